This is an optimization exercise on Yosys and OpenROAD, whose aim is small area, not a production implementation.
Where RTL was checked, it was by simulation tests only, not by an equivalence proof against the original.
The runs stand in the order in which they began. Some may have run side by side, so a run need not build on the results above it, and the first need not be the original design.
The series may have gaps, and a smaller design here may also do less where the tests do not look.
No functional check of the RTL was part of runs 6, 7, 11, 14 to 16 and 19 to 21.
No activity file was given, so power comes from the tool's default toggle rates. No driver is modelled on the clock port, so clocking that relies on it looks cheaper here than on a real chip.

`flow/config.mk`:
```
export PLATFORM = sky130hd
export DESIGN_NAME = stride_prefetcher
export DESIGN_NICKNAME = stride_prefetcher
export VERILOG_FILES = /design/flow/design.v
export SDC_FILE = /design/flow/constraint.sdc
export NUM_CORES = 4
export LEC_CHECK = 0
export CAP_MARGIN = 20
export CORE_MARGIN = 2
export CORE_UTILIZATION = 40
export SLEW_MARGIN = 20
```
`flow/constraint.sdc`:
```
create_clock -name core_clock -period 10.0 [get_ports {clk_i}]
set_input_delay 2.0000 -clock core_clock [delete_from_list [all_inputs] [get_ports {clk_i}]]
set_output_delay 2.0000 -clock core_clock [all_outputs]
set_load 0.01 [all_outputs]
```
`flow/design.v`:
```
package pf_pkg;
    localparam int unsigned ADDR_W = 32;
    localparam int unsigned PAGE_OFFSET_W = 12;
    localparam int unsigned LINE_OFFSET_W = 6;
    localparam int unsigned TAG_W = ADDR_W - PAGE_OFFSET_W;
    localparam int unsigned COUNT_W = 8;
    localparam int unsigned NBLOCKS_RESET = 8;
    typedef logic signed [PAGE_OFFSET_W:0] stride_t;
    typedef enum logic [1:0] {
        TS_INIT,
        TS_STRIDE,
        TS_HIT1,
        TS_HIT2
    } train_state_e;
endpackage
`timescale 1ns/1ps
module stride_prefetcher #(
    parameter int unsigned TABLE_ENTRIES = 8,
    parameter int unsigned FIFO_DEPTH    = 8,
    parameter int unsigned MAX_CREDITS   = 2
) (
    input  logic                       clk_i,
    input  logic                       rst_ni,
    input  logic                       snoop_valid_i,
    input  logic [pf_pkg::ADDR_W-1:0]  snoop_addr_i,
    input  logic                       cfg_valid_i,
    input  logic [pf_pkg::COUNT_W-1:0] cfg_nblocks_i,
    output logic                       req_valid_o,
    output logic [pf_pkg::ADDR_W-1:0]  req_addr_o,
    input  logic                       credit_i
);
    localparam int unsigned NE    = TABLE_ENTRIES;
    localparam int unsigned IDX_W = (NE > 1) ? $clog2(NE) : 1;
    localparam int unsigned VC_W  = $clog2(NE + 1);
    localparam int unsigned ND    = FIFO_DEPTH;
    localparam int unsigned PTR_W = (ND > 1) ? $clog2(ND) : 1;
    localparam int unsigned CNT_W = $clog2(ND + 1);
    localparam int unsigned CRED_W = $clog2(MAX_CREDITS + 1);
    localparam int unsigned TAG_W = pf_pkg::TAG_W;
    localparam int unsigned OFF_W = pf_pkg::PAGE_OFFSET_W;
    localparam int unsigned BASE_W = pf_pkg::ADDR_W - pf_pkg::LINE_OFFSET_W;
    localparam int unsigned NB_W  = pf_pkg::COUNT_W;
    logic [NB_W-1:0] nblocks_q;
    always_ff @(posedge clk_i or negedge rst_ni) begin
        if (!rst_ni) begin
            nblocks_q <= NB_W'(pf_pkg::NBLOCKS_RESET);
        end else if (cfg_valid_i) begin
            nblocks_q <= cfg_nblocks_i;
        end
    end
    logic [VC_W-1:0]  vcnt_q;
    logic [TAG_W-1:0] tag_q [NE];
    logic [OFF_W-1:0] idx_q [NE];
    logic [OFF_W:0]   str_q [NE];
    logic [1:0]       st_q  [NE];
    logic             mru_q [NE][NE];
    logic [TAG_W-1:0] snoop_tag;
    logic [OFF_W-1:0] snoop_idx;
    logic [NE-1:0]    hit_vec;
    logic [NE-1:0]    lru_vec;
    logic [NE-1:0]    free_vec;
    logic [NE-1:0]    sel_vec;
    logic             hit;
    logic             free_found;
    logic [OFF_W-1:0] h_idx;
    logic [OFF_W:0]   h_str;
    logic [1:0]       h_st;
    logic [OFF_W:0]   new_stride;
    logic             stride_match;
    logic [1:0]       new_state;
    logic             emit;
    logic [pf_pkg::ADDR_W-1:0] target_addr;
    assign snoop_tag  = snoop_addr_i[pf_pkg::ADDR_W-1:OFF_W];
    assign snoop_idx  = snoop_addr_i[OFF_W-1:0];
    assign free_found = (vcnt_q != VC_W'(NE));
    always_comb begin
        for (int i = 0; i < NE; i++) begin
            hit_vec[i]  = (VC_W'(i) < vcnt_q) && (tag_q[i] == snoop_tag);
            free_vec[i] = (vcnt_q == VC_W'(i));
            lru_vec[i]  = 1'b1;
            for (int j = 0; j < NE; j++) begin
                if (j < i) lru_vec[i] = lru_vec[i] & mru_q[j][i];
                if (j > i) lru_vec[i] = lru_vec[i] & !mru_q[i][j];
            end
        end
    end
    assign hit     = |hit_vec;
    assign sel_vec = hit ? hit_vec : (free_found ? free_vec : lru_vec);
    always_comb begin
        h_idx = '0;
        h_str = '0;
        h_st  = '0;
        for (int i = 0; i < NE; i++) begin
            h_idx = h_idx | (idx_q[i] & {OFF_W{hit_vec[i]}});
            h_str = h_str | (str_q[i] & {(OFF_W+1){hit_vec[i]}});
            h_st  = h_st  | (st_q[i]  & {2{hit_vec[i]}});
        end
    end
    assign new_stride   = {1'b0, snoop_idx} - {1'b0, h_idx};
    assign stride_match = (new_stride == h_str) && (snoop_idx != h_idx);
    always_comb begin
        if (!hit) begin
            new_state = 2'd0;
        end else if (h_st == 2'd0 || !stride_match) begin
            new_state = 2'd1;
        end else begin
            new_state = h_st + 2'd1;
        end
    end
    assign emit = snoop_valid_i && hit && (h_st == 2'd3) && stride_match;
    assign target_addr = snoop_addr_i
                       + {{(pf_pkg::ADDR_W - OFF_W - 1){new_stride[OFF_W]}}, new_stride};
    always_ff @(posedge clk_i or negedge rst_ni) begin
        if (!rst_ni) begin
            vcnt_q <= '0;
        end else if (snoop_valid_i && !hit && free_found) begin
            vcnt_q <= vcnt_q + 1'b1;
        end
    end
    always_ff @(posedge clk_i) begin
        for (int i = 0; i < NE; i++) begin
            if (snoop_valid_i && sel_vec[i]) begin
                tag_q[i] <= snoop_tag;
                idx_q[i] <= snoop_idx;
                str_q[i] <= new_stride;
                st_q[i]  <= new_state;
            end
            for (int j = i + 1; j < NE; j++) begin
                if (snoop_valid_i && (sel_vec[i] || sel_vec[j])) begin
                    mru_q[i][j] <= sel_vec[i];
                end
            end
        end
    end
    logic [BASE_W-1:0] fb_q [ND];
    logic [OFF_W:0]    fs_q [ND];
    logic [NB_W-1:0]   fn_q [ND];
    logic [PTR_W-1:0]  wptr_q;
    logic [PTR_W-1:0]  rptr_q;
    logic [PTR_W-1:0]  rptr_next;
    logic [CNT_W-1:0]  cnt_q;
    logic              pend_q;
    logic              full;
    logic              pop;
    logic              rd_adv;
    assign full      = (cnt_q == CNT_W'(ND));
    assign rd_adv    = pop || (pend_q && full);
    assign rptr_next = rd_adv ? rptr_q + 1'b1 : rptr_q;
    always_ff @(posedge clk_i or negedge rst_ni) begin
        if (!rst_ni) begin
            wptr_q <= '0;
            rptr_q <= '0;
            cnt_q  <= '0;
            pend_q <= 1'b0;
        end else begin
            pend_q <= emit;
            if (emit) begin
                wptr_q <= wptr_q + 1'b1;
            end
            rptr_q <= rptr_next;
            if (pend_q && !rd_adv) begin
                cnt_q <= cnt_q + 1'b1;
            end else if (rd_adv && !pend_q) begin
                cnt_q <= cnt_q - 1'b1;
            end
        end
    end
    always_ff @(posedge clk_i) begin
        for (int i = 0; i < ND; i++) begin
            if (emit && (wptr_q == PTR_W'(i))) begin
                fb_q[i] <= target_addr[pf_pkg::ADDR_W-1:pf_pkg::LINE_OFFSET_W];
                fs_q[i] <= new_stride;
                fn_q[i] <= nblocks_q;
            end
        end
    end
    logic              busy_q;
    logic              oop_q;
    logic [pf_pkg::ADDR_W-1:0] addr_q;
    logic [OFF_W:0]    stride_q;
    logic [NB_W-1:0]   remain_q;
    logic [CRED_W-1:0] credits_q;
    logic              busy_next;
    logic              last_req;
    logic [OFF_W+1:0]  step;
    assign pop         = !busy_q && (cnt_q != '0);
    assign req_valid_o = busy_q && !oop_q && (credits_q != '0);
    assign req_addr_o  = {addr_q[pf_pkg::ADDR_W-1:pf_pkg::LINE_OFFSET_W], {pf_pkg::LINE_OFFSET_W{1'b0}}};
    assign last_req    = req_valid_o && (remain_q == NB_W'(1));
    assign busy_next   = pop ? (remain_q != '0) : (busy_q && !oop_q && !last_req);
    assign step = {2'b00, addr_q[OFF_W-1:0]} + {stride_q[OFF_W], stride_q};
    always_ff @(posedge clk_i or negedge rst_ni) begin
        if (!rst_ni) begin
            busy_q    <= 1'b0;
            credits_q <= CRED_W'(MAX_CREDITS);
        end else begin
            busy_q    <= busy_next;
            credits_q <= credits_q - CRED_W'(req_valid_o) + CRED_W'(credit_i);
        end
    end
    always_ff @(posedge clk_i) begin
        if (!busy_next) begin
            addr_q   <= {fb_q[rptr_next], {pf_pkg::LINE_OFFSET_W{1'b0}}};
            stride_q <= fs_q[rptr_next];
            remain_q <= fn_q[rptr_next];
            oop_q    <= 1'b0;
        end else if (req_valid_o) begin
            addr_q[OFF_W-1:0] <= step[OFF_W-1:0];
            remain_q          <= remain_q - 1'b1;
            oop_q             <= |step[OFF_W+1:OFF_W];
        end
    end
endmodule
```
`flow/run.sh`:
```
#!/bin/bash
# synth_recipe.tcl (not shown) runs the flow's synth.tcl, then flattens the netlist and writes it again
# the make line also repeats each setting of config.mk as NAME=value (left out here)
make -C /OpenROAD-flow-scripts/flow DESIGN_CONFIG=/design/flow/config.mk WORK_HOME=/design/flow/orfs CLKGATE_MAP_FILE= SYNTH_SCRIPT=/design/flow/synth_recipe.tcl finish
```
==> impl_metrics.yaml, run 1 <==
clock_network:
  cts.sinks: 860
  clock_latency_ps: 650
  post-cts-setup-buffers: 0
  cts_made_buffers: 92
  clkTransAtPathRegs_ps: 60
  h-tree-depth: 3
  clockBufferDepth: 3
  cts_tree: "built"
  ctsRootBufferMaster: "clkbuf_16"
  hold_buffers: 0
  ctsResizeCount: 0
floorplanning:
  start_util: 0.403
  ioPinCount: 78
  num_rows: 110
  dieArea_mm2: 0.0928
  core-area_mm2: 0.0897
  die_y_um: 305
  die_x_um: 305
global_route:
  grt_pass1_wl_mm: 139
  grt_start_max_net_pins: 63
  grt-ovfl-total: 0
  grt_util_all_layers: 0.198
  antenna_found_initial: 0
  grt_pass1_vias: 21785
route:
  drtIter0Drc: 2070
  drcViolationCount: 0
  drt_wl_total_mm: 93.1
  viasPerCell: 5.61
  num_vias: 21663
  wl_per_cell_um: 24.1
  ant_nets: 0
  drt_pre_antenna_iters: 5
pwr:
  p_per_area_mw_per_mm2: 199
  p_leak_uw: 0.0139
  peakVddDrop_v: 0.000161
critical_path:
  path_class: "primary input to register"
  reg2reg_depth: 24
  cp-endpoint: "fb_q[4][25]"
  r2r_end: "fb_q[4][25]"
  worst_ep_required_time_ps: 10370
  r2r_start: "vcnt_q[3]"
  crit_arrival_ps: 9290
  r2r_slack_ps: 2680
  crit_start: "snoop_addr_i[30]"
  cp-start-kind: "primary input"
  worstPathMaxFanout: 15
  end_kind: "register"
synthesis:
  synthCells: 2481
  synth_area_leaders: "edfxtp_1, xnor2_1, a21oi_1, ha_1, nand2_1"
  synth_cell_types: 86
  synth-edff-count: 827
  synth.yosys.seq_area_share: 0.709
  ys.flop_type: "edfxtp_1"
  synth_top_area_cell: "edfxtp_1"
  ys_warn_count: 9
  synth_area_mm2: 0.0361
  synth_area_per_cell_um2: 14.6
  async_flop_share: 0.0302
  ys_seq_elements: 860
  yosys.area.top_type_share: 0.687
place:
  hpwl_mm: 58.0
  pre_cts_slack_ps: 524
  placed_cell_area_mm2: 0.0387
  place_inst: 3699
  place_congestion: 0.878
  port_buffers: 71
timing:
  rsz0062_at_grt: "no"
  skew_ps: 27.5
  min_period_over_period: 0.891
  worstMarginPinSlew_ps: 1220
  final-setup-viol-count: 0
  fin_ws_ps: 1090
  fmax_ghz: 0.112
  maxSlewHeadroom: 0.178
  fin_crit_ps: 8910
  slew_viol_final: 0
  hold_viol: 0
run:
  drv_cap: 0
finish:
  nNetsFinal: 2739
  mostFrequentLayoutCells: "edfxtp_1, nand2_1, a21oi_1"
  fin_cells: 3862
  antenna_cells: 0
  drive_gt1_frac: 0.112
  final_common_cell: "edfxtp_1"
  final_area_mm2: 0.0415
  fin_util: 0.462
  area_delta_synth_final_pct: 14.8
outcome:
  status: "no timing/DRC/antenna violations"
hold_path:
  min_path_type: "register to register"
cell families (layout without fill, tap and decap cells):
logic type,after synthesis,in the layout,synth area share
muxes,21,21,0.00803
DFF,860,860,0.709
and+or+nand+nor,600,600,0.0832
xor gates and xnor gates,223,223,0.0541
adders and majority gates,77,77,0.0273
AOI/OAI and AO/OA,506,506,0.0929
buffers and inverters,193,393,0.0251
other,1,6,0.000104
registers in the layout, indices dropped and copies added, names as in the netlist:
register and flops:
fb_q 208, tag_q 160, fs_q 104, str_q 104, idx_q 96, fn_q 64, addr_q 32, mru_q 28
st_q 16, stride_q 13, nblocks_q 8, remain_q 8, cnt_q 4, vcnt_q 4, rptr_q 3, wptr_q 3
credits_q 2, busy_q 1, oop_q 1, pend_q 1
routing by layer:
metal  track usage  up-vias  wire [um]  part of all wire
li1              -     9759          -                 -
met1         0.266    11029      40000              0.43
met2         0.330      713      44700              0.48
met3        0.0313      162       5890             0.063
met4        0.0614        0       2520             0.027
met5             0        -          0                 0
final cells by class:
cell class                 instances  area, um^2
clock buffer                     124        2520
clock inverter                    39         288
fill                            7811       48300
inverter                          55         208
multi-input combinational       1433        9800
sequential                       860       25600
tap                             1176        1470
timing repair buffer             175        1550
worst max-delay path, cell delays in order:
cell and delay [ps]:
clkdlybuf4s50_1 730, buf_4 330, xor2_1 160, nor4_1 590
nand2_1 210, nor3_2 290, buf_4 300, a22o_1 160
a221oi_1 40, and3_1 200, fa_1 410, a21oi_1 190
o21a_1 160, o21ai_0 110, and2_1 170, a221o_1 460
inv_1 120, buf_4 210, ha_1 300, o21ai_0 200
nand2b_1 90, a41oi_1 440, o21ai_1 220, a211oi_1 350
a21oi_1 170, a311oi_1 350, xnor2_1 300
metrics by stage:
step | power, uW | TNS [ps] | hold slack, ps
global placement | 5120 | 0 | 442
CTS | 8310 | 0 | 460
floorplan | 4800 | -142910 | 436
global route | 8520 | 0 | 475
detailed placement | 5130 | 0 | 451
finish | 8250 | 0 | 458
synth_stat cells (6+ instances only):
cell and number:
nand4_1 44, mux2_2 9, and3_1 23, a22o_1 50, a22oi_1 56, o221ai_1 7
nor4_1 37, dfxtp_1 7, inv_1 46, a311oi_1 8, a21o_1 10, nand2b_1 8
a21oi_1 189, o21a_1 8, or4_1 8, nor2b_1 10, clkbuf_1 70, nand3_1 69
a221oi_1 35, and2_1 12, a211oi_1 17, nor2_1 75, xor2_1 85, nor3_1 29
o2111ai_1 7, a31oi_1 10, dfrtp_1 24, ha_1 74, o22ai_1 14, edfxtp_1 827
xnor2_1 138, nand4b_1 6, nand2_1 236, o21ai_0 50, buf_1 9, inv_2 8
buf_4 39, buf_2 18
worst min-delay path by stage:
stage | startpoint | end | slack, ps | depth (start not counted)
after floorplan | addr_q[2] | addr_q[2] | 440 | 2
after global placement | addr_q[3] | addr_q[3] | 440 | 2
after detailed placement | addr_q[2] | addr_q[2] | 450 | 2
after CTS | addr_q[2] | addr_q[2] | 460 | 2
after global routing | addr_q[2] | addr_q[2] | 480 | 2
final | addr_q[2] | addr_q[2] | 460 | 2
power breakdown:
group / internal (uW) / switching [uW] / total (uW)
clock network: 1810 / 1370 / 3190
registers: 4250 / 88.8 / 4340
logic: 210 / 511 / 721
total: 6280 / 1970 / 8250
==> run 2, diff against run 1 <==
--- a/flow/config.mk
+++ b/flow/config.mk
@@ -9,3 +9,5 @@
 export CORE_MARGIN = 2
 export CORE_UTILIZATION = 40
+export CTS_CLUSTER_DIAMETER = 70
+export CTS_CLUSTER_SIZE = 36
 export SLEW_MARGIN = 20
==> run 2 against run 1 <==
Compared with the run above:
- largest cell class unchanged
- highest routed layer unchanged
- register-to-register slack better by 30 ps
- setup slack better by 31 ps
- wire length is 1.6% lower
- synthesized cell count stayed put
- largest power group unchanged
- first-iteration DRC count is 2.8% lower
==> impl_metrics.yaml, run 2 <==
run:
  drv_cap: 0
clock_network:
  cts_made_buffers: 47
  h-tree-depth: 2
  clockBufferDepth: 3
  cts.sinks: 860
  ctsResizeCount: 0
  cts_tree: "built"
  post-cts-setup-buffers: 0
  clock_latency_ps: 650
  hold_buffers: 0
  ctsRootBufferMaster: "clkbuf_16"
  clkTransAtPathRegs_ps: 110
place:
  pre_cts_slack_ps: 524
  place_congestion: 0.878
  place_inst: 3699
  port_buffers: 71
  hpwl_mm: 58.0
critical_path:
  end_kind: "register"
  slowest_delay_ps: 730
  r2r_start: "vcnt_q[3]"
  reg2reg_depth: 24
  crit_arrival_ps: 9230
  cp-start-kind: "primary input"
  r2r_end: "fb_q[3][25]"
  r2r_slack_ps: 2710
  worst_ep_required_time_ps: 10350
  cp_slowest_cell: "clkdlybuf4s50_1"
  crit_top_cell: "buf_4"
  path_class: "primary input to register"
  worstPathMaxFanout: 15
route:
  drcViolationCount: 0
  num_vias: 21365
  wl_per_cell_um: 24.2
  ant_nets: 0
  viasPerCell: 5.65
  drt_pre_antenna_iters: 5
  drt_wl_total_mm: 91.6
  drtIter0Drc: 2012
finish:
  multi_input_area_mm2: 0.00980
  nNetsFinal: 2694
  area_delta_synth_final_pct: 12.0
  fillers: 7890
  reg.largest.list: "fb_q x208, tag_q x160"
  seqCellArea_mm2: 0.0256
  fin_cells: 3784
  mostFrequentLayoutCells: "edfxtp_1, nand2_1, a21oi_1"
  drive_gt1_frac: 0.102
  regMostFlops: "fb_q"
  final_common_cell: "edfxtp_1"
  antenna_cells: 0
  largest_register_ffs: 208
pwr:
  p_per_area_mw_per_mm2: 184
  p_leak_uw: 0.0134
  power_frac_comb: 0.097
  total_power_uw: 7450
  swShare: 0.268
  power.internal_uw: 5450
  pwr-share-clk: 0.321
  peakVddDrop_v: 0.000148
  p_seq_frac: 0.582
  p_switching_uw: 1990
hold_path:
  hp-start: "addr_q[2]"
  min_path_type: "register to register"
  holdPathStages: 2
  worstHoldEndpoint: "addr_q[2]"
synthesis:
  async_flop_share: 0.0302
  yosys.area.top_type_share: 0.687
  synth_common_cells: "edfxtp_1, nand2_1, a21oi_1, xnor2_1, xor2_1"
  synth-edff-count: 827
  ys.flop_type: "edfxtp_1"
  synth_area_mm2: 0.0361
  ys_warn_count: 9
  synth_top_area_cell: "edfxtp_1"
  ys_seq_elements: 860
  synthCells: 2481
  synth_area_per_cell_um2: 14.6
  yosysMostFrequentCell: "edfxtp_1"
  synth.yosys.seq_area_share: 0.709
  synth_area_leaders: "edfxtp_1, xnor2_1, a21oi_1, ha_1, nand2_1"
  synth_cell_types: 86
floorplanning:
  dieArea_mm2: 0.0928
  die_x_um: 305
  ioPinCount: 78
  start_util: 0.403
  die_y_um: 305
  core-area_mm2: 0.0897
  num_rows: 110
timing:
  fin_ws_ps: 1120
  rsz0062_at_grt: "no"
  skew_ps: 49.5
  final-setup-viol-count: 0
  fin_crit_ps: 8880
  hold_ws_ps: 464
  maxSlewHeadroom: 0.230
  finalSetupTns_ps: 0
  slew_viol_final: 0
  worstMarginPinSlew_ps: 1150
  min_period_over_period: 0.888
  hold_viol: 0
  fmax_ghz: 0.113
global_route:
  grt_pass1_vias: 21248
  grt_start_max_net_pins: 63
  grt-ovfl-total: 0
  grt_util_all_layers: 0.194
  grt_pass1_wl_mm: 137
  antenna_found_initial: 0
outcome:
  status: "no timing/DRC/antenna violations"
-- run 2: how the worst max path moves through the flow --
stage	start	endpoint	slack [ps]	depth (start not counted)
after floorplan	snoop_addr_i[30]	fb_q[3][0]	-880	25
after global placement	snoop_addr_i[30]	fb_q[2][24]	710	26
after detailed placement	snoop_addr_i[29]	fb_q[7][25]	520	26
after CTS	snoop_addr_i[29]	fb_q[3][25]	1160	26
after global routing	snoop_addr_i[30]	fb_q[3][25]	620	27
final	snoop_addr_i[30]	fb_q[3][25]	1120	27
-- run 2: logic make-up after synthesis --
family | share of synthesized area
compound gates | 0.0929
fa+ha+maj | 0.0273
flops | 0.709
buf+inv | 0.0251
mux | 0.00803
xor+xnor | 0.0541
simple gates | 0.0832
other cells | 0.000104
-- run 2: final cells by class --
type	count	area share
clock buffer	47	0.0291
clock inverter	38	0.0159
inverter	55	0.00513
multi-input combinational	1433	0.242
sequential	860	0.633
tap	1176	0.0363
timing repair buffer	175	0.0384
-- run 2: power groups by stage --
stage | combinational, uW | clock [uW] | sequential [uW]
after floorplan | 421 | 0 | 4380
after global placement | 704 | 0 | 4410
after detailed placement | 719 | 0 | 4420
after CTS | 722 | 2440 | 4330
after global routing | 779 | 2560 | 4350
final | 721 | 2390 | 4330
-- run 2: worst max-delay path, delay by kind of cell --
kind | cells | cell delay (ps)
AO/OA/AOI/OAI | 12 | 2810
XOR/XNOR | 2 | 470
adder cells (fa/ha/maj) | 2 | 710
buffers and inverters | 5 | 1680
AND/OR/NAND/NOR | 6 | 1550
-- run 2: layer usage --
metal,routed length [um],global-route usage,up-vias
met3,5110,0.0223,94
met4,1450,0.0366,0
met2,45300,0.333,686
met1,39800,0.267,10955
li1,-,-,9630
met5,0,0,-
-- run 2: per-stage QoR --
step,utilization,instance area (um^2)
2_1_floorplan,-,36200
3_3_place_gp,0.431,38700
3_5_place_dp,0.431,38700
4_1_cts,0.451,40500
5_1_grt,0.451,40500
6_report,0.451,40500
==> run 3, diff against run 2 <==
--- a/flow/config.mk
+++ b/flow/config.mk
@@ -9,5 +9,5 @@
 export CORE_MARGIN = 2
 export CORE_UTILIZATION = 40
-export CTS_CLUSTER_DIAMETER = 70
-export CTS_CLUSTER_SIZE = 36
+export CTS_CLUSTER_DIAMETER = 100
+export CTS_CLUSTER_SIZE = 30
 export SLEW_MARGIN = 20
==> run 3 against run 2 <==
Compared with the run above:
- final cell count decreased by 0.69%
- synthesized cell count unchanged
- via count decreased by 0.25%
- hold slack improved by 1.6 ps
- highest routed layer unchanged
- flip-flop and latch count unchanged
- clock skew decreased by 8.6 ps
- critical endpoint is now fb_q[4][25]
- maximum frequency decreased by 0.37%
- sequential share of layout area increased by 1.1 points
- core utilization decreased by 0.79 points
- setup slack got worse by 33 ps
- sequential power about the same
==> impl_metrics.yaml, run 3 <==
outcome:
  status: "no timing/DRC/antenna violations"
global_route:
  grt_util_all_layers: 0.193
  grt_pass1_vias: 21138
  grt_pass1_wl_mm: 137
  grt_start_max_net_pins: 63
  antenna_found_initial: 0
  grt-ovfl-total: 0
finish:
  area_delta_synth_final_pct: 10.1
  final_area_mm2: 0.0398
  reg.largest.list: "fb_q x208, tag_q x160"
  fin_cells: 3758
  regMostFlops: "fb_q"
  largest_register_ffs: 208
  fin_util: 0.443
  antenna_cells: 0
  mostFrequentLayoutCells: "edfxtp_1, nand2_1, a21oi_1"
  nNetsFinal: 2683
  final_common_cell: "edfxtp_1"
  drive_gt1_frac: 0.0871
route:
  wl_per_cell_um: 24.3
  drt_wl_total_mm: 91.4
  drt_pre_antenna_iters: 5
  drtIter0Drc: 2254
  drcViolationCount: 0
  viasPerCell: 5.67
  num_vias: 21311
  ant_nets: 0
critical_path:
  cp-start-kind: "primary input"
  worst_ep_required_time_ps: 10330
  slowest_delay_ps: 820
  worstPathMaxFanout: 15
  path_class: "primary input to register"
  end_kind: "register"
  cp_slowest_cell: "clkdlybuf4s50_1"
  crit_arrival_ps: 9250
floorplanning:
  dieArea_mm2: 0.0928
  start_util: 0.403
  die_x_um: 305
  die_y_um: 305
  num_rows: 110
  core-area_mm2: 0.0897
  ioPinCount: 78
synthesis:
  synth_top_area_cell: "edfxtp_1"
  synth_comb_area_leader: "compound AO/OA/AOI/OAI gates"
  ys.flop_type: "edfxtp_1"
  ys_warn_count: 9
  synth_compound_area_frac: 0.0929
  synth_area_leaders: "edfxtp_1, xnor2_1, a21oi_1, ha_1, nand2_1"
  async_flop_share: 0.0302
  synth.yosys.seq_area_share: 0.709
  synth_xor_area_frac: 0.0541
  yosys.area.top_type_share: 0.687
  synth_area_per_cell_um2: 14.6
  synth_common_cells: "edfxtp_1, nand2_1, a21oi_1, xnor2_1, xor2_1"
  ys_seq_elements: 860
  yosysMostFrequentCell: "edfxtp_1"
  synth_area_mm2: 0.0361
  synthMuxAreaShare: 0.00803
  synth_cell_types: 86
  synthAdderAreaFrac: 0.0273
  synth_simple_gate_area_frac: 0.0832
  synthCells: 2481
  synth-edff-count: 827
timing:
  finalSetupTns_ps: 0
  fin_crit_ps: 8910
  skew_ps: 40.9
  min_period_over_period: 0.891
  fmax_ghz: 0.112
  rsz0062_at_grt: "no"
  hold_viol: 0
  hold_ws_ps: 466
  final-setup-viol-count: 0
  worstMarginPinSlew_ps: 1130
  slew_viol_final: 0
  maxSlewHeadroom: 0.243
clock_network:
  clkTransAtPathRegs_ps: 110
  post-cts-setup-buffers: 0
  ctsRootBufferMaster: "clkbuf_16"
  h-tree-depth: 2
  cts.sinks: 860
  clockBufferDepth: 3
  clock_latency_ps: 610
  cts_made_buffers: 36
  ctsResizeCount: 0
  hold_buffers: 0
  cts_tree: "built"
pwr:
  p_switching_uw: 1700
  swShare: 0.246
  peakVddDrop_v: 0.000132
  power_frac_comb: 0.104
  power.internal_uw: 5220
  p_leak_uw: 0.0131
  p_per_area_mw_per_mm2: 174
  pwr-share-clk: 0.269
  p_seq_frac: 0.626
run:
  drv_cap: 0
place:
  port_buffers: 71
  place_congestion: 0.878
  placed_cell_area_mm2: 0.0387
  hpwl_mm: 58.0
  place_inst: 3699
hold_path:
  min_path_type: "register to register"
==> run 3: worst max-delay path, delay by kind of cell <==
family	cells	cell delay, ps
adder cells (fa/ha/maj)	2	720
buffers and inverters	4	1440
AO/OA/AOI/OAI	12	2830
XOR/XNOR	2	620
AND/OR/NAND/NOR	6	1600
==> run 3: worst paths after layout <==
kind | slack [ps] | cells past startpoint | end | startpoint
min in group asynchronous | 1820 | 2 | busy_q | rst_ni
worst max register to register | 2690 | 24 | fb_q[4][25] | vcnt_q[3]
worst min-delay path | 470 | 2 | addr_q[2] | addr_q[2]
worst min register to register | 470 | 2 | addr_q[2] | addr_q[2]
max in group asynchronous | 7830 | 2 | credits_q[1] | rst_ni
worst max-delay path | 1090 | 26 | fb_q[4][25] | snoop_addr_i[29]
==> run 3: through the flow <==
| step | total power [uW] | setup slack [ps] |
|---|---|---|
| detailed placement | 5130 | 524 |
| global placement | 5120 | 709 |
| global route | 7150 | 593 |
| floorplan | 4800 | -876 |
| CTS | 6960 | 1130 |
| finish | 6920 | 1090 |
==> run 3: logic make-up after synthesis <==
logic type,after synthesis
AOI/OAI and AO/OA,506
xor gates and xnor gates,223
adders and majority gates,77
buffers and inverters,193
DFF,860
muxes,21
other,1
and+or+nand+nor,600
==> run 3: power groups by stage <==
| stage | combinational (uW) | sequential [uW] | clock (uW) |
|---|---|---|---|
| 3_3_place_gp | 704 | 4410 | 0 |
| 2_1_floorplan | 421 | 4380 | 0 |
| 4_1_cts | 722 | 4330 | 1900 |
| 6_report | 721 | 4330 | 1860 |
| 5_1_grt | 778 | 4350 | 2020 |
| 3_5_place_dp | 719 | 4420 | 0 |
==> run 3: cell type report <==
class / instances / area, um^2
sequential: 860 / 25600
multi-input combinational: 1433 / 9800
tap: 1176 / 1470
clock inverter: 8 / 136
clock buffer: 51 / 978
fill: 7952 / 50000
inverter: 55 / 208
timing repair buffer: 175 / 1550
==> run 3: routing by layer <==
metal  track usage  vias to the layer above  routed length, um
met4        0.0356                        0               1440
met2         0.333                      712              45100
li1              -                     9581                  -
met3        0.0195                       94               5110
met1         0.268                    10924              39700
met5             0                        -                  0
==> run 4, diff against run 3 <==
--- a/flow/design.v
+++ b/flow/design.v
@@ -71,4 +71,5 @@
     logic             emit;
     logic [pf_pkg::ADDR_W-1:0] target_addr;
+    logic [OFF_W+1:0] sum2;
     assign snoop_tag  = snoop_addr_i[pf_pkg::ADDR_W-1:OFF_W];
     assign snoop_idx  = snoop_addr_i[OFF_W-1:0];
@@ -98,5 +99,6 @@
     end
     assign new_stride   = {1'b0, snoop_idx} - {1'b0, h_idx};
-    assign stride_match = (new_stride == h_str) && (snoop_idx != h_idx);
+    assign stride_match = ({1'b0, snoop_idx} == h_str) && (snoop_idx != h_idx);
+    assign sum2         = {1'b0, snoop_idx, 1'b0} - {2'b00, h_idx};
     always_comb begin
         if (!hit) begin
@@ -109,6 +111,17 @@
     end
     assign emit = snoop_valid_i && hit && (h_st == 2'd3) && stride_match;
-    assign target_addr = snoop_addr_i
-                       + {{(pf_pkg::ADDR_W - OFF_W - 1){new_stride[OFF_W]}}, new_stride};
+    always_comb begin
+        logic up, down, c_inc, c_dec;
+        up    = !sum2[OFF_W+1] && sum2[OFF_W];
+        down  = sum2[OFF_W+1];
+        c_inc = 1'b1;
+        c_dec = 1'b1;
+        for (int b = 0; b < TAG_W; b++) begin
+            target_addr[OFF_W+b] = snoop_tag[b] ^ ((up && c_inc) || (down && c_dec));
+            c_inc = c_inc && snoop_tag[b];
+            c_dec = c_dec && !snoop_tag[b];
+        end
+        target_addr[OFF_W-1:0] = sum2[OFF_W-1:0];
+    end
     always_ff @(posedge clk_i or negedge rst_ni) begin
         if (!rst_ni) begin
@@ -123,5 +136,5 @@
                 tag_q[i] <= snoop_tag;
                 idx_q[i] <= snoop_idx;
-                str_q[i] <= new_stride;
+                str_q[i] <= sum2[OFF_W:0];
                 st_q[i]  <= new_state;
             end
@@ -137,6 +150,6 @@
     logic [NB_W-1:0]   fn_q [ND];
     logic [PTR_W-1:0]  wptr_q;
-    logic [PTR_W-1:0]  rptr_q;
-    logic [PTR_W-1:0]  rptr_next;
+    logic [ND-1:0]     rptr_q;      
+    logic [ND-1:0]     rptr_next;
     logic [CNT_W-1:0]  cnt_q;
     logic              pend_q;
@@ -146,9 +159,9 @@
     assign full      = (cnt_q == CNT_W'(ND));
     assign rd_adv    = pop || (pend_q && full);
-    assign rptr_next = rd_adv ? rptr_q + 1'b1 : rptr_q;
+    assign rptr_next = rd_adv ? {rptr_q[ND-2:0], rptr_q[ND-1]} : rptr_q;
     always_ff @(posedge clk_i or negedge rst_ni) begin
         if (!rst_ni) begin
             wptr_q <= '0;
-            rptr_q <= '0;
+            rptr_q <= ND'(1);
             cnt_q  <= '0;
             pend_q <= 1'b0;
@@ -199,9 +212,22 @@
         end
     end
+    logic [BASE_W-1:0] head_b;
+    logic [OFF_W:0]    head_s;
+    logic [NB_W-1:0]   head_n;
+    always_comb begin
+        head_b = '0;
+        head_s = '0;
+        head_n = '0;
+        for (int i = 0; i < ND; i++) begin
+            head_b = head_b | (fb_q[i] & {BASE_W{rptr_next[i]}});
+            head_s = head_s | (fs_q[i] & {(OFF_W+1){rptr_next[i]}});
+            head_n = head_n | (fn_q[i] & {NB_W{rptr_next[i]}});
+        end
+    end
     always_ff @(posedge clk_i) begin
         if (!busy_next) begin
-            addr_q   <= {fb_q[rptr_next], {pf_pkg::LINE_OFFSET_W{1'b0}}};
-            stride_q <= fs_q[rptr_next];
-            remain_q <= fn_q[rptr_next];
+            addr_q   <= {head_b, {pf_pkg::LINE_OFFSET_W{1'b0}}};
+            stride_q <= head_s;
+            remain_q <= head_n;
             oop_q    <= 1'b0;
         end else if (req_valid_o) begin
--- a/flow/config.mk
+++ b/flow/config.mk
@@ -9,5 +9,5 @@
 export CORE_MARGIN = 2
 export CORE_UTILIZATION = 40
-export CTS_CLUSTER_DIAMETER = 100
-export CTS_CLUSTER_SIZE = 30
+export CTS_CLUSTER_DIAMETER = 80
+export CTS_CLUSTER_SIZE = 24
 export SLEW_MARGIN = 20
==> run 4 against run 3 <==
Compared with the run above:
- total power is essentially flat
- global-route usage grew 0.097 points
- clock power grew 12%
==> impl_metrics.yaml, run 4 <==
clock_network:
  clkTransAtPathRegs_ps: 90
  clock_latency_ps: 640
  h-tree-depth: 2
  cts.sinks: 865
  hold_buffers: 0
  cts_tree: "built"
  clockBufferDepth: 3
  post-cts-setup-buffers: 0
  ctsResizeCount: 0
  ctsRootBufferMaster: "clkbuf_16"
  cts_made_buffers: 45
floorplanning:
  dieArea_mm2: 0.0913
  start_util: 0.403
  die_y_um: 302
  num_rows: 109
  die_x_um: 302
  ioPinCount: 78
  core-area_mm2: 0.0882
global_route:
  met3_usage: 0.0228
  grtUsageMet1: 0.274
  grt_pass1_vias: 20360
  grt-ovfl-total: 0
  grt_pass1_wl_mm: 132
  grt_util_all_layers: 0.194
  antenna_found_initial: 1
  use_met2: 0.324
  grt_start_max_net_pins: 49
  grt.busiest_layer: "met2"
pwr:
  p_per_area_mw_per_mm2: 177
  p_leak_uw: 0.0127
  peakVddDrop_v: 0.000150
critical_path:
  end_kind: "register"
  cpLargestDelayFamily: "simple AND/OR/NAND/NOR gates"
  crit_arrival_ps: 8670
  crit_top_cell: "xnor2_1"
  worstPathMaxFanout: 16
  slowest_delay_ps: 1020
  critical_path.cell_chain: "clkdlybuf4s50_1 > xnor2_1 > nand4_1 > nor4_1 > buf_4 > and2_1 > a2111o_1 > nor2_1 > xnor2_1 > ha_1 > a21o_1 > a21o_1 > and3_1 > o41ai_1 > a211o_1 > o211ai_1 > a211o_1 > inv_2 > and2_4 > and2_1 > a2bb2oi_1 > xnor2_1"
  path_class: "primary input to register"
  cp-start-kind: "primary input"
  cp_slowest_cell: "clkdlybuf4s50_1"
  path_buf_inv: 3
  worst_ep_required_time_ps: 10290
synthesis:
  ys_seq_elements: 865
  ys_warn_count: 9
  yosys.area.top_type_share: 0.699
  synth_area_mm2: 0.0355
  synth.yosys.seq_area_share: 0.725
  synth_cell_types: 80
  async_flop_share: 0.0358
  synth_common_cells: "edfxtp_1, a22oi_1, xnor2_1, nand2_1, xor2_1"
  synth_area_per_cell_um2: 15.8
  yosysMostFrequentCell: "edfxtp_1"
  ys.flop_type: "edfxtp_1"
  synth_top_area_cell: "edfxtp_1"
  synth_area_leaders: "edfxtp_1, a22oi_1, xnor2_1, xor2_1, dfrtp_1"
  synth-edff-count: 827
  synthCells: 2255
finish:
  final_common_cell: "edfxtp_1"
  seqCellArea_mm2: 0.0258
  mostFrequentLayoutCells: "edfxtp_1, a22oi_1, xnor2_1"
  fillers: 7688
  drive_gt1_frac: 0.0925
  nNetsFinal: 2432
  regMostFlops: "fb_q"
  multi_input_area_mm2: 0.00888
  reg.largest.list: "fb_q x208, tag_q x160"
  final_area_mm2: 0.0391
  area_delta_synth_final_pct: 10.0
  largest_register_ffs: 208
place:
  placed_cell_area_mm2: 0.0377
  hpwl_mm: 57.0
  port_buffers: 71
  place_congestion: 0.893
  pre_cts_slack_ps: 1080
route:
  drcViolationCount: 0
  wl_per_cell_um: 25.4
  drt_pre_antenna_iters: 5
  num_vias: 20298
  ant_nets: 0
  drt_wl_total_mm: 89.5
  viasPerCell: 5.76
  drtIter0Drc: 2262
hold_path:
  min_path_type: "register to register"
timing:
  fmax_ghz: 0.119
  min_period_over_period: 0.838
  final-setup-viol-count: 0
  fin_crit_ps: 8380
  rsz0062_at_grt: "no"
  worstMarginPinSlew_ps: 1130
  fin_ws_ps: 1620
  maxSlewHeadroom: 0.249
  hold_viol: 0
  slew_viol_final: 0
  finalSetupTns_ps: 0
  skew_ps: 54.4
outcome:
  status: "no timing/DRC/antenna violations"
run:
  drv_cap: 0
## run 4: worst paths after layout
kind,from,end,slack (ps),cells after the start
max,snoop_addr_i[13],fb_q[4][20],1620,22
min,addr_q[5],addr_q[5],460,2
max reg2reg,vcnt_q[1],fb_q[4][20],3150,22
min reg2reg,addr_q[5],addr_q[5],460,2
max in group asynchronous,rst_ni,rptr_q[5],7960,1
min in group asynchronous,rst_ni,vcnt_q[0],1500,1
## run 4: cell type report
type,count,share of cell area
diodes,1,0.0000640
clock buffers,60,0.0316
clock inverters,13,0.00438
inverters,49,0.00470
multi-input cells,1212,0.227
flip-flops and latches,865,0.658
well taps,1165,0.0373
repair buffers,159,0.0365
## run 4: where the power goes
group	switching, uW	total (uW)	internal [uW]
clock	1150	2090	944
combinational	385	538	153
sequential	93.2	4290	4200
## run 4: layer usage
layer,part of all wire,vias up,wire [um]
li1,-,8977,-
met1,0.44,10453,39000
met2,0.49,770,43500
met3,0.060,98,5380
met4,0.018,0,1590
met5,0,-,0
## run 4: cell families after synthesis
group / after synthesis / share of synthesized area
xor+xnor: 234 / 0.0577
compound gates: 451 / 0.0956
mux: 21 / 0.00658
simple gates: 444 / 0.0680
other cells: 1 / 0.000106
fa+ha+maj: 56 / 0.0201
buf+inv: 183 / 0.0274
flops: 865 / 0.725
## run 4: through the flow
step / utilization / hold slack (ps) / power [uW] / cells
after CTS: 0.443 / 467 / 6960 / 3523
final: 0.443 / 465 / 6920 / 3524
after global placement: 0.427 / 449 / 4890 / 3450
after global routing: 0.443 / 476 / 7150 / 3524
after floorplan: - / 436 / 4660 / 2260
after detailed placement: 0.427 / 454 / 4910 / 3450
## run 4: worst min-delay path, stage by stage, from the launching register on
cell,delay (ps)
dfxtp_1,320
nand2_1,50
a21oi_1,50
==> run 5, diff against run 4 <==
--- a/flow/config.mk
+++ b/flow/config.mk
@@ -9,5 +9,5 @@
 export CORE_MARGIN = 2
 export CORE_UTILIZATION = 40
-export CTS_CLUSTER_DIAMETER = 80
-export CTS_CLUSTER_SIZE = 24
+export CTS_CLUSTER_DIAMETER = 100
+export CTS_CLUSTER_SIZE = 30
 export SLEW_MARGIN = 20
==> run 5 against run 4 <==
Compared with the run above:
- wire length down 0.30%
- largest power group unchanged
- setup slack worse by 40 ps
- core utilization down 0.42 points
- hold slack better by 3.9 ps
- clock power down 15%
- critical endpoint unchanged
- clock skew down 20 ps
- sequential share of layout area up 0.63 points
- maximum frequency down 0.48%
==> impl_metrics.yaml, run 5 <==
finish:
  drive_gt1_frac: 0.0851
  mostFrequentLayoutCells: "edfxtp_1, a22oi_1, xnor2_1"
  final_common_cell: "edfxtp_1"
  final_area_mm2: 0.0387
  nNetsFinal: 2422
  area_delta_synth_final_pct: 9.00
  regMostFlops: "fb_q"
  largest_register_ffs: 208
  reg.largest.list: "fb_q x208, tag_q x160"
  fin_cells: 3505
synthesis:
  ys_warn_count: 9
  async_flop_share: 0.0358
  yosysMostFrequentCell: "edfxtp_1"
  ys_seq_elements: 865
  synth_top_area_cell: "edfxtp_1"
  synth_common_cells: "edfxtp_1, a22oi_1, xnor2_1, nand2_1, xor2_1"
  synth_area_per_cell_um2: 15.8
  synthCells: 2255
  synth-edff-count: 827
  synth_cell_types: 80
  yosys.area.top_type_share: 0.699
  synth.yosys.seq_area_share: 0.725
  ys.flop_type: "edfxtp_1"
  synth_area_mm2: 0.0355
  synth_area_leaders: "edfxtp_1, a22oi_1, xnor2_1, xor2_1, dfrtp_1"
pwr:
  p_leak_uw: 0.0125
  p_per_area_mw_per_mm2: 171
  peakVddDrop_v: 0.000124
  total_power_uw: 6610
floorplanning:
  dieArea_mm2: 0.0913
  die_x_um: 302
  core-area_mm2: 0.0882
  num_rows: 109
  ioPinCount: 78
  die_y_um: 302
  start_util: 0.403
timing:
  fin_crit_ps: 8420
  rsz0062_at_grt: "no"
  worstMarginPinSlew_ps: 1110
  final-setup-viol-count: 0
  finalSetupTns_ps: 0
  maxSlewHeadroom: 0.256
  hold_viol: 0
  skew_ps: 33.9
  fmax_ghz: 0.119
  slew_viol_final: 0
  min_period_over_period: 0.842
place:
  place_congestion: 0.893
  hpwl_mm: 57.0
  place_inst: 3450
  port_buffers: 71
  placed_cell_area_mm2: 0.0377
route:
  wl_per_cell_um: 25.5
  drcViolationCount: 0
  drt_pre_antenna_iters: 6
  drt_wl_total_mm: 89.2
  viasPerCell: 5.77
  ant_nets: 0
  num_vias: 20219
  drtIter0Drc: 2046
global_route:
  grt_start_max_net_pins: 49
  grt_pass1_wl_mm: 132
  antenna_found_initial: 1
  grt_pass1_vias: 20190
  grt_util_all_layers: 0.193
  grt-ovfl-total: 0
clock_network:
  clkTransAtPathRegs_ps: 110
  cts_made_buffers: 35
  clockBufferDepth: 3
  ctsResizeCount: 0
  h-tree-depth: 2
  hold_buffers: 0
  cts_tree: "built"
  cts.sinks: 865
  ctsRootBufferMaster: "clkbuf_16"
  clock_latency_ps: 610
  post-cts-setup-buffers: 0
hold_path:
  min_path_type: "register to register"
  holdPathStages: 2
  worstHoldEndpoint: "addr_q[5]"
  hp-start: "addr_q[5]"
critical_path:
  path_buf_inv: 3
  r2r_end: "fb_q[4][20]"
  path_class: "primary input to register"
  cpLargestDelayFamily: "simple AND/OR/NAND/NOR gates"
  r2r_start: "vcnt_q[1]"
  cp-start-kind: "primary input"
  critical_path.cell_chain: "clkdlybuf4s50_1 > xnor2_1 > nand4_1 > nor4_1 > buf_4 > and2_1 > a2111o_1 > nor2_1 > xnor2_1 > ha_1 > a21o_1 > a21o_1 > and3_1 > o41ai_1 > a211o_1 > o211ai_1 > a211o_1 > inv_2 > and2_4 > and2_1 > a2bb2oi_1 > xnor2_1"
  crit_top_cell: "xnor2_1"
  end_kind: "register"
  crit_arrival_ps: 8680
  r2r_slack_ps: 3100
  cp_slowest_cell: "clkdlybuf4s50_1"
  reg2reg_depth: 22
  worst_ep_required_time_ps: 10260
  worstPathMaxFanout: 16
  slowest_delay_ps: 1000
run:
  drv_cap: 0
outcome:
  status: "no timing/DRC/antenna violations"
## run 5: logic make-up after synthesis
family	after synthesis	share of synthesized area
DFF	865	0.725
AOI/OAI and AO/OA	451	0.0956
and+or+nand+nor	444	0.0680
xor gates and xnor gates	234	0.0577
buffers and inverters	183	0.0274
adders and majority gates	56	0.0201
muxes	21	0.00658
other	1	0.000106
## run 5: power by group
part / internal [uW] / switching [uW]
clock network: 722 / 1060
logic: 153 / 385
registers: 4200 / 93.3
## run 5: layout make-up
| type | count | area, um^2 |
|---|---|---|
| diodes | 1 | 2.50 |
| clock buffers | 48 | 967 |
| clock inverters | 6 | 71.3 |
| fillers | 7733 | 49500 |
| inverters | 49 | 184 |
| multi-input cells | 1212 | 8880 |
| flip-flops and latches | 865 | 25800 |
| well taps | 1165 | 1460 |
| repair buffers | 159 | 1430 |
## run 5: per-layer routing
metal / share of wire / track usage / vias to the layer above
met5: 0 / 0 / -
li1: - / - / 8923
met1: 0.44 / 0.273 / 10430
met3: 0.061 / 0.0204 / 94
met4: 0.017 / 0.0396 / 0
met2: 0.49 / 0.325 / 772
## run 5: worst max path at each step
stage / end / cells after the start / start
after floorplan: fb_q[4][0] / 21 / snoop_addr_i[26]
after global placement: fb_q[5][19] / 21 / snoop_addr_i[22]
after detailed placement: fb_q[1][19] / 22 / snoop_addr_i[13]
after CTS: fb_q[1][19] / 22 / snoop_addr_i[13]
after global routing: fb_q[1][18] / 22 / snoop_addr_i[13]
final: fb_q[4][20] / 22 / snoop_addr_i[13]
## run 5: worst reg2reg max path, stage by stage (launching register included)
cell and delay, ps:
dfrtp_1 540, inv_1 210, ha_1 290, nor2b_1 220, o21ai_0 150, nor4_2 500, and3_1 760, a22o_1 240
a221oi_1 50, and3_1 240, ha_1 340, a21o_1 180, a21o_1 180, and3_1 170, o41ai_1 440, a211o_1 210
o211ai_1 90, a211o_1 350, inv_2 170, and2_4 220, and2_1 180, a2bb2oi_1 100, xnor2_1 700
## run 5: through the flow
stage	worst slack, ps	util	hold WS [ps]
global route	1100	0.439	479
floorplan	2850	-	436
CTS	1700	0.439	470
global placement	1220	0.427	449
finish	1580	0.439	469
detailed placement	1080	0.427	454
==> run 6, diff against run 5 <==
--- a/flow/design.v
+++ b/flow/design.v
@@ -52,5 +52,5 @@
     logic [TAG_W-1:0] tag_q [NE];
     logic [OFF_W-1:0] idx_q [NE];
-    logic [OFF_W:0]   str_q [NE];
+    logic [OFF_W-1:0] str_q [NE];
     logic [1:0]       st_q  [NE];
     logic             mru_q [NE][NE];
@@ -64,5 +64,5 @@
     logic             free_found;
     logic [OFF_W-1:0] h_idx;
-    logic [OFF_W:0]   h_str;
+    logic [OFF_W-1:0] h_str;
     logic [1:0]       h_st;
     logic [OFF_W:0]   new_stride;
@@ -72,4 +72,5 @@
     logic [pf_pkg::ADDR_W-1:0] target_addr;
     logic [OFF_W+1:0] sum2;
+    logic             pred_ok;
     assign snoop_tag  = snoop_addr_i[pf_pkg::ADDR_W-1:OFF_W];
     assign snoop_idx  = snoop_addr_i[OFF_W-1:0];
@@ -94,15 +95,16 @@
         for (int i = 0; i < NE; i++) begin
             h_idx = h_idx | (idx_q[i] & {OFF_W{hit_vec[i]}});
-            h_str = h_str | (str_q[i] & {(OFF_W+1){hit_vec[i]}});
+            h_str = h_str | (str_q[i] & {OFF_W{hit_vec[i]}});
             h_st  = h_st  | (st_q[i]  & {2{hit_vec[i]}});
         end
     end
     assign new_stride   = {1'b0, snoop_idx} - {1'b0, h_idx};
-    assign stride_match = ({1'b0, snoop_idx} == h_str) && (snoop_idx != h_idx);
     assign sum2         = {1'b0, snoop_idx, 1'b0} - {2'b00, h_idx};
-    always_comb begin
-        if (!hit) begin
+    assign stride_match = (h_st != 2'd0) && (snoop_idx == h_str);
+    assign pred_ok      = (sum2[OFF_W+1:OFF_W] == 2'b00) && (snoop_idx != h_idx);
+    always_comb begin
+        if (!hit || !pred_ok) begin
             new_state = 2'd0;
-        end else if (h_st == 2'd0 || !stride_match) begin
+        end else if (!stride_match) begin
             new_state = 2'd1;
         end else begin
@@ -136,5 +138,5 @@
                 tag_q[i] <= snoop_tag;
                 idx_q[i] <= snoop_idx;
-                str_q[i] <= sum2[OFF_W:0];
+                str_q[i] <= sum2[OFF_W-1:0];
                 st_q[i]  <= new_state;
             end
==> run 6 against run 5 <==
Compared with the run above:
- still clean
- sequential share of layout area down 0.81 points
- core utilization up 0.13 points
- total power rose by 2.1%
- synthesized area barely moved
- hold slack gained 13 ps
- flip-flop and latch count shrank 8
- global-route usage rose by 0.77 points
- critical endpoint is now fb_q[1][25]
- largest power group unchanged
==> impl_metrics.yaml, run 6 <==
outcome:
  status: "no timing/DRC/antenna violations"
floorplanning:
  ioPinCount: 78
  core-area_mm2: 0.0882
  die_x_um: 302
  num_rows: 109
  dieArea_mm2: 0.0913
  die_y_um: 302
  start_util: 0.403
finish:
  final_common_cell: "edfxtp_1"
  reg.largest.list: "fb_q x208, tag_q x160, fs_q x104"
  regMostFlops: "fb_q"
  nNetsFinal: 2452
  drive_gt1_frac: 0.0883
  largest_register_ffs: 208
  fin_cells: 3545
  mostFrequentLayoutCells: "edfxtp_1, a22oi_1, xor2_1"
  area_delta_synth_final_pct: 9.31
synthesis:
  yosysMostFrequentCell: "edfxtp_1"
  synth-edff-count: 819
  ys_warn_count: 9
  synth_cell_types: 84
  async_flop_share: 0.0362
  synth_top_area_cell: "edfxtp_1"
  ys_seq_elements: 857
  synth.yosys.seq_area_share: 0.718
  synth_area_leaders: "edfxtp_1, xor2_1, a22oi_1, xnor2_1, dfrtp_1"
  ys.flop_type: "edfxtp_1"
  synth_area_per_cell_um2: 15.5
  synth_area_mm2: 0.0355
  synth_common_cells: "edfxtp_1, a22oi_1, xor2_1, nand3_1"
  yosys.area.top_type_share: 0.692
  synthCells: 2300
hold_path:
  holdPathStages: 2
  min_path_type: "register to register"
  worstHoldEndpoint: "addr_q[5]"
  hp-start: "addr_q[5]"
pwr:
  power_frac_comb: 0.093
  p_seq_frac: 0.632
  swShare: 0.245
  power.internal_uw: 5100
  pwr-share-clk: 0.275
  p_switching_uw: 1650
  peakVddDrop_v: 0.000122
  p_leak_uw: 0.0125
  p_per_area_mw_per_mm2: 174
critical_path:
  path_class: "primary input to register"
  worst_ep_required_time_ps: 10270
  worstPathMaxFanout: 19
  r2r_end: "fb_q[1][25]"
  end_kind: "register"
  crit_arrival_ps: 8630
  cp_slowest_cell: "clkdlybuf4s50_1"
  r2r_slack_ps: 3760
  r2r_start: "vcnt_q[3]"
  critical_path.cell_chain: "clkdlybuf4s50_1 > xor2_1 > nor4_1 > nand2_1 > nor3_4 > a222oi_1 > nand4_1 > fa_1 > nor2b_1 > o21ai_0 > a21boi_0 > o311a_1 > o221ai_1 > nand4b_1 > o211a_4 > nor4_2 > a31oi_1 > xnor2_1"
  cp-start-kind: "primary input"
  reg2reg_depth: 16
  slowest_delay_ps: 980
timing:
  fin_crit_ps: 8360
  hold_viol: 0
  slew_viol_final: 0
  worstMarginPinSlew_ps: 1110
  min_period_over_period: 0.836
  maxSlewHeadroom: 0.260
  finalSetupTns_ps: 0
  final-setup-viol-count: 0
  rsz0062_at_grt: "no"
  skew_ps: 34.2
  fin_ws_ps: 1640
  fmax_ghz: 0.120
route:
  drt_wl_total_mm: 92.6
  drcViolationCount: 0
  viasPerCell: 5.86
  wl_per_cell_um: 26.1
  num_vias: 20774
  ant_nets: 0
  drt_pre_antenna_iters: 9
  drtIter0Drc: 2017
global_route:
  grt_start_max_net_pins: 49
  grt_util_all_layers: 0.201
  grt_pass1_wl_mm: 137
  grt-ovfl-total: 0
  grt_pass1_vias: 20752
  antenna_found_initial: 2
clock_network:
  clock_latency_ps: 610
  cts.sinks: 857
  post-cts-setup-buffers: 0
  cts_made_buffers: 36
  clkTransAtPathRegs_ps: 110
  clockBufferDepth: 3
  hold_buffers: 0
  ctsResizeCount: 0
  cts_tree: "built"
  h-tree-depth: 2
  ctsRootBufferMaster: "clkbuf_16"
place:
  port_buffers: 71
  place_inst: 3477
  place_congestion: 0.868
  pre_cts_slack_ps: 1100
  hpwl_mm: 56.6
run:
  drv_cap: 0
[run 6: metrics by stage]
step	hold WS (ps)	total power, uW	util	cell area, um^2
finish	481	6750	0.440	38900
global route	509	6960	0.440	38900
CTS	485	6790	0.440	38900
detailed placement	465	4970	0.427	37700
global placement	447	4950	0.427	37700
floorplan	436	4680	-	35600
[run 6: how the worst max path moves through the flow]
stage | start | end | cells after the start
final | snoop_addr_i[26] | fb_q[1][25] | 18
after global routing | snoop_addr_i[26] | fb_q[3][25] | 18
after CTS | snoop_addr_i[26] | fb_q[6][25] | 18
after detailed placement | snoop_addr_i[26] | fb_q[4][25] | 18
after global placement | snoop_addr_i[20] | fb_q[2][25] | 19
after floorplan | snoop_addr_i[20] | st_q[0][1] | 20
[run 6: cell families after synthesis]
family,Yosys count,share of synthesized area
compound gates,423,0.0895
xor+xnor,228,0.0564
fa+ha+maj,57,0.0209
buf+inv,201,0.0278
flops,857,0.718
mux,26,0.00803
other cells,1,0.000105
simple gates,507,0.0795
[run 6: layout make-up]
cell class | count | area, um^2
timing repair buffer | 151 | 1390
clock inverter | 9 | 98.8
sequential | 857 | 25500
fill | 7731 | 49400
antenna | 2 | 5.00
clock buffer | 57 | 1040
inverter | 57 | 214
multi-input combinational | 1247 | 9130
tap | 1165 | 1460
[run 6: critical path: cells and delay by family]
| family | cells | cell delay [ps] |
|---|---|---|
| and+or+nand+nor | 7 | 2410 |
| adders and majority gates | 1 | 300 |
| buffers and inverters | 1 | 980 |
| xor gates and xnor gates | 2 | 1130 |
| AOI/OAI and AO/OA | 7 | 1740 |
[run 6: layer usage]
layer	global-route usage	vias to the layer above	routed length [um]
met5	0	-	0
met2	0.334	870	44700
met1	0.278	10654	39100
met4	0.0601	0	2570
li1	-	9094	-
met3	0.0226	156	6220
[run 6: power by group through the flow]
stage | registers, uW | clock network, uW | logic [uW]
after floorplan | 4310 | 0 | 374
after global placement | 4340 | 0 | 608
after detailed placement | 4340 | 0 | 626
after CTS | 4260 | 1900 | 627
after global routing | 4280 | 2010 | 675
final | 4270 | 1860 | 627
==> run 7, diff against run 6 <==
==> flow/flow/run.sh (new file) <==
#!/bin/bash
# Standard layout, with the port buffers made from the smallest buffer cell.
set -euo pipefail
export BUFFER_PORTS_ARGS="-buffer_cell sky130_fd_sc_hd__buf_1"
bash standard.sh > standard.log 2>&1
==> flow/standard.sh (new file) <==
#!/bin/bash
# synth_recipe.tcl (not shown) runs the flow's synth.tcl, then flattens the netlist and writes it again
# the make line also repeats each setting of config.mk as NAME=value (left out here)
make -C /OpenROAD-flow-scripts/flow DESIGN_CONFIG=/design/flow/config.mk WORK_HOME=/design/flow/orfs CLKGATE_MAP_FILE= SYNTH_SCRIPT=/design/flow/synth_recipe.tcl "${@:-finish}"
removed: flow/run.sh
==> run 7 against run 6 <==
Compared with the run above:
- synthesized cell count stayed put
- non-clock buffer count is 2 higher
- clock skew is 6.3 ps lower
- total power is 1.4% lower
- global-route usage hardly changed
- register-to-register slack hardly changed
- sequential share of layout area is 1.0 points higher
- wire length is 0.22% higher
- cell area is 1.5% lower
- hold slack worse by 6.9 ps
- via count is 0.21% higher
- critical path type unchanged
==> impl_metrics.yaml, run 7 <==
pwr:
  total_power_uw: 6650
  peakVddDrop_v: 0.000146
  p_leak_uw: 0.0123
  p_per_area_mw_per_mm2: 174
route:
  ant_nets: 0
  viasPerCell: 5.88
  wl_per_cell_um: 26.2
  drt_wl_total_mm: 92.8
  drtIter0Drc: 2108
  drt_pre_antenna_iters: 6
  drcViolationCount: 0
  num_vias: 20818
floorplanning:
  dieArea_mm2: 0.0913
  start_util: 0.403
  die_y_um: 302
  num_rows: 109
  core-area_mm2: 0.0882
  die_x_um: 302
  ioPinCount: 78
timing:
  final-setup-viol-count: 0
  skew_ps: 27.9
  worstMarginPinSlew_ps: 1230
  min_period_over_period: 0.781
  rsz0062_at_grt: "no"
  fin_crit_ps: 7810
  maxSlewHeadroom: 0.175
  fmax_ghz: 0.128
  hold_viol: 0
  finalSetupTns_ps: 0
  slew_viol_final: 0
synthesis:
  async_flop_share: 0.0362
  ys.flop_type: "edfxtp_1"
  ys_seq_elements: 857
  synth_cell_types: 84
  synth.yosys.seq_area_share: 0.718
  synth-edff-count: 819
  synth_area_per_cell_um2: 15.5
  synth_top_area_cell: "edfxtp_1"
  synthCells: 2300
  synth_common_cells: "edfxtp_1, a22oi_1, xor2_1, nand3_1"
  ys_warn_count: 9
  synth_area_mm2: 0.0355
  synth_area_leaders: "edfxtp_1, xor2_1, a22oi_1, xnor2_1, dfrtp_1"
  yosysMostFrequentCell: "edfxtp_1"
  yosys.area.top_type_share: 0.692
clock_network:
  clock_latency_ps: 610
  cts_tree: "built"
  post-cts-setup-buffers: 0
  clkTransAtPathRegs_ps: 110
  hold_buffers: 0
  ctsRootBufferMaster: "clkbuf_16"
  cts_made_buffers: 35
  cts.sinks: 857
  clockBufferDepth: 3
  h-tree-depth: 2
  ctsResizeCount: 0
outcome:
  status: "no timing/DRC/antenna violations"
place:
  placed_cell_area_mm2: 0.0372
  hpwl_mm: 56.2
  port_buffers: 71
  place_inst: 3479
  place_congestion: 0.824
global_route:
  grt_start_max_net_pins: 52
  grt-ovfl-total: 0
  grt_pass1_wl_mm: 137
  grt_util_all_layers: 0.201
  grt_pass1_vias: 21014
  antenna_found_initial: 1
hold_path:
  min_path_type: "register to register"
  holdPathStages: 1
critical_path:
  worstPathMaxFanout: 18
  worst_ep_required_time_ps: 10290
  path_class: "primary input to register"
  crit_arrival_ps: 8100
  cp-start-kind: "primary input"
  end_kind: "register"
  reg2reg_depth: 19
finish:
  antenna_cells: 0
  mostFrequentLayoutCells: "edfxtp_1, a22oi_1, xor2_1"
  nNetsFinal: 2453
  regMostFlops: "fb_q"
  reg.largest.list: "fb_q x208, tag_q x160, fs_q x104"
  drive_gt1_frac: 0.0880
  fin_cells: 3539
  final_area_mm2: 0.0383
  largest_register_ffs: 208
  area_delta_synth_final_pct: 7.67
  final_common_cell: "edfxtp_1"
run:
  drv_cap: 0
## run 7: changes by cell type in the layout (fill, tap and decap cells not counted), sizes merged
cell and change:
clkdlybuf4s50 -70, buf +71, clkinvlp -2, clkbuf -3
diode -2
## run 7: worst max-delay path: stages
cell and delay [ps]:
buf_1 690, buf_4 320, xor2_1 90, nor4_1 360
nand2_1 470, nor3_4 300, buf_4 310, a222oi_1 150
nand4_1 380, fa_1 290, nor2b_1 50, o21ai_0 220
a21boi_0 210, o311a_1 380, o221ai_1 260, nand4b_1 160
o211a_4 310, nor4_2 380, nor2_1 100, xnor2_1 620
## run 7: cell families after synthesis
group | synth area share
flops | 0.718
simple gates | 0.0795
compound gates | 0.0895
xor+xnor | 0.0564
buf+inv | 0.0278
fa+ha+maj | 0.0209
mux | 0.00803
other cells | 0.000105
## run 7: stage by stage
stage | setup slack [ps] | hold WS [ps] | utilization
2_1_floorplan | 3320 | 436 | -
3_3_place_gp | 1760 | 446 | 0.422
3_5_place_dp | 1610 | 459 | 0.422
4_1_cts | 2240 | 477 | 0.434
5_1_grt | 1630 | 511 | 0.434
6_report | 2190 | 475 | 0.434
## run 7: routing by layer
metal	GRT usage	part of all wire	routed length (um)	vias to the layer above
li1	-	-	-	9088
met1	0.280	0.43	39900	10684
met2	0.338	0.48	44800	877
met3	0.0232	0.062	5800	167
met4	0.0507	0.024	2230	2
met5	0	0.00013	12	-
## run 7: path summary, 6_finish.rpt
kind	from	to	slack [ps]
worst max-delay path	snoop_addr_i[21]	fb_q[4][23]	2190
worst min-delay path	cnt_q[3]	cnt_q[3]	470
worst max register to register	tag_q[6][3]	fb_q[4][23]	3750
worst min register to register	cnt_q[3]	cnt_q[3]	470
max in group asynchronous	rst_ni	wptr_q[0]	7800
min in group asynchronous	rst_ni	nblocks_q[5]	1560
## run 7: area by class of cell
class                   count  area, um^2
flip-flops and latches    857       25500
repair buffers            153         897
multi-input cells        1247        9150
fillers                  7787       50000
inverters                  57         214
clock inverters             7        76.3
clock buffers              53         965
well taps                1165        1460
## run 7: report_power, final
group          switching (uW)  total [uW]  internal, uW
Combinational             456         613           158
Clock                    1080        1780           697
Sequential               91.1        4260          4170
==> run 8, diff against run 7 <==
--- a/flow/design.v
+++ b/flow/design.v
@@ -52,5 +52,5 @@
     logic [TAG_W-1:0] tag_q [NE];
     logic [OFF_W-1:0] idx_q [NE];
-    logic [OFF_W-1:0] str_q [NE];
+    logic [OFF_W:0]   str_q [NE];
     logic [1:0]       st_q  [NE];
     logic             mru_q [NE][NE];
@@ -64,5 +64,5 @@
     logic             free_found;
     logic [OFF_W-1:0] h_idx;
-    logic [OFF_W-1:0] h_str;
+    logic [OFF_W:0]   h_str;
     logic [1:0]       h_st;
     logic [OFF_W:0]   new_stride;
@@ -72,5 +72,4 @@
     logic [pf_pkg::ADDR_W-1:0] target_addr;
     logic [OFF_W+1:0] sum2;
-    logic             pred_ok;
     assign snoop_tag  = snoop_addr_i[pf_pkg::ADDR_W-1:OFF_W];
     assign snoop_idx  = snoop_addr_i[OFF_W-1:0];
@@ -95,16 +94,15 @@
         for (int i = 0; i < NE; i++) begin
             h_idx = h_idx | (idx_q[i] & {OFF_W{hit_vec[i]}});
-            h_str = h_str | (str_q[i] & {OFF_W{hit_vec[i]}});
+            h_str = h_str | (str_q[i] & {(OFF_W+1){hit_vec[i]}});
             h_st  = h_st  | (st_q[i]  & {2{hit_vec[i]}});
         end
     end
     assign new_stride   = {1'b0, snoop_idx} - {1'b0, h_idx};
+    assign stride_match = ({1'b0, snoop_idx} == h_str) && (snoop_idx != h_idx);
     assign sum2         = {1'b0, snoop_idx, 1'b0} - {2'b00, h_idx};
-    assign stride_match = (h_st != 2'd0) && (snoop_idx == h_str);
-    assign pred_ok      = (sum2[OFF_W+1:OFF_W] == 2'b00) && (snoop_idx != h_idx);
-    always_comb begin
-        if (!hit || !pred_ok) begin
+    always_comb begin
+        if (!hit) begin
             new_state = 2'd0;
-        end else if (!stride_match) begin
+        end else if (h_st == 2'd0 || !stride_match) begin
             new_state = 2'd1;
         end else begin
@@ -138,5 +136,5 @@
                 tag_q[i] <= snoop_tag;
                 idx_q[i] <= snoop_idx;
-                str_q[i] <= sum2[OFF_W-1:0];
+                str_q[i] <= sum2[OFF_W:0];
                 st_q[i]  <= new_state;
             end
--- a/flow/config.mk
+++ b/flow/config.mk
@@ -8,5 +8,5 @@
 export CAP_MARGIN = 20
 export CORE_MARGIN = 2
-export CORE_UTILIZATION = 40
+export CORE_UTILIZATION = 60
 export CTS_CLUSTER_DIAMETER = 100
 export CTS_CLUSTER_SIZE = 30
==> run 8 against run 7 <==
Compared with the run above:
- synthesized area is essentially flat
- sequential share of layout area is 1.7 points higher
- final cell count fell by 12%
- setup slack got worse by 180 ps
- combinational power fell by 14%
- critical path type unchanged
==> impl_metrics.yaml, run 8 <==
timing:
  rsz0062_at_grt: "no"
  hold_viol: 0
  finalSetupTns_ps: 0
  min_period_over_period: 0.799
  final-setup-viol-count: 0
  fin_crit_ps: 7990
  worstMarginPinSlew_ps: 1220
  fmax_ghz: 0.125
  skew_ps: 31.7
  fin_ws_ps: 2010
  maxSlewHeadroom: 0.177
  slew_viol_final: 0
clock_network:
  clkTransAtPathRegs_ps: 100
  cts_made_buffers: 36
  clock_latency_ps: 600
  cts.sinks: 865
  ctsResizeCount: 0
  ctsRootBufferMaster: "clkbuf_16"
  h-tree-depth: 2
  cts_tree: "built"
  clockBufferDepth: 3
  post-cts-setup-buffers: 0
  hold_buffers: 0
synthesis:
  synth_area_mm2: 0.0355
  ys_warn_count: 9
  yosys.area.top_type_share: 0.699
  synthCells: 2255
  synth_top_area_cell: "edfxtp_1"
  synth_common_cells: "edfxtp_1, a22oi_1, xnor2_1, nand2_1, xor2_1"
  synth_cell_types: 80
  synth_area_leaders: "edfxtp_1, a22oi_1, xnor2_1, xor2_1, dfrtp_1"
  synth_area_per_cell_um2: 15.8
  synth-edff-count: 827
  yosysMostFrequentCell: "edfxtp_1"
  ys_seq_elements: 865
  ys.flop_type: "edfxtp_1"
  async_flop_share: 0.0358
  synth.yosys.seq_area_share: 0.725
finish:
  nNetsFinal: 2410
  final_common_cell: "edfxtp_1"
  regMostFlops: "fb_q"
  drive_gt1_frac: 0.0811
  area_delta_synth_final_pct: 6.05
  mostFrequentLayoutCells: "edfxtp_1, a22oi_1, xnor2_1"
  reg.largest.list: "fb_q x208, tag_q x160"
  largest_register_ffs: 208
pwr:
  p_leak_uw: 0.0123
  p_per_area_mw_per_mm2: 175
  peakVddDrop_v: 0.000136
route:
  ant_nets: 0
  drcViolationCount: 0
  drtIter0Drc: 1924
  num_vias: 19894
  drt_wl_total_mm: 84.3
  wl_per_cell_um: 27.1
  drt_pre_antenna_iters: 5
  viasPerCell: 6.41
hold_path:
  min_path_type: "register to register"
global_route:
  grt_start_max_net_pins: 49
  grt_pass1_vias: 19854
  grt_pass1_wl_mm: 125
  antenna_found_initial: 2
  grt-ovfl-total: 0
  grt_util_all_layers: 0.278
critical_path:
  critical_path.cell_chain: "buf_1 > buf_4 > xnor2_1 > nand4_1 > nor3_1 > and3_1 > a22o_1 > a221oi_1 > and3_1 > ha_1 > a21o_1 > a21o_1 > and3_1 > o41ai_1 > a211o_1 > o211ai_1 > a211o_1 > inv_2 > and2_4 > nand2_1 > o21ai_0 > xor2_1"
  crit_arrival_ps: 8320
  worstPathMaxFanout: 13
  end_kind: "register"
  crit_top_cell: "and3_1"
  slowest_delay_ps: 750
  cp-start-kind: "primary input"
  worst_ep_required_time_ps: 10330
  path_class: "primary input to register"
  cp_slowest_cell: "and3_1"
floorplanning:
  dieArea_mm2: 0.0612
  core-area_mm2: 0.0588
  die_y_um: 247
  num_rows: 89
  ioPinCount: 78
  die_x_um: 247
  start_util: 0.605
outcome:
  status: "no timing/DRC/antenna violations"
place:
  place_congestion: 0.915
  port_buffers: 71
  hpwl_mm: 51.9
  pre_cts_slack_ps: 1490
run:
  drv_cap: 0
run 8: changes by cell type after synthesis, moves of 15 or more:
| cell | delta |
|---|---|
| nor4_1 | -15 |
| a22oi_1 | +61 |
| o22ai_1 | -20 |
| xnor2_1 | +44 |
| xor2_1 | -37 |
| nand3_1 | -39 |
| o32ai_1 | -22 |
run 8: routing by layer:
metal / GRT usage / part of all wire / vias to the layer above
li1: - / - / 8916
met1: 0.384 / 0.42 / 10177
met2: 0.475 / 0.50 / 684
met3: 0.0319 / 0.056 / 115
met4: 0.0768 / 0.026 / 2
met5: 0 / 0.00015 / -
run 8: critical path, delay by kind of cell:
| family | cells | cell delay, ps |
|---|---|---|
| AO/OA/AOI/OAI | 9 | 1970 |
| adder cells (fa/ha/maj) | 1 | 340 |
| XOR/XNOR | 2 | 610 |
| AND/OR/NAND/NOR | 7 | 2260 |
| buffers and inverters | 3 | 1120 |
run 8: path summary, 6_finish.rpt:
| check | start | end | slack [ps] | cells past startpoint |
|---|---|---|---|---|
| setup / recovery | snoop_addr_i[26] | fb_q[5][18] | 2010 | 22 |
| hold / removal | addr_q[0] | addr_q[0] | 470 | 2 |
| setup reg to reg | vcnt_q[1] | fb_q[5][18] | 3260 | 22 |
| hold reg to reg | addr_q[0] | addr_q[0] | 470 | 2 |
| max in group asynchronous | rst_ni | credits_q[0] | 7870 | 1 |
| min in group asynchronous | rst_ni | nblocks_q[5] | 1510 | 1 |
run 8: cell families after synthesis:
| logic type | Yosys count | synth area share |
|---|---|---|
| AOI/OAI and AO/OA | 451 | 0.0956 |
| adders and majority gates | 56 | 0.0201 |
| buffers and inverters | 183 | 0.0274 |
| and+or+nand+nor | 444 | 0.0680 |
| DFF | 865 | 0.725 |
| muxes | 21 | 0.00658 |
| xor gates and xnor gates | 234 | 0.0577 |
| other | 1 | 0.000106 |
run 8: power by group:
part           leakage (uW)  total [uW]  internal, uW  switching, uW
Combinational       0.00371         528           144            384
Clock              0.000519        1790           714           1080
Sequential          0.00805        4280          4200           83.5
run 8: final cells by class:
cell class,count,area (um^2)
Sequential cell,865,25800
Fill cell,4233,21100
Multi-Input combinational cell,1212,8870
Clock buffer,50,975
Tap cell,773,967
Timing Repair Buffer,146,841
Inverter,49,184
Clock inverter,9,98.8
Antenna cell,1,2.50
run 8: through the flow:
| stage | area (um^2) | util | hold WS (ps) | total power, uW | cells |
|---|---|---|---|---|---|
| after floorplan | 35600 | - | 436 | 4660 | 2260 |
| after global placement | 36600 | 0.622 | 447 | 4870 | 3044 |
| after detailed placement | 36600 | 0.622 | 463 | 4890 | 3045 |
| after CTS | 37700 | 0.641 | 479 | 6630 | 3104 |
| after global routing | 37700 | 0.641 | 491 | 6810 | 3104 |
| final | 37700 | 0.641 | 475 | 6600 | 3105 |
==> run 9, diff against run 8 <==
--- a/flow/config.mk
+++ b/flow/config.mk
@@ -8,5 +8,5 @@
 export CAP_MARGIN = 20
 export CORE_MARGIN = 2
-export CORE_UTILIZATION = 60
+export CORE_UTILIZATION = 40
 export CTS_CLUSTER_DIAMETER = 100
 export CTS_CLUSTER_SIZE = 30
==> run 9 against run 8 <==
Compared with the run above:
- first-iteration DRC count shrank 5.7%
- setup slack lost 120 ps
- register-to-register slack is essentially flat
- sequential share of layout area shrank 0.85 points
- global-route usage shrank 8.8 points
- non-clock buffer count shrank 7
- critical path depth grew 1
- sequential power is essentially flat
- count of clock-buffer cells in the layout grew 1
- synthesized cell count is the same
- critical path type unchanged
==> impl_metrics.yaml, run 9 <==
pwr:
  power_frac_comb: 0.079
  p_seq_frac: 0.651
  p_switching_uw: 1540
  peakVddDrop_v: 0.000114
  pwr-share-clk: 0.270
  p_leak_uw: 0.0123
  swShare: 0.234
  p_per_area_mw_per_mm2: 172
  power.internal_uw: 5040
critical_path:
  crit_arrival_ps: 8400
  path_class: "primary input to register"
  end_kind: "register"
  crit_top_cell: "xnor2_1"
  slowest_delay_ps: 640
  cp-start-kind: "primary input"
  crit_start: "snoop_addr_i[19]"
  worst_ep_required_time_ps: 10290
  r2r_start: "vcnt_q[1]"
  critical_path.cell_chain: "buf_1 > buf_4 > xnor2_1 > nand4_1 > nor4_1 > buf_4 > and2_1 > a2111o_1 > nor2_1 > xnor2_1 > ha_1 > a21o_1 > a21o_1 > and3_1 > o41ai_1 > a211o_1 > o211ai_1 > a211o_1 > inv_2 > and2_4 > and2_1 > a21oi_1 > xnor2_1"
  cp_slowest_cell: "nor4_1"
  worstPathMaxFanout: 12
place:
  port_buffers: 71
  hpwl_mm: 53.6
  place_congestion: 0.847
  placed_cell_area_mm2: 0.0371
synthesis:
  synthCells: 2255
  synth-edff-count: 827
  synth_area_per_cell_um2: 15.8
  yosysMostFrequentCell: "edfxtp_1"
  ys_seq_elements: 865
  yosys.area.top_type_share: 0.699
  async_flop_share: 0.0358
  synth.yosys.seq_area_share: 0.725
  synth_top_area_cell: "edfxtp_1"
  ys.flop_type: "edfxtp_1"
  synth_cell_types: 80
  synth_common_cells: "edfxtp_1, a22oi_1, xnor2_1, nand2_1, xor2_1"
  synth_area_mm2: 0.0355
  ys_warn_count: 9
  synth_area_leaders: "edfxtp_1, a22oi_1, xnor2_1, xor2_1, dfrtp_1"
outcome:
  status: "no timing/DRC/antenna violations"
finish:
  seqCellArea_mm2: 0.0258
  fillers: 7807
  multi_input_area_mm2: 0.00888
  reg.largest.list: "fb_q x208, tag_q x160"
  mostFrequentLayoutCells: "edfxtp_1, a22oi_1, xnor2_1"
  nNetsFinal: 2402
  drive_gt1_frac: 0.0770
  final_area_mm2: 0.0382
  largest_register_ffs: 208
  regMostFlops: "fb_q"
  final_common_cell: "edfxtp_1"
  area_delta_synth_final_pct: 7.39
clock_network:
  cts_tree: "built"
  clock_latency_ps: 600
  cts.sinks: 865
  post-cts-setup-buffers: 0
  ctsRootBufferMaster: "clkbuf_16"
  clkTransAtPathRegs_ps: 110
  clockBufferDepth: 3
  h-tree-depth: 2
  ctsResizeCount: 0
  cts_made_buffers: 35
  hold_buffers: 0
route:
  wl_per_cell_um: 25.2
  viasPerCell: 5.74
  drt_pre_antenna_iters: 7
  ant_nets: 0
  drtIter0Drc: 1815
  num_vias: 20020
  drt_wl_total_mm: 88.0
  drcViolationCount: 0
floorplanning:
  num_rows: 109
  dieArea_mm2: 0.0913
  core-area_mm2: 0.0882
  die_y_um: 302
  die_x_um: 302
  start_util: 0.403
  ioPinCount: 78
timing:
  skew_ps: 19.1
  fin_crit_ps: 8110
  rsz0062_at_grt: "no"
  fmax_ghz: 0.123
  finalSetupTns_ps: 0
  worstMarginPinSlew_ps: 1120
  maxSlewHeadroom: 0.252
  slew_viol_final: 0
  min_period_over_period: 0.811
  final-setup-viol-count: 0
  hold_viol: 0
global_route:
  antenna_found_initial: 3
  grt_util_all_layers: 0.191
  grt_pass1_vias: 20143
  grt_start_max_net_pins: 49
  grt_pass1_wl_mm: 130
  grt-ovfl-total: 0
hold_path:
  min_path_type: "register to register"
  hp-start: "cnt_q[3]"
run:
  drv_cap: 0
## run 9: cell counts after synthesis
Identical to the previous run, type by type.
## run 9: per-layer routing
metal  track usage  part of all wire  vias to the layer above
li1              -                 -                     8904
met1         0.259              0.44                    10426
met2         0.332              0.50                      590
met3        0.0172             0.045                       98
met4        0.0441             0.020                        2
met5             0           0.00010                        -
## run 9: through the flow
stage	power (uW)	util	hold slack, ps	std cells	setup slack [ps]
6_report	6580	0.433	483	3490	1890
5_1_grt	6800	0.433	521	3490	1310
4_1_cts	6630	0.432	482	3488	1810
3_5_place_dp	4890	0.421	460	3429	1210
3_3_place_gp	4860	0.420	450	3429	1320
2_1_floorplan	4660	-	436	2260	2850
## run 9: logic make-up (layout without fill, tap and decap cells)
group	count (synthesis)	in the layout	synth area share
flip-flops	865	865	0.725
AO/OA/AOI/OAI	451	451	0.0956
AND/OR/NAND/NOR	444	444	0.0680
XOR/XNOR	234	234	0.0577
buffers and inverters	183	247	0.0274
adder cells (fa/ha/maj)	56	56	0.0201
multiplexers	21	21	0.00658
other	1	7	0.000106
## run 9: critical path: cells and delay by family
kind	cells	cell delay [ps]
compound gates	8	1910
xor+xnor	3	930
fa+ha+maj	1	210
buf+inv	4	1370
simple gates	7	1960
## run 9: worst paths after layout
path	endpoint	slack [ps]	cells after the start
worst max-delay path	fb_q[0][14]	1890	23
worst min-delay path	cnt_q[3]	480	1
worst max register to register	fb_q[0][14]	3270	22
worst min register to register	cnt_q[3]	480	1
max in group asynchronous	wptr_q[2]	7910	1
min in group asynchronous	nblocks_q[4]	1520	1
## run 9: final cells by class
cell class,instances,area share
Tap cell,1165,0.0382
Multi-Input combinational cell,1212,0.233
Clock inverter,8,0.00246
Timing Repair Buffer,139,0.0227
Sequential cell,865,0.675
Antenna cell,1,0.0000656
Clock buffer,51,0.0245
Inverter,49,0.00485
## run 9: power by group through the flow
stage	registers [uW]	logic, uW	clock network [uW]
2_1_floorplan	4330	332	0
3_3_place_gp	4360	502	0
3_5_place_dp	4370	517	0
4_1_cts	4290	519	1820
5_1_grt	4300	563	1930
6_report	4290	518	1780
==> run 10, diff against run 9 <==
==> flow/flow/run.sh (replaced) <==
#!/bin/bash
# Standard layout, with the port buffers made from the smallest buffer cell and the
# synthesis buffers removed at floorplan (placement is not timing driven, so it would not).
set -euo pipefail
export BUFFER_PORTS_ARGS="-buffer_cell sky130_fd_sc_hd__buf_1"
export REMOVE_ABC_BUFFERS=1
bash standard.sh > standard.log 2>&1
--- a/flow/config.mk
+++ b/flow/config.mk
@@ -11,3 +11,4 @@
 export CTS_CLUSTER_DIAMETER = 100
 export CTS_CLUSTER_SIZE = 30
+export GPL_TIMING_DRIVEN = 0
 export SLEW_MARGIN = 20
==> run 10 against run 9 <==
Compared with the run above:
- critical path depth shrank 2
- sequential share of layout area grew 0.17 points
- via count shrank 2.5%
- flip-flop and latch count is the same
- total power shrank 1.4%
- count of clock-buffer cells in the layout grew 3
- cell area shrank 0.26%
- wire length shrank 5.5%
- synthesized area is the same
- first-iteration DRC count grew 8.5%
- register-to-register slack lost 550 ps
- sequential power is essentially flat
- largest power group unchanged
==> impl_metrics.yaml, run 10 <==
synthesis:
  async_flop_share: 0.0358
  synthCells: 2255
  synth_area_per_cell_um2: 15.8
  ys_seq_elements: 865
  synth.yosys.seq_area_share: 0.725
  synth_common_cells: "edfxtp_1, a22oi_1, xnor2_1, nand2_1, xor2_1"
  yosys.area.top_type_share: 0.699
  synth-edff-count: 827
  synth_area_mm2: 0.0355
  synth_top_area_cell: "edfxtp_1"
  yosysMostFrequentCell: "edfxtp_1"
  ys_warn_count: 9
  synth_area_leaders: "edfxtp_1, a22oi_1, xnor2_1, xor2_1, dfrtp_1"
  synth_cell_types: 80
  ys.flop_type: "edfxtp_1"
critical_path:
  end_kind: "register"
  worstPathMaxFanout: 26
  worst_ep_required_time_ps: 10280
  cp-start-kind: "primary input"
  crit_arrival_ps: 8620
  path_class: "primary input to register"
  r2r_start: "vcnt_q[1]"
  r2r_end: "fb_q[0][18]"
  reg2reg_depth: 22
  r2r_slack_ps: 2720
pwr:
  swShare: 0.228
  total_power_uw: 6490
  p_seq_frac: 0.659
  p_switching_uw: 1480
  power.internal_uw: 5010
  power_frac_comb: 0.077
  pwr-share-clk: 0.263
  p_per_area_mw_per_mm2: 171
  p_leak_uw: 0.0121
  peakVddDrop_v: 0.000132
clock_network:
  h-tree-depth: 2
  ctsResizeCount: 0
  cts.sinks: 865
  cts_tree: "built"
  clkTransAtPathRegs_ps: 110
  ctsRootBufferMaster: "clkbuf_16"
  cts_made_buffers: 34
  post-cts-setup-buffers: 0
  clock_latency_ps: 600
  clockBufferDepth: 3
  hold_buffers: 0
finish:
  antenna_cells: 0
  mostFrequentLayoutCells: "edfxtp_1, a22oi_1, xnor2_1"
  final_common_cell: "edfxtp_1"
  nNetsFinal: 2353
  regMostFlops: "fb_q"
  reg.largest.list: "fb_q x208, tag_q x160"
  largest_register_ffs: 208
  drive_gt1_frac: 0.0704
  final_area_mm2: 0.0381
  area_delta_synth_final_pct: 7.11
  fin_cells: 3438
timing:
  fmax_ghz: 0.120
  rsz0062_at_grt: "no"
  maxSlewHeadroom: 0.300
  hold_viol: 0
  skew_ps: 29.4
  worstMarginPinSlew_ps: 1040
  min_period_over_period: 0.834
  hold_ws_ps: 472
  finalSetupTns_ps: 0
  final-setup-viol-count: 0
  slew_viol_final: 0
  fin_crit_ps: 8340
floorplanning:
  core-area_mm2: 0.0882
  ioPinCount: 78
  die_x_um: 302
  num_rows: 109
  dieArea_mm2: 0.0913
  die_y_um: 302
  start_util: 0.403
hold_path:
  holdPathStages: 2
  hp-start: "addr_q[5]"
  worstHoldEndpoint: "addr_q[5]"
  min_path_type: "register to register"
place:
  placed_cell_area_mm2: 0.0371
  port_buffers: 71
  place_inst: 3382
  hpwl_mm: 49.2
  place_congestion: 0.863
global_route:
  grt_util_all_layers: 0.179
  grt_start_max_net_pins: 49
  grt-ovfl-total: 0
  grt_pass1_wl_mm: 123
  antenna_found_initial: 0
  grt_pass1_vias: 19753
outcome:
  status: "no timing/DRC/antenna violations"
route:
  drcViolationCount: 0
  num_vias: 19517
  drt_pre_antenna_iters: 5
  viasPerCell: 5.68
  ant_nets: 0
  drt_wl_total_mm: 83.1
  wl_per_cell_um: 24.2
  drtIter0Drc: 1969
run:
  drv_cap: 0
-- run 10: cell counts after synthesis --
No cell type changed its count.
-- run 10: area by class of cell --
cell class | count | area (um^2)
flip-flops and latches | 865 | 25800
clock buffers | 54 | 957
clock inverters | 2 | 13.8
well taps | 1165 | 1460
inverters | 49 | 206
fillers | 7735 | 50200
repair buffers | 91 | 712
multi-input cells | 1212 | 8970
-- run 10: power groups by stage --
stage	Clock, uW	Combinational (uW)	Sequential, uW
6_report	1710	503	4280
2_1_floorplan	0	297	4340
5_1_grt	1870	550	4300
3_5_place_dp	0	502	4360
3_3_place_gp	0	469	4370
4_1_cts	1750	504	4280
-- run 10: cells by family (layout without fill, tap and decap cells) --
group	after synthesis	count (layout)	share of synthesized area
multiplexers	21	21	0.00658
flip-flops	865	865	0.725
other	1	6	0.000106
buffers and inverters	183	196	0.0274
adder cells (fa/ha/maj)	56	56	0.0201
XOR/XNOR	234	234	0.0577
AND/OR/NAND/NOR	444	444	0.0680
AO/OA/AOI/OAI	451	451	0.0956
-- run 10: critical path, stage by stage --
cell and delay, ps:
buf_2 480, xnor2_1 180, nand4_1 130, nor3_1 740, and3_2 860, a22o_1 230, a221oi_1 50, and3_1 270
ha_1 380, a21o_1 180, a21o_1 190, and3_1 190, o41ai_1 460, a211o_1 200, o211ai_1 90, a211o_1 400
inv_2 220, and2_4 230, nand2_1 160, o21ai_0 250, xor2_1 680
-- run 10: metrics by stage --
stage | utilization | setup slack (ps)
floorplan | - | 3000
global placement | 0.414 | -1180
detailed placement | 0.420 | 1120
CTS | 0.431 | 1740
global route | 0.431 | 1380
finish | 0.431 | 1660
-- run 10: how the worst max path moves through the flow --
stage                startpoint     endpoint
3_3_place_gp   snoop_addr_i[26]   fb_q[5][8]
3_5_place_dp   snoop_addr_i[21]  fb_q[2][18]
2_1_floorplan  snoop_addr_i[29]   fb_q[0][0]
6_report       snoop_addr_i[21]  fb_q[0][18]
4_1_cts        snoop_addr_i[26]  fb_q[2][18]
5_1_grt        snoop_addr_i[21]  fb_q[0][18]
-- run 10: layer usage --
layer	part of all wire	wire, um	GRT usage
met5	0	0	0
met3	0.056	4660	0.0267
met2	0.49	40500	0.303
met4	0.017	1390	0.0367
met1	0.44	36600	0.248
==> run 11, diff against run 10 <==
--- a/flow/design.v
+++ b/flow/design.v
@@ -52,5 +52,5 @@
     logic [TAG_W-1:0] tag_q [NE];
     logic [OFF_W-1:0] idx_q [NE];
-    logic [OFF_W:0]   str_q [NE];
+    logic [OFF_W-1:0] str_q [NE];
     logic [1:0]       st_q  [NE];
     logic             mru_q [NE][NE];
@@ -64,5 +64,5 @@
     logic             free_found;
     logic [OFF_W-1:0] h_idx;
-    logic [OFF_W:0]   h_str;
+    logic [OFF_W-1:0] h_str;
     logic [1:0]       h_st;
     logic [OFF_W:0]   new_stride;
@@ -72,4 +72,5 @@
     logic [pf_pkg::ADDR_W-1:0] target_addr;
     logic [OFF_W+1:0] sum2;
+    logic             pred_ok;
     assign snoop_tag  = snoop_addr_i[pf_pkg::ADDR_W-1:OFF_W];
     assign snoop_idx  = snoop_addr_i[OFF_W-1:0];
@@ -94,15 +95,16 @@
         for (int i = 0; i < NE; i++) begin
             h_idx = h_idx | (idx_q[i] & {OFF_W{hit_vec[i]}});
-            h_str = h_str | (str_q[i] & {(OFF_W+1){hit_vec[i]}});
+            h_str = h_str | (str_q[i] & {OFF_W{hit_vec[i]}});
             h_st  = h_st  | (st_q[i]  & {2{hit_vec[i]}});
         end
     end
     assign new_stride   = {1'b0, snoop_idx} - {1'b0, h_idx};
-    assign stride_match = ({1'b0, snoop_idx} == h_str) && (snoop_idx != h_idx);
     assign sum2         = {1'b0, snoop_idx, 1'b0} - {2'b00, h_idx};
-    always_comb begin
-        if (!hit) begin
+    assign stride_match = (h_st != 2'd0) && (snoop_idx == h_str);
+    assign pred_ok      = (sum2[OFF_W+1:OFF_W] == 2'b00) && (snoop_idx != h_idx);
+    always_comb begin
+        if (!hit || !pred_ok) begin
             new_state = 2'd0;
-        end else if (h_st == 2'd0 || !stride_match) begin
+        end else if (!stride_match) begin
             new_state = 2'd1;
         end else begin
@@ -136,5 +138,5 @@
                 tag_q[i] <= snoop_tag;
                 idx_q[i] <= snoop_idx;
-                str_q[i] <= sum2[OFF_W:0];
+                str_q[i] <= sum2[OFF_W-1:0];
                 st_q[i]  <= new_state;
             end
--- a/flow/config.mk
+++ b/flow/config.mk
@@ -9,5 +9,5 @@
 export CORE_MARGIN = 2
 export CORE_UTILIZATION = 40
-export CTS_CLUSTER_DIAMETER = 100
+export CTS_CLUSTER_DIAMETER = 80
 export CTS_CLUSTER_SIZE = 30
 export GPL_TIMING_DRIVEN = 0
==> run 11 against run 10 <==
Compared with the run above:
- synthesized cell count grew 2.0%
- final cell count grew 2.0%
- register-to-register slack lost 110 ps
- combinational power grew 18%
- sequential power is essentially flat
- hold slack lost 6.5 ps
- critical endpoint is now st_q[4][1]
- largest cell class unchanged
- largest power group unchanged
==> impl_metrics.yaml, run 11 <==
finish:
  nNetsFinal: 2415
  drive_gt1_frac: 0.0892
  final_common_cell: "edfxtp_1"
  final_area_mm2: 0.0387
  regMostFlops: "fb_q"
  fillers: 7672
  fin_util: 0.438
  reg.largest.list: "fb_q x208, tag_q x160, fs_q x104"
  area_delta_synth_final_pct: 8.76
  antenna_cells: 0
  mostFrequentLayoutCells: "edfxtp_1, a22oi_1, xor2_1"
  largest_register_ffs: 208
  fin_cells: 3507
pwr:
  p_leak_uw: 0.0123
  pwr-share-clk: 0.285
  power_frac_comb: 0.087
  peakVddDrop_v: 0.000136
  power.internal_uw: 5130
  swShare: 0.245
  p_per_area_mw_per_mm2: 176
  p_seq_frac: 0.627
  p_switching_uw: 1660
synthesis:
  yosysMostFrequentCell: "edfxtp_1"
  ys_seq_elements: 857
  yosys.area.top_type_share: 0.692
  ys.flop_type: "edfxtp_1"
  async_flop_share: 0.0362
  synth_top_area_cell: "edfxtp_1"
  synth.yosys.seq_area_share: 0.718
  ys_warn_count: 9
  synth_area_per_cell_um2: 15.5
  synth_cell_types: 84
  synthCells: 2300
  synth_area_mm2: 0.0355
  synth_area_leaders: "edfxtp_1, xor2_1, a22oi_1, xnor2_1, dfrtp_1"
  synth_common_cells: "edfxtp_1, a22oi_1, xor2_1, nand3_1"
  synth-edff-count: 819
hold_path:
  holdPathStages: 2
  hp-start: "addr_q[0]"
  min_path_type: "register to register"
clock_network:
  cts.sinks: 857
  clock_latency_ps: 620
  clkTransAtPathRegs_ps: 110
  post-cts-setup-buffers: 0
  ctsRootBufferMaster: "clkbuf_16"
  hold_buffers: 0
  h-tree-depth: 2
  clockBufferDepth: 3
  cts_tree: "built"
  cts_made_buffers: 38
  ctsResizeCount: 0
timing:
  fin_crit_ps: 8650
  maxSlewHeadroom: 0.280
  final-setup-viol-count: 0
  hold_ws_ps: 465
  rsz0062_at_grt: "no"
  worstMarginPinSlew_ps: 1080
  fin_ws_ps: 1350
  slew_viol_final: 0
  hold_viol: 0
  skew_ps: 32.1
  fmax_ghz: 0.116
  min_period_over_period: 0.865
critical_path:
  cp-start-kind: "primary input"
  worstPathMaxFanout: 22
  end_kind: "register"
  path_class: "primary input to register"
  r2r_start: "vcnt_q[0]"
  worst_ep_required_time_ps: 10320
  crit_start: "snoop_addr_i[20]"
  reg2reg_depth: 19
  crit_arrival_ps: 8970
floorplanning:
  start_util: 0.403
  core-area_mm2: 0.0882
  die_x_um: 302
  dieArea_mm2: 0.0913
  ioPinCount: 78
  die_y_um: 302
  num_rows: 109
route:
  ant_nets: 0
  viasPerCell: 5.87
  drt_pre_antenna_iters: 5
  drt_wl_total_mm: 88.9
  num_vias: 20592
  drtIter0Drc: 2106
  wl_per_cell_um: 25.4
  drcViolationCount: 0
place:
  place_congestion: 0.830
  port_buffers: 71
  pre_cts_slack_ps: 826
  placed_cell_area_mm2: 0.0374
  place_inst: 3438
  hpwl_mm: 52.9
global_route:
  grt_pass1_wl_mm: 132
  grt-ovfl-total: 0
  grt_start_max_net_pins: 49
  grt_util_all_layers: 0.192
  grt_pass1_vias: 20659
  antenna_found_initial: 1
run:
  drv_cap: 0
outcome:
  status: "no timing/DRC/antenna violations"
-- run 11: cell count changes in the layout (fill, tap and decap cells not counted), sizes merged, moves of 13 or more --
cell | before | now
a22oi | 195 | 134
xnor2 | 141 | 97
and3 | 30 | 17
buf | 91 | 112
o32ai | 0 | 22
xor2 | 93 | 131
nor4 | 32 | 53
o22ai | 7 | 28
nand3 | 64 | 103
a21o | 22 | 9
-- run 11: worst paths after layout --
check	end	slack (ps)
worst max register to register	st_q[4][1]	2610
min in group asynchronous	nblocks_q[5]	1380
worst max-delay path	st_q[4][1]	1350
worst min register to register	addr_q[0]	470
worst min-delay path	addr_q[0]	470
max in group asynchronous	credits_q[1]	8020
-- run 11: power by group through the flow --
stage	sequential, uW	clock (uW)	combinational (uW)
finish	4260	1940	594
global route	4280	2090	644
floorplan	4320	0	332
CTS	4260	1980	595
global placement	4340	0	538
detailed placement	4340	0	593
-- run 11: cell type report --
| type | count | area [um^2] | area share |
|---|---|---|---|
| multi-input cells | 1247 | 9280 | 0.240 |
| repair buffers | 112 | 926 | 0.0239 |
| clock inverters | 14 | 161 | 0.00418 |
| clock buffers | 55 | 1090 | 0.0282 |
| flip-flops and latches | 857 | 25500 | 0.660 |
| inverters | 57 | 235 | 0.00608 |
| well taps | 1165 | 1460 | 0.0377 |
-- run 11: critical path, stage by stage --
cell	delay [ps]
buf_2	510
xor2_1	140
nor4_1	350
nand4_1	780
nor3_4	1160
a221oi_1	190
and3_1	320
ha_1	360
nor2b_1	150
o21ai_0	200
a21boi_0	240
o311a_1	400
o221ai_1	370
a21boi_0	160
o21ai_0	240
nand2_1	270
or3_1	460
nor3_1	610
-- run 11: metrics by stage --
stage,TNS [ps],total power [uW]
after global routing,0,7020
after CTS,0,6830
after floorplan,0,4650
after global placement,-1578580,4880
final,0,6800
after detailed placement,0,4930
-- run 11: per-layer routing --
| metal | share of wire | GRT usage | vias up |
|---|---|---|---|
| met1 | 0.43 | 0.264 | 10677 |
| met2 | 0.50 | 0.330 | 756 |
| li1 | - | - | 9030 |
| met4 | 0.018 | 0.0434 | 2 |
| met5 | 0.00018 | 0 | - |
| met3 | 0.060 | 0.0196 | 127 |
-- run 11: kinds of logic (layout without fill, tap and decap cells) --
| logic type | after synthesis | after routing | synth area share |
|---|---|---|---|
| buf+inv | 201 | 238 | 0.0278 |
| compound gates | 423 | 423 | 0.0895 |
| fa+ha+maj | 57 | 57 | 0.0209 |
| simple gates | 507 | 507 | 0.0795 |
| other cells | 1 | 6 | 0.000105 |
| flops | 857 | 857 | 0.718 |
| mux | 26 | 26 | 0.00803 |
| xor+xnor | 228 | 228 | 0.0564 |
==> run 12, diff against run 11 <==
--- a/flow/design.v
+++ b/flow/design.v
@@ -52,5 +52,5 @@
     logic [TAG_W-1:0] tag_q [NE];
     logic [OFF_W-1:0] idx_q [NE];
-    logic [OFF_W-1:0] str_q [NE];
+    logic [OFF_W:0]   str_q [NE];
     logic [1:0]       st_q  [NE];
     logic             mru_q [NE][NE];
@@ -64,5 +64,5 @@
     logic             free_found;
     logic [OFF_W-1:0] h_idx;
-    logic [OFF_W-1:0] h_str;
+    logic [OFF_W:0]   h_str;
     logic [1:0]       h_st;
     logic [OFF_W:0]   new_stride;
@@ -72,5 +72,4 @@
     logic [pf_pkg::ADDR_W-1:0] target_addr;
     logic [OFF_W+1:0] sum2;
-    logic             pred_ok;
     assign snoop_tag  = snoop_addr_i[pf_pkg::ADDR_W-1:OFF_W];
     assign snoop_idx  = snoop_addr_i[OFF_W-1:0];
@@ -95,16 +94,15 @@
         for (int i = 0; i < NE; i++) begin
             h_idx = h_idx | (idx_q[i] & {OFF_W{hit_vec[i]}});
-            h_str = h_str | (str_q[i] & {OFF_W{hit_vec[i]}});
+            h_str = h_str | (str_q[i] & {(OFF_W+1){hit_vec[i]}});
             h_st  = h_st  | (st_q[i]  & {2{hit_vec[i]}});
         end
     end
     assign new_stride   = {1'b0, snoop_idx} - {1'b0, h_idx};
+    assign stride_match = ({1'b0, snoop_idx} == h_str) && (snoop_idx != h_idx);
     assign sum2         = {1'b0, snoop_idx, 1'b0} - {2'b00, h_idx};
-    assign stride_match = (h_st != 2'd0) && (snoop_idx == h_str);
-    assign pred_ok      = (sum2[OFF_W+1:OFF_W] == 2'b00) && (snoop_idx != h_idx);
-    always_comb begin
-        if (!hit || !pred_ok) begin
+    always_comb begin
+        if (!hit) begin
             new_state = 2'd0;
-        end else if (!stride_match) begin
+        end else if (h_st == 2'd0 || !stride_match) begin
             new_state = 2'd1;
         end else begin
@@ -138,5 +136,5 @@
                 tag_q[i] <= snoop_tag;
                 idx_q[i] <= snoop_idx;
-                str_q[i] <= sum2[OFF_W-1:0];
+                str_q[i] <= sum2[OFF_W:0];
                 st_q[i]  <= new_state;
             end
==> run 12 against run 11 <==
Compared with the run above:
- largest cell class unchanged
- synthesized area is essentially flat
- core utilization shrank 0.34 points
- critical path type unchanged
- clock power is essentially flat
- global-route usage shrank 1.2 points
==> impl_metrics.yaml, run 12 <==
outcome:
  status: "no timing/DRC/antenna violations"
critical_path:
  crit_start: "snoop_addr_i[21]"
  r2r_end: "fb_q[5][18]"
  r2r_start: "vcnt_q[1]"
  cp-start-kind: "primary input"
  end_kind: "register"
  worst_ep_required_time_ps: 10280
  r2r_slack_ps: 2710
  crit_arrival_ps: 8650
  path_class: "primary input to register"
  cp-endpoint: "fb_q[5][18]"
  reg2reg_depth: 22
  worstPathMaxFanout: 26
timing:
  fin_ws_ps: 1630
  fmax_ghz: 0.119
  hold_viol: 0
  finalSetupTns_ps: 0
  min_period_over_period: 0.837
  hold_ws_ps: 473
  skew_ps: 31.6
  fin_crit_ps: 8370
  final-setup-viol-count: 0
  slew_viol_final: 0
  worstMarginPinSlew_ps: 1030
  maxSlewHeadroom: 0.311
  rsz0062_at_grt: "no"
global_route:
  grt-ovfl-total: 0
  grt_pass1_vias: 19763
  antenna_found_initial: 1
  grt_start_max_net_pins: 49
  grt_util_all_layers: 0.180
  grt_pass1_wl_mm: 123
place:
  hpwl_mm: 49.2
  pre_cts_slack_ps: 1120
  placed_cell_area_mm2: 0.0371
  place_congestion: 0.863
  port_buffers: 71
synthesis:
  synth_area_leaders: "edfxtp_1, a22oi_1, xnor2_1, xor2_1, dfrtp_1"
  async_flop_share: 0.0358
  synth_area_mm2: 0.0355
  synth.yosys.seq_area_share: 0.725
  synth-edff-count: 827
  ys.flop_type: "edfxtp_1"
  synth_top_area_cell: "edfxtp_1"
  yosysMostFrequentCell: "edfxtp_1"
  ys_warn_count: 9
  synth_cell_types: 80
  synth_area_per_cell_um2: 15.8
  synth_common_cells: "edfxtp_1, a22oi_1, xnor2_1, nand2_1, xor2_1"
  yosys.area.top_type_share: 0.699
  ys_seq_elements: 865
  synthCells: 2255
floorplanning:
  start_util: 0.403
  num_rows: 109
  dieArea_mm2: 0.0913
  core-area_mm2: 0.0882
  die_y_um: 302
  ioPinCount: 78
  die_x_um: 302
pwr:
  peakVddDrop_v: 0.000154
  p_leak_uw: 0.0122
  total_power_uw: 6730
  p_per_area_mw_per_mm2: 175
finish:
  regMostFlops: "fb_q"
  largest_register_ffs: 208
  fillers: 7737
  reg.largest.list: "fb_q x208, tag_q x160"
  final_common_cell: "edfxtp_1"
  final_area_mm2: 0.0384
  multi_input_area_mm2: 0.00897
  mostFrequentLayoutCells: "edfxtp_1, a22oi_1, xnor2_1"
  drive_gt1_frac: 0.0771
  area_delta_synth_final_pct: 7.93
  seqCellArea_mm2: 0.0258
  nNetsFinal: 2357
clock_network:
  ctsResizeCount: 0
  cts_tree: "built"
  post-cts-setup-buffers: 0
  clkTransAtPathRegs_ps: 110
  h-tree-depth: 2
  hold_buffers: 0
  cts.sinks: 865
  clockBufferDepth: 3
  ctsRootBufferMaster: "clkbuf_16"
  clock_latency_ps: 610
  cts_made_buffers: 38
route:
  drtIter0Drc: 1852
  ant_nets: 0
  drt_pre_antenna_iters: 6
  num_vias: 19610
  drcViolationCount: 0
  viasPerCell: 5.69
  wl_per_cell_um: 24.1
  drt_wl_total_mm: 83.2
run:
  drv_cap: 0
hold_path:
  min_path_type: "register to register"
-- run 12: layout make-up --
| cell class | count | share of cell area |
|---|---|---|
| Clock buffer | 49 | 0.0264 |
| Sequential cell | 865 | 0.671 |
| Multi-Input combinational cell | 1212 | 0.234 |
| Tap cell | 1165 | 0.0380 |
| Clock inverter | 16 | 0.00639 |
| Inverter | 49 | 0.00538 |
| Antenna cell | 1 | 0.0000652 |
| Timing Repair Buffer | 91 | 0.0186 |
-- run 12: power by group --
group	switching (uW)	leakage [uW]	total (uW)	internal, uW
Combinational	366	0.00357	505	139
Clock	1110	0.000608	1940	835
Sequential	85.4	0.00805	4280	4200
Total	1560	0.0122	6730	5170
-- run 12: worst min path at each step --
stage	to	startpoint	cells past startpoint	slack [ps]
4_1_cts	addr_q[0]	addr_q[0]	2	480
2_1_floorplan	addr_q[5]	addr_q[5]	2	440
6_report	addr_q[5]	addr_q[5]	2	470
3_3_place_gp	addr_q[5]	addr_q[5]	2	450
5_1_grt	cnt_q[3]	cnt_q[3]	1	510
3_5_place_dp	addr_q[0]	addr_q[0]	2	460
-- run 12: layer usage --
| layer | part of all wire | vias to the layer above | GRT usage |
|---|---|---|---|
| met5 | 0 | - | 0 |
| met3 | 0.059 | 103 | 0.0255 |
| met1 | 0.44 | 10065 | 0.247 |
| li1 | - | 8816 | - |
| met2 | 0.48 | 626 | 0.302 |
| met4 | 0.022 | 0 | 0.0446 |
-- run 12: cell families (layout without fill, tap and decap cells) --
logic type,count (synthesis),after routing,synth area share
simple gates,444,444,0.0680
xor+xnor,234,234,0.0577
compound gates,451,451,0.0956
flops,865,865,0.725
other cells,1,7,0.000106
fa+ha+maj,56,56,0.0201
buf+inv,183,205,0.0274
mux,21,21,0.00658
-- run 12: critical path, stage by stage --
cell and delay (ps):
buf_2 490, xnor2_1 190, nand4_1 140, nor3_1 760, and3_2 870, a22o_1 230
a221oi_1 50, and3_1 270, ha_1 380, a21o_1 180, a21o_1 190, and3_1 190
o41ai_1 450, a211o_1 200, o211ai_1 90, a211o_1 400, inv_2 210, and2_4 220
nand2_1 160, o21ai_0 260, xor2_1 690
-- run 12: metrics by stage --
stage | std cells | util
final | 3448 | 0.435
after global routing | 3448 | 0.435
after CTS | 3447 | 0.434
after detailed placement | 3382 | 0.420
after global placement | 3362 | 0.414
after floorplan | 2126 | -
==> run 13, diff against run 12 <==
==> flow/flow/run.sh (replaced) <==
#!/bin/bash
# Standard layout, with the port buffers made from the smallest buffer cell and a clock
# tree built without dummy loads.
set -euo pipefail
export BUFFER_PORTS_ARGS="-buffer_cell sky130_fd_sc_hd__buf_1"
export CTS_ARGS="-sink_clustering_enable -repair_clock_nets -sink_clustering_size 30 -sink_clustering_max_diameter 100 -dont_use_dummy_load"
bash standard.sh > standard.log 2>&1
--- a/flow/config.mk
+++ b/flow/config.mk
@@ -9,6 +9,5 @@
 export CORE_MARGIN = 2
 export CORE_UTILIZATION = 40
-export CTS_CLUSTER_DIAMETER = 80
+export CTS_CLUSTER_DIAMETER = 100
 export CTS_CLUSTER_SIZE = 30
-export GPL_TIMING_DRIVEN = 0
 export SLEW_MARGIN = 20
==> run 13 against run 12 <==
Compared with the run above:
- highest routed layer unchanged
- flip-flop and latch count is the same
- core utilization shrank 0.39 points
- first-iteration DRC count grew 1.7%
- synthesized cell count is the same
- still clean
- register-to-register slack gained 530 ps
- die area is the same
- sequential share of layout area grew 0.61 points
==> impl_metrics.yaml, run 13 <==
global_route:
  grt-ovfl-total: 0
  grt_util_all_layers: 0.190
  grt_start_max_net_pins: 49
  antenna_found_initial: 2
  grt_pass1_vias: 20041
  grt_pass1_wl_mm: 130
finish:
  regMostFlops: "fb_q"
  mostFrequentLayoutCells: "edfxtp_1, a22oi_1, xnor2_1"
  fin_cells: 3467
  nNetsFinal: 2402
  final_common_cell: "edfxtp_1"
  seqCellArea_mm2: 0.0258
  final_area_mm2: 0.0380
  area_delta_synth_final_pct: 6.96
  reg.largest.list: "fb_q x208, tag_q x160"
  largest_register_ffs: 208
  fillers: 7808
  multi_input_area_mm2: 0.00888
  drive_gt1_frac: 0.0743
clock_network:
  hold_buffers: 0
  clkTransAtPathRegs_ps: 110
  ctsResizeCount: 0
  post-cts-setup-buffers: 0
  cts_made_buffers: 35
  ctsRootBufferMaster: "clkbuf_16"
  cts.sinks: 865
  cts_tree: "built"
  clock_latency_ps: 600
  h-tree-depth: 2
  clockBufferDepth: 3
critical_path:
  crit_arrival_ps: 8390
  worstPathMaxFanout: 12
  path_class: "primary input to register"
  worst_ep_required_time_ps: 10280
  end_kind: "register"
  cp-start-kind: "primary input"
timing:
  skew_ps: 46.3
  fmax_ghz: 0.123
  min_period_over_period: 0.811
  maxSlewHeadroom: 0.270
  hold_ws_ps: 479
  final-setup-viol-count: 0
  finalSetupTns_ps: 0
  slew_viol_final: 0
  fin_crit_ps: 8110
  rsz0062_at_grt: "no"
  worstMarginPinSlew_ps: 1100
  hold_viol: 0
synthesis:
  async_flop_share: 0.0358
  yosysMostFrequentCell: "edfxtp_1"
  synth_area_per_cell_um2: 15.8
  ys.flop_type: "edfxtp_1"
  ys_warn_count: 9
  synth.yosys.seq_area_share: 0.725
  synth_common_cells: "edfxtp_1, a22oi_1, xnor2_1, nand2_1, xor2_1"
  synth_top_area_cell: "edfxtp_1"
  synthCells: 2255
  synth_area_mm2: 0.0355
  synth-edff-count: 827
  synth_area_leaders: "edfxtp_1, a22oi_1, xnor2_1, xor2_1, dfrtp_1"
  synth_cell_types: 80
  yosys.area.top_type_share: 0.699
  ys_seq_elements: 865
floorplanning:
  core-area_mm2: 0.0882
  die_y_um: 302
  start_util: 0.403
  ioPinCount: 78
  num_rows: 109
  dieArea_mm2: 0.0913
  die_x_um: 302
outcome:
  status: "no timing/DRC/antenna violations"
route:
  viasPerCell: 5.75
  drt_pre_antenna_iters: 7
  ant_nets: 0
  drtIter0Drc: 1884
  num_vias: 19925
  drt_wl_total_mm: 87.9
  drcViolationCount: 0
  wl_per_cell_um: 25.4
place:
  place_congestion: 0.847
  hpwl_mm: 53.6
  placed_cell_area_mm2: 0.0371
  place_inst: 3429
  port_buffers: 71
pwr:
  total_power_uw: 6470
  peakVddDrop_v: 0.000199
  p_leak_uw: 0.0122
  p_per_area_mw_per_mm2: 170
hold_path:
  min_path_type: "register to register"
run:
  drv_cap: 0
## run 13: changes by cell type in the layout (fill, tap and decap cells not counted), moves of 6 or more
| cell | previous run | this run |
|---|---|---|
| buf_4 | 0 | 60 |
| buf_2 | 21 | 0 |
| buf_1 | 50 | 70 |
| clkbuf_1 | 10 | 0 |
| inv_4 | 9 | 0 |
| inv_2 | 1 | 9 |
| mux2_2 | 11 | 19 |
| mux2_4 | 8 | 0 |
| and3_4 | 7 | 1 |
## run 13: worst max-delay path: stages
cell,delay (ps)
buf_1,620
buf_4,320
xnor2_1,140
nand4_1,100
nor4_1,640
buf_4,250
and2_1,510
a2111o_1,370
nor2_1,140
xnor2_1,180
ha_1,210
a21o_1,180
a21o_1,180
and3_1,170
o41ai_1,440
a211o_1,190
o211ai_1,90
a211o_1,350
inv_2,170
and2_4,220
and2_1,180
a21oi_1,100
xnor2_1,610
## run 13: kinds of logic (layout without fill, tap and decap cells)
kind of cell / Yosys count / count (layout) / synth area share
xor gates and xnor gates: 234 / 234 / 0.0577
DFF: 865 / 865 / 0.725
other: 1 / 8 / 0.000106
AOI/OAI and AO/OA: 451 / 451 / 0.0956
muxes: 21 / 21 / 0.00658
adders and majority gates: 56 / 56 / 0.0201
buffers and inverters: 183 / 223 / 0.0274
and+or+nand+nor: 444 / 444 / 0.0680
## run 13: power breakdown
part	internal, uW	leakage (uW)	switching, uW
registers	4200	0.00805	89.9
logic	140	0.00371	378
clock network	637	0.000431	1020
## run 13: final timing paths
path                                   from           end  slack (ps)  cells after the start
hold / removal                     cnt_q[3]      cnt_q[3]         480                      1
min in group asynchronous            rst_ni  nblocks_q[4]        1520                      1
max in group asynchronous            rst_ni  nblocks_q[6]        7890                      1
setup reg to reg                  vcnt_q[1]   fb_q[5][14]        3240                     22
setup / recovery           snoop_addr_i[19]   fb_q[5][14]        1890                     23
hold reg to reg                    cnt_q[3]      cnt_q[3]         480                      1
## run 13: per-layer routing
| metal | track usage | up-vias | share of wire |
|---|---|---|---|
| li1 | - | 8887 | - |
| met1 | 0.259 | 10305 | 0.43 |
| met2 | 0.332 | 630 | 0.50 |
| met3 | 0.0161 | 103 | 0.048 |
| met4 | 0.0438 | 0 | 0.021 |
| met5 | 0 | - | 0 |
## run 13: stage by stage
stage | util | setup WS [ps]
6_report | 0.431 | 1890
3_3_place_gp | 0.420 | 1320
4_1_cts | 0.430 | 1800
2_1_floorplan | - | 2850
3_5_place_dp | 0.421 | 1210
5_1_grt | 0.431 | 1290
## run 13: final cells by class
type,instances,share of cell area
repair buffers,139,0.0228
multi-input cells,1212,0.233
well taps,1165,0.0383
flip-flops and latches,865,0.677
clock buffers,35,0.0230
diodes,2,0.000132
inverters,49,0.00487
==> run 14, diff against run 13 <==
--- a/flow/design.v
+++ b/flow/design.v
@@ -52,5 +52,5 @@
     logic [TAG_W-1:0] tag_q [NE];
     logic [OFF_W-1:0] idx_q [NE];
-    logic [OFF_W:0]   str_q [NE];
+    logic [OFF_W-1:0] str_q [NE];
     logic [1:0]       st_q  [NE];
     logic             mru_q [NE][NE];
@@ -64,5 +64,5 @@
     logic             free_found;
     logic [OFF_W-1:0] h_idx;
-    logic [OFF_W:0]   h_str;
+    logic [OFF_W-1:0] h_str;
     logic [1:0]       h_st;
     logic [OFF_W:0]   new_stride;
@@ -72,4 +72,5 @@
     logic [pf_pkg::ADDR_W-1:0] target_addr;
     logic [OFF_W+1:0] sum2;
+    logic             pred_ok;
     assign snoop_tag  = snoop_addr_i[pf_pkg::ADDR_W-1:OFF_W];
     assign snoop_idx  = snoop_addr_i[OFF_W-1:0];
@@ -94,15 +95,16 @@
         for (int i = 0; i < NE; i++) begin
             h_idx = h_idx | (idx_q[i] & {OFF_W{hit_vec[i]}});
-            h_str = h_str | (str_q[i] & {(OFF_W+1){hit_vec[i]}});
+            h_str = h_str | (str_q[i] & {OFF_W{hit_vec[i]}});
             h_st  = h_st  | (st_q[i]  & {2{hit_vec[i]}});
         end
     end
     assign new_stride   = {1'b0, snoop_idx} - {1'b0, h_idx};
-    assign stride_match = ({1'b0, snoop_idx} == h_str) && (snoop_idx != h_idx);
     assign sum2         = {1'b0, snoop_idx, 1'b0} - {2'b00, h_idx};
-    always_comb begin
-        if (!hit) begin
+    assign stride_match = (h_st != 2'd0) && (snoop_idx == h_str);
+    assign pred_ok      = (sum2[OFF_W+1:OFF_W] == 2'b00) && (snoop_idx != h_idx);
+    always_comb begin
+        if (!hit || !pred_ok) begin
             new_state = 2'd0;
-        end else if (h_st == 2'd0 || !stride_match) begin
+        end else if (!stride_match) begin
             new_state = 2'd1;
         end else begin
@@ -136,5 +138,5 @@
                 tag_q[i] <= snoop_tag;
                 idx_q[i] <= snoop_idx;
-                str_q[i] <= sum2[OFF_W:0];
+                str_q[i] <= sum2[OFF_W-1:0];
                 st_q[i]  <= new_state;
             end
==> run 14 against run 13 <==
Compared with the run above:
- still clean
- global-route usage is 1.1 points higher
- final cell count is 1.4% higher
- flip-flop and latch count is 8 lower
- critical path type unchanged
- critical endpoint is now fb_q[4][23]
- largest cell class unchanged
- largest power group unchanged
==> impl_metrics.yaml, run 14 <==
place:
  place_congestion: 0.824
  hpwl_mm: 56.2
  port_buffers: 71
clock_network:
  cts_tree: "built"
  clockBufferDepth: 3
  cts_made_buffers: 35
  h-tree-depth: 2
  clkTransAtPathRegs_ps: 110
  cts.sinks: 857
  ctsRootBufferMaster: "clkbuf_16"
  post-cts-setup-buffers: 0
  clock_latency_ps: 610
  hold_buffers: 0
  ctsResizeCount: 0
hold_path:
  hp-start: "cnt_q[3]"
  min_path_type: "register to register"
  worstHoldEndpoint: "cnt_q[3]"
  holdPathStages: 1
critical_path:
  crit_arrival_ps: 8080
  r2r_end: "fb_q[4][23]"
  cp-start-kind: "primary input"
  worst_ep_required_time_ps: 10280
  end_kind: "register"
  r2r_start: "tag_q[6][3]"
  path_class: "primary input to register"
  r2r_slack_ps: 3730
  worstPathMaxFanout: 18
  reg2reg_depth: 19
global_route:
  grt_util_all_layers: 0.201
  grt_start_max_net_pins: 52
  grt-ovfl-total: 0
  grt_pass1_wl_mm: 137
  antenna_found_initial: 1
  grt_pass1_vias: 21013
floorplanning:
  dieArea_mm2: 0.0913
  start_util: 0.403
  die_x_um: 302
  die_y_um: 302
  num_rows: 109
  ioPinCount: 78
  core-area_mm2: 0.0882
finish:
  antenna_cells: 0
  final_common_cell: "edfxtp_1"
  largest_register_ffs: 208
  fin_util: 0.432
  drive_gt1_frac: 0.0856
  area_delta_synth_final_pct: 7.21
  regMostFlops: "fb_q"
  mostFrequentLayoutCells: "edfxtp_1, a22oi_1, xor2_1"
  reg.largest.list: "fb_q x208, tag_q x160, fs_q x104"
  nNetsFinal: 2453
timing:
  rsz0062_at_grt: "no"
  fin_crit_ps: 7800
  min_period_over_period: 0.780
  slew_viol_final: 0
  worstMarginPinSlew_ps: 1290
  skew_ps: 57.8
  fmax_ghz: 0.128
  final-setup-viol-count: 0
  maxSlewHeadroom: 0.137
  hold_viol: 0
  finalSetupTns_ps: 0
synthesis:
  synth_common_cells: "edfxtp_1, a22oi_1, xor2_1, nand3_1"
  synthCells: 2300
  synth_area_leaders: "edfxtp_1, xor2_1, a22oi_1, xnor2_1, dfrtp_1"
  synth_top_area_cell: "edfxtp_1"
  synth_cell_types: 84
  synth_area_per_cell_um2: 15.5
  ys_seq_elements: 857
  synth_area_mm2: 0.0355
  synth.yosys.seq_area_share: 0.718
  yosys.area.top_type_share: 0.692
  ys_warn_count: 9
  ys.flop_type: "edfxtp_1"
  yosysMostFrequentCell: "edfxtp_1"
  async_flop_share: 0.0362
  synth-edff-count: 819
route:
  drt_pre_antenna_iters: 7
  ant_nets: 0
  wl_per_cell_um: 26.4
  drtIter0Drc: 2163
  drcViolationCount: 0
  viasPerCell: 5.90
  drt_wl_total_mm: 92.8
  num_vias: 20733
run:
  drv_cap: 0
pwr:
  peakVddDrop_v: 0.000155
  p_per_area_mw_per_mm2: 172
  p_leak_uw: 0.0122
outcome:
  status: "no timing/DRC/antenna violations"
[run 14: cell count changes after synthesis, sizes merged, moves of 21 or more]
cell   delta
nor4     +21
nand3    +39
o32ai    +22
a22oi    -61
xnor2    -44
xor2     +38
o22ai    +21
[run 14: cell type report]
type                       count  area (um^2)
multi-input combinational   1247         9150
tap                         1165         1460
inverter                      57          214
timing repair buffer         153          897
clock buffer                  35          876
sequential                   857        25500
fill                        7793        50100
[run 14: stage by stage]
stage | total power, uW | instances | setup WS, ps | area, um^2 | hold WS [ps]
after floorplan | 4680 | 2305 | 3320 | 35600 | 436
after global placement | 4930 | 3479 | 1760 | 37200 | 446
after detailed placement | 4950 | 3479 | 1610 | 37200 | 459
after CTS | 6570 | 3514 | 2220 | 38100 | 475
after global routing | 6750 | 3514 | 1600 | 38100 | 509
final | 6540 | 3514 | 2200 | 38100 | 473
[run 14: worst max path at each step]
stage	from	end	cells past startpoint
after floorplan	snoop_addr_i[20]	st_q[0][1]	20
after global placement	snoop_addr_i[31]	fb_q[7][23]	20
after detailed placement	snoop_addr_i[21]	fb_q[2][23]	20
after CTS	snoop_addr_i[21]	fb_q[5][23]	20
after global routing	snoop_addr_i[21]	st_q[1][1]	20
final	snoop_addr_i[21]	fb_q[4][23]	20
[run 14: routing by layer]
metal,vias up,part of all wire,global-route usage
li1,9063,-,-
met1,10657,0.43,0.279
met2,846,0.48,0.337
met3,165,0.061,0.0241
met4,2,0.025,0.0514
met5,-,0.00012,0
[run 14: kinds of logic (layout without fill, tap and decap cells)]
group | Yosys count | in the layout | share of synthesized area
other | 1 | 6 | 0.000105
multiplexers | 26 | 26 | 0.00803
flip-flops | 857 | 857 | 0.718
buffers and inverters | 201 | 245 | 0.0278
XOR/XNOR | 228 | 228 | 0.0564
AO/OA/AOI/OAI | 423 | 423 | 0.0895
adder cells (fa/ha/maj) | 57 | 57 | 0.0209
AND/OR/NAND/NOR | 507 | 507 | 0.0795
[run 14: power by group]
| group | internal [uW] | total, uW | switching [uW] |
|---|---|---|---|
| combinational | 158 | 614 | 456 |
| sequential | 4170 | 4260 | 91.0 |
| clock | 636 | 1660 | 1030 |
| total | 4970 | 6540 | 1580 |
[run 14: critical path: stages]
cell and delay [ps]:
buf_1 700, buf_4 320, xor2_1 90, nor4_1 350
nand2_1 470, nor3_4 300, buf_4 320, a222oi_1 150
nand4_1 370, fa_1 290, nor2b_1 50, o21ai_0 230
a21boi_0 210, o311a_1 380, o221ai_1 260, nand4b_1 160
o211a_4 310, nor4_2 380, nor2_1 100, xnor2_1 610
==> run 15, diff against run 14 <==
==> flow/flow/run.sh (replaced) <==
#!/bin/bash
# Standard layout, with the port buffers made from the smallest buffer cell, the synthesis
# buffers removed at floorplan (placement is not timing driven) and a clock tree built
# without dummy loads.
set -euo pipefail
export BUFFER_PORTS_ARGS="-buffer_cell sky130_fd_sc_hd__buf_1"
export REMOVE_ABC_BUFFERS=1
export CTS_ARGS="-sink_clustering_enable -repair_clock_nets -sink_clustering_size 30 -sink_clustering_max_diameter 90 -dont_use_dummy_load"
bash standard.sh > standard.log 2>&1
--- a/flow/config.mk
+++ b/flow/config.mk
@@ -9,5 +9,6 @@
 export CORE_MARGIN = 2
 export CORE_UTILIZATION = 40
-export CTS_CLUSTER_DIAMETER = 100
+export CTS_CLUSTER_DIAMETER = 90
 export CTS_CLUSTER_SIZE = 30
+export GPL_TIMING_DRIVEN = 0
 export SLEW_MARGIN = 20
==> run 15 against run 14 <==
Compared with the run above:
- sequential share of layout area is 0.31 points lower
- sequential power about the same
- count of clock-buffer cells in the layout unchanged
- maximum frequency shrank 10%
==> impl_metrics.yaml, run 15 <==
critical_path:
  critical_path.cell_chain: "buf_2 > xor2_1 > a211oi_1 > nand4_1 > nor2_2 > buf_6 > a22oi_1 > and3_1 > ha_1 > nor2b_1 > o21ai_0 > a21boi_0 > o311a_1 > o221ai_1 > a21boi_0 > o21ai_0 > nand2_1 > or3_1 > nor3_1"
  cp_slowest_cell: "nand4_1"
  worst_ep_required_time_ps: 10290
  path_buf_inv: 2
  crit_arrival_ps: 8990
  slowest_delay_ps: 960
  worstPathMaxFanout: 21
  r2r_slack_ps: 2540
  end_kind: "register"
  cpLargestDelayFamily: "simple AND/OR/NAND/NOR gates"
  path_class: "primary input to register"
  cp-start-kind: "primary input"
clock_network:
  ctsRootBufferMaster: "clkbuf_16"
  cts_tree: "built"
  clockBufferDepth: 3
  ctsResizeCount: 0
  hold_buffers: 0
  h-tree-depth: 2
  cts_made_buffers: 35
  cts.sinks: 857
  clock_latency_ps: 600
  clkTransAtPathRegs_ps: 110
  post-cts-setup-buffers: 0
timing:
  worstMarginPinSlew_ps: 1110
  maxSlewHeadroom: 0.256
  fmax_ghz: 0.115
  min_period_over_period: 0.869
  hold_viol: 0
  fin_crit_ps: 8690
  rsz0062_at_grt: "no"
  skew_ps: 62.9
  slew_viol_final: 0
  final-setup-viol-count: 0
synthesis:
  synth_common_cells: "edfxtp_1, a22oi_1, xor2_1, nand3_1"
  async_flop_share: 0.0362
  synth_area_leaders: "edfxtp_1, xor2_1, a22oi_1, xnor2_1, dfrtp_1"
  synth_area_mm2: 0.0355
  synthCells: 2300
  synth.yosys.seq_area_share: 0.718
  synth_top_area_cell: "edfxtp_1"
  ys_warn_count: 9
  yosysMostFrequentCell: "edfxtp_1"
  synth_area_per_cell_um2: 15.5
  yosys.area.top_type_share: 0.692
  ys_seq_elements: 857
  synth_cell_types: 84
  synth-edff-count: 819
  ys.flop_type: "edfxtp_1"
finish:
  largest_register_ffs: 208
  nNetsFinal: 2412
  mostFrequentLayoutCells: "edfxtp_1, a22oi_1, xor2_1"
  drive_gt1_frac: 0.0819
  final_common_cell: "edfxtp_1"
  area_delta_synth_final_pct: 7.71
  fin_util: 0.434
  reg.largest.list: "fb_q x208, tag_q x160, fs_q x104"
  regMostFlops: "fb_q"
  antenna_cells: 0
route:
  drtIter0Drc: 2029
  viasPerCell: 5.88
  met3_length_mm: 5.75
  drt_wl_total_mm: 88.4
  dr_wl_met2_mm: 43.6
  highest_layer: "met5"
  wl_met1_mm: 37.3
  wl_per_cell_um: 25.5
  num_vias: 20411
  ant_nets: 0
  drcViolationCount: 0
  drt_pre_antenna_iters: 6
floorplanning:
  die_x_um: 302
  die_y_um: 302
  start_util: 0.403
  dieArea_mm2: 0.0913
  core-area_mm2: 0.0882
  num_rows: 109
  ioPinCount: 78
pwr:
  swShare: 0.237
  power_frac_comb: 0.091
  p_per_area_mw_per_mm2: 170
  power.internal_uw: 4960
  p_seq_frac: 0.655
  peakVddDrop_v: 0.000204
  p_leak_uw: 0.0122
  total_power_uw: 6510
  p_switching_uw: 1540
  pwr-share-clk: 0.254
global_route:
  grt_start_max_net_pins: 49
  antenna_found_initial: 1
  grt-ovfl-total: 0
  grt_pass1_wl_mm: 131
  grt_pass1_vias: 20604
  grt_util_all_layers: 0.192
outcome:
  status: "no timing/DRC/antenna violations"
place:
  port_buffers: 71
  hpwl_mm: 52.9
  place_congestion: 0.830
run:
  drv_cap: 0
hold_path:
  min_path_type: "register to register"
## run 15: cell counts after synthesis
Identical to the previous run, type by type.
## run 15: cell families (layout without fill, tap and decap cells)
kind of cell / after synthesis / count (layout) / share of synthesized area
flops: 857 / 857 / 0.718
simple gates: 507 / 507 / 0.0795
compound gates: 423 / 423 / 0.0895
xor+xnor: 228 / 228 / 0.0564
buf+inv: 201 / 204 / 0.0278
fa+ha+maj: 57 / 57 / 0.0209
mux: 26 / 26 / 0.00803
other cells: 1 / 6 / 0.000105
## run 15: worst paths after layout
path	startpoint	cells after the start	endpoint
max	snoop_addr_i[27]	19	st_q[4][1]
min in group asynchronous	rst_ni	1	nblocks_q[5]
min reg2reg	addr_q[0]	2	addr_q[0]
min	addr_q[0]	2	addr_q[0]
max reg2reg	vcnt_q[0]	19	st_q[4][1]
max in group asynchronous	rst_ni	2	rptr_q[0]
## run 15: power groups by stage
stage	Sequential, uW	Combinational [uW]	Clock [uW]
after floorplan	4320	332	0
after global placement	4340	538	0
after detailed placement	4340	593	0
after CTS	4260	595	1690
after global routing	4280	644	1810
final	4260	592	1650
## run 15: area by class of cell
cell class	count	area, um^2
fillers	7707	50000
well taps	1165	1460
multi-input cells	1247	9280
inverters	57	235
flip-flops and latches	857	25500
repair buffers	112	926
clock buffers	35	876
## run 15: routing by layer
layer  vias up  global-route usage
li1       8989                   -
met1     10505               0.263
met3       126              0.0203
met2       789               0.329
met5         -                   0
met4         2              0.0459
## run 15: worst min-delay path, cell delays in order, from the launching register on
cell and delay [ps]:
dfxtp_1 330, nand2_1 50, a21oi_1 50
## run 15: through the flow
stage,instance area [um^2],setup TNS [ps],hold slack [ps],instances,setup slack (ps)
after CTS,38300,0,470,3473,1470
after detailed placement,37400,0,455,3438,826
after global placement,36500,-1578580,444,3397,-2680
final,38300,0,467,3473,1310
after floorplan,34800,0,436,2161,2960
after global routing,38300,0,495,3473,951
==> run 16, diff against run 15 <==
--- a/flow/design.v
+++ b/flow/design.v
@@ -52,5 +52,5 @@
     logic [TAG_W-1:0] tag_q [NE];
     logic [OFF_W-1:0] idx_q [NE];
-    logic [OFF_W-1:0] str_q [NE];
+    logic [OFF_W:0]   str_q [NE];
     logic [1:0]       st_q  [NE];
     logic             mru_q [NE][NE];
@@ -64,5 +64,5 @@
     logic             free_found;
     logic [OFF_W-1:0] h_idx;
-    logic [OFF_W-1:0] h_str;
+    logic [OFF_W:0]   h_str;
     logic [1:0]       h_st;
     logic [OFF_W:0]   new_stride;
@@ -72,5 +72,4 @@
     logic [pf_pkg::ADDR_W-1:0] target_addr;
     logic [OFF_W+1:0] sum2;
-    logic             pred_ok;
     assign snoop_tag  = snoop_addr_i[pf_pkg::ADDR_W-1:OFF_W];
     assign snoop_idx  = snoop_addr_i[OFF_W-1:0];
@@ -95,16 +94,15 @@
         for (int i = 0; i < NE; i++) begin
             h_idx = h_idx | (idx_q[i] & {OFF_W{hit_vec[i]}});
-            h_str = h_str | (str_q[i] & {OFF_W{hit_vec[i]}});
+            h_str = h_str | (str_q[i] & {(OFF_W+1){hit_vec[i]}});
             h_st  = h_st  | (st_q[i]  & {2{hit_vec[i]}});
         end
     end
     assign new_stride   = {1'b0, snoop_idx} - {1'b0, h_idx};
+    assign stride_match = ({1'b0, snoop_idx} == h_str) && (snoop_idx != h_idx);
     assign sum2         = {1'b0, snoop_idx, 1'b0} - {2'b00, h_idx};
-    assign stride_match = (h_st != 2'd0) && (snoop_idx == h_str);
-    assign pred_ok      = (sum2[OFF_W+1:OFF_W] == 2'b00) && (snoop_idx != h_idx);
-    always_comb begin
-        if (!hit || !pred_ok) begin
+    always_comb begin
+        if (!hit) begin
             new_state = 2'd0;
-        end else if (!stride_match) begin
+        end else if (h_st == 2'd0 || !stride_match) begin
             new_state = 2'd1;
         end else begin
@@ -135,8 +133,10 @@
     always_ff @(posedge clk_i) begin
         for (int i = 0; i < NE; i++) begin
+            if (snoop_valid_i && !hit && sel_vec[i]) begin
+                tag_q[i] <= snoop_tag;
+            end
             if (snoop_valid_i && sel_vec[i]) begin
-                tag_q[i] <= snoop_tag;
                 idx_q[i] <= snoop_idx;
-                str_q[i] <= sum2[OFF_W-1:0];
+                str_q[i] <= sum2[OFF_W:0];
                 st_q[i]  <= new_state;
             end
==> run 16 against run 15 <==
Compared with the run above:
- clock skew grew 3.2 ps
- clock power grew 3%
- cell area grew 0.92%
- critical path type unchanged
- critical endpoint is now fb_q[6][20]
- hold slack lost 2.4 ps
- total power grew 1.5%
- core utilization grew 0.20 points
- via count shrank 0.35%
- combinational power grew 2%
==> impl_metrics.yaml, run 16 <==
finish:
  fin_cells: 3488
  seqCellArea_mm2: 0.0258
  largest_register_ffs: 208
  regMostFlops: "fb_q"
  fillers: 7808
  nNetsFinal: 2425
  mostFrequentLayoutCells: "edfxtp_1, a22oi_1, xor2_1"
  final_area_mm2: 0.0386
  multi_input_area_mm2: 0.00946
  reg.largest.list: "fb_q x208, tag_q x160"
  final_common_cell: "edfxtp_1"
  drive_gt1_frac: 0.0900
  area_delta_synth_final_pct: 7.54
critical_path:
  path_class: "primary input to register"
  end_kind: "register"
  crit_arrival_ps: 9200
  slowest_delay_ps: 950
  critical_path.cell_chain: "buf_2 > xor2_1 > nor3_1 > and2_1 > and3_1 > a22oi_1 > nand2_1 > or2_2 > inv_1 > fa_1 > a21o_1 > a21oi_1 > o21ai_0 > a311oi_1 > o21bai_1 > xnor2_2 > o211ai_2 > nor2_1 > mux2i_1 > xnor2_1"
  worst_ep_required_time_ps: 10270
  worstPathMaxFanout: 22
  cp_slowest_cell: "and3_1"
  cp-start-kind: "primary input"
pwr:
  total_power_uw: 6600
  p_per_area_mw_per_mm2: 171
  peakVddDrop_v: 0.000135
  p_leak_uw: 0.0123
global_route:
  grt-ovfl-total: 0
  grt_start_max_net_pins: 49
  grt_pass1_vias: 20344
  use_met2: 0.323
  grt_pass1_wl_mm: 130
  grt.busiest_layer: "met2"
  antenna_found_initial: 3
  grt_util_all_layers: 0.186
  met3_usage: 0.0200
  grtUsageMet1: 0.248
synthesis:
  synth_area_leaders: "edfxtp_1, a22oi_1, xnor2_1, xor2_1, dfrtp_1"
  synth_area_mm2: 0.0359
  async_flop_share: 0.0358
  synthCells: 2307
  synth_area_per_cell_um2: 15.6
  synth_common_cells: "edfxtp_1, a22oi_1, xnor2_1, xor2_1, nand2_1"
  yosysMostFrequentCell: "edfxtp_1"
  synthAdderAreaFrac: 0.0207
  synth_comb_area_leader: "compound AO/OA/AOI/OAI gates"
  ys_warn_count: 9
  synth-edff-count: 827
  yosys.area.top_type_share: 0.691
  synth_compound_area_frac: 0.0925
  ys_seq_elements: 865
  synthMuxAreaShare: 0.00766
  synth_top_area_cell: "edfxtp_1"
  synth_xor_area_frac: 0.0569
  synth.yosys.seq_area_share: 0.717
  synth_simple_gate_area_frac: 0.0780
  ys.flop_type: "edfxtp_1"
  synth_cell_types: 94
route:
  ant_nets: 0
  num_vias: 20340
  wl_per_cell_um: 25.2
  drcViolationCount: 0
  drt_pre_antenna_iters: 6
  drtIter0Drc: 2267
  drt_wl_total_mm: 88.0
  viasPerCell: 5.83
floorplanning:
  core-area_mm2: 0.0886
  dieArea_mm2: 0.0922
  die_y_um: 304
  num_rows: 109
  start_util: 0.405
  ioPinCount: 78
  die_x_um: 304
clock_network:
  cts_made_buffers: 37
  hold_buffers: 0
  clockBufferDepth: 3
  post-cts-setup-buffers: 0
  cts_tree: "built"
  ctsResizeCount: 0
  clkTransAtPathRegs_ps: 100
  h-tree-depth: 2
  cts.sinks: 865
  ctsRootBufferMaster: "clkbuf_16"
  clock_latency_ps: 610
timing:
  worstMarginPinSlew_ps: 1170
  hold_viol: 0
  skew_ps: 66.1
  fin_crit_ps: 8930
  fin_ws_ps: 1070
  hold_ws_ps: 464
  maxSlewHeadroom: 0.217
  min_period_over_period: 0.893
  fmax_ghz: 0.112
  rsz0062_at_grt: "no"
  slew_viol_final: 0
  final-setup-viol-count: 0
place:
  place_congestion: 0.830
  placed_cell_area_mm2: 0.0377
  pre_cts_slack_ps: 485
  port_buffers: 71
  hpwl_mm: 54.4
  place_inst: 3449
hold_path:
  min_path_type: "register to register"
run:
  drv_cap: 0
outcome:
  status: "no timing/DRC/antenna violations"
[run 16: cell families (layout without fill, tap and decap cells)]
kind of cell,after synthesis,in the layout
mux,25,25
buf+inv,188,197
simple gates,507,507
fa+ha+maj,57,57
compound gates,433,433
xor+xnor,231,231
flops,865,865
other cells,1,8
[run 16: path summary, 6_finish.rpt]
path	startpoint	end	slack, ps	cells past startpoint
min in group asynchronous	rst_ni	nblocks_q[6]	1210	1
min	addr_q[5]	addr_q[5]	460	2
max reg2reg	vcnt_q[3]	fb_q[6][20]	2360	19
max	snoop_addr_i[25]	fb_q[6][20]	1070	20
min reg2reg	addr_q[5]	addr_q[5]	460	2
max in group asynchronous	rst_ni	credits_q[1]	8340	2
[run 16: report_power, final]
group | switching, uW | leakage (uW) | internal, uW
Sequential | 86.5 | 0.00806 | 4210
Clock | 1030 | 0.000456 | 670
Combinational | 440 | 0.00382 | 167
Total | 1560 | 0.0123 | 5040
[run 16: critical path: cells and delay by family]
family	cells	cell delay (ps)
simple gates	6	2960
buf+inv	2	560
mux	1	140
fa+ha+maj	1	440
xor+xnor	3	1440
compound gates	7	1640
[run 16: layer usage]
| layer | vias to the layer above | share of wire |
|---|---|---|
| li1 | 9040 | - |
| met1 | 10459 | 0.42 |
| met2 | 705 | 0.50 |
| met3 | 136 | 0.055 |
| met4 | 0 | 0.028 |
| met5 | - | 0 |
[run 16: final cells by class]
cell class                 instances  share of cell area
antenna                            2            0.000130
clock buffer                      37              0.0240
inverter                          53             0.00518
multi-input combinational       1259               0.245
sequential                       865               0.667
tap                             1165              0.0377
timing repair buffer             107              0.0217
[run 16: stage by stage]
stage / setup TNS (ps) / util
2_1_floorplan: 0 / -
3_3_place_gp: -2060520 / 0.416
3_5_place_dp: 0 / 0.425
4_1_cts: 0 / 0.436
5_1_grt: 0 / 0.436
6_report: 0 / 0.436
==> run 17, diff against run 16 <==
--- a/flow/design.v
+++ b/flow/design.v
@@ -133,8 +133,6 @@
     always_ff @(posedge clk_i) begin
         for (int i = 0; i < NE; i++) begin
-            if (snoop_valid_i && !hit && sel_vec[i]) begin
+            if (snoop_valid_i && sel_vec[i]) begin
                 tag_q[i] <= snoop_tag;
-            end
-            if (snoop_valid_i && sel_vec[i]) begin
                 idx_q[i] <= snoop_idx;
                 str_q[i] <= sum2[OFF_W:0];
==> run 17 against run 16 <==
Compared with the run above:
- sequential power hardly changed
- count of clock-buffer cells in the layout decreased by 2
- total power decreased by 2.6%
- cell area down 1.7%
- setup slack better by 560 ps
- core utilization decreased by 0.55 points
- final cell count decreased by 2.0%
- synthesized area shrank 1.1%
- wire length is 5.7% lower
- non-clock buffer count decreased by 16
- hold slack gained 9.4 ps
- via count decreased by 4.0%
==> impl_metrics.yaml, run 17 <==
clock_network:
  ctsResizeCount: 0
  hold_buffers: 0
  clkTransAtPathRegs_ps: 110
  ctsRootBufferMaster: "clkbuf_16"
  clockBufferDepth: 3
  clock_latency_ps: 600
  cts_made_buffers: 35
  post-cts-setup-buffers: 0
  cts_tree: "built"
  cts.sinks: 865
  h-tree-depth: 2
synthesis:
  async_flop_share: 0.0358
  synth_cell_types: 80
  ys_warn_count: 9
  synth_area_leaders: "edfxtp_1, a22oi_1, xnor2_1, xor2_1, dfrtp_1"
  synth-edff-count: 827
  yosys.area.top_type_share: 0.699
  ys_seq_elements: 865
  synth.yosys.seq_area_share: 0.725
  ys.flop_type: "edfxtp_1"
  synth_top_area_cell: "edfxtp_1"
  synth_area_mm2: 0.0355
  synth_common_cells: "edfxtp_1, a22oi_1, xnor2_1, nand2_1, xor2_1"
  synthCells: 2255
  synth_area_per_cell_um2: 15.8
  yosysMostFrequentCell: "edfxtp_1"
route:
  viasPerCell: 5.71
  ant_nets: 0
  drt_pre_antenna_iters: 5
  wl_per_cell_um: 24.3
  num_vias: 19520
  drtIter0Drc: 1924
  drt_wl_total_mm: 83.0
  drcViolationCount: 0
global_route:
  grt_pass1_wl_mm: 123
  grt_start_max_net_pins: 49
  antenna_found_initial: 0
  grt_util_all_layers: 0.179
  grt_pass1_vias: 19663
  grt-ovfl-total: 0
pwr:
  swShare: 0.226
  total_power_uw: 6430
  p_per_area_mw_per_mm2: 169
  pwr-share-clk: 0.255
  power.internal_uw: 4970
  p_seq_frac: 0.666
  power_frac_comb: 0.078
  peakVddDrop_v: 0.000150
  p_leak_uw: 0.0121
  p_switching_uw: 1460
timing:
  fmax_ghz: 0.119
  min_period_over_period: 0.838
  maxSlewHeadroom: 0.276
  rsz0062_at_grt: "no"
  hold_ws_ps: 474
  hold_viol: 0
  skew_ps: 49.7
  final-setup-viol-count: 0
  fin_crit_ps: 8380
  slew_viol_final: 0
  finalSetupTns_ps: 0
  worstMarginPinSlew_ps: 1080
floorplanning:
  num_rows: 109
  dieArea_mm2: 0.0913
  die_y_um: 302
  start_util: 0.403
  ioPinCount: 78
  die_x_um: 302
  core-area_mm2: 0.0882
finish:
  drive_gt1_frac: 0.0697
  fillers: 7740
  antenna_cells: 0
  final_common_cell: "edfxtp_1"
  area_delta_synth_final_pct: 6.85
  regMostFlops: "fb_q"
  mostFrequentLayoutCells: "edfxtp_1, a22oi_1, xnor2_1"
  reg.largest.list: "fb_q x208, tag_q x160"
  nNetsFinal: 2354
  fin_cells: 3417
  largest_register_ffs: 208
critical_path:
  end_kind: "register"
  reg2reg_depth: 22
  crit_arrival_ps: 8650
  r2r_slack_ps: 2750
  cp-start-kind: "primary input"
  worst_ep_required_time_ps: 10270
  crit_start: "snoop_addr_i[21]"
  path_class: "primary input to register"
  worstPathMaxFanout: 26
  r2r_start: "vcnt_q[1]"
outcome:
  status: "no timing/DRC/antenna violations"
place:
  hpwl_mm: 49.2
  place_congestion: 0.863
  port_buffers: 71
  place_inst: 3382
run:
  drv_cap: 0
hold_path:
  min_path_type: "register to register"
  hp-start: "addr_q[5]"
  holdPathStages: 2
## run 17: stage by stage
step | worst slack, ps | util | instance area (um^2)
4_1_cts | 1740 | 0.430 | 37900
2_1_floorplan | 3000 | - | 34800
5_1_grt | 1370 | 0.430 | 38000
3_5_place_dp | 1120 | 0.420 | 37100
6_report | 1620 | 0.430 | 38000
3_3_place_gp | -1180 | 0.414 | 36500
## run 17: kinds of logic after synthesis
kind of cell               share of synthesized area
AOI/OAI and AO/OA                             0.0956
buffers and inverters                         0.0274
muxes                                        0.00658
other                                       0.000106
and+or+nand+nor                               0.0680
adders and majority gates                     0.0201
xor gates and xnor gates                      0.0577
DFF                                            0.725
## run 17: power by group through the flow
stage                     Combinational (uW)  Sequential (uW)  Clock, uW
after CTS                                504             4280       1680
after global routing                     550             4300       1800
after floorplan                          297             4340          0
after global placement                   469             4370          0
after detailed placement                 502             4360          0
final                                    503             4280       1640
## run 17: per-layer routing
| metal | vias to the layer above | share of wire | GRT usage |
|---|---|---|---|
| met2 | 613 | 0.48 | 0.301 |
| li1 | 8784 | - | - |
| met4 | 0 | 0.020 | 0.0403 |
| met3 | 94 | 0.058 | 0.0264 |
| met1 | 10029 | 0.44 | 0.247 |
| met5 | - | 0 | 0 |
## run 17: final cells by class
class | instances | area, um^2 | area share
Sequential cell | 865 | 25800 | 0.678
Multi-Input combinational cell | 1212 | 8970 | 0.236
Tap cell | 1165 | 1460 | 0.0384
Clock buffer | 35 | 876 | 0.0231
Timing Repair Buffer | 91 | 712 | 0.0187
Inverter | 49 | 206 | 0.00544
## run 17: path summary, 6_finish.rpt
check,end
setup reg to reg,fb_q[7][18]
hold reg to reg,addr_q[5]
max in group asynchronous,rptr_q[0]
min in group asynchronous,nblocks_q[0]
setup / recovery,fb_q[7][18]
hold / removal,addr_q[5]
## run 17: worst max-delay path, cell delays in order
cell and delay (ps):
buf_2 480, xnor2_1 190, nand4_1 130, nor3_1 750, and3_2 850, a22o_1 220
a221oi_1 50, and3_1 260, ha_1 370, a21o_1 180, a21o_1 190, and3_1 190
o41ai_1 450, a211o_1 200, o211ai_1 90, a211o_1 410, inv_2 220, and2_4 230
nand2_1 160, o21ai_0 260, xor2_1 720
==> run 18, diff against run 17 <==
--- a/flow/config.mk
+++ b/flow/config.mk
@@ -8,5 +8,5 @@
 export CAP_MARGIN = 20
 export CORE_MARGIN = 2
-export CORE_UTILIZATION = 40
+export CORE_UTILIZATION = 65
 export CTS_CLUSTER_DIAMETER = 90
 export CTS_CLUSTER_SIZE = 30
==> run 18 against run 17 <==
Compared with the run above:
- sequential power hardly changed
- critical path depth rose by 1
- synthesized cell count did not move
- die area down 38%
- maximum frequency rose by 0.28%
- via count increased by 0.76%
- synthesized area stayed put
- first-iteration DRC count up 7.8%
- global-route usage rose by 10 points
- flip-flop and latch count unchanged
==> impl_metrics.yaml, run 18 <==
global_route:
  grt_pass1_wl_mm: 118
  use_met2: 0.464
  antenna_found_initial: 1
  grt-ovfl-total: 0
  grtUsageMet1: 0.397
  grt_util_all_layers: 0.279
  met3_usage: 0.0371
  grt_start_max_net_pins: 49
  grt_pass1_vias: 19498
  grt.busiest_layer: "met2"
place:
  port_buffers: 71
  hpwl_mm: 45.8
  place_inst: 2909
  place_congestion: 0.877
  pre_cts_slack_ps: 793
clock_network:
  clock_latency_ps: 600
  clockBufferDepth: 3
  post-cts-setup-buffers: 0
  cts_tree: "built"
  hold_buffers: 0
  ctsRootBufferMaster: "clkbuf_16"
  h-tree-depth: 2
  cts_made_buffers: 36
  ctsResizeCount: 0
  cts.sinks: 865
  clkTransAtPathRegs_ps: 100
critical_path:
  critical_path.cell_chain: "buf_2 > xnor2_1 > nand4_1 > nor3_1 > and3_2 > buf_16 > a22o_1 > a221oi_1 > and3_1 > ha_1 > a21o_1 > a21o_1 > and3_1 > o41ai_1 > a211o_1 > o211ai_1 > a211o_1 > inv_2 > and2_4 > nand2_1 > o21ai_0 > xor2_1"
  crit_arrival_ps: 8640
  cp-start-kind: "primary input"
  cp_slowest_cell: "nor3_1"
  end_kind: "register"
  worst_ep_required_time_ps: 10290
  path_class: "primary input to register"
  worstPathMaxFanout: 21
  slowest_delay_ps: 910
floorplanning:
  num_rows: 85
  start_util: 0.659
  ioPinCount: 78
  dieArea_mm2: 0.0566
  die_x_um: 238
  core-area_mm2: 0.0539
  die_y_um: 238
synthesis:
  synth_cell_types: 80
  synth.yosys.seq_area_share: 0.725
  yosys.area.top_type_share: 0.699
  ys_seq_elements: 865
  synth_area_leaders: "edfxtp_1, a22oi_1, xnor2_1, xor2_1, dfrtp_1"
  synthCells: 2255
  yosysMostFrequentCell: "edfxtp_1"
  synth_top_area_cell: "edfxtp_1"
  async_flop_share: 0.0358
  synth-edff-count: 827
  ys.flop_type: "edfxtp_1"
  synth_area_mm2: 0.0355
  ys_warn_count: 9
  synth_common_cells: "edfxtp_1, a22oi_1, xnor2_1, nand2_1, xor2_1"
  synth_area_per_cell_um2: 15.8
route:
  num_vias: 19669
  drt_pre_antenna_iters: 5
  drcViolationCount: 0
  drt_wl_total_mm: 78.6
  wl_per_cell_um: 26.7
  ant_nets: 0
  drtIter0Drc: 2074
  viasPerCell: 6.68
timing:
  slew_viol_final: 0
  skew_ps: 52.0
  fin_ws_ps: 1650
  fin_crit_ps: 8350
  hold_viol: 0
  maxSlewHeadroom: 0.245
  fmax_ghz: 0.120
  worstMarginPinSlew_ps: 1120
  rsz0062_at_grt: "no"
  finalSetupTns_ps: 0
  final-setup-viol-count: 0
  min_period_over_period: 0.835
finish:
  mostFrequentLayoutCells: "edfxtp_1, a22oi_1, xnor2_1"
  drive_gt1_frac: 0.0680
  regMostFlops: "fb_q"
  fillers: 3540
  fin_cells: 2946
  largest_register_ffs: 208
  fin_util: 0.692
  nNetsFinal: 2352
  antenna_cells: 0
  area_delta_synth_final_pct: 5.05
  reg.largest.list: "fb_q x208, tag_q x160"
  final_common_cell: "edfxtp_1"
pwr:
  p_per_area_mw_per_mm2: 172
  p_leak_uw: 0.0120
  peakVddDrop_v: 0.000213
outcome:
  status: "no timing/DRC/antenna violations"
hold_path:
  min_path_type: "register to register"
run:
  drv_cap: 0
-- run 18: power breakdown --
part	leakage, uW	internal (uW)	switching, uW
clock	0.000444	653	1010
combinational	0.00355	134	357
sequential	0.00805	4200	85.1
total	0.0120	4980	1450
-- run 18: layout make-up --
| class | instances | area (um^2) | area share |
|---|---|---|---|
| Multi-Input combinational cell | 1212 | 8960 | 0.240 |
| Timing Repair Buffer | 88 | 648 | 0.0174 |
| Tap cell | 696 | 871 | 0.0233 |
| Sequential cell | 865 | 25800 | 0.690 |
| Clock buffer | 36 | 901 | 0.0241 |
| Inverter | 49 | 204 | 0.00546 |
-- run 18: logic make-up (layout without fill, tap and decap cells) --
group | Yosys count | count (layout) | synth area share
simple gates | 444 | 444 | 0.0680
fa+ha+maj | 56 | 56 | 0.0201
compound gates | 451 | 451 | 0.0956
mux | 21 | 21 | 0.00658
buf+inv | 183 | 173 | 0.0274
xor+xnor | 234 | 234 | 0.0577
other cells | 1 | 6 | 0.000106
flops | 865 | 865 | 0.725
-- run 18: metal layers --
| layer | part of all wire | vias to the layer above |
|---|---|---|
| met5 | 0 | - |
| met3 | 0.076 | 102 |
| met4 | 0.021 | 0 |
| met2 | 0.49 | 773 |
| met1 | 0.41 | 10010 |
| li1 | - | 8784 |
-- run 18: worst paths after layout --
check | end | from | depth (start not counted) | slack [ps]
max reg2reg | fb_q[3][18] | vcnt_q[1] | 23 | 2970
min | addr_q[5] | addr_q[5] | 2 | 480
max | fb_q[3][18] | snoop_addr_i[21] | 22 | 1650
min in group asynchronous | nblocks_q[0] | rst_ni | 1 | 1200
max in group asynchronous | rptr_q[0] | rst_ni | 2 | 8340
min reg2reg | addr_q[5] | addr_q[5] | 2 | 480
-- run 18: worst max-delay path, delay by kind of cell --
family / cells / cell delay [ps]
fa+ha+maj: 1 / 370
xor+xnor: 2 / 850
buf+inv: 3 / 930
simple gates: 7 / 2470
compound gates: 9 / 2010
-- run 18: per-stage QoR --
| stage | hold WS [ps] | power [uW] | area [um^2] |
|---|---|---|---|
| 2_1_floorplan | 436 | 4630 | 34800 |
| 3_3_place_gp | 447 | 4830 | 35900 |
| 3_5_place_dp | 464 | 4850 | 36400 |
| 4_1_cts | 479 | 6460 | 37300 |
| 5_1_grt | 489 | 6620 | 37300 |
| 6_report | 475 | 6430 | 37300 |
==> run 19, diff against run 18 <==
--- a/flow/design.v
+++ b/flow/design.v
@@ -98,7 +98,25 @@
         end
     end
-    assign new_stride   = {1'b0, snoop_idx} - {1'b0, h_idx};
+    always_comb begin
+        logic c, a, b;
+        c = 1'b1;
+        for (int k = 0; k <= OFF_W; k++) begin
+            a = (k < OFF_W) ? snoop_idx[k] : 1'b0;
+            b = (k < OFF_W) ? !h_idx[k] : 1'b1;
+            new_stride[k] = a ^ b ^ c;
+            c = (a & b) | (a & c) | (b & c);
+        end
+    end
     assign stride_match = ({1'b0, snoop_idx} == h_str) && (snoop_idx != h_idx);
-    assign sum2         = {1'b0, snoop_idx, 1'b0} - {2'b00, h_idx};
+    always_comb begin
+        logic c, a, b;
+        c = 1'b1;
+        for (int k = 0; k <= OFF_W + 1; k++) begin
+            a = (k >= 1 && k <= OFF_W) ? snoop_idx[k-1] : 1'b0;
+            b = (k < OFF_W) ? !h_idx[k] : 1'b1;
+            sum2[k] = a ^ b ^ c;
+            c = (a & b) | (a & c) | (b & c);
+        end
+    end
     always_comb begin
         if (!hit) begin
==> run 19 against run 18 <==
Compared with the run above:
- still clean
- core utilization increased by 2.2 points
- combinational power increased by 9.0%
- clock power about the same
- global-route usage increased by 0.95 points
- critical path depth increased by 11
- non-clock buffer count increased by 79
- flip-flop and latch count unchanged
- register-to-register slack got worse by 2600 ps
- critical endpoint is now fb_q[3][24]
==> impl_metrics.yaml, run 19 <==
floorplanning:
  start_util: 0.655
  dieArea_mm2: 0.0559
  num_rows: 85
  die_y_um: 236
  core-area_mm2: 0.0536
  ioPinCount: 78
  die_x_um: 236
finish:
  reg.largest.list: "fb_q x208, tag_q x160"
  final_common_cell: "edfxtp_1"
  drive_gt1_frac: 0.125
  mostFrequentLayoutCells: "edfxtp_1, a22oi_1, xor2_1"
  nNetsFinal: 2326
  fin_cells: 2906
  seqCellArea_mm2: 0.0258
  regMostFlops: "fb_q"
  fillers: 3407
  area_delta_synth_final_pct: 9.17
  antenna_cells: 0
  multi_input_area_mm2: 0.00903
  largest_register_ffs: 208
synthesis:
  synth_area_leaders: "edfxtp_1, a22oi_1, xor2_1, xnor2_1, dfrtp_1"
  synth_area_per_cell_um2: 16.5
  synth_top_area_cell: "edfxtp_1"
  synth-edff-count: 827
  ys_warn_count: 9
  async_flop_share: 0.0358
  yosys.area.top_type_share: 0.708
  yosysMostFrequentCell: "edfxtp_1"
  synth_area_mm2: 0.0351
  ys_seq_elements: 865
  synth_common_cells: "edfxtp_1, a22oi_1, xor2_1, xnor2_1, nand3_1"
  synthCells: 2133
  synth_cell_types: 71
  ys.flop_type: "edfxtp_1"
  synth.yosys.seq_area_share: 0.734
timing:
  maxSlewHeadroom: 0.274
  skew_ps: 44.2
  rsz0062_at_grt: "yes"
  final-setup-viol-count: 0
  slew_viol_final: 0
  min_period_over_period: 0.984
  fmax_ghz: 0.102
  hold_ws_ps: 493
  hold_viol: 0
  worstMarginPinSlew_ps: 1090
  fin_crit_ps: 9840
global_route:
  grt_pass1_wl_mm: 120
  antenna_found_initial: 1
  grt-ovfl-total: 0
  grt_start_max_net_pins: 49
  grt_util_all_layers: 0.289
  grt_pass1_vias: 19292
route:
  ant_nets: 0
  wl_per_cell_um: 27.9
  drt_wl_total_mm: 81.2
  drcViolationCount: 0
  viasPerCell: 6.72
  drtIter0Drc: 2098
  num_vias: 19540
  drt_pre_antenna_iters: 6
clock_network:
  hold_buffers: 0
  cts_made_buffers: 36
  ctsRootBufferMaster: "clkbuf_16"
  clockBufferDepth: 3
  h-tree-depth: 2
  cts.sinks: 865
  cts_tree: "built"
  clock_latency_ps: 600
  clkTransAtPathRegs_ps: 100
critical_path:
  end_kind: "register"
  crit_arrival_ps: 10240
  cp-start-kind: "primary input"
  crit_top_cell: "fa_2"
  slowest_delay_ps: 460
  worst_ep_required_time_ps: 10390
  reg2reg_depth: 33
  r2r_slack_ps: 340
  worstPathMaxFanout: 19
  r2r_start: "vcnt_q[3]"
  cp-endpoint: "fb_q[3][24]"
  r2r_end: "fb_q[3][24]"
  cp_slowest_cell: "or4_4"
  path_class: "primary input to register"
  crit_start: "snoop_addr_i[21]"
place:
  hpwl_mm: 46.4
  place_inst: 2810
  place_congestion: 0.877
  port_buffers: 71
pwr:
  p_per_area_mw_per_mm2: 169
  peakVddDrop_v: 0.000189
  p_leak_uw: 0.0125
run:
  drv_cap: 0
hold_path:
  min_path_type: "register to register"
outcome:
  status: "no timing/DRC/antenna violations"
[run 19: cell count changes in the layout (fill, tap and decap cells not counted), sizes merged, moves of 19 or more]
cell | previous run | this run
o21ai | 31 | 12
nand2 | 97 | 69
xor2 | 93 | 122
buf | 86 | 165
fa | 2 | 24
xnor2 | 141 | 95
a22oi | 195 | 173
[run 19: how the worst min path moves through the flow]
| stage | start | to | slack, ps | cells past startpoint |
|---|---|---|---|---|
| floorplan | cnt_q[3] | cnt_q[3] | 440 | 1 |
| global placement | cnt_q[3] | cnt_q[3] | 470 | 1 |
| detailed placement | cnt_q[3] | cnt_q[3] | 470 | 1 |
| CTS | cnt_q[3] | cnt_q[3] | 490 | 1 |
| global route | cnt_q[3] | cnt_q[3] | 510 | 1 |
| finish | cnt_q[3] | cnt_q[3] | 490 | 1 |
[run 19: per-layer routing]
metal,GRT usage,part of all wire
met5,0,0
met4,0.0798,0.025
met3,0.0321,0.074
met2,0.480,0.49
met1,0.412,0.41
[run 19: cell type report]
cell class,instances,share of cell area
sequential,865,0.672
timing repair buffer,167,0.0410
multi-input combinational,1098,0.236
clock buffer,36,0.0235
tap,696,0.0227
inverter,44,0.00483
[run 19: timing repair]
item	CTS	global route
setup buffers	42	22
pin swaps	31	21
gates resized for setup	88	52
cloned	1	2
endpoints found under the hold margin	0	0
setup endpoints to repair	201	80
[run 19: stage by stage]
| stage | power, uW | setup slack, ps | TNS [ps] | cell area [um^2] | util |
|---|---|---|---|---|---|
| 6_report | 6470 | 156 | 0 | 38300 | 0.715 |
| 5_1_grt | 6650 | -127 | -1870 | 38300 | 0.715 |
| 4_1_cts | 6470 | 16.7 | 0 | 37800 | 0.705 |
| 3_5_place_dp | 4830 | -3590 | -451380 | 36300 | 0.677 |
| 3_3_place_gp | 4810 | -7510 | -3699910 | 35600 | 0.663 |
| 2_1_floorplan | 4610 | -1980 | -164240 | 34400 | - |
[run 19: critical path: cells and delay by family]
family,cells,cell delay (ps)
adder cells (fa/ha/maj),12,4210
AND/OR/NAND/NOR,13,2830
buffers and inverters,5,630
XOR/XNOR,2,450
AO/OA/AOI/OAI,1,100
[run 19: cells by family (layout without fill, tap and decap cells)]
logic type	count (synthesis)	count (layout)	synth area share
flops	865	865	0.734
other cells	1	6	0.000107
xor+xnor	217	217	0.0548
compound gates	372	372	0.0812
simple gates	405	406	0.0670
mux	28	28	0.00870
buf+inv	176	247	0.0246
fa+ha+maj	69	69	0.0297
[run 19: power by group]
group	total, uW	leakage, uW	switching (uW)	internal (uW)
Combinational	535	0.00399	379	156
Clock	1670	0.000444	1020	653
Sequential	4260	0.00804	88.7	4170
==> run 20, diff against run 19 <==
--- a/flow/design.v
+++ b/flow/design.v
@@ -109,14 +109,5 @@
     end
     assign stride_match = ({1'b0, snoop_idx} == h_str) && (snoop_idx != h_idx);
-    always_comb begin
-        logic c, a, b;
-        c = 1'b1;
-        for (int k = 0; k <= OFF_W + 1; k++) begin
-            a = (k >= 1 && k <= OFF_W) ? snoop_idx[k-1] : 1'b0;
-            b = (k < OFF_W) ? !h_idx[k] : 1'b1;
-            sum2[k] = a ^ b ^ c;
-            c = (a & b) | (a & c) | (b & c);
-        end
-    end
+    assign sum2         = {1'b0, snoop_idx, 1'b0} - {2'b00, h_idx};
     always_comb begin
         if (!hit) begin
==> run 20 against run 19 <==
Compared with the run above:
- non-clock buffer count fell by 67
- core utilization fell by 1.9 points
- register-to-register slack improved by 950 ps
- setup slack improved by 150 ps
- via count down 0.45%
- global-route usage down 0.13 points
- clock skew up 7.4 ps
- sequential power hardly changed
- die area grew 0.57%
- total power is 0.12% lower
- wire length shrank 1.4%
- largest power group unchanged
==> impl_metrics.yaml, run 20 <==
outcome:
  status: "no timing/DRC/antenna violations"
place:
  hpwl_mm: 46.5
  port_buffers: 71
  place_inst: 2856
  place_congestion: 0.854
  pre_cts_slack_ps: -996
finish:
  reg.largest.list: "fb_q x208, tag_q x160"
  regMostFlops: "fb_q"
  final_common_cell: "edfxtp_1"
  mostFrequentLayoutCells: "edfxtp_1, a22oi_1, xor2_1"
  largest_register_ffs: 208
  area_delta_synth_final_pct: 5.87
  drive_gt1_frac: 0.0732
  antenna_cells: 0
  nNetsFinal: 2312
  fin_cells: 2894
clock_network:
  clkTransAtPathRegs_ps: 100
  clockBufferDepth: 3
  hold_buffers: 0
  cts_tree: "built"
  clock_latency_ps: 610
  cts_made_buffers: 36
  ctsRootBufferMaster: "clkbuf_16"
  cts.sinks: 865
  h-tree-depth: 2
run:
  drv_cap: 0
pwr:
  p_per_area_mw_per_mm2: 173
  total_power_uw: 6460
  p_leak_uw: 0.0121
  peakVddDrop_v: 0.000165
timing:
  skew_ps: 51.6
  min_period_over_period: 0.969
  maxSlewHeadroom: 0.288
  slew_viol_final: 0
  hold_ws_ps: 468
  worstMarginPinSlew_ps: 1060
  hold_viol: 0
  fin_ws_ps: 310
  final-setup-viol-count: 0
  fmax_ghz: 0.103
  rsz0062_at_grt: "no"
  fin_crit_ps: 9690
floorplanning:
  dieArea_mm2: 0.0562
  ioPinCount: 78
  num_rows: 85
  die_x_um: 237
  core-area_mm2: 0.0537
  start_util: 0.657
  die_y_um: 237
synthesis:
  synth_area_mm2: 0.0353
  ys_seq_elements: 865
  synth_cell_types: 75
  synth_area_leaders: "edfxtp_1, a22oi_1, xor2_1, dfrtp_1, ha_1"
  synth_common_cells: "edfxtp_1, a22oi_1, xor2_1, nand2_1, xnor2_1"
  ys.flop_type: "edfxtp_1"
  yosysMostFrequentCell: "edfxtp_1"
  synthCells: 2185
  synth_area_per_cell_um2: 16.2
  yosys.area.top_type_share: 0.704
  synth-edff-count: 827
  async_flop_share: 0.0358
  ys_warn_count: 9
  synth.yosys.seq_area_share: 0.730
  synth_top_area_cell: "edfxtp_1"
critical_path:
  worstPathMaxFanout: 26
  path_class: "primary input to register"
  cp-start-kind: "primary input"
  end_kind: "register"
  crit_arrival_ps: 10060
  worst_ep_required_time_ps: 10370
route:
  drt_wl_total_mm: 80.1
  drcViolationCount: 0
  dr_wl_met2_mm: 39.4
  wl_per_cell_um: 27.7
  ant_nets: 0
  highest_layer: "met4"
  wl_met1_mm: 33.1
  met3_length_mm: 5.51
  num_vias: 19452
  drt_pre_antenna_iters: 8
  drtIter0Drc: 2096
  viasPerCell: 6.72
global_route:
  antenna_found_initial: 0
  grt_pass1_vias: 19484
  grt_pass1_wl_mm: 120
  grt_start_max_net_pins: 49
  grt_util_all_layers: 0.287
  grt-ovfl-total: 0
hold_path:
  min_path_type: "register to register"
run 20: cells by family after synthesis:
kind of cell / share of synthesized area
fa+ha+maj: 0.0267
mux: 0.00748
compound gates: 0.0869
buf+inv: 0.0252
simple gates: 0.0682
flops: 0.730
other cells: 0.000106
xor+xnor: 0.0557
run 20: metrics by stage:
stage	instance area [um^2]	TNS (ps)	utilization
final	37400	0	0.696
after global routing	37400	0	0.696
after CTS	37300	0	0.694
after detailed placement	36300	-20110	0.677
after global placement	35700	-2433690	0.665
after floorplan	34600	0	-
run 20: critical path: stages:
cell	delay (ps)
buf_2	500
xor2_1	140
a211oi_1	530
and4_1	420
and3_4	500
a21oi_1	170
nand4_1	420
ha_1	250
inv_1	50
fa_1	410
fa_1	420
fa_1	440
fa_1	430
fa_1	430
fa_1	440
fa_1	450
fa_1	460
fa_1	430
fa_1	420
fa_1	720
run 20: final timing paths:
path | from | end | slack, ps | cells past startpoint
max in group asynchronous | rst_ni | credits_q[1] | 8240 | 2
worst min register to register | addr_q[2] | addr_q[2] | 470 | 2
worst max-delay path | snoop_addr_i[17] | fs_q[5][11] | 310 | 20
worst max register to register | vcnt_q[3] | fs_q[5][11] | 1290 | 19
worst min-delay path | addr_q[2] | addr_q[2] | 470 | 2
min in group asynchronous | rst_ni | nblocks_q[5] | 1220 | 1
run 20: final cells by class:
cell class | instances | area (um^2)
Timing Repair Buffer | 100 | 781
Inverter | 43 | 183
Multi-Input combinational cell | 1154 | 8880
Clock buffer | 36 | 901
Sequential cell | 865 | 25800
Fill cell | 3500 | 16300
Tap cell | 696 | 871
run 20: timing repair:
item	in CTS	in global routing
setup buffers	2	0
endpoints found under the setup margin	16	16
pin swaps	1	1
gates resized for setup	3	10
endpoints found under the hold margin	0	0
run 20: power breakdown:
part | switching (uW) | internal [uW] | total, uW
combinational | 376 | 134 | 510
sequential | 88.1 | 4200 | 4290
clock | 1010 | 653 | 1660
total | 1470 | 4990 | 6460
run 20: routing by layer:
layer,global-route usage,vias to the layer above
met4,0.0867,0
li1,-,8589
met5,0,-
met3,0.0365,116
met1,0.405,9972
met2,0.478,775
==> run 21, diff against run 20 <==
--- a/flow/design.v
+++ b/flow/design.v
@@ -52,5 +52,5 @@
     logic [TAG_W-1:0] tag_q [NE];
     logic [OFF_W-1:0] idx_q [NE];
-    logic [OFF_W:0]   str_q [NE];
+    logic [OFF_W-1:0] str_q [NE];
     logic [1:0]       st_q  [NE];
     logic             mru_q [NE][NE];
@@ -64,5 +64,5 @@
     logic             free_found;
     logic [OFF_W-1:0] h_idx;
-    logic [OFF_W:0]   h_str;
+    logic [OFF_W-1:0] h_str;
     logic [1:0]       h_st;
     logic [OFF_W:0]   new_stride;
@@ -72,4 +72,5 @@
     logic [pf_pkg::ADDR_W-1:0] target_addr;
     logic [OFF_W+1:0] sum2;
+    logic             pred_ok;
     assign snoop_tag  = snoop_addr_i[pf_pkg::ADDR_W-1:OFF_W];
     assign snoop_idx  = snoop_addr_i[OFF_W-1:0];
@@ -94,5 +95,5 @@
         for (int i = 0; i < NE; i++) begin
             h_idx = h_idx | (idx_q[i] & {OFF_W{hit_vec[i]}});
-            h_str = h_str | (str_q[i] & {(OFF_W+1){hit_vec[i]}});
+            h_str = h_str | (str_q[i] & {OFF_W{hit_vec[i]}});
             h_st  = h_st  | (st_q[i]  & {2{hit_vec[i]}});
         end
@@ -108,10 +109,11 @@
         end
     end
-    assign stride_match = ({1'b0, snoop_idx} == h_str) && (snoop_idx != h_idx);
+    assign stride_match = (h_st != 2'd0) && (snoop_idx == h_str);
+    assign pred_ok      = (sum2[OFF_W+1:OFF_W] == 2'b00) && (snoop_idx != h_idx);
     assign sum2         = {1'b0, snoop_idx, 1'b0} - {2'b00, h_idx};
     always_comb begin
-        if (!hit) begin
+        if (!hit || !pred_ok) begin
             new_state = 2'd0;
-        end else if (h_st == 2'd0 || !stride_match) begin
+        end else if (!stride_match) begin
             new_state = 2'd1;
         end else begin
@@ -145,5 +147,5 @@
                 tag_q[i] <= snoop_tag;
                 idx_q[i] <= snoop_idx;
-                str_q[i] <= sum2[OFF_W:0];
+                str_q[i] <= sum2[OFF_W-1:0];
                 st_q[i]  <= new_state;
             end
@@ -211,5 +213,14 @@
     assign last_req    = req_valid_o && (remain_q == NB_W'(1));
     assign busy_next   = pop ? (remain_q != '0) : (busy_q && !oop_q && !last_req);
-    assign step = {2'b00, addr_q[OFF_W-1:0]} + {stride_q[OFF_W], stride_q};
+    always_comb begin
+        logic c, a, b;
+        c = 1'b0;
+        for (int k = 0; k <= OFF_W + 1; k++) begin
+            a = (k < OFF_W) ? addr_q[k] : 1'b0;
+            b = (k <= OFF_W) ? stride_q[k] : stride_q[OFF_W];
+            step[k] = a ^ b ^ c;
+            c = (a & b) | (a & c) | (b & c);
+        end
+    end
     always_ff @(posedge clk_i or negedge rst_ni) begin
         if (!rst_ni) begin
==> run 21 against run 20 <==
Compared with the run above:
- still clean on timing, DRC and antenna
- flip-flop and latch count is 8 lower
- clock skew is 27 ps higher
- register-to-register slack better by 80 ps
- final cell count is 1.3% higher
- sequential power is 0.9% lower
- synthesized area is 0.11% lower
- hold slack better by 3.3 ps
- global-route usage is 0.84 points higher
- critical endpoint is now fs_q[6][11]
- largest cell class unchanged
==> impl_metrics.yaml, run 21 <==
critical_path:
  path_buf_inv: 4
  critical_path.cell_chain: "buf_2 > xor2_1 > nor3_4 > buf_4 > nand2_1 > nor4_4 > buf_4 > a22oi_1 > nand4_1 > ha_1 > inv_1 > fa_1 > fa_1 > fa_1 > fa_1 > fa_1 > fa_1 > fa_1 > fa_1 > fa_1 > fa_1 > fa_1"
  r2r_end: "fs_q[6][11]"
  crit_top_cell: "fa_1"
  worstPathMaxFanout: 17
  worst_ep_required_time_ps: 10400
  r2r_slack_ps: 1370
  cpLargestDelayFamily: "adder cells"
  crit_arrival_ps: 10160
  cp_slowest_cell: "fa_1"
  reg2reg_depth: 21
  end_kind: "register"
  slowest_delay_ps: 720
  r2r_start: "vcnt_q[3]"
  path_class: "primary input to register"
  cp-start-kind: "primary input"
route:
  drtIter0Drc: 2141
  num_vias: 19732
  viasPerCell: 6.73
  wl_per_cell_um: 28.0
  drt_wl_total_mm: 82.0
  drcViolationCount: 0
  ant_nets: 0
  drt_pre_antenna_iters: 6
synthesis:
  synth_cell_types: 80
  ys_warn_count: 9
  yosys.area.top_type_share: 0.698
  async_flop_share: 0.0362
  synth.yosys.seq_area_share: 0.724
  synth_area_leaders: "edfxtp_1, a22oi_1, xnor2_1, xor2_1, dfrtp_1"
  synth-edff-count: 819
  yosysMostFrequentCell: "edfxtp_1"
  ys_seq_elements: 857
  synth_area_mm2: 0.0353
  ys.flop_type: "edfxtp_1"
  synth_common_cells: "edfxtp_1, a22oi_1, xnor2_1, xor2_1, nand2_1"
  synthCells: 2239
  synth_area_per_cell_um2: 15.7
  synth_top_area_cell: "edfxtp_1"
finish:
  regMostFlops: "fb_q"
  fillers: 3557
  fin_cells: 2933
  nNetsFinal: 2349
  final_common_cell: "edfxtp_1"
  largest_register_ffs: 208
  drive_gt1_frac: 0.0792
  mostFrequentLayoutCells: "edfxtp_1, a22oi_1, xnor2_1"
  final_area_mm2: 0.0372
  reg.largest.list: "fb_q x208, tag_q x160, fs_q x104"
  fin_util: 0.693
  area_delta_synth_final_pct: 5.59
hold_path:
  hp-start: "addr_q[0]"
  min_path_type: "register to register"
  holdPathStages: 2
  worstHoldEndpoint: "addr_q[0]"
place:
  place_congestion: 0.846
  placed_cell_area_mm2: 0.0362
  pre_cts_slack_ps: -1160
  place_inst: 2894
  hpwl_mm: 48.1
  port_buffers: 71
timing:
  hold_viol: 0
  skew_ps: 78.7
  min_period_over_period: 0.976
  fin_ws_ps: 243
  rsz0062_at_grt: "no"
  worstMarginPinSlew_ps: 1110
  finalSetupTns_ps: 0
  fin_crit_ps: 9760
  maxSlewHeadroom: 0.260
  fmax_ghz: 0.102
  final-setup-viol-count: 0
  slew_viol_final: 0
floorplanning:
  start_util: 0.656
  die_x_um: 237
  ioPinCount: 78
  core-area_mm2: 0.0537
  num_rows: 85
  die_y_um: 237
  dieArea_mm2: 0.0561
clock_network:
  clock_latency_ps: 610
  cts.sinks: 857
  h-tree-depth: 2
  cts_tree: "built"
  cts_made_buffers: 36
  ctsRootBufferMaster: "clkbuf_16"
  clockBufferDepth: 3
  clkTransAtPathRegs_ps: 100
global_route:
  grt_pass1_wl_mm: 123
  grt_util_all_layers: 0.296
  grt_start_max_net_pins: 49
  grt_pass1_vias: 19922
  antenna_found_initial: 0
  grt-ovfl-total: 0
pwr:
  p_leak_uw: 0.0119
  p_per_area_mw_per_mm2: 173
  peakVddDrop_v: 0.000204
outcome:
  status: "no timing/DRC/antenna violations"
run:
  drv_cap: 0
[run 21: timing repair]
item	CTS	global route
hold buffers	0	0
setup endpoints to repair	24	16
endpoints found under the hold margin	0	0
resized for setup	4	11
setup buffers	2	0
pin swaps	2	0
[run 21: cell type report]
class,instances,area [um^2],area share
Multi-Input combinational cell,1154,8870,0.238
Antenna cell,1,2.50,0.0000672
Sequential cell,857,25500,0.685
Tap cell,696,871,0.0234
Timing Repair Buffer,107,738,0.0198
Clock buffer,36,901,0.0242
Inverter,82,329,0.00884
[run 21: how the worst max path moves through the flow]
stage | start | end | slack [ps] | cells past startpoint
after CTS | snoop_addr_i[16] | fs_q[4][11] | 90 | 22
final | snoop_addr_i[31] | fs_q[6][11] | 240 | 22
after global placement | snoop_addr_i[12] | fs_q[1][11] | -6100 | 20
after global routing | snoop_addr_i[25] | fs_q[2][11] | 20 | 21
after floorplan | snoop_addr_i[12] | fs_q[0][11] | -410 | 19
after detailed placement | snoop_addr_i[29] | fs_q[6][11] | -1160 | 20
[run 21: metrics by stage]
step	hold slack (ps)	power, uW
floorplan	441	4620
global placement	446	4840
CTS	473	6460
detailed placement	458	4870
finish	472	6450
global route	498	6650
[run 21: power breakdown]
group	internal, uW	switching, uW	leakage (uW)
registers	4160	87.2	0.00802
logic	139	409	0.00344
clock network	652	1000	0.000444
[run 21: routing by layer]
metal / vias up / wire [um] / global-route usage
met5: - / 0 / 0
met3: 128 / 6390 / 0.0442
met4: 0 / 2370 / 0.0942
li1: 8673 / - / -
met2: 858 / 40200 / 0.494
met1: 10073 / 33000 / 0.407
[run 21: worst min-delay path, delay by kind of cell (launching register included)]
family           cells  cell delay (ps)
flip-flops           1              330
AND/OR/NAND/NOR      1               50
AO/OA/AOI/OAI        1               50
[run 21: kinds of logic (layout without fill, tap and decap cells)]
logic type	Yosys count	after routing	share of synthesized area
AO/OA/AOI/OAI	398	398	0.0859
XOR/XNOR	216	216	0.0537
adder cells (fa/ha/maj)	66	66	0.0285
buffers and inverters	233	225	0.0322
flip-flops	857	857	0.724
multiplexers	19	19	0.00603
other	1	7	0.000106
AND/OR/NAND/NOR	449	449	0.0699
==> run 22, diff against run 21 <==
--- a/flow/design.v
+++ b/flow/design.v
@@ -71,5 +71,8 @@
     logic             emit;
     logic [pf_pkg::ADDR_W-1:0] target_addr;
-    logic [OFF_W+1:0] sum2;
+    logic [OFF_W-1:0] pred;
+    logic             pred_ge;
+    logic             pred_up;
+    logic             pred_down;
     logic             pred_ok;
     assign snoop_tag  = snoop_addr_i[pf_pkg::ADDR_W-1:OFF_W];
@@ -99,17 +102,23 @@
         end
     end
-    always_comb begin
-        logic c, a, b;
-        c = 1'b1;
+    assign stride_match = (h_st != 2'd0) && (snoop_idx == h_str);
+    assign pred_ok      = !pred_up && !pred_down && (snoop_idx != h_idx);
+    always_comb begin
+        logic c1, c2, a1, a2, b;
+        c1 = 1'b1;
+        c2 = 1'b1;
         for (int k = 0; k <= OFF_W; k++) begin
-            a = (k < OFF_W) ? snoop_idx[k] : 1'b0;
-            b = (k < OFF_W) ? !h_idx[k] : 1'b1;
-            new_stride[k] = a ^ b ^ c;
-            c = (a & b) | (a & c) | (b & c);
-        end
-    end
-    assign stride_match = (h_st != 2'd0) && (snoop_idx == h_str);
-    assign pred_ok      = (sum2[OFF_W+1:OFF_W] == 2'b00) && (snoop_idx != h_idx);
-    assign sum2         = {1'b0, snoop_idx, 1'b0} - {2'b00, h_idx};
+            b  = (k < OFF_W) ? !h_idx[k] : 1'b1;
+            a1 = (k < OFF_W) ? snoop_idx[k] : 1'b0;
+            a2 = (k >= 1) ? snoop_idx[k-1] : 1'b0;
+            new_stride[k] = a1 ^ b ^ c1;
+            if (k < OFF_W) pred[k] = a2 ^ b ^ c2;
+            c1 = (a1 & b) | (a1 & c1) | (b & c1);
+            c2 = (a2 & b) | (a2 & c2) | (b & c2);
+        end
+    end
+    assign pred_ge   = ({snoop_idx[OFF_W-2:0], 1'b0} >= h_idx);
+    assign pred_up   = snoop_idx[OFF_W-1] && pred_ge;
+    assign pred_down = !snoop_idx[OFF_W-1] && !pred_ge;
     always_comb begin
         if (!hit || !pred_ok) begin
@@ -123,15 +132,13 @@
     assign emit = snoop_valid_i && hit && (h_st == 2'd3) && stride_match;
     always_comb begin
-        logic up, down, c_inc, c_dec;
-        up    = !sum2[OFF_W+1] && sum2[OFF_W];
-        down  = sum2[OFF_W+1];
+        logic c_inc, c_dec;
         c_inc = 1'b1;
         c_dec = 1'b1;
         for (int b = 0; b < TAG_W; b++) begin
-            target_addr[OFF_W+b] = snoop_tag[b] ^ ((up && c_inc) || (down && c_dec));
+            target_addr[OFF_W+b] = snoop_tag[b] ^ ((pred_up && c_inc) || (pred_down && c_dec));
             c_inc = c_inc && snoop_tag[b];
             c_dec = c_dec && !snoop_tag[b];
         end
-        target_addr[OFF_W-1:0] = sum2[OFF_W-1:0];
+        target_addr[OFF_W-1:0] = pred;
     end
     always_ff @(posedge clk_i or negedge rst_ni) begin
@@ -147,5 +154,5 @@
                 tag_q[i] <= snoop_tag;
                 idx_q[i] <= snoop_idx;
-                str_q[i] <= sum2[OFF_W-1:0];
+                str_q[i] <= pred;
                 st_q[i]  <= new_state;
             end
==> run 22 against run 21 <==
Compared with the run above:
- maximum frequency grew 2.8%
- highest routed layer unchanged
- cell area decreased by 1.4%
- synthesized area shrank 1.9%
- sequential share of layout area increased by 0.94 points
- setup slack better by 260 ps
==> impl_metrics.yaml, run 22 <==
place:
  place_inst: 2750
  hpwl_mm: 43.7
  place_congestion: 0.853
  port_buffers: 71
  placed_cell_area_mm2: 0.0357
timing:
  fin_crit_ps: 9500
  slew_viol_final: 0
  finalSetupTns_ps: 0
  maxSlewHeadroom: 0.275
  hold_viol: 0
  final-setup-viol-count: 0
  skew_ps: 62.7
  min_period_over_period: 0.950
  hold_ws_ps: 480
  worstMarginPinSlew_ps: 1090
  fmax_ghz: 0.105
clock_network:
  hold_buffers: 0
  clockBufferDepth: 3
  clock_latency_ps: 600
  ctsRootBufferMaster: "clkbuf_16"
  cts_tree: "built"
  clkTransAtPathRegs_ps: 110
  cts.sinks: 857
  cts_made_buffers: 36
  h-tree-depth: 2
critical_path:
  path_class: "primary input to register"
  slowest_delay_ps: 610
  cp-start-kind: "primary input"
  crit_start: "snoop_addr_i[28]"
  path_buf_inv: 4
  cp_slowest_cell: "fa_1"
  r2r_start: "vcnt_q[3]"
  crit_arrival_ps: 9790
  cpLargestDelayFamily: "adder cells"
  reg2reg_depth: 22
  worst_ep_required_time_ps: 10300
  crit_top_cell: "fa_1"
  critical_path.cell_chain: "buf_2 > xor2_1 > or4_1 > nor3_2 > nor3b_4 > buf_4 > buf_6 > a22oi_1 > nand2_2 > ha_1 > inv_1 > fa_1 > fa_1 > fa_1 > fa_1 > fa_1 > fa_1 > fa_1 > fa_1 > fa_1 > fa_1 > fa_1"
  end_kind: "register"
  worstPathMaxFanout: 20
  r2r_end: "fs_q[7][11]"
  r2r_slack_ps: 1620
finish:
  regMostFlops: "fb_q"
  area_delta_synth_final_pct: 6.16
  largest_register_ffs: 208
  final_common_cell: "edfxtp_1"
  fin_cells: 2794
  drive_gt1_frac: 0.0774
  final_area_mm2: 0.0367
  mostFrequentLayoutCells: "edfxtp_1, a22oi_1, xor2_1"
  reg.largest.list: "fb_q x208, tag_q x160, fs_q x104"
  nNetsFinal: 2231
floorplanning:
  die_x_um: 235
  num_rows: 84
  die_y_um: 235
  ioPinCount: 78
  dieArea_mm2: 0.0551
  start_util: 0.658
  core-area_mm2: 0.0526
synthesis:
  synth_cell_types: 71
  yosysMostFrequentCell: "edfxtp_1"
  yosys.area.top_type_share: 0.711
  synth.yosys.seq_area_share: 0.738
  ys.flop_type: "edfxtp_1"
  synth_area_per_cell_um2: 16.6
  synthCells: 2083
  synth_top_area_cell: "edfxtp_1"
  async_flop_share: 0.0362
  ys_seq_elements: 857
  synth_area_mm2: 0.0346
  synth_common_cells: "edfxtp_1, a22oi_1, xor2_1, nand2_1, nand4_1"
  ys_warn_count: 9
  synth-edff-count: 819
  synth_area_leaders: "edfxtp_1, a22oi_1, xor2_1, dfrtp_1, fa_1"
pwr:
  p_per_area_mw_per_mm2: 173
  peakVddDrop_v: 0.000245
  total_power_uw: 6340
  p_leak_uw: 0.0119
route:
  wl_per_cell_um: 26.9
  ant_nets: 0
  drt_wl_total_mm: 75.2
  drtIter0Drc: 2063
  viasPerCell: 6.56
  drcViolationCount: 0
  num_vias: 18330
  drt_pre_antenna_iters: 6
global_route:
  antenna_found_initial: 1
  grt_start_max_net_pins: 49
  grt_pass1_wl_mm: 114
  grt_util_all_layers: 0.273
  grt-ovfl-total: 0
  grt_pass1_vias: 18233
run:
  drv_cap: 0
hold_path:
  holdPathStages: 2
  worstHoldEndpoint: "addr_q[0]"
  min_path_type: "register to register"
  hp-start: "addr_q[0]"
outcome:
  status: "no timing/DRC/antenna violations"
## run 22: changes by cell type after synthesis, moves of 11 or more
cell,before,now
nor3_1,37,26
xnor2_1,129,46
o22ai_1,25,7
a22oi_1,169,191
clkbuf_1,59,46
buf_2,21,10
xor2_1,87,162
o32ai_1,20,6
nand4_1,84,57
and3_1,24,13
inv_1,80,51
nand3_1,74,52
## run 22: logic make-up after synthesis
kind of cell             count (synthesis)  synth area share
multiplexers                            24           0.00763
XOR/XNOR                               208            0.0527
flip-flops                             857             0.738
other                                    1          0.000108
buffers and inverters                  176            0.0256
AO/OA/AOI/OAI                          359            0.0792
AND/OR/NAND/NOR                        379            0.0612
adder cells (fa/ha/maj)                 79            0.0360
## run 22: worst min-delay path, stage by stage (launching register included)
cell,delay (ps)
dfxtp_1,330
nand2_1,50
a21oi_1,60
## run 22: routing by layer
metal  share of wire  vias up  global-route usage
li1                -     8146                   -
met1            0.43     9493               0.391
met2            0.49      609               0.458
met3           0.061       82              0.0379
met4           0.017        0              0.0499
met5               0        -                   0
## run 22: where the power goes
group | internal [uW] | switching (uW) | leakage [uW]
clock | 653 | 1000 | 0.000444
sequential | 4150 | 87.3 | 0.00798
combinational | 120 | 330 | 0.00350
total | 4920 | 1420 | 0.0119
## run 22: cell type report
cell class,instances,area [um^2]
inverters,52,215
well taps,688,861
flip-flops and latches,857,25500
clock buffers,36,901
repair buffers,105,845
diodes,1,2.50
multi-input cells,1055,8380
fillers,3412,15800
## run 22: worst max-delay path by stage
stage / endpoint / slack (ps) / depth (start not counted)
final: fs_q[7][11] / 500 / 22
after global routing: fb_q[1][25] / -10 / 32
after CTS: fb_q[1][25] / 9 / 32
after detailed placement: fb_q[7][24] / -870 / 32
after global placement: str_q[4][11] / -3830 / 19
after floorplan: fs_q[0][11] / 220 / 19
## run 22: stage by stage
step,setup WS (ps),util
after global placement,-3830,0.667
after global routing,-11.9,0.699
after floorplan,220,-
after detailed placement,-868,0.679
final,505,0.699
after CTS,9.19,0.696
## run 22: what timing repair did
action | 4_1_cts | 5_1_grt
endpoints found under the setup margin | 56 | 88
gates cloned | 0 | 0
gates resized for setup | 2 | 19
pin swaps | 0 | 4
setup buffers | 0 | 7
==> run 23, diff against run 22 <==
--- a/flow/config.mk
+++ b/flow/config.mk
@@ -6,5 +6,5 @@
 export NUM_CORES = 4
 export LEC_CHECK = 0
-export CAP_MARGIN = 20
+export CAP_MARGIN = 10
 export CORE_MARGIN = 2
 export CORE_UTILIZATION = 65
@@ -12,3 +12,3 @@
 export CTS_CLUSTER_SIZE = 30
 export GPL_TIMING_DRIVEN = 0
-export SLEW_MARGIN = 20
+export SLEW_MARGIN = 10
==> run 23 against run 22 <==
Compared with the run above:
- synthesized area unchanged
- non-clock buffer count is 14 higher
- maximum frequency hardly changed
- clock power barely moved
- via count up 0.61%
- flip-flop and latch count did not move
- global-route usage is 0.41 points higher
- wire length increased by 1.5%
- hold slack gained 3.8 ps
- combinational power grew 4.7%
- critical endpoint unchanged
- largest power group unchanged
==> impl_metrics.yaml, run 23 <==
floorplanning:
  start_util: 0.658
  die_y_um: 235
  die_x_um: 235
  ioPinCount: 78
  core-area_mm2: 0.0526
  num_rows: 84
  dieArea_mm2: 0.0551
synthesis:
  async_flop_share: 0.0362
  synth_top_area_cell: "edfxtp_1"
  synth.yosys.seq_area_share: 0.738
  synth_cell_types: 71
  synth-edff-count: 819
  yosys.area.top_type_share: 0.711
  ys_warn_count: 9
  synthCells: 2083
  yosysMostFrequentCell: "edfxtp_1"
  synth_area_mm2: 0.0346
  ys.flop_type: "edfxtp_1"
  synth_area_leaders: "edfxtp_1, a22oi_1, xor2_1, dfrtp_1, fa_1"
  ys_seq_elements: 857
  synth_area_per_cell_um2: 16.6
  synth_common_cells: "edfxtp_1, a22oi_1, xor2_1, nand2_1, nand4_1"
global_route:
  grt_start_max_net_pins: 65
  grt_util_all_layers: 0.277
  grt-ovfl-total: 0
  grt_pass1_wl_mm: 115
  antenna_found_initial: 1
  grt_pass1_vias: 18344
route:
  ant_nets: 0
  drcViolationCount: 0
  drt_wl_total_mm: 76.3
  drtIter0Drc: 1974
  drt_pre_antenna_iters: 5
  num_vias: 18441
  viasPerCell: 6.56
  wl_per_cell_um: 27.2
critical_path:
  cp-start-kind: "primary input"
  worst_ep_required_time_ps: 10290
  path_class: "primary input to register"
  end_kind: "register"
  crit_arrival_ps: 9780
  worstPathMaxFanout: 22
finish:
  reg.largest.list: "fb_q x208, tag_q x160, fs_q x104"
  regMostFlops: "fb_q"
  final_area_mm2: 0.0369
  multi_input_area_mm2: 0.00842
  drive_gt1_frac: 0.0849
  nNetsFinal: 2247
  seqCellArea_mm2: 0.0255
  area_delta_synth_final_pct: 6.79
  mostFrequentLayoutCells: "edfxtp_1, a22oi_1, xor2_1"
  final_common_cell: "edfxtp_1"
  fillers: 3379
  largest_register_ffs: 208
run:
  drv_cap: 0
hold_path:
  min_path_type: "register to register"
timing:
  fin_ws_ps: 513
  worstMarginPinSlew_ps: 1090
  skew_ps: 65.9
  fin_crit_ps: 9490
  final-setup-viol-count: 0
  min_period_over_period: 0.949
  hold_viol: 0
  maxSlewHeadroom: 0.276
  fmax_ghz: 0.105
  slew_viol_final: 0
  hold_ws_ps: 484
pwr:
  p_per_area_mw_per_mm2: 172
  peakVddDrop_v: 0.000271
  power_frac_comb: 0.074
  p_seq_frac: 0.666
  p_leak_uw: 0.0120
  p_switching_uw: 1430
  pwr-share-clk: 0.260
  total_power_uw: 6360
  swShare: 0.224
  power.internal_uw: 4930
clock_network:
  cts_made_buffers: 36
  clockBufferDepth: 3
  h-tree-depth: 2
  clkTransAtPathRegs_ps: 100
  cts_tree: "built"
  hold_buffers: 0
  ctsRootBufferMaster: "clkbuf_16"
  cts.sinks: 857
  clock_latency_ps: 600
place:
  hpwl_mm: 44.8
  pre_cts_slack_ps: -1300
  placed_cell_area_mm2: 0.0358
  place_congestion: 0.853
  port_buffers: 71
outcome:
  status: "no timing/DRC/antenna violations"
-- run 23: path summary, 6_finish.rpt --
path / endpoint / depth (start not counted) / slack [ps] / from
max: fs_q[7][11] / 24 / 510 / snoop_addr_i[15]
max reg2reg: fs_q[7][11] / 21 / 1710 / vcnt_q[3]
min reg2reg: cnt_q[3] / 1 / 480 / cnt_q[3]
min in group asynchronous: nblocks_q[4] / 1 / 1310 / rst_ni
max in group asynchronous: credits_q[1] / 2 / 8120 / rst_ni
min: cnt_q[3] / 1 / 480 / cnt_q[3]
-- run 23: kinds of logic (layout without fill, tap and decap cells) --
group / count (synthesis) / count (layout) / synth area share
flip-flops: 857 / 857 / 0.738
AND/OR/NAND/NOR: 379 / 381 / 0.0612
AO/OA/AOI/OAI: 359 / 359 / 0.0792
XOR/XNOR: 208 / 208 / 0.0527
buffers and inverters: 176 / 207 / 0.0256
adder cells (fa/ha/maj): 79 / 79 / 0.0360
multiplexers: 24 / 24 / 0.00763
other: 1 / 7 / 0.000108
-- run 23: through the flow --
step / utilization / TNS [ps] / instances
CTS: 0.700 / 0 / 2799
global placement: 0.667 / -1732200 / 2723
detailed placement: 0.681 / -117220 / 2756
floorplan: - / 0 / 1964
global route: 0.703 / -2380 / 2810
finish: 0.703 / 0 / 2810
-- run 23: repair_timing --
item	4_1_cts	5_1_grt
gates cloned	2	0
setup buffers	5	10
pin swaps	3	5
hold endpoints to repair	0	0
setup endpoints to repair	96	72
resized for setup	16	26
-- run 23: per-layer routing --
| metal | GRT usage | wire (um) |
|---|---|---|
| met5 | 0 | 0 |
| met4 | 0.0573 | 1330 |
| met3 | 0.0355 | 4520 |
| met2 | 0.459 | 37600 |
| met1 | 0.402 | 32800 |
-- run 23: final cells by class --
class                   count  area share
diodes                      1   0.0000677
clock buffers              36      0.0244
inverters                  52     0.00535
multi-input cells        1057       0.228
flip-flops and latches    857       0.691
well taps                 688      0.0233
repair buffers            119      0.0281
-- run 23: worst max-delay path, stage by stage --
cell and delay (ps):
buf_2 500, xor2_1 240, nor4_4 370, nand3_1 280
nor3_4 310, buf_8 190, buf_4 180, a22oi_1 70
nand2_1 90, a221oi_1 70, nand2_2 210, ha_1 190
inv_1 50, fa_1 430, fa_1 450, fa_1 430
fa_1 430, fa_1 440, fa_1 470, fa_1 450
fa_1 430, fa_1 430, fa_1 450, fa_1 610
-- run 23: power by group through the flow --
stage                     Sequential [uW]  Combinational (uW)  Clock [uW]
after floorplan                      4290                 264           0
after CTS                            4230                 468        1680
after global routing                 4250                 515        1800
final                                4230                 471        1660
after detailed placement             4310                 463           0
after global placement               4320                 422           0
==> run 24, diff against run 23 <==
==> flow/flow/run.sh (replaced) <==
#!/bin/bash
# Standard layout, with the port buffers made from the smallest buffer cell and a clock
# tree built without dummy loads.
set -euo pipefail
export BUFFER_PORTS_ARGS="-buffer_cell sky130_fd_sc_hd__buf_1"
export CTS_ARGS="-sink_clustering_enable -repair_clock_nets -sink_clustering_size 30 -sink_clustering_max_diameter 100 -dont_use_dummy_load"
bash standard.sh > standard.log 2>&1
--- a/flow/config.mk
+++ b/flow/config.mk
@@ -6,9 +6,8 @@
 export NUM_CORES = 4
 export LEC_CHECK = 0
-export CAP_MARGIN = 10
+export CAP_MARGIN = 20
 export CORE_MARGIN = 2
 export CORE_UTILIZATION = 65
-export CTS_CLUSTER_DIAMETER = 90
+export CTS_CLUSTER_DIAMETER = 100
 export CTS_CLUSTER_SIZE = 30
-export GPL_TIMING_DRIVEN = 0
-export SLEW_MARGIN = 10
+export SLEW_MARGIN = 20
==> run 24 against run 23 <==
Compared with the run above:
- wire length grew 2.4%
- highest routed layer is now met5
- largest cell class unchanged
- sequential power is essentially flat
- core utilization shrank 0.24 points
- via count grew 1.7%
- still clean
- first-iteration DRC count grew 3.5%
==> impl_metrics.yaml, run 24 <==
timing:
  min_period_over_period: 0.933
  hold_viol: 0
  fin_crit_ps: 9330
  final-setup-viol-count: 0
  skew_ps: 47.7
  rsz0062_at_grt: "no"
  maxSlewHeadroom: 0.287
  fmax_ghz: 0.107
  finalSetupTns_ps: 0
  slew_viol_final: 0
  worstMarginPinSlew_ps: 1070
place:
  place_congestion: 0.874
  hpwl_mm: 47.8
  placed_cell_area_mm2: 0.0359
  port_buffers: 71
synthesis:
  synth.yosys.seq_area_share: 0.738
  synth_top_area_cell: "edfxtp_1"
  yosysMostFrequentCell: "edfxtp_1"
  synth_common_cells: "edfxtp_1, a22oi_1, xor2_1, nand2_1, nand4_1"
  synth-edff-count: 819
  async_flop_share: 0.0362
  synth_area_leaders: "edfxtp_1, a22oi_1, xor2_1, dfrtp_1, fa_1"
  ys_seq_elements: 857
  synth_area_mm2: 0.0346
  synth_cell_types: 71
  synth_area_per_cell_um2: 16.6
  yosys.area.top_type_share: 0.711
  ys.flop_type: "edfxtp_1"
  ys_warn_count: 9
  synthCells: 2083
global_route:
  grt_pass1_wl_mm: 118
  grt_util_all_layers: 0.285
  grt_start_max_net_pins: 65
  grt-ovfl-total: 0
  antenna_found_initial: 2
  grt_pass1_vias: 18843
pwr:
  swShare: 0.227
  peakVddDrop_v: 0.000207
  total_power_uw: 6330
  p_switching_uw: 1440
  p_leak_uw: 0.0121
  p_seq_frac: 0.668
  p_per_area_mw_per_mm2: 172
  pwr-share-clk: 0.255
  power.internal_uw: 4900
  power_frac_comb: 0.076
floorplanning:
  ioPinCount: 78
  dieArea_mm2: 0.0551
  num_rows: 84
  core-area_mm2: 0.0526
  start_util: 0.658
  die_y_um: 235
  die_x_um: 235
clock_network:
  cts.sinks: 857
  clockBufferDepth: 3
  cts_made_buffers: 34
  post-cts-setup-buffers: 0
  h-tree-depth: 2
  cts_tree: "built"
  ctsRootBufferMaster: "clkbuf_16"
  clkTransAtPathRegs_ps: 110
  ctsResizeCount: 0
  clock_latency_ps: 600
  hold_buffers: 0
route:
  drt_pre_antenna_iters: 5
  drtIter0Drc: 2044
  ant_nets: 0
  num_vias: 18761
  wl_per_cell_um: 27.3
  viasPerCell: 6.56
  drt_wl_total_mm: 78.1
  drcViolationCount: 0
critical_path:
  worst_ep_required_time_ps: 10290
  worstPathMaxFanout: 12
  cp-start-kind: "primary input"
  crit_arrival_ps: 9620
  end_kind: "register"
  path_class: "primary input to register"
outcome:
  status: "no timing/DRC/antenna violations"
finish:
  fin_util: 0.700
  drive_gt1_frac: 0.0922
  final_common_cell: "edfxtp_1"
  final_area_mm2: 0.0368
  reg.largest.list: "fb_q x208, tag_q x160, fs_q x104"
  nNetsFinal: 2295
  regMostFlops: "fb_q"
  mostFrequentLayoutCells: "edfxtp_1, a22oi_1, xor2_1"
  largest_register_ffs: 208
  area_delta_synth_final_pct: 6.42
run:
  drv_cap: 0
hold_path:
  min_path_type: "register to register"
==> run 24: through the flow <==
stage | setup slack [ps] | hold WS (ps) | std cells
6_report | 674 | 480 | 2858
5_1_grt | 31.2 | 513 | 2858
4_1_cts | 705 | 483 | 2856
3_5_place_dp | 89.8 | 465 | 2822
3_3_place_gp | 225 | 447 | 2822
2_1_floorplan | 646 | 441 | 2088
==> run 24: cell type report <==
class | instances | area, um^2
multi-input combinational | 1055 | 8250
clock buffer | 34 | 851
sequential | 857 | 25500
fill | 3419 | 15700
tap | 688 | 861
inverter | 52 | 195
antenna | 1 | 2.50
timing repair buffer | 171 | 1140
==> run 24: path summary, 6_finish.rpt <==
kind / from / to / cells after the start / slack (ps)
setup / recovery: snoop_addr_i[25] / fs_q[2][11] / 22 / 670
hold / removal: cnt_q[3] / cnt_q[3] / 1 / 480
setup reg to reg: vcnt_q[3] / fb_q[4][24] / 32 / 1900
hold reg to reg: cnt_q[3] / cnt_q[3] / 1 / 480
max in group asynchronous: rst_ni / pend_q / 1 / 7860
min in group asynchronous: rst_ni / rptr_q[3] / 1 / 1550
==> run 24: power groups by stage <==
stage | clock network [uW] | logic (uW) | registers, uW
2_1_floorplan | 0 | 298 | 4280
3_3_place_gp | 0 | 474 | 4310
3_5_place_dp | 0 | 481 | 4310
4_1_cts | 1630 | 483 | 4230
5_1_grt | 1750 | 528 | 4250
6_report | 1620 | 483 | 4230
==> run 24: worst max-delay path: stages <==
cell and delay [ps]:
buf_1 710, xor2_1 150, nor4_1 280, nand4_1 370, nor3_2 440, a22oi_1 140
nand2_1 100, a221oi_1 60, nand2_1 210, ha_1 170, inv_1 50, fa_1 430
fa_1 450, fa_1 430, fa_1 460, fa_1 440, fa_1 430, fa_1 430
fa_1 430, fa_1 430, fa_1 420, fa_1 580
==> run 24: routing by layer <==
metal	GRT usage	up-vias	wire, um
met4	0.0635	2	1420
met5	0	-	11
met3	0.0335	101	5380
met2	0.470	761	38500
met1	0.416	9637	32800
li1	-	8260	-
==> run 24: cell families after synthesis <==
logic type,synth area share
compound gates,0.0792
flops,0.738
xor+xnor,0.0527
other cells,0.000108
mux,0.00763
fa+ha+maj,0.0360
buf+inv,0.0256
simple gates,0.0612
==> run 25, diff against run 24 <==
==> flow/flow/run.sh (replaced) <==
#!/bin/bash
# Standard layout, with the port buffers made from the smallest buffer cell, the synthesis
# buffers removed at floorplan (placement is not timing driven) and a clock tree built
# without dummy loads.
set -euo pipefail
export BUFFER_PORTS_ARGS="-buffer_cell sky130_fd_sc_hd__buf_1"
export REMOVE_ABC_BUFFERS=1
export CTS_ARGS="-sink_clustering_enable -repair_clock_nets -sink_clustering_size 30 -sink_clustering_max_diameter 100 -dont_use_dummy_load"
bash standard.sh > standard.log 2>&1
--- a/flow/config.mk
+++ b/flow/config.mk
@@ -8,6 +8,7 @@
 export CAP_MARGIN = 20
 export CORE_MARGIN = 2
-export CORE_UTILIZATION = 65
+export CORE_UTILIZATION = 70
 export CTS_CLUSTER_DIAMETER = 100
 export CTS_CLUSTER_SIZE = 30
+export GPL_TIMING_DRIVEN = 0
 export SLEW_MARGIN = 20
==> run 25 against run 24 <==
Compared with the run above:
- non-clock buffer count decreased by 66
- global-route usage up 0.90 points
- combinational power is 5.6% lower
- clock skew increased by 4.1 ps
- critical path depth rose by 1
- die area shrank 7.0%
- setup slack worse by 150 ps
- count of clock-buffer cells in the layout is the same
- flip-flop and latch count unchanged
- via count decreased by 1.0%
- final cell count fell by 3.2%
- synthesized area is the same
- largest cell class unchanged
- largest power group unchanged
- highest routed layer is now met4
==> impl_metrics.yaml, run 25 <==
global_route:
  grt_start_max_net_pins: 49
  antenna_found_initial: 0
  grt-ovfl-total: 0
  grt_pass1_wl_mm: 110
  grt_pass1_vias: 18462
  grt_util_all_layers: 0.294
timing:
  final-setup-viol-count: 0
  skew_ps: 51.8
  hold_ws_ps: 480
  min_period_over_period: 0.948
  maxSlewHeadroom: 0.301
  worstMarginPinSlew_ps: 1050
  fmax_ghz: 0.106
  fin_crit_ps: 9480
  rsz0062_at_grt: "no"
  hold_viol: 0
  slew_viol_final: 0
finish:
  area_delta_synth_final_pct: 5.98
  fin_cells: 2767
  final_common_cell: "edfxtp_1"
  antenna_cells: 0
  regMostFlops: "fb_q"
  reg.largest.list: "fb_q x208, tag_q x160, fs_q x104"
  drive_gt1_frac: 0.0770
  largest_register_ffs: 208
  nNetsFinal: 2229
  mostFrequentLayoutCells: "edfxtp_1, a22oi_1, xor2_1"
clock_network:
  hold_buffers: 0
  clkTransAtPathRegs_ps: 110
  cts.sinks: 857
  ctsRootBufferMaster: "clkbuf_16"
  h-tree-depth: 2
  cts_tree: "built"
  clock_latency_ps: 600
  cts_made_buffers: 34
  clockBufferDepth: 3
route:
  drt_pre_antenna_iters: 9
  drcViolationCount: 0
  ant_nets: 0
  drt_wl_total_mm: 74.3
  wl_per_cell_um: 26.9
  viasPerCell: 6.71
  drtIter0Drc: 2080
  num_vias: 18573
synthesis:
  synth_top_area_cell: "edfxtp_1"
  async_flop_share: 0.0362
  synth.yosys.seq_area_share: 0.738
  synthCells: 2083
  ys.flop_type: "edfxtp_1"
  synthMuxAreaShare: 0.00763
  synth_simple_gate_area_frac: 0.0612
  synthAdderAreaFrac: 0.0360
  ys_seq_elements: 857
  synth_area_mm2: 0.0346
  yosysMostFrequentCell: "edfxtp_1"
  ys_warn_count: 9
  synth_comb_area_leader: "compound AO/OA/AOI/OAI gates"
  synth_common_cells: "edfxtp_1, a22oi_1, xor2_1, nand2_1, nand4_1"
  yosys.area.top_type_share: 0.711
  synth_compound_area_frac: 0.0792
  synth_cell_types: 71
  synth-edff-count: 819
  synth_area_per_cell_um2: 16.6
  synth_xor_area_frac: 0.0527
  synth_area_leaders: "edfxtp_1, a22oi_1, xor2_1, dfrtp_1, fa_1"
critical_path:
  worstPathMaxFanout: 17
  critical_path.cell_chain: "buf_2 > xor2_1 > nor4_1 > nand2_1 > nor3_4 > buf_6 > a22oi_1 > nand2_1 > a221oi_1 > nand2_2 > ha_1 > inv_1 > fa_1 > fa_1 > fa_1 > fa_1 > fa_1 > fa_1 > fa_1 > fa_1 > fa_1 > fa_1 > fa_1"
  path_class: "primary input to register"
  crit_arrival_ps: 9780
  end_kind: "register"
  path_buf_inv: 3
  cp_slowest_cell: "fa_1"
  cp-start-kind: "primary input"
  crit_top_cell: "fa_1"
  cpLargestDelayFamily: "adder cells"
  slowest_delay_ps: 610
  worst_ep_required_time_ps: 10300
run:
  drv_cap: 0
pwr:
  p_leak_uw: 0.0119
  p_per_area_mw_per_mm2: 171
  total_power_uw: 6290
  peakVddDrop_v: 0.000224
place:
  hpwl_mm: 43.5
  port_buffers: 71
  place_congestion: 0.846
  place_inst: 2726
floorplanning:
  ioPinCount: 78
  core-area_mm2: 0.0488
  die_x_um: 226
  die_y_um: 226
  start_util: 0.708
  num_rows: 81
  dieArea_mm2: 0.0512
outcome:
  status: "no timing/DRC/antenna violations"
hold_path:
  min_path_type: "register to register"
## run 25: cell counts after synthesis
No cell type changed its count.
## run 25: layout make-up
type / count / area (um^2)
Fill cell: 2980 / 12200
Multi-Input combinational cell: 1055 / 8400
Clock buffer: 34 / 851
Tap cell: 664 / 831
Timing Repair Buffer: 105 / 853
Sequential cell: 857 / 25500
Inverter: 52 / 210
## run 25: routing by layer
metal  share of wire  GRT usage  vias up
li1                -          -     8151
met1            0.40      0.411     9552
met2            0.51      0.501      786
met3           0.075     0.0433       84
met4           0.017     0.0624        0
met5               0          0        -
## run 25: logic make-up (layout without fill, tap and decap cells)
kind of cell | after synthesis | in the layout
compound gates | 359 | 359
xor+xnor | 208 | 208
fa+ha+maj | 79 | 79
buf+inv | 176 | 191
flops | 857 | 857
mux | 24 | 24
other cells | 1 | 6
simple gates | 379 | 379
## run 25: worst register-to-register path, delay by kind of cell (launching register included)
kind | cells | cell delay (ps)
buffers and inverters | 2 | 260
adder cells (fa/ha/maj) | 12 | 5180
AND/OR/NAND/NOR | 5 | 1240
AO/OA/AOI/OAI | 3 | 840
flip-flops | 1 | 730
## run 25: worst paths after layout
path                                endpoint  slack (ps)             start  cells past startpoint
worst max-delay path             fs_q[0][11]         520  snoop_addr_i[31]                     23
worst min-delay path                cnt_q[3]         480          cnt_q[3]                      1
min in group asynchronous       nblocks_q[7]        1330            rst_ni                      1
worst min register to register      cnt_q[3]         480          cnt_q[3]                      1
max in group asynchronous          rptr_q[0]        8140            rst_ni                      2
worst max register to register   fs_q[0][11]        1470         vcnt_q[3]                     22
## run 25: where the power goes
part	internal (uW)	switching (uW)
sequential	4150	88.1
clock	618	978
combinational	122	334
total	4890	1400
## run 25: stage by stage
stage | TNS [ps] | setup WS (ps) | utilization | instance area (um^2)
after floorplan | 0 | 220 | - | 33900
after global placement | -1636020 | -3730 | 0.717 | 35000
after detailed placement | -36820 | -659 | 0.730 | 35700
after CTS | 0 | 87.8 | 0.748 | 36500
after global routing | 0 | 13.5 | 0.750 | 36700
final | 0 | 521 | 0.750 | 36700
## run 25: what timing repair did
action	in CTS	in global routing
pin swaps	0	5
setup buffers	0	7
setup endpoints to repair	8	72
resized for setup	3	14
==> run 26, diff against run 25 <==
--- a/flow/design.v
+++ b/flow/design.v
@@ -73,4 +73,7 @@
     logic [OFF_W-1:0] pred;
     logic             pred_ge;
+    logic             pred_lo_ge;
+    logic [OFF_W-1:0] dbl;
+    localparam int unsigned LO_W = OFF_W / 2;
     logic             pred_up;
     logic             pred_down;
@@ -116,7 +119,10 @@
             c1 = (a1 & b) | (a1 & c1) | (b & c1);
             c2 = (a2 & b) | (a2 & c2) | (b & c2);
-        end
-    end
-    assign pred_ge   = ({snoop_idx[OFF_W-2:0], 1'b0} >= h_idx);
+            if (k == LO_W - 1) pred_lo_ge = c2;
+        end
+    end
+    assign dbl       = {snoop_idx[OFF_W-2:0], 1'b0};
+    assign pred_ge   = (dbl[OFF_W-1:LO_W] > h_idx[OFF_W-1:LO_W])
+                    || ((dbl[OFF_W-1:LO_W] == h_idx[OFF_W-1:LO_W]) && pred_lo_ge);
     assign pred_up   = snoop_idx[OFF_W-1] && pred_ge;
     assign pred_down = !snoop_idx[OFF_W-1] && !pred_ge;
--- a/flow/flow/run.sh
+++ b/flow/flow/run.sh
@@ -6,4 +6,4 @@
 export BUFFER_PORTS_ARGS="-buffer_cell sky130_fd_sc_hd__buf_1"
 export REMOVE_ABC_BUFFERS=1
-export CTS_ARGS="-sink_clustering_enable -repair_clock_nets -sink_clustering_size 30 -sink_clustering_max_diameter 100 -dont_use_dummy_load"
+export CTS_ARGS="-sink_clustering_enable -repair_clock_nets -sink_clustering_size 30 -sink_clustering_max_diameter 90 -dont_use_dummy_load"
 bash standard.sh > standard.log 2>&1
--- a/flow/config.mk
+++ b/flow/config.mk
@@ -8,6 +8,6 @@
 export CAP_MARGIN = 20
 export CORE_MARGIN = 2
-export CORE_UTILIZATION = 70
-export CTS_CLUSTER_DIAMETER = 100
+export CORE_UTILIZATION = 65
+export CTS_CLUSTER_DIAMETER = 90
 export CTS_CLUSTER_SIZE = 30
 export GPL_TIMING_DRIVEN = 0
==> run 26 against run 25 <==
Compared with the run above:
- core utilization decreased by 5.3 points
- first-iteration DRC count decreased by 17%
- die area rose by 6.2%
- still clean on timing, DRC and antenna
- critical endpoint is now fb_q[4][24]
==> impl_metrics.yaml, run 26 <==
timing:
  min_period_over_period: 0.961
  fmax_ghz: 0.104
  maxSlewHeadroom: 0.391
  slew_viol_final: 0
  fin_crit_ps: 9610
  skew_ps: 93.8
  rsz0062_at_grt: "no"
  worstMarginPinSlew_ps: 913
  hold_viol: 0
  final-setup-viol-count: 0
  fin_ws_ps: 390
synthesis:
  synth_common_cells: "edfxtp_1, a22oi_1, xnor2_1, nand2_1, nand4_1"
  ys.flop_type: "edfxtp_1"
  yosysMostFrequentCell: "edfxtp_1"
  async_flop_share: 0.0362
  synth_cell_types: 64
  synth_area_mm2: 0.0342
  synth.yosys.seq_area_share: 0.747
  synth_area_per_cell_um2: 16.8
  synthCells: 2035
  ys_seq_elements: 857
  synth_area_leaders: "edfxtp_1, a22oi_1, xnor2_1, dfrtp_1, fa_1"
  ys_warn_count: 9
  synth_top_area_cell: "edfxtp_1"
  yosys.area.top_type_share: 0.720
  synth-edff-count: 819
finish:
  final_common_cell: "edfxtp_1"
  area_delta_synth_final_pct: 6.65
  final_area_mm2: 0.0364
  largest_register_ffs: 208
  reg.largest.list: "fb_q x208, tag_q x160, fs_q x104"
  nNetsFinal: 2177
  drive_gt1_frac: 0.0846
  regMostFlops: "fb_q"
  fin_cells: 2746
  mostFrequentLayoutCells: "edfxtp_1, a22oi_1, xnor2_1"
route:
  num_vias: 17992
  drtIter0Drc: 1730
  viasPerCell: 6.55
  ant_nets: 0
  drt_wl_total_mm: 75.0
  wl_per_cell_um: 27.3
  drt_pre_antenna_iters: 5
  drcViolationCount: 0
clock_network:
  h-tree-depth: 2
  clockBufferDepth: 3
  cts_tree: "built"
  clock_latency_ps: 600
  cts.sinks: 857
  hold_buffers: 0
  ctsRootBufferMaster: "clkbuf_16"
  cts_made_buffers: 36
  clkTransAtPathRegs_ps: 110
floorplanning:
  start_util: 0.654
  ioPinCount: 78
  die_x_um: 233
  num_rows: 84
  core-area_mm2: 0.0522
  dieArea_mm2: 0.0544
  die_y_um: 233
pwr:
  swShare: 0.221
  power.internal_uw: 4920
  p_switching_uw: 1390
  p_leak_uw: 0.0117
  total_power_uw: 6320
  p_per_area_mw_per_mm2: 173
  peakVddDrop_v: 0.000214
  power_frac_comb: 0.070
  pwr-share-clk: 0.261
  p_seq_frac: 0.669
critical_path:
  r2r_slack_ps: 1370
  reg2reg_depth: 28
  r2r_start: "vcnt_q[1]"
  worstPathMaxFanout: 12
  worst_ep_required_time_ps: 10350
  cp-start-kind: "primary input"
  path_class: "primary input to register"
  r2r_end: "fb_q[4][24]"
  end_kind: "register"
  crit_arrival_ps: 9960
global_route:
  grt_util_all_layers: 0.278
  grt-ovfl-total: 0
  antenna_found_initial: 0
  grt_pass1_wl_mm: 111
  grt_pass1_vias: 17811
  grt_start_max_net_pins: 49
place:
  place_inst: 2686
  placed_cell_area_mm2: 0.0351
  hpwl_mm: 41.6
  pre_cts_slack_ps: -1890
  port_buffers: 71
  place_congestion: 0.837
run:
  drv_cap: 0
outcome:
  status: "no timing/DRC/antenna violations"
hold_path:
  min_path_type: "register to register"
  hp-start: "cnt_q[3]"
  worstHoldEndpoint: "cnt_q[3]"
  holdPathStages: 1
## run 26: cell count changes after synthesis, moves of 10 or more
cell / before / now
clkbuf_1: 46 / 56
a22o_1: 34 / 58
xnor2_1: 46 / 143
nand2_1: 85 / 72
nor2_1: 37 / 26
nor4_1: 50 / 21
buf_2: 10 / 25
and3_1: 13 / 23
buf_4: 49 / 35
xor2_1: 162 / 62
## run 26: per-stage QoR
| step | TNS (ps) | utilization | hold slack [ps] |
|---|---|---|---|
| after floorplan | 0 | - | 441 |
| after global placement | -990020 | 0.663 | 446 |
| after detailed placement | -167730 | 0.673 | 460 |
| after CTS | 0 | 0.694 | 488 |
| after global routing | 0 | 0.697 | 511 |
| final | 0 | 0.697 | 485 |
## run 26: power groups by stage
stage               clock [uW]  combinational, uW  sequential, uW
floorplan                    0                250            4280
global placement             0                395            4310
detailed placement           0                423            4310
CTS                       1680                441            4230
global route              1780                482            4240
finish                    1650                441            4230
## run 26: cell families after synthesis
family / after synthesis / synth area share
adders and majority gates: 73 / 0.0340
and+or+nand+nor: 331 / 0.0529
xor gates and xnor gates: 205 / 0.0526
other: 1 / 0.000110
buffers and inverters: 185 / 0.0253
DFF: 857 / 0.747
muxes: 23 / 0.00744
AOI/OAI and AO/OA: 360 / 0.0808
## run 26: worst max-delay path: stages
cell and delay (ps):
buf_2 260, buf_6 220, xnor2_1 140, nand4_1 180, nor3_4 420, and3_4 430
a221oi_1 150, nand3_2 230, fa_1 220, inv_1 50, fa_1 420, fa_1 430
fa_1 440, fa_1 470, nand4b_1 210, o21a_1 240, inv_1 70, ha_1 170
nand2b_1 100, or4_4 450, or4_4 450, or4_4 440, or3_4 360, or4_4 440
or4_4 430, nand2_1 120, xor2_2 370
## run 26: worst max path at each step
stage | from | endpoint | slack [ps]
finish | snoop_addr_i[30] | fb_q[4][24] | 390
global route | snoop_addr_i[31] | fb_q[7][21] | 1
CTS | snoop_addr_i[25] | fb_q[7][25] | 110
detailed placement | snoop_addr_i[25] | fb_q[2][25] | -1890
global placement | snoop_addr_i[19] | fb_q[6][24] | -2850
floorplan | snoop_addr_i[19] | fb_q[0][25] | 330
## run 26: cell type report
| cell class | count | area, um^2 |
|---|---|---|
| sequential | 857 | 25500 |
| fill | 3380 | 15800 |
| tap | 688 | 861 |
| inverter | 54 | 223 |
| antenna | 1 | 2.50 |
| clock buffer | 36 | 901 |
| multi-input combinational | 1002 | 8110 |
| timing repair buffer | 108 | 818 |
## run 26: metal layers
layer	wire length [um]	vias up	track usage	share of wire
met5	0	-	0	0
met4	1340	0	0.0633	0.018
met3	4490	78	0.0265	0.060
met2	37200	623	0.471	0.50
met1	31900	9361	0.399	0.43
li1	-	7930	-	-
## run 26: repair_timing
item,4_1_cts,5_1_grt
endpoints found under the setup margin,123,40
resized for setup,36,14
gates cloned,3,1
pin swaps,6,6
setup buffers,2,16
==> run 27, diff against run 26 <==
--- a/flow/flow/run.sh
+++ b/flow/flow/run.sh
@@ -6,4 +6,4 @@
 export BUFFER_PORTS_ARGS="-buffer_cell sky130_fd_sc_hd__buf_1"
 export REMOVE_ABC_BUFFERS=1
-export CTS_ARGS="-sink_clustering_enable -repair_clock_nets -sink_clustering_size 30 -sink_clustering_max_diameter 90 -dont_use_dummy_load"
+export CTS_ARGS="-sink_clustering_enable -repair_clock_nets -sink_clustering_size 30 -sink_clustering_max_diameter 100 -dont_use_dummy_load"
 bash standard.sh > standard.log 2>&1
--- a/flow/config.mk
+++ b/flow/config.mk
@@ -8,6 +8,6 @@
 export CAP_MARGIN = 20
 export CORE_MARGIN = 2
-export CORE_UTILIZATION = 65
-export CTS_CLUSTER_DIAMETER = 90
+export CORE_UTILIZATION = 70
+export CTS_CLUSTER_DIAMETER = 100
 export CTS_CLUSTER_SIZE = 30
 export GPL_TIMING_DRIVEN = 0
==> run 27 against run 26 <==
Compared with the run above:
- final cell count down 2.6%
- sequential share of layout area up 0.21 points
- setup slack worse by 99 ps
- non-clock buffer count up 3
- core utilization up 6.0 points
- largest cell class unchanged
==> impl_metrics.yaml, run 27 <==
floorplanning:
  core-area_mm2: 0.0479
  start_util: 0.712
  num_rows: 80
  die_y_um: 225
  ioPinCount: 78
  die_x_um: 225
  dieArea_mm2: 0.0506
timing:
  hold_viol: 0
  skew_ps: 49.3
  fin_crit_ps: 9710
  fmax_ghz: 0.103
  hold_ws_ps: 471
  worstMarginPinSlew_ps: 1100
  slew_viol_final: 0
  fin_ws_ps: 291
  final-setup-viol-count: 0
  maxSlewHeadroom: 0.266
  min_period_over_period: 0.971
route:
  viasPerCell: 6.75
  highest_layer: "met4"
  drtIter0Drc: 2053
  ant_nets: 0
  wl_per_cell_um: 27.7
  wl_met1_mm: 30.0
  drt_wl_total_mm: 74.0
  dr_wl_met2_mm: 37.2
  num_vias: 18061
  met3_length_mm: 5.32
  drt_pre_antenna_iters: 7
  drcViolationCount: 0
clock_network:
  cts_tree: "built"
  clockBufferDepth: 3
  h-tree-depth: 2
  cts_made_buffers: 34
  ctsRootBufferMaster: "clkbuf_16"
  clkTransAtPathRegs_ps: 100
  clock_latency_ps: 600
  cts.sinks: 857
global_route:
  grt_pass1_wl_mm: 109
  grt_start_max_net_pins: 49
  grt-ovfl-total: 0
  grt_pass1_vias: 17761
  antenna_found_initial: 0
  grt_util_all_layers: 0.295
critical_path:
  reg2reg_depth: 27
  crit_top_cell: "fa_1"
  path_buf_inv: 4
  cp_slowest_cell: "xnor2_1"
  r2r_start: "vcnt_q[1]"
  crit_start: "snoop_addr_i[31]"
  r2r_slack_ps: 1420
  cp-endpoint: "fb_q[1][22]"
  cpLargestDelayFamily: "simple AND/OR/NAND/NOR gates"
  worst_ep_required_time_ps: 10270
  cp-start-kind: "primary input"
  cp.depth: 27
  end_kind: "register"
  path_class: "primary input to register"
  r2r_end: "fb_q[1][22]"
  slowest_delay_ps: 730
  worstPathMaxFanout: 17
  crit_arrival_ps: 9980
synthesis:
  yosysMostFrequentCell: "edfxtp_1"
  synth_area_leaders: "edfxtp_1, a22oi_1, xnor2_1, dfrtp_1, fa_1"
  synth.yosys.seq_area_share: 0.747
  synth-edff-count: 819
  ys_seq_elements: 857
  async_flop_share: 0.0362
  synth_area_mm2: 0.0342
  ys.flop_type: "edfxtp_1"
  yosys.area.top_type_share: 0.720
  synth_top_area_cell: "edfxtp_1"
  synthCells: 2035
  synth_area_per_cell_um2: 16.8
  synth_common_cells: "edfxtp_1, a22oi_1, xnor2_1, nand2_1, nand4_1"
  synth_cell_types: 64
  ys_warn_count: 9
pwr:
  p_switching_uw: 1370
  swShare: 0.219
  pwr-share-clk: 0.254
  power.internal_uw: 4890
  power_frac_comb: 0.071
  p_leak_uw: 0.0117
  p_per_area_mw_per_mm2: 172
  peakVddDrop_v: 0.000177
  p_seq_frac: 0.675
finish:
  seqCellArea_mm2: 0.0255
  multi_input_area_mm2: 0.00815
  final_common_cell: "edfxtp_1"
  mostFrequentLayoutCells: "edfxtp_1, a22oi_1, xnor2_1"
  reg.largest.list: "fb_q x208, tag_q x160, fs_q x104"
  largest_register_ffs: 208
  area_delta_synth_final_pct: 6.33
  nNetsFinal: 2180
  fillers: 2754
  drive_gt1_frac: 0.0864
  antenna_cells: 0
  regMostFlops: "fb_q"
place:
  pre_cts_slack_ps: -1860
  place_congestion: 0.864
  hpwl_mm: 40.5
  port_buffers: 71
hold_path:
  min_path_type: "register to register"
run:
  drv_cap: 0
outcome:
  status: "no timing/DRC/antenna violations"
-- run 27: cell types whose count changed in the layout (fill, tap and decap cells not counted), moves of 2 or more --
| cell | before | now |
|---|---|---|
| buf_2 | 6 | 9 |
| and2_2 | 3 | 5 |
| clkbuf_16 | 36 | 34 |
| nor2_1 | 24 | 22 |
| nor4_2 | 4 | 2 |
| nor4_4 | 4 | 6 |
-- run 27: final cells by class --
cell class                 count  share of cell area
clock buffer                  34              0.0234
sequential                   857               0.702
timing repair buffer         111              0.0226
inverter                      54             0.00606
multi-input combinational   1004               0.224
tap                          615              0.0212
-- run 27: worst min-delay path by stage --
stage | cells after the start | slack (ps) | start | end
4_1_cts | 2 | 470 | addr_q[0] | addr_q[0]
5_1_grt | 2 | 500 | addr_q[0] | addr_q[0]
3_5_place_dp | 2 | 460 | addr_q[0] | addr_q[0]
6_report | 2 | 470 | addr_q[0] | addr_q[0]
2_1_floorplan | 2 | 440 | addr_q[0] | addr_q[0]
3_3_place_gp | 2 | 450 | addr_q[0] | addr_q[0]
-- run 27: routing by layer --
metal  up-vias  global-route usage
li1       7919                   -
met1      9239               0.415
met2       813               0.503
met3        90              0.0317
met4         0              0.0752
met5         -                   0
-- run 27: timing repair --
action                     in CTS  in global routing
cloned                          3                  3
pin swaps                       8                 10
setup endpoints to repair     128                 40
hold buffers                    0                  0
setup buffers                   3                 21
resized for setup              34                 15
-- run 27: stage by stage --
| step | instance area, um^2 | utilization | TNS [ps] | std cells | power, uW |
|---|---|---|---|---|---|
| after floorplan | 33500 | - | 0 | 1909 | 4530 |
| after global placement | 34600 | 0.721 | -960290 | 2595 | 4700 |
| after detailed placement | 35000 | 0.730 | -172770 | 2610 | 4730 |
| after CTS | 36100 | 0.752 | 0 | 2650 | 6270 |
| after global routing | 36300 | 0.758 | -53.4 | 2675 | 6440 |
| final | 36300 | 0.758 | 0 | 2675 | 6260 |
-- run 27: cell families after synthesis --
family	Yosys count	synth area share
xor gates and xnor gates	205	0.0526
other	1	0.000110
and+or+nand+nor	331	0.0529
buffers and inverters	185	0.0253
adders and majority gates	73	0.0340
muxes	23	0.00744
DFF	857	0.747
AOI/OAI and AO/OA	360	0.0808
-- run 27: power by group through the flow --
stage          sequential [uW]  clock (uW)  combinational [uW]
2_1_floorplan             4280           0                 250
3_3_place_gp              4310           0                 393
3_5_place_dp              4310           0                 420
4_1_cts                   4230        1610                 439
5_1_grt                   4240        1710                 483
6_report                  4230        1590                 444
-- run 27: tightest hold or removal path: cells and delay by family, from the launching register on --
kind	cells	cell delay, ps
DFF	1	330
and+or+nand+nor	1	50
AOI/OAI and AO/OA	1	50
==> run 28, diff against run 27 <==
--- a/flow/flow/run.sh
+++ b/flow/flow/run.sh
@@ -6,4 +6,4 @@
 export BUFFER_PORTS_ARGS="-buffer_cell sky130_fd_sc_hd__buf_1"
 export REMOVE_ABC_BUFFERS=1
-export CTS_ARGS="-sink_clustering_enable -repair_clock_nets -sink_clustering_size 30 -sink_clustering_max_diameter 100 -dont_use_dummy_load"
+export CTS_ARGS="-sink_clustering_enable -repair_clock_nets -sink_clustering_size 28 -sink_clustering_max_diameter 90 -dont_use_dummy_load"
 bash standard.sh > standard.log 2>&1
--- a/flow/config.mk
+++ b/flow/config.mk
@@ -8,7 +8,7 @@
 export CAP_MARGIN = 20
 export CORE_MARGIN = 2
-export CORE_UTILIZATION = 70
-export CTS_CLUSTER_DIAMETER = 100
-export CTS_CLUSTER_SIZE = 30
+export CORE_UTILIZATION = 65
+export CTS_CLUSTER_DIAMETER = 90
+export CTS_CLUSTER_SIZE = 28
 export GPL_TIMING_DRIVEN = 0
 export SLEW_MARGIN = 20
==> run 28 against run 27 <==
Compared with the run above:
- still clean
- count of clock-buffer cells in the layout up 3
- core utilization down 6.0 points
- combinational power about the same
- synthesized cell count unchanged
- sequential share of layout area down 0.24 points
- sequential power about the same
- maximum frequency up 1.2%
- via count down 0.74%
- wire length up 1.8%
==> impl_metrics.yaml, run 28 <==
critical_path:
  worstPathMaxFanout: 20
  end_kind: "register"
  path_class: "primary input to register"
  worst_ep_required_time_ps: 10350
  slowest_delay_ps: 500
  crit_arrival_ps: 9950
  cp-start-kind: "primary input"
  cp_slowest_cell: "nor4_1"
floorplanning:
  core-area_mm2: 0.0522
  die_y_um: 233
  num_rows: 84
  start_util: 0.654
  die_x_um: 233
  dieArea_mm2: 0.0544
  ioPinCount: 78
hold_path:
  min_path_type: "register to register"
synthesis:
  synth_common_cells: "edfxtp_1, a22oi_1, xnor2_1, nand2_1, nand4_1"
  synth.yosys.seq_area_share: 0.747
  synth_comb_area_leader: "compound AO/OA/AOI/OAI gates"
  synthAdderAreaFrac: 0.0340
  ys_warn_count: 9
  synth_xor_area_frac: 0.0526
  synth_cell_types: 64
  yosysMostFrequentCell: "edfxtp_1"
  synthMuxAreaShare: 0.00744
  async_flop_share: 0.0362
  synth_area_leaders: "edfxtp_1, a22oi_1, xnor2_1, dfrtp_1, fa_1"
  synth_area_per_cell_um2: 16.8
  ys.flop_type: "edfxtp_1"
  ys_seq_elements: 857
  synthCells: 2035
  synth_area_mm2: 0.0342
  yosys.area.top_type_share: 0.720
  synth_simple_gate_area_frac: 0.0529
  synth-edff-count: 819
  synth_compound_area_frac: 0.0808
  synth_top_area_cell: "edfxtp_1"
global_route:
  grt-ovfl-total: 0
  antenna_found_initial: 0
  grt_pass1_vias: 17838
  grt_start_max_net_pins: 49
  grt_pass1_wl_mm: 111
  grt_util_all_layers: 0.279
timing:
  final-setup-viol-count: 0
  fin_crit_ps: 9600
  hold_viol: 0
  worstMarginPinSlew_ps: 1140
  rsz0062_at_grt: "no"
  finalSetupTns_ps: 0
  fmax_ghz: 0.104
  slew_viol_final: 0
  skew_ps: 48.2
  maxSlewHeadroom: 0.240
  min_period_over_period: 0.960
  hold_ws_ps: 475
finish:
  fin_util: 0.698
  reg.largest.list: "fb_q x208, tag_q x160, fs_q x104"
  mostFrequentLayoutCells: "edfxtp_1, a22oi_1, xnor2_1"
  fin_cells: 2746
  final_common_cell: "edfxtp_1"
  area_delta_synth_final_pct: 6.70
  nNetsFinal: 2177
  largest_register_ffs: 208
  regMostFlops: "fb_q"
  drive_gt1_frac: 0.0846
pwr:
  p_seq_frac: 0.666
  power.internal_uw: 4940
  p_leak_uw: 0.0117
  p_switching_uw: 1410
  p_per_area_mw_per_mm2: 174
  swShare: 0.222
  pwr-share-clk: 0.265
  peakVddDrop_v: 0.000211
  power_frac_comb: 0.069
clock_network:
  clockBufferDepth: 3
  cts_made_buffers: 37
  clkTransAtPathRegs_ps: 110
  clock_latency_ps: 590
  cts.sinks: 857
  ctsRootBufferMaster: "clkbuf_16"
  h-tree-depth: 2
  cts_tree: "built"
  hold_buffers: 0
place:
  place_inst: 2686
  place_congestion: 0.837
  port_buffers: 71
  hpwl_mm: 41.6
route:
  viasPerCell: 6.53
  num_vias: 17927
  drcViolationCount: 0
  ant_nets: 0
  drt_pre_antenna_iters: 7
  wl_per_cell_um: 27.4
  drt_wl_total_mm: 75.3
  drtIter0Drc: 1755
run:
  drv_cap: 0
outcome:
  status: "no timing/DRC/antenna violations"
run 28: cell counts after synthesis:
No cell type changed its count.
run 28: cells by family (layout without fill, tap and decap cells):
group,after synthesis,count (layout)
fa+ha+maj,73,73
flops,857,857
compound gates,360,360
buf+inv,185,198
mux,23,23
xor+xnor,205,205
other cells,1,7
simple gates,331,335
run 28: repair_timing:
action                     in CTS  in global routing
setup buffers                   2                 16
cloned                          3                  1
pin swaps                       6                  6
gates resized for setup        36                 14
setup endpoints to repair     124                 40
run 28: path summary, 6_finish.rpt:
| check | start | end | slack (ps) | cells after the start |
|---|---|---|---|---|
| setup / recovery | snoop_addr_i[25] | fb_q[7][25] | 400 | 27 |
| hold / removal | addr_q[0] | addr_q[0] | 470 | 2 |
| setup reg to reg | vcnt_q[1] | fb_q[7][25] | 1400 | 29 |
| hold reg to reg | addr_q[0] | addr_q[0] | 470 | 2 |
| max in group asynchronous | rst_ni | rptr_q[0] | 8110 | 2 |
| min in group asynchronous | rst_ni | nblocks_q[1] | 1340 | 1 |
run 28: per-stage QoR:
stage / setup WS, ps / area [um^2] / power [uW]
4_1_cts: 127 / 36300 / 6370
2_1_floorplan: 331 / 33500 / 4530
5_1_grt: 12.3 / 36400 / 6540
3_3_place_gp: -2850 / 34600 / 4700
3_5_place_dp: -1890 / 35100 / 4730
6_report: 405 / 36400 / 6350
run 28: final cells by class:
cell class | instances | area (um^2)
clock buffers | 37 | 926
repair buffers | 107 | 811
well taps | 688 | 861
flip-flops and latches | 857 | 25500
inverters | 54 | 223
diodes | 1 | 2.50
fillers | 3372 | 15800
multi-input cells | 1002 | 8110
run 28: metal layers:
layer | global-route usage | part of all wire | up-vias
li1 | - | - | 7924
met1 | 0.398 | 0.42 | 9317
met2 | 0.472 | 0.50 | 609
met3 | 0.0264 | 0.060 | 77
met4 | 0.0659 | 0.020 | 0
met5 | 0 | 0 | -
run 28: power by group through the flow:
stage	Combinational, uW	Sequential (uW)	Clock (uW)
after CTS	440	4230	1700
after global placement	395	4310	0
after detailed placement	423	4310	0
final	441	4230	1680
after floorplan	250	4280	0
after global routing	481	4240	1810
run 28: worst max-delay path, delay by kind of cell:
| family | cells | cell delay (ps) |
|---|---|---|
| AND/OR/NAND/NOR | 11 | 3970 |
| buffers and inverters | 5 | 890 |
| adder cells (fa/ha/maj) | 6 | 2140 |
| multiplexers | 1 | 230 |
| AO/OA/AOI/OAI | 3 | 600 |
| XOR/XNOR | 1 | 90 |
==> run 29, diff against run 28 <==
--- a/flow/flow/run.sh
+++ b/flow/flow/run.sh
@@ -6,4 +6,4 @@
 export BUFFER_PORTS_ARGS="-buffer_cell sky130_fd_sc_hd__buf_1"
 export REMOVE_ABC_BUFFERS=1
-export CTS_ARGS="-sink_clustering_enable -repair_clock_nets -sink_clustering_size 28 -sink_clustering_max_diameter 90 -dont_use_dummy_load"
+export CTS_ARGS="-sink_clustering_enable -repair_clock_nets -sink_clustering_size 30 -sink_clustering_max_diameter 90 -dont_use_dummy_load"
 bash standard.sh > standard.log 2>&1
--- a/flow/config.mk
+++ b/flow/config.mk
@@ -8,7 +8,7 @@
 export CAP_MARGIN = 20
 export CORE_MARGIN = 2
-export CORE_UTILIZATION = 65
+export CORE_UTILIZATION = 70
 export CTS_CLUSTER_DIAMETER = 90
-export CTS_CLUSTER_SIZE = 28
+export CTS_CLUSTER_SIZE = 30
 export GPL_TIMING_DRIVEN = 0
 export SLEW_MARGIN = 20
==> run 29 against run 28 <==
Compared with the run above:
- still clean on timing, DRC and antenna
- sequential share of layout area up 0.14 points
- non-clock buffer count up 5
- sequential power about the same
- register-to-register slack about the same
- flip-flop and latch count unchanged
- highest routed layer unchanged
==> impl_metrics.yaml, run 29 <==
synthesis:
  synthAdderAreaFrac: 0.0340
  synth_simple_gate_area_frac: 0.0529
  synth_common_cells: "edfxtp_1, a22oi_1, xnor2_1, nand2_1, nand4_1"
  synth-edff-count: 819
  synthMuxAreaShare: 0.00744
  ys_warn_count: 9
  async_flop_share: 0.0362
  yosys.area.top_type_share: 0.720
  synth.yosys.seq_area_share: 0.747
  synth_cell_types: 64
  synth_xor_area_frac: 0.0526
  synth_compound_area_frac: 0.0808
  ys.flop_type: "edfxtp_1"
  synthCells: 2035
  yosysMostFrequentCell: "edfxtp_1"
  synth_comb_area_leader: "compound AO/OA/AOI/OAI gates"
  synth_area_leaders: "edfxtp_1, a22oi_1, xnor2_1, dfrtp_1, fa_1"
  ys_seq_elements: 857
  synth_area_per_cell_um2: 16.8
  synth_top_area_cell: "edfxtp_1"
  synth_area_mm2: 0.0342
finish:
  antenna_cells: 0
  fin_util: 0.759
  reg.largest.list: "fb_q x208, tag_q x160, fs_q x104"
  regMostFlops: "fb_q"
  area_delta_synth_final_pct: 6.49
  nNetsFinal: 2182
  final_common_cell: "edfxtp_1"
  mostFrequentLayoutCells: "edfxtp_1, a22oi_1, xnor2_1"
  largest_register_ffs: 208
  drive_gt1_frac: 0.0878
  fin_cells: 2677
route:
  ant_nets: 0
  num_vias: 18114
  viasPerCell: 6.77
  wl_per_cell_um: 27.8
  drt_pre_antenna_iters: 5
  drcViolationCount: 0
  drt_wl_total_mm: 74.5
  drtIter0Drc: 1946
place:
  port_buffers: 71
  place_congestion: 0.864
  place_inst: 2610
  hpwl_mm: 40.5
timing:
  final-setup-viol-count: 0
  min_period_over_period: 0.968
  worstMarginPinSlew_ps: 1110
  hold_viol: 0
  fin_crit_ps: 9680
  fmax_ghz: 0.103
  maxSlewHeadroom: 0.258
  rsz0062_at_grt: "no"
  hold_ws_ps: 470
  finalSetupTns_ps: 0
  skew_ps: 82.6
  slew_viol_final: 0
clock_network:
  hold_buffers: 0
  ctsRootBufferMaster: "clkbuf_16"
  clkTransAtPathRegs_ps: 100
  cts_made_buffers: 35
  h-tree-depth: 2
  clockBufferDepth: 3
  cts_tree: "built"
  clock_latency_ps: 600
  cts.sinks: 857
critical_path:
  cp-start-kind: "primary input"
  worst_ep_required_time_ps: 10260
  r2r_slack_ps: 1410
  end_kind: "register"
  cpLargestDelayFamily: "simple AND/OR/NAND/NOR gates"
  cp_slowest_cell: "xnor2_1"
  cp.depth: 27
  crit_arrival_ps: 9940
  r2r_start: "vcnt_q[1]"
  path_class: "primary input to register"
  crit_top_cell: "fa_1"
  reg2reg_depth: 27
  worstPathMaxFanout: 19
  path_buf_inv: 3
  slowest_delay_ps: 720
  crit_start: "snoop_addr_i[29]"
  r2r_end: "fb_q[1][22]"
floorplanning:
  ioPinCount: 78
  die_y_um: 225
  core-area_mm2: 0.0479
  start_util: 0.712
  dieArea_mm2: 0.0506
  die_x_um: 225
  num_rows: 80
global_route:
  grt_start_max_net_pins: 49
  grt_pass1_vias: 17807
  antenna_found_initial: 0
  grt_util_all_layers: 0.296
  grt-ovfl-total: 0
  grt_pass1_wl_mm: 110
pwr:
  p_per_area_mw_per_mm2: 173
  peakVddDrop_v: 0.000220
  total_power_uw: 6290
  p_leak_uw: 0.0117
hold_path:
  hp-start: "addr_q[0]"
  min_path_type: "register to register"
  worstHoldEndpoint: "addr_q[0]"
  holdPathStages: 2
outcome:
  status: "no timing/DRC/antenna violations"
run:
  drv_cap: 0
## run 29: through the flow
stage / area, um^2 / setup slack [ps]
floorplan: 33500 / 331
detailed placement: 35000 / -1860
global route: 36400 / 18.6
finish: 36400 / 319
CTS: 36100 / 48.8
global placement: 34600 / -2720
## run 29: worst max-delay path by stage
| stage | endpoint |
|---|---|
| 5_1_grt | fb_q[7][25] |
| 4_1_cts | fb_q[7][25] |
| 3_5_place_dp | fb_q[7][25] |
| 3_3_place_gp | fb_q[3][25] |
| 2_1_floorplan | fb_q[0][25] |
| 6_report | fb_q[1][22] |
## run 29: worst reg2reg max path, stage by stage (launching register included)
cell and delay [ps]:
dfrtp_1 510, inv_1 150, ha_1 320, nor2b_1 160, o2111ai_1 170, nor4_4 280
and2_4 380, a22oi_1 170, nand3_2 250, fa_1 230, inv_1 50, fa_1 440
fa_1 440, fa_1 440, fa_1 470, nand4b_1 220, o21a_1 240, inv_1 70
ha_1 180, nand2b_1 90, or4_4 440, or4_4 450, or4_4 440, or3_4 360
or4_4 440, nor2_1 100, a21oi_1 60, xnor2_1 720
## run 29: per-layer routing
layer / routed length, um / share of wire / GRT usage
met3: 5510 / 0.074 / 0.0336
met4: 1390 / 0.019 / 0.0677
met5: 0 / 0 / 0
met1: 30200 / 0.40 / 0.418
met2: 37500 / 0.50 / 0.507
## run 29: kinds of logic (layout without fill, tap and decap cells)
group	Yosys count	count (layout)
simple gates	331	337
other cells	1	6
fa+ha+maj	73	73
mux	23	23
buf+inv	185	201
compound gates	360	360
flops	857	857
xor+xnor	205	205
## run 29: timing repair
item,CTS,global route
pin swaps,8,10
setup buffers,3,22
gates cloned,4,2
setup endpoints to repair,128,40
gates resized for setup,36,17
## run 29: area by class of cell
class / instances / area [um^2]
inverter: 54 / 220
clock buffer: 35 / 876
sequential: 857 / 25500
tap: 615 / 769
multi-input combinational: 1004 / 8160
fill: 2750 / 11600
timing repair buffer: 112 / 835
## run 29: power breakdown
group	total (uW)	internal [uW]	switching, uW
combinational	446	126	320
clock	1620	635	984
sequential	4230	4150	83.9
total	6290	4910	1390

-- static timing again, ports no longer ideal --
Ports are ideal in the flow. The routed layouts listed here were re-timed in OpenROAD. Step 1 sets driving cells, clkbuf_16 on the clock port and buf_2 on the other inputs (assumed; they add their load-dependent delay and slew). Step 2 also shifts input and output timing later by t, the mid clock arrival at the registers, as if the neighbouring blocks saw the same clock. Three values: ideal, step 1, step 2; two values: the first two.
| run | shift t [ns] | setup WS [ns] | slew at the worst register clock pin (ns) | worst data-port slew with drivers (ns) |
|---|---|---|---|---|
| run 1 | 0.700 | 1.088 / 1.129 / 0.429 | 0.06 / 0.06 | 0.06 |
| run 2 | 0.685 | 1.119 / 1.158 / 0.473 | 0.12 / 0.12 | 0.06 |
| run 3 | 0.649 | 1.086 / 1.118 / 0.469 | 0.12 / 0.12 | 0.06 |
| run 4 | 0.677 | 1.622 / 1.663 / 0.986 | 0.10 / 0.10 | 0.10 |
| run 5 | 0.654 | 1.582 / 1.623 / 0.969 | 0.11 / 0.11 | 0.10 |
| run 6 | 0.659 | 1.642 / 1.685 / 1.026 | 0.12 / 0.12 | 0.10 |
| run 7 | 0.655 | 2.191 / 2.220 / 1.564 | 0.11 / 0.11 | 0.09 |
| run 8 | 0.649 | 2.012 / 2.046 / 1.397 | 0.11 / 0.11 | 0.07 |
| run 9 | 0.661 | 1.889 / 1.923 / 1.262 | 0.12 / 0.12 | 0.11 |
| run 10 | 0.653 | 1.664 / 1.702 / 1.050 | 0.12 / 0.12 | 0.08 |
| run 11 | 0.663 | 1.346 / 1.387 / 0.724 | 0.11 / 0.11 | 0.07 |
| run 12 | 0.660 | 1.626 / 1.663 / 1.003 | 0.12 / 0.12 | 0.09 |
| run 13 | 0.645 | 1.886 / 1.919 / 1.274 | 0.11 / 0.11 | 0.11 |
| run 14 | 0.646 | 2.196 / 2.225 / 1.579 | 0.11 / 0.11 | 0.09 |
| run 15 | 0.635 | 1.308 / 1.347 / 0.713 | 0.11 / 0.11 | 0.08 |
| run 16 | 0.650 | 1.066 / 1.112 / 0.462 | 0.12 / 0.12 | 0.09 |
| run 17 | 0.645 | 1.622 / 1.664 / 1.019 | 0.11 / 0.11 | 0.08 |
| run 18 | 0.641 | 1.646 / 1.686 / 1.045 | 0.12 / 0.12 | 0.05 |
| run 19 | 0.637 | 0.156 / 0.098 / -0.539 | 0.12 / 0.12 | 0.20 |
| run 20 | 0.641 | 0.309 / 0.344 / -0.297 | 0.11 / 0.11 | 0.06 |
| run 21 | 0.640 | 0.243 / 0.286 / -0.354 | 0.11 / 0.11 | 0.08 |
| run 22 | 0.634 | 0.505 / 0.547 / -0.087 | 0.11 / 0.11 | 0.08 |
| run 23 | 0.627 | 0.513 / 0.548 / -0.079 | 0.11 / 0.11 | 0.07 |
| run 24 | 0.637 | 0.674 / 0.708 / 0.071 | 0.12 / 0.12 | 0.09 |
| run 25 | 0.634 | 0.521 / 0.560 / -0.074 | 0.11 / 0.11 | 0.06 |
| run 26 | 0.609 | 0.390 / 0.429 / -0.180 | 0.11 / 0.11 | 0.05 |
| run 27 | 0.639 | 0.291 / 0.328 / -0.311 | 0.11 / 0.11 | 0.06 |
| run 28 | 0.636 | 0.405 / 0.448 / -0.188 | 0.11 / 0.11 | 0.05 |
| run 29 | 0.621 | 0.319 / 0.359 / -0.262 | 0.11 / 0.11 | 0.06 |
With both steps, setup timing fails in 10 of these runs, where it was met with ideal ports. The setup slack of run 19, which loses most, moves by -0.058 ns with the drivers and by -0.695 ns with both steps.
